From an optimization exercise on the open Yosys and OpenROAD flow, aimed at small area; shortcuts taken in it are not production practice. At most, simulation tests tie the RTL to the original design; equivalence was not proved. Runs are listed by start time; runs that overlapped did not see each other's results, and the first one shown may already differ from the original design. The series may have gaps, and a smaller design here may also do less where the tests do not look. Function not checked in runs 3 to 5, 12, 13, 21, 23, 25 and 26: the RTL went through the layout flow alone. No activity file was given, so power comes from the tool's default toggle rates.

==> design.v <==
module coproc_lane_alu #(
    parameter int WIDTH  = 144,
    parameter int LANE_W = 8,
    parameter int DEPTH  = 4
) (
    input  logic                     clk,
    input  logic                     rst,
    input  logic [WIDTH-1:0]         din,
    input  logic                     din_valid,
    output logic                     din_ready,
    input  logic [2:0]               mode,
    input  logic [$clog2(DEPTH)-1:0] tap,
    input  logic                     clear,
    output logic [WIDTH-1:0]         dout,
    output logic                     dout_valid,
    input  logic                     dout_ready,
    output logic [15:0]              count
);
    localparam int LANES = WIDTH / LANE_W;
    localparam logic [2:0] MODE_PASS  = 3'd0;
    localparam logic [2:0] MODE_DELAY = 3'd1;
    localparam logic [2:0] MODE_ADD   = 3'd2;
    localparam logic [2:0] MODE_SUB   = 3'd3;
    localparam logic [2:0] MODE_XOR   = 3'd4;
    localparam logic [2:0] MODE_ACC   = 3'd5;
    logic [WIDTH-1:0] r_hist [0:DEPTH-1];
    logic [WIDTH-1:0] r_acc;
    logic [WIDTH-1:0] r_dout;
    logic             r_dout_valid;
    logic [15:0]      r_count;
    logic             w_accept;
    logic [WIDTH-1:0] w_h0;
    logic [WIDTH-1:0] w_tap_val;
    logic [WIDTH-1:0] w_acc;
    logic [WIDTH-1:0] w_sum;
    logic [WIDTH-1:0] w_diff;
    logic [WIDTH-1:0] w_acc_next;
    logic [WIDTH-1:0] w_result;
    function automatic logic [LANE_W-1:0] lane_add(input logic [LANE_W-1:0] a,
                                                   input logic [LANE_W-1:0] b);
        lane_add = a + b;
    endfunction
    function automatic logic [LANE_W-1:0] lane_sub(input logic [LANE_W-1:0] a,
                                                   input logic [LANE_W-1:0] b);
        lane_sub = a - b;
    endfunction
    assign din_ready  = !r_dout_valid || dout_ready;
    assign w_accept   = din_valid && din_ready;
    assign dout       = r_dout;
    assign dout_valid = r_dout_valid;
    assign count      = r_count;
    assign w_h0      = clear ? '0 : r_hist[0];
    assign w_tap_val = clear ? '0 : r_hist[tap];
    assign w_acc     = clear ? '0 : r_acc;
    always_comb begin
        w_sum      = '0;
        w_diff     = '0;
        w_acc_next = '0;
        for (int l = 0; l < LANES; l++) begin
            w_sum[l*LANE_W +: LANE_W]      = lane_add(din[l*LANE_W +: LANE_W], w_h0[l*LANE_W +: LANE_W]);
            w_diff[l*LANE_W +: LANE_W]     = lane_sub(din[l*LANE_W +: LANE_W], w_h0[l*LANE_W +: LANE_W]);
            w_acc_next[l*LANE_W +: LANE_W] = lane_add(w_acc[l*LANE_W +: LANE_W], din[l*LANE_W +: LANE_W]);
        end
    end
    always_comb begin
        w_result = din;
        case (mode)
            MODE_PASS:  w_result = din;
            MODE_DELAY: w_result = w_tap_val;
            MODE_ADD:   w_result = w_sum;
            MODE_SUB:   w_result = w_diff;
            MODE_XOR:   w_result = din ^ w_h0;
            MODE_ACC:   w_result = w_acc_next;
            default:    w_result = din;
        endcase
    end
    always_ff @(posedge clk or negedge rst) begin
        if (!rst) begin
            r_dout       <= '0;
            r_dout_valid <= 1'b0;
        end else if (w_accept) begin
            r_dout       <= w_result;
            r_dout_valid <= 1'b1;
        end else if (dout_ready) begin
            r_dout_valid <= 1'b0;
        end
    end
    always_ff @(posedge clk or negedge rst) begin
        if (!rst) begin
            for (int k = 0; k < DEPTH; k++) begin
                r_hist[k] <= '0;
            end
        end else if (w_accept) begin
            for (int k = DEPTH - 1; k > 0; k--) begin
                r_hist[k] <= clear ? '0 : r_hist[k-1];
            end
            r_hist[0] <= din;
        end else if (clear) begin
            for (int k = 0; k < DEPTH; k++) begin
                r_hist[k] <= '0;
            end
        end
    end
    always_ff @(posedge clk or negedge rst) begin
        if (!rst) begin
            r_acc <= '0;
        end else if (w_accept && (mode == MODE_ACC)) begin
            r_acc <= w_acc_next;
        end else if (clear) begin
            r_acc <= '0;
        end
    end
    always_ff @(posedge clk or negedge rst) begin
        if (!rst) begin
            r_count <= '0;
        end else if (w_accept) begin
            r_count <= (clear ? 16'd0 : r_count) + 16'd1;
        end else if (clear) begin
            r_count <= '0;
        end
    end
endmodule
==> run.sh <==
#!/bin/bash
# synth_recipe.tcl (not shown) runs the flow's synth.tcl, then flattens the netlist and writes it again
# the make line also repeats each setting of config.mk as NAME=value (left out here)
make -C /OpenROAD-flow-scripts/flow DESIGN_CONFIG=/design/flow/config.mk WORK_HOME=/design/flow/orfs CLKGATE_MAP_FILE= SYNTH_SCRIPT=/design/flow/synth_recipe.tcl finish
==> config.mk <==
export PLATFORM = sky130hd
export DESIGN_NAME = coproc_lane_alu
export DESIGN_NICKNAME = coproc_lane_alu
export VERILOG_FILES = /design/flow/design.v
export SDC_FILE = /design/flow/constraint.sdc
export NUM_CORES = 4
export LEC_CHECK = 0
export CAP_MARGIN = 20
export CORE_MARGIN = 2
export CORE_UTILIZATION = 40
export SLEW_MARGIN = 20
==> constraint.sdc <==
create_clock -name core_clock -period 3.5 [get_ports {clk}]
set_input_delay 0.7000 -clock core_clock [delete_from_list [all_inputs] [get_ports {clk}]]
set_output_delay 0.7000 -clock core_clock [all_outputs]
set_load 0.01 [all_outputs]
==> reports/results.txt, run 1 <==
Status - complete, no violations
Clock power share - 38.0%
Max capacitance violation total - 0
Setup violators final - 0
Syn-to-layout area delta - 19.4%
Reg2reg setup slack - 0.30 ns
Placeable Area - 0.141 mm^2
Post-DP HPWL - 129 mm
Largest stage delay, worst path - 0.75 ns
TritonRoute pass-1 iters - 6
Period utilization - 91.5%
CTS root buf - clkbuf_16
Leakage - 28.6 nW
Die height - 381 um
Layout Utilization - 48.1%
CP Buf/Inv Count - 0
Critical Path RT - 4.16 ns
Number of routed nets with antenna violations - 0
Fmax - 0.312 GHz
Total internal power - 20.8 mW
Number of CTS-inserted buffers - 103
Final Wtd Congestion - 0.869
Combinational share of power - 24.0%
R2r worst-path depth - 10
Seq cells post-synth - 881
Worst-path cell chain - or4_2 -> o21ai_0 -> xnor2_1 -> nand2_1 -> ha_1 -> or4_1 -> a31oi_1 -> xnor2_1 -> o21ai_1 -> a31oi_1
Library cells used by synthesis - 86
Worst Min Path Start - r_dout[120]$_DFFE_PN0P_
I/O Pins - 316
Final Hold Viols - 0
Critical path peak fanout - 6
Gate Count Post-Synth - 6485
Global-route wire length before repair - 293 mm
Area leader, netlist - dfrtp_1
Die area - 0.145 mm^2
Post-CTS Setup Bufs - 0
Pre-CTS WS - -0.00391 ns
Max Slew Vio Count - 0
Number of synthesized flops with an enable pin - 0
Placed insts - 8594
Largest cells by area after synthesis - dfrtp_1 (39%), nand2_1 (11%), a21oi_1 (5.7%)
Max clock buf depth - 3
Startpoint types - flip-flop
Routed WL - 190 mm
Share of the synthesized area in the top cell type - 38.7%
Seq/Total Area, Yosys - 38.7%
Rel. slew slack - 35.9%
Hold Crit Depth - 2
Critical path class - reg -> reg
Nets - 7237
Vias in the first global route - 48524
Buffers added on ports - 315
Vias after detailed routing - 50115
Most frequent cells in the layout - nand2_1 (1632), dfrtp_1 (881), a21oi_1 (645), o21ai_0 (438), xnor2_1 (310)
Post-Layout Cell Count - 8789
Warnings from Yosys - 2
Largest net degree at the start of global routing - 97
Clock sink total - 881
Worst-path clk slew - 0.06 ns
Worst r2r src - r_hist[0][123]$_DFF_PN0_
Residual DRC count - 0
Final worst setup slack - 0.299 ns
Pwr dens - 444 mW/mm^2
Net Switching - 9.38 mW
Ys async rst share - 100%
Worst Setup SP - r_hist[0][123]$_DFF_PN0_
Unrepaired setup endpoints after global routing - false
Critical Path End Type - flip-flop
Main synth FF type - dfrtp_1
Die Width - 381 um
Seq pwr share - 38.0%
Initial core utilization - 40.3%
Clock Latency Late Sink - 0.75 ns
Overflow after GRT - 0
RR Endpoint - r_dout[127]$_DFFE_PN0P_
Total Routing Usage GR - 25.7%
Initial antenna violation count - 10
Worst EP arrival - 3.86 ns
Peak supply drop - 410 uV
H-tree Lvls - 3
Syn_area_per_cell - 8.78 um^2
WL per Instance - 21.6 um
DRT iter0 DRCs - 4136
Vias/cell - 5.70
Final Critical Period - 3.20 ns
Post-Syn Area - 0.0569 mm^2
Slowest stage cell, crit path - or4_2
Delay-heaviest family, CP - simple AND/OR/NAND/NOR gates
Mapped Nets - 6912
Net Sw Frac - 31.1%
Hold crit path type - reg -> reg
Measured slew at the worst slew-check pin - 0.962 ns
Commonest non-fill, non-tap cell in the layout - nand2_1
Worst hold endpoint - r_dout[120]$_DFFE_PN0P_
Row count - 138
Post-route setup TNS - 0 ns
CTS tree - built
Share of cells above drive strength 1 - 13.0%
Max Clock Skew - 0.0206 ns
[metal layers]
metal | track usage (%) | share of wire, % | vias to the layer above
li1 | - | - | 23291
met1 | 35.6 | 44 | 25007
met2 | 41.3 | 47 | 1512
met3 | 3.43 | 5.6 | 299
met4 | 9.21 | 3.3 | 6
met5 | 0 | 0.019 | -
[synth_stat cells, types with 25 or more instances]
| cell | count |
|---|---|
| nand2b_1 | 84 |
| a211oi_1 | 43 |
| nand2_1 | 1637 |
| o22ai_1 | 47 |
| buf_2 | 108 |
| mux2_2 | 94 |
| a221o_1 | 25 |
| o21ai_1 | 80 |
| nand3_1 | 64 |
| inv_1 | 51 |
| o21ai_0 | 438 |
| mux4_2 | 143 |
| a31oi_1 | 80 |
| xor2_1 | 141 |
| nor2_1 | 196 |
| a221oi_1 | 58 |
| o31ai_1 | 44 |
| clkbuf_1 | 310 |
| nor3_1 | 57 |
| nor2b_1 | 172 |
| or2_2 | 32 |
| fa_1 | 36 |
| a21o_1 | 62 |
| o21bai_1 | 28 |
| ha_1 | 237 |
| buf_1 | 47 |
| xnor2_1 | 310 |
| a21oi_1 | 645 |
| dfrtp_1 | 881 |
[logic make-up (layout without fill, tap and decap cells)]
kind of cell	after synthesis	after routing	share of synthesized area [%]
AND/OR/NAND/NOR	2409	2409	18.4
AO/OA/AOI/OAI	1695	1695	17.8
flip-flops	881	881	38.7
buffers and inverters	522	932	3.71
XOR/XNOR	454	454	7.06
adder cells (fa/ha/maj)	273	273	6.47
multiplexers	251	251	7.79
other	0	4	0
[what timing repair did]
item	in CTS	in global routing
gates resized for setup	0	0
hold buffers	1	0
endpoints found under the hold margin	37	0
endpoints found under the setup margin	0	0
[worst register-to-register path, stage by stage, from the launching register on]
cell and delay (ns):
dfrtp_1 0.45, or4_2 0.75, o21ai_0 0.25, xnor2_1 0.16, nand2_1 0.08, ha_1 0.23, or4_1 0.54, a31oi_1 0.25
xnor2_1 0.15, o21ai_1 0.07, a31oi_1 0.19
[registers in the layout, indices dropped and copies added, names as in the netlist]
signal	cells
r_acc	144
r_count	16
r_dout	144
r_dout_valid	1
r_hist	576
[power by group through the flow]
stage	clock (mW)	combinational (mW)	sequential, mW
2_1_floorplan	0	4.12	11.5
6_report	11.5	7.23	11.5
3_3_place_gp	0	7.11	11.6
4_1_cts	11.7	7.25	11.5
5_1_grt	12.1	7.91	11.5
3_5_place_dp	0	7.21	11.6
[through the flow]
stage               cell area (um^2)  power (mW)  hold slack, ns
finish                         68000        30.2           0.479
CTS                            68000        30.4           0.454
global placement               64400        18.7           0.465
global route                   68000        31.6           0.501
detailed placement             64400        18.8           0.470
floorplan                      57000        15.6           0.404
[layout make-up]
class	count	area, um^2
fill	13275	73400
multi-input combinational	5082	32900
sequential	881	22000
timing repair buffer	690	6930
clock buffer	153	3110
tap	1890	2360
clock inverter	37	458
inverter	52	203
antenna	4	10.0
[worst max path at each step]
stage                               to  slack (ns)  depth (start not counted)
2_1_floorplan  r_dout[133]$_DFFE_PN0P_       -0.07                         16
3_3_place_gp    r_dout[71]$_DFFE_PN0P_       -0.07                         15
3_5_place_dp    r_dout[71]$_DFFE_PN0P_      -0.004                         15
4_1_cts        r_dout[127]$_DFFE_PN0P_        0.31                         10
5_1_grt        r_dout[127]$_DFFE_PN0P_        0.17                         10
6_report       r_dout[127]$_DFFE_PN0P_        0.30                         10
==> run 2: changes to the inputs <==
==> design.v (replaced) <==
module coproc_lane_alu #(
    parameter int WIDTH  = 144,
    parameter int LANE_W = 8,
    parameter int DEPTH  = 4
) (
    input  logic                     clk,
    input  logic                     rst,
    input  logic [WIDTH-1:0]         din,
    input  logic                     din_valid,
    output logic                     din_ready,
    input  logic [2:0]               mode,
    input  logic [$clog2(DEPTH)-1:0] tap,
    input  logic                     clear,
    output logic [WIDTH-1:0]         dout,
    output logic                     dout_valid,
    input  logic                     dout_ready,
    output logic [15:0]              count
);
    localparam int LANES = WIDTH / LANE_W;
    logic [WIDTH-1:0] r_hist [0:DEPTH-1];
    logic [WIDTH-1:0] r_acc;
    logic [WIDTH-1:0] r_dout;
    logic [DEPTH-1:0] r_hv;           
    logic             r_av;           
    logic             r_dout_valid;
    logic [15:0]      r_count;
    logic             w_accept;
    logic             m_delay, m_add, m_sub, m_xor, m_acc;
    logic [$clog2(DEPTH)-1:0] w_idx;
    logic             w_hen, w_aen;
    logic [WIDTH-1:0] w_hsel, w_a, w_b;
    logic [WIDTH-1:0] w_result;
    assign din_ready  = !r_dout_valid || dout_ready;
    assign w_accept   = din_valid && din_ready;
    assign dout       = r_dout;
    assign dout_valid = r_dout_valid;
    assign count      = r_count;
    assign m_delay = (mode == 3'd1);
    assign m_add   = (mode == 3'd2);
    assign m_sub   = (mode == 3'd3);
    assign m_xor   = (mode == 3'd4);
    assign m_acc   = (mode == 3'd5);
    assign w_idx  = m_delay ? tap : '0;
    assign w_hen  = (m_delay || m_add || m_sub || m_xor) && !clear && r_hv[w_idx];
    assign w_aen  = m_acc && !clear && r_av;
    assign w_hsel = r_hist[w_idx];
    assign w_a = m_delay ? '0 : din;
    assign w_b = ((w_hsel & {WIDTH{w_hen}}) | (r_acc & {WIDTH{w_aen}})) ^ {WIDTH{m_sub}};
    always_comb begin
        for (int l = 0; l < LANES; l++) begin
            logic c;
            c = m_sub;
            for (int i = 0; i < LANE_W; i++) begin
                logic a, b;
                a = w_a[l*LANE_W + i];
                b = w_b[l*LANE_W + i];
                w_result[l*LANE_W + i] = a ^ b ^ c;
                c = !m_xor && ((a && b) || (a && c) || (b && c));
            end
        end
    end
    always_ff @(posedge clk or negedge rst) begin
        if (!rst) begin
            r_dout_valid <= 1'b0;
        end else if (w_accept) begin
            r_dout_valid <= 1'b1;
        end else if (dout_ready) begin
            r_dout_valid <= 1'b0;
        end
    end
    always_ff @(posedge clk) begin
        if (w_accept) begin
            r_dout <= w_result;
        end
    end
    always_ff @(posedge clk) begin
        if (w_accept) begin
            for (int k = DEPTH - 1; k > 0; k--) begin
                r_hist[k] <= r_hist[k-1];
            end
            r_hist[0] <= din;
        end
    end
    always_ff @(posedge clk or negedge rst) begin
        if (!rst) begin
            r_hv <= '0;
        end else if (w_accept) begin
            r_hv <= {(clear ? {(DEPTH-1){1'b0}} : r_hv[DEPTH-2:0]), 1'b1};
        end else if (clear) begin
            r_hv <= '0;
        end
    end
    always_ff @(posedge clk) begin
        if (w_accept && m_acc) begin
            r_acc <= w_result;
        end
    end
    always_ff @(posedge clk or negedge rst) begin
        if (!rst) begin
            r_av <= 1'b0;
        end else if (w_accept && m_acc) begin
            r_av <= 1'b1;
        end else if (clear) begin
            r_av <= 1'b0;
        end
    end
    always_ff @(posedge clk or negedge rst) begin
        if (!rst) begin
            r_count <= '0;
        end else if (w_accept) begin
            r_count <= (clear ? 16'd0 : r_count) + 16'd1;
        end else if (clear) begin
            r_count <= '0;
        end
    end
endmodule
==> run 2 against run 1 <==
The layout now fails its checks (negative setup slack). Synthesized cell count down 59%. Utilization grew 3.8 points. Setup slack got worse by 2.4 ns. Cell count shrank 48%. Sequential share of layout area grew 19 points. Critical path depth rose by 14. Hold slack got worse by 0.47 ns. Die area fell by 29%. Area after synthesis is 30% lower. Via count decreased by 48%. Sequential cell count increased by 5. Register-to-register slack worse by 2.4 ns. Critical endpoint is now r_dout[55]$_DFFE_PP_. Largest power group unchanged. Highest routed layer unchanged.
==> reports/results.txt, run 2 <==
Status - complete, but fails checks
Failing Checks - negative setup slack
Combinational share of power - 13.6%
Largest net degree at the start of global routing - 113
H-tree Lvls - 3
Buffers added on ports - 315
I/O Pins - 316
Delay-heaviest family, CP - adder cells
Rel. slew slack - 46.2%
Reg2reg setup slack - -2.09 ns
Seq cells post-synth - 886
Worst EP arrival - 6.05 ns
Reg with most FFs - r_hist
Worst-path cell chain - buf_6 -> or3b_4 -> a211o_1 -> a221o_4 -> buf_12 -> buf_6 -> buf_12 -> o21ai_4 -> mux2i_2 -> buf_4 -> fa_2 -> nor2_2 -> fa_2 -> and2_4 -> fa_2 -> and2_4 -> fa_2 -> and2_4 -> fa_2 -> and2_4 -> fa_2 -> o22ai_1 -> a21oi_1 -> xor2_1
Period utilization - 161%
Die area - 0.103 mm^2
R2r worst-path depth - 23
Most frequent cell after synthesis - edfxtp_1
Max reg flops - 576
Largest stage delay, worst path - 0.46 ns
Met1 usage - 32.4%
Final Wtd Congestion - 0.843
Grt peak-use layer - met2
RR Endpoint - r_dout[55]$_DFFE_PP_
Peak supply drop - 345 uV
Commonest non-fill, non-tap cell in the layout - edfxtp_1
Share of cells above drive strength 1 - 27.9%
Worst Setup SP - mode[2]
Max clock buf depth - 3
Measured slew at the worst slew-check pin - 0.801 ns
Fmax - 0.177 GHz
CTS tree - built
Net Switching - 6.53 mW
Initial core utilization - 40.5%
Most frequent cells after synthesis - edfxtp_1 (864), nand2_1 (195), and2_1 (166)
Global-route wire length before repair - 177 mm
Worst-path clk slew - 0.06 ns
Post-Syn Area - 0.0400 mm^2
FILL cells - 8132
Vias/cell - 5.61
Number of CTS-inserted buffers - 95
Main synth FF type - edfxtp_1
Final Hold Viols - 0
Critical path peak fanout - 7
TritonRoute pass-1 iters - 6
Clock sink total - 886
WL per Instance - 26.2 um
Nets - 3501
Mapped Nets - 2943
Fin area - 0.0512 mm^2
CTS root buf - clkbuf_16
Startpoint types - input port
GR Util met2 - 35.2%
Net Sw Frac - 24.9%
Worst r2r src - r_hv[1]$_DFFE_PN0P_
Post-DP HPWL - 84.0 mm
Unrepaired setup endpoints after global routing - true
WP depth - 24
Syn-to-layout area delta - 28.0%
Leakage - 17.7 nW
Clock power share - 37.2%
DRT iter0 DRCs - 2742
Initial antenna violation count - 15
Final Power - 26.2 mW
Library cells used by synthesis - 51
Critical path class - in -> reg
Vias after detailed routing - 25865
Crit path top cell by count - fa_2
Area leader, netlist - edfxtp_1
Max Slew Vio Count - 0
Row count - 115
Slowest stage cell, crit path - a221o_4
Seq/Total Area, Yosys - 66.2%
Pwr dens - 512 mW/mm^2
Hold crit path type - in -> async
Share of the synthesized area in the top cell type - 64.9%
Number of synthesized flops with an enable pin - 864
Total Routing Usage GR - 23.2%
Critical Path End Type - flip-flop
Biggest registers after layout - r_hist x576, r_acc x144, r_dout x144
Ys async rst share - 2.48%
Clock Latency Late Sink - 0.67 ns
Placement Cell Area - 0.0475 mm^2
CP Buf/Inv Count - 5
Final worst setup slack - -2.15 ns
Most frequent cells in the layout - edfxtp_1 (864), clkdlybuf4s50_1 (309), buf_4 (279), nand2_1 (191), xnor2_1 (126)
Number of routed nets with antenna violations - 0
Seq pwr share - 49.2%
Max capacitance violation total - 0
Routed WL - 121 mm
Die height - 320 um
Largest cells by area after synthesis - edfxtp_1 (65%), fa_1 (5.4%), xnor2_1 (3.0%)
Placeable Area - 0.0987 mm^2
Syn_area_per_cell - 14.9 um^2
Die Width - 320 um
Total internal power - 19.7 mW
Residual DRC count - 0
Critical Path RT - 3.90 ns
Warnings from Yosys - 2
Overflow after GRT - 0
Gate Count Post-Synth - 2680
Setup violators final - 180
Cts hold-fix bufs - 0
Max Clock Skew - 0.0238 ns
Crit path to - r_dout[55]$_DFFE_PP_
Vias in the first global route - 26463
M3 GR Usage - 5.23%
Final Critical Period - 5.65 ns
[run 2: worst min path at each step]
stage | from | endpoint | cells after the start | slack [ns]
after CTS | r_hist[2][34]$_DFFE_PP_ | r_hist[3][34]$_DFFE_PP_ | 0 | 0.44
after floorplan | rst | r_av$_DFFE_PN0P_ | 0 | 0.40
after global routing | rst | r_count[12]$_DFF_PN0_ | 1 | 0.03
after global placement | r_hist[2][140]$_DFFE_PP_ | r_hist[3][140]$_DFFE_PP_ | 0 | 0.42
final | rst | r_count[13]$_DFF_PN0_ | 1 | 0.01
after detailed placement | r_hist[2][82]$_DFFE_PP_ | r_hist[3][82]$_DFFE_PP_ | 0 | 0.43
[run 2: timing repair]
action,CTS,global route
gates resized for setup,41,48
setup buffers,19,26
setup endpoints to repair,210,186
gates cloned,0,0
pin swaps,29,38
[run 2: stage by stage]
step	hold slack, ns	utilization (%)	setup WS [ns]	setup TNS, ns	instances
floorplan	0.404	-	-8.84	-6626.82	2680
global route	0.0299	51.9	-2.24	-212.87	4607
CTS	0.437	51.5	-2.22	-201.84	4579
global placement	0.425	48.1	-3.10	-408.08	4385
detailed placement	0.431	48.1	-3.10	-412.09	4385
finish	0.0121	51.9	-2.15	-202.27	4609
[run 2: metal layers]
| metal | wire [um] | part of all wire (%) | up-vias |
|---|---|---|---|
| met1 | 51300 | 42 | 13241 |
| met5 | 46 | 0.038 | - |
| met2 | 54800 | 45 | 1156 |
| li1 | - | - | 11271 |
| met3 | 10000 | 8.3 | 189 |
| met4 | 4700 | 3.9 | 8 |
[run 2: kinds of logic after synthesis]
kind of cell	after synthesis	synth area share (%)
AO/OA/AOI/OAI	562	10.6
XOR/XNOR	158	3.46
adder cells (fa/ha/maj)	109	5.44
buffers and inverters	243	2.48
flip-flops	886	66.2
multiplexers	189	5.04
AND/OR/NAND/NOR	533	6.76
[run 2: area by class of cell]
class | instances | area, um^2 | area share [%]
Tap cell | 1287 | 1610 | 3.14
Sequential cell | 886 | 26500 | 51.7
Timing Repair Buffer | 653 | 6320 | 12.3
Clock buffer | 123 | 2540 | 4.97
Antenna cell | 5 | 12.5 | 0.0244
Multi-Input combinational cell | 1551 | 13600 | 26.6
Inverter | 51 | 195 | 0.381
Clock inverter | 53 | 404 | 0.789
[run 2: worst reg2reg max path, cell delays in order, from the launching register on]
cell and delay, ns:
dfrtp_1 0.35, mux2i_1 0.12, a211o_1 0.33, a221o_4 0.46, buf_12 0.16, buf_6 0.11, buf_12 0.14, o21ai_4 0.15
mux2i_2 0.24, buf_4 0.18, fa_2 0.21, nor2_2 0.04, fa_2 0.42, and2_4 0.17, fa_2 0.32, and2_4 0.15
fa_2 0.33, and2_4 0.15, fa_2 0.39, and2_4 0.17, fa_2 0.36, o22ai_1 0.14, a21oi_1 0.07, xor2_1 0.18
[run 2: power groups by stage]
stage	Sequential, mW	Combinational [mW]	Clock [mW]
2_1_floorplan	13.3	1.64	0
3_3_place_gp	13.1	3.41	0
3_5_place_dp	13.1	3.45	0
4_1_cts	12.9	3.52	9.95
5_1_grt	12.9	3.80	10.4
6_report	12.9	3.57	9.76
==> run 3: changes to the inputs <==
--- a/design.v
+++ b/design.v
@@ -26,9 +26,7 @@
     logic [15:0]      r_count;
     logic             w_accept;
     logic             m_delay, m_add, m_sub, m_xor, m_acc;
-    logic [$clog2(DEPTH)-1:0] w_idx;
-    logic             w_hen, w_aen;
-    logic [WIDTH-1:0] w_hsel, w_a, w_b;
+    logic [WIDTH-1:0] w_a, w_b;
     logic [WIDTH-1:0] w_result;
     assign din_ready  = !r_dout_valid || dout_ready;
     assign w_accept   = din_valid && din_ready;
@@ -40,22 +38,44 @@
     assign m_sub   = (mode == 3'd3);
     assign m_xor   = (mode == 3'd4);
     assign m_acc   = (mode == 3'd5);
-    assign w_idx  = m_delay ? tap : '0;
-    assign w_hen  = (m_delay || m_add || m_sub || m_xor) && !clear && r_hv[w_idx];
-    assign w_aen  = m_acc && !clear && r_av;
-    assign w_hsel = r_hist[w_idx];
+    logic s_h0, s_h0n, s_h1, s_h2, s_h3, s_acc;
+    assign s_h0  = (m_add || m_xor || (m_delay && tap == 2'd0)) && !clear && r_hv[0];
+    assign s_h0n = m_sub && !clear && r_hv[0];
+    assign s_h1  = m_delay && tap == 2'd1 && !clear && r_hv[1];
+    assign s_h2  = m_delay && tap == 2'd2 && !clear && r_hv[2];
+    assign s_h3  = m_delay && tap == 2'd3 && !clear && r_hv[3];
+    assign s_acc = m_acc && !clear && r_av;
     assign w_a = m_delay ? '0 : din;
-    assign w_b = ((w_hsel & {WIDTH{w_hen}}) | (r_acc & {WIDTH{w_aen}})) ^ {WIDTH{m_sub}};
+    assign w_b = (r_hist[0] & {WIDTH{s_h0}}) | (~r_hist[0] & {WIDTH{s_h0n}}) | ({WIDTH{m_sub && !s_h0n}})
+               | (r_hist[1] & {WIDTH{s_h1}}) | (r_hist[2] & {WIDTH{s_h2}}) | (r_hist[3] & {WIDTH{s_h3}})
+               | (r_acc & {WIDTH{s_acc}});
     always_comb begin
         for (int l = 0; l < LANES; l++) begin
-            logic c;
-            c = m_sub;
-            for (int i = 0; i < LANE_W; i++) begin
-                logic a, b;
-                a = w_a[l*LANE_W + i];
-                b = w_b[l*LANE_W + i];
-                w_result[l*LANE_W + i] = a ^ b ^ c;
-                c = !m_xor && ((a && b) || (a && c) || (b && c));
+            logic [7:0] p, g, c;
+            logic [7:0] G1, P1, G2, P2;
+            for (int i = 0; i < 8; i++) begin
+                p[i] = w_a[l*8+i] ^ w_b[l*8+i];
+                g[i] = w_a[l*8+i] & w_b[l*8+i] & !m_xor;
+            end
+            g[0] = g[0] | (p[0] & m_sub);
+            G1 = g; P1 = p;
+            for (int i = 1; i < 8; i += 2) begin
+                G1[i] = g[i] | (p[i] & g[i-1]);
+                P1[i] = p[i] & p[i-1];
+            end
+            G2 = G1; P2 = P1;
+            for (int j = 0; j < 8; j += 4) begin
+                for (int i = j + 2; i < j + 4; i++) begin
+                    G2[i] = G1[i] | (P1[i] & G1[j+1]);
+                    P2[i] = P1[i] & P1[j+1];
+                end
+            end
+            for (int i = 0; i < 8; i++) begin
+                c[i] = (i < 4) ? G2[i] : (G2[i] | (P2[i] & G2[3]));
+            end
+            w_result[l*8]   = p[0] ^ m_sub;
+            for (int i = 1; i < 8; i++) begin
+                w_result[l*8+i] = p[i] ^ c[i-1];
             end
         end
     end
==> run 3 against run 2 <==
Still fails the layout checks on negative setup slack. Combinational power fell by 6.4%. Non-clock buffer count is 67 higher. Area after synthesis down 2.4%. Largest cell class unchanged. Cell area rose by 0.43%. Highest routed layer unchanged. Clock skew rose by 0.019 ns. Hold slack improved by 0.011 ns. Register-to-register slack gained 1.9 ns. Sequential cell count stayed put.
==> reports/results.txt, run 3 <==
Status - complete, but fails checks
Failing Checks - negative setup slack
Setup violators final - 36
Worst EP arrival - 4.05 ns
Max reg flops - 576
Seq/Total Area, Yosys - 67.8%
Initial core utilization - 40.4%
Main synth FF type - edfxtp_1
R2r worst-path depth - 15
Layout Utilization - 53.2%
Hold crit path type - in -> async
Critical Path RT - 3.91 ns
Buffers added on ports - 315
Grt peak-use layer - met2
Final Wtd Congestion - 0.849
Final Hold Viols - 0
TritonRoute pass-1 iters - 6
Row count - 114
Period utilization - 104%
Total Routing Usage GR - 23.5%
Fmax - 0.275 GHz
Critical path peak fanout - 6
Total internal power - 20.0 mW
Peak supply drop - 415 uV
Met1 usage - 31.8%
Share of the synthesized area in the top cell type - 66.4%
Vias after detailed routing - 27381
Max Clock Skew - 0.0431 ns
Most frequent cells after synthesis - edfxtp_1 (864), nand3_1 (273), ha_1 (199)
Reg with most FFs - r_hist
Number of routed nets with antenna violations - 0
Reg2reg setup slack - -0.14 ns
Max clock buf depth - 3
Net Switching - 6.43 mW
Number of synthesized flops with an enable pin - 864
DRT iter0 DRCs - 2942
Overflow after GRT - 0
CTS root buf - clkbuf_16
Unrepaired setup endpoints after global routing - true
Placed insts - 4491
Syn_area_per_cell - 14.3 um^2
Biggest registers after layout - r_hist x576, r_acc x144, r_dout x144
Vias/cell - 5.80
Leakage - 19.1 nW
Post-route setup TNS - -2.06 ns
Measured slew at the worst slew-check pin - 0.986 ns
Warnings from Yosys - 2
Area leader, netlist - edfxtp_1
Mapped Nets - 3079
Startpoint types - flip-flop
Most frequent cells in the layout - edfxtp_1 (864), buf_4 (309), clkdlybuf4s50_1 (308), nand3_1 (272), a22o_1 (180)
Post-DP HPWL - 77.8 mm
Largest net degree at the start of global routing - 140
Vias in the first global route - 27847
Max Slew Vio Count - 0
I/O Pins - 316
Placeable Area - 0.0967 mm^2
Global-route wire length before repair - 177 mm
Clock Latency Late Sink - 0.67 ns
Worst-path clk slew - 0.06 ns
Share of cells above drive strength 1 - 21.5%
FILL cells - 7895
Number of CTS-inserted buffers - 97
Largest cells by area after synthesis - edfxtp_1 (66%), ha_1 (6.4%), a22o_1 (4.0%)
RR Endpoint - r_dout[13]$_DFFE_PP_
Critical Path End Type - flip-flop
Clock power share - 38.7%
Die area - 0.100 mm^2
Placement Cell Area - 0.0470 mm^2
Initial antenna violation count - 10
Net Sw Frac - 24.4%
WL per Instance - 25.8 um
Commonest non-fill, non-tap cell in the layout - edfxtp_1
Final worst setup slack - -0.141 ns
Hold slack final - 0.0230 ns
Die Width - 316 um
Rel. slew slack - 34.2%
GR Util met2 - 38.4%
H-tree Lvls - 3
Cts hold-fix bufs - 0
Max capacitance violation total - 0
Gate Count Post-Synth - 2726
Post-Layout Cell Count - 4723
Routed WL - 122 mm
CTS tree - built
Seq cells post-synth - 886
Syn-to-layout area delta - 31.7%
M3 GR Usage - 4.35%
Most frequent cell after synthesis - edfxtp_1
Combinational share of power - 12.6%
Final Power - 26.4 mW
Seq pwr share - 48.7%
Fin area - 0.0514 mm^2
Library cells used by synthesis - 42
Worst r2r src - r_hv[3]$_DFFE_PN0P_
Post-Syn Area - 0.0391 mm^2
Die height - 316 um
Clock sink total - 886
Nets - 3721
Ys async rst share - 2.48%
Pre-CTS WS - -1.24 ns
Final Critical Period - 3.64 ns
Pwr dens - 513 mW/mm^2
Critical path class - reg -> reg
Residual DRC count - 0
-- run 3: power by group through the flow --
stage | Clock (mW) | Combinational (mW) | Sequential, mW
floorplan | 0 | 1.36 | 13.2
finish | 10.2 | 3.34 | 12.9
CTS | 10.4 | 3.20 | 12.9
global placement | 0 | 3.06 | 13.0
detailed placement | 0 | 3.11 | 13.1
global route | 10.8 | 3.56 | 12.9
-- run 3: kinds of logic after synthesis --
| family | after synthesis | share of synthesized area (%) |
|---|---|---|
| mux | 1 | 0.0288 |
| simple gates | 669 | 8.60 |
| buf+inv | 181 | 1.94 |
| fa+ha+maj | 199 | 6.38 |
| xor+xnor | 105 | 2.35 |
| compound gates | 685 | 12.9 |
| flops | 886 | 67.8 |
-- run 3: layer usage --
metal / share of wire [%] / up-vias
met3: 8.2 / 215
met4: 3.1 / 12
met1: 41 / 13813
li1: - / 12111
met2: 47 / 1230
met5: 0.065 / -
-- run 3: cell type report --
class / instances / area (um^2) / share of cell area [%]
clock buffer: 123 / 2590 / 5.03
sequential: 886 / 26500 / 51.5
clock inverter: 53 / 499 / 0.971
antenna: 2 / 5.00 / 0.00973
multi-input combinational: 1661 / 13000 / 25.3
timing repair buffer: 720 / 7190 / 14.0
inverter: 2 / 11.3 / 0.0219
tap: 1276 / 1600 / 3.10
-- run 3: how the worst max path moves through the flow --
stage	start	to	slack, ns	cells past startpoint
detailed placement	mode[0]	r_dout[95]$_DFFE_PP_	-1.24	15
global placement	mode[0]	r_dout[95]$_DFFE_PP_	-1.14	14
CTS	r_hv[3]$_DFFE_PN0P_	r_dout[5]$_DFFE_PP_	-0.11	15
floorplan	dout_ready	r_av$_DFFE_PN0P_	-10.39	6
finish	r_hv[3]$_DFFE_PN0P_	r_dout[13]$_DFFE_PP_	-0.14	15
global route	r_hv[3]$_DFFE_PN0P_	r_acc[21]$_DFFE_PP_	-0.22	16
-- run 3: worst max-delay path: stages, from the launching register on --
cell      delay (ns)
dfrtp_2         0.46
and3b_4         0.28
buf_12          0.18
a22o_1          0.26
a221oi_2        0.24
nand3_1         0.12
ha_1            0.31
ha_2            0.18
a21o_1          0.17
ha_2            0.18
a21o_1          0.18
a22o_1          0.19
a22o_1          0.23
ha_4            0.17
a21oi_4         0.13
xnor2_2         0.09
-- run 3: timing repair --
item / 4_1_cts / 5_1_grt
pin swaps: 54 / 90
cloned: 4 / 5
gates resized for setup: 72 / 92
endpoints found under the setup margin: 214 / 140
setup buffers: 27 / 20
==> run 4: changes to the inputs <==
--- a/design.v
+++ b/design.v
@@ -38,17 +38,17 @@
     assign m_sub   = (mode == 3'd3);
     assign m_xor   = (mode == 3'd4);
     assign m_acc   = (mode == 3'd5);
-    logic s_h0, s_h0n, s_h1, s_h2, s_h3, s_acc;
+    logic s_din, s_h0, s_h0n, s_h1, s_h2, s_h3, s_acc;
+    assign s_din = !m_delay;
     assign s_h0  = (m_add || m_xor || (m_delay && tap == 2'd0)) && !clear && r_hv[0];
     assign s_h0n = m_sub && !clear && r_hv[0];
     assign s_h1  = m_delay && tap == 2'd1 && !clear && r_hv[1];
     assign s_h2  = m_delay && tap == 2'd2 && !clear && r_hv[2];
     assign s_h3  = m_delay && tap == 2'd3 && !clear && r_hv[3];
     assign s_acc = m_acc && !clear && r_av;
-    assign w_a = m_delay ? '0 : din;
-    assign w_b = (r_hist[0] & {WIDTH{s_h0}}) | (~r_hist[0] & {WIDTH{s_h0n}}) | ({WIDTH{m_sub && !s_h0n}})
-               | (r_hist[1] & {WIDTH{s_h1}}) | (r_hist[2] & {WIDTH{s_h2}}) | (r_hist[3] & {WIDTH{s_h3}})
-               | (r_acc & {WIDTH{s_acc}});
+    assign w_a = (din & {WIDTH{s_din}}) | (r_hist[1] & {WIDTH{s_h1}})
+               | (r_hist[2] & {WIDTH{s_h2}}) | (r_hist[3] & {WIDTH{s_h3}});
+    assign w_b = (r_hist[0] & {WIDTH{s_h0}}) | (~r_hist[0] & {WIDTH{s_h0n}}) | (r_acc & {WIDTH{s_acc}});
     always_comb begin
         for (int l = 0; l < LANES; l++) begin
             logic [7:0] p, g, c;
@@ -57,7 +57,7 @@
                 p[i] = w_a[l*8+i] ^ w_b[l*8+i];
                 g[i] = w_a[l*8+i] & w_b[l*8+i] & !m_xor;
             end
-            g[0] = g[0] | (p[0] & m_sub);
+            g[0] = g[0] | (p[0] & s_h0n);
             G1 = g; P1 = p;
             for (int i = 1; i < 8; i += 2) begin
                 G1[i] = g[i] | (p[i] & g[i-1]);
@@ -73,7 +73,7 @@
             for (int i = 0; i < 8; i++) begin
                 c[i] = (i < 4) ? G2[i] : (G2[i] | (P2[i] & G2[3]));
             end
-            w_result[l*8]   = p[0] ^ m_sub;
+            w_result[l*8]   = p[0] ^ s_h0n;
             for (int i = 1; i < 8; i++) begin
                 w_result[l*8+i] = p[i] ^ c[i-1];
             end
==> run 4 against run 3 <==
The layout still fails its checks (negative setup slack). Die area decreased by 4.1%. Critical path depth increased by 1. Clock-buffer cell count decreased by 4. Setup slack got worse by 0.016 ns. Critical endpoint is now r_acc[111]$_DFFE_PP_. Utilization increased by 0.33 points. Global-route usage decreased by 1.5 points. Cell area decreased by 3.2%. Area after synthesis decreased by 4.1%. Combinational power decreased by 21%. Non-clock buffer count decreased by 36. Largest power group unchanged. Wire length decreased by 11%. Sequential cell count unchanged. Highest routed layer unchanged.
==> reports/results.txt, run 4 <==
Main synth FF type - edfxtp_1
I/O Pins - 316
Buffers added on ports - 315
Multi-input logic area - 0.0117 mm^2
Cts hold-fix bufs - 0
Most frequent cell after synthesis - edfxtp_1
Warnings from Yosys - 2
Syn-to-layout area delta - 33.0%
Final Critical Period - 3.66 ns
CTS tree - built
Critical Path End Type - flip-flop
Unrepaired setup endpoints after global routing - true
Vias in the first global route - 24501
Leakage - 18.6 nW
Mapped Nets - 2583
Max Clock Skew - 0.0391 ns
Most frequent cells after synthesis - edfxtp_1 (864), a221o_1 (270), ha_1 (199)
Layout Utilization - 53.5%
Overflow after GRT - 0
Period utilization - 104%
FILL cells - 7464
Routed WL - 108 mm
Final Wtd Congestion - 0.879
Vias after detailed routing - 24312
Most frequent cells in the layout - edfxtp_1 (864), clkdlybuf4s50_1 (308), a221o_1 (270), buf_4 (262), nor2_1 (190)
Die area - 0.0961 mm^2
Seq cells post-synth - 886
Post-Syn Area - 0.0374 mm^2
Die Width - 310 um
Max reg flops - 576
Hold slack final - 0.00867 ns
Max capacitance violation total - 0
Rel. slew slack - 55.6%
Final Hold Viols - 0
CP Buf/Inv Count - 3
Share of cells above drive strength 1 - 23.4%
Max Slew Vio Count - 0
Gate Count Post-Synth - 2230
Commonest non-fill, non-tap cell in the layout - edfxtp_1
Seq/Total Area, Yosys - 70.8%
Slowest stage cell, crit path - dfrtp_1
Area leader, netlist - edfxtp_1
Number of routed nets with antenna violations - 0
Clock Latency Late Sink - 0.68 ns
Critical path class - reg -> reg
Clock sink total - 886
Fmax - 0.273 GHz
Post-DP HPWL - 69.6 mm
Worst-path clk slew - 0.06 ns
Peak supply drop - 360 uV
Worst-path cell chain - and4b_1 -> and2_4 -> buf_4 -> a22o_1 -> a221o_1 -> ha_1 -> ha_2 -> a21o_1 -> ha_2 -> o21a_1 -> o211ai_1 -> nand2_2 -> buf_6 -> a41oi_2 -> buf_4 -> xnor3_1
Critical Path RT - 3.91 ns
Critical path peak fanout - 6
Ys async rst share - 2.48%
Status - complete, but fails checks
Largest cells by area after synthesis - edfxtp_1 (69%), a221o_1 (7.2%), ha_1 (6.7%)
Residual DRC count - 0
Final Power - 25.9 mW
Number of synthesized flops with an enable pin - 864
H-tree Lvls - 3
Share of the synthesized area in the top cell type - 69.3%
Largest net degree at the start of global routing - 121
DRT iter0 DRCs - 2542
Pre-CTS WS - -1.57 ns
Initial antenna violation count - 14
Hold crit path type - in -> async
Delay-heaviest family, CP - compound AO/OA/AOI/OAI gates
Global-route wire length before repair - 158 mm
Storage cell area - 0.0265 mm^2
Worst EP arrival - 4.06 ns
Placeable Area - 0.0930 mm^2
Row count - 112
Nets - 3238
Startpoint types - flip-flop
Die height - 310 um
Pwr dens - 520 mW/mm^2
Library cells used by synthesis - 45
Failing Checks - negative setup slack
Setup violators final - 64
CTS root buf - clkbuf_16
Max clock buf depth - 3
Biggest registers after layout - r_hist x576, r_acc x144, r_dout x144
Final worst setup slack - -0.156 ns
Vias/cell - 5.76
Initial core utilization - 40.2%
Total Routing Usage GR - 22.0%
Syn_area_per_cell - 16.8 um^2
Largest stage delay, worst path - 0.39 ns
WL per Instance - 25.7 um
TritonRoute pass-1 iters - 6
Measured slew at the worst slew-check pin - 0.666 ns
Reg with most FFs - r_hist
Number of CTS-inserted buffers - 99
[run 4: cell types whose count changed after synthesis, moves of 43 or more]
cell,previous run,this run
a21oi_1,183,76
a221o_1,0,270
a221oi_1,129,0
a22o_1,180,126
and2_1,127,2
clkbuf_1,116,73
nand2_1,175,35
nand3_1,273,1
nor2_1,35,192
[run 4: cells by family (layout without fill, tap and decap cells)]
logic type      Yosys count  in the layout  share of synthesized area [%]
flops                   886            886                           70.8
fa+ha+maj               199            199                           6.65
compound gates          638            638                           14.8
buf+inv                 134            867                           1.62
xor+xnor                 86             86                           2.67
other cells               0              6                              0
simple gates            287            287                           3.49
[run 4: final timing paths]
path,end,slack (ns),cells after the start,from
worst max-delay path,r_acc[111]$_DFFE_PP_,-0.16,16,r_hv[3]$_DFFE_PN0P_
worst min-delay path,r_count[13]$_DFF_PN0_,0.009,1,rst
worst max register to register,r_acc[111]$_DFFE_PP_,-0.16,16,r_hv[3]$_DFFE_PN0P_
worst min register to register,r_hist[2][19]$_DFFE_PP_,0.42,0,r_hist[1][19]$_DFFE_PP_
max in group asynchronous,r_count[12]$_DFF_PN0_,3.12,1,rst
min in group core_clock,r_hist[2][19]$_DFFE_PP_,0.42,0,r_hist[1][19]$_DFFE_PP_
[run 4: routing by layer]
| metal | up-vias | share of wire, % | global-route usage (%) |
|---|---|---|---|
| met5 | - | 0.066 | 0 |
| met4 | 10 | 2.1 | 6.20 |
| met3 | 148 | 8.4 | 4.77 |
| met2 | 1041 | 46 | 34.0 |
| met1 | 12476 | 43 | 31.4 |
| li1 | 10637 | - | - |
[run 4: repair_timing]
action                                  4_1_cts  5_1_grt
gates cloned                                  5        1
setup buffers                                54       22
pin swaps                                   155      119
gates resized for setup                     210      107
endpoints found under the setup margin      206      122
[run 4: area by class of cell]
type	instances	share of cell area (%)
inverters	4	0.0377
diodes	6	0.0302
well taps	1254	3.15
flip-flops and latches	886	53.2
repair buffers	684	13.6
clock buffers	119	5.17
multi-input cells	1210	23.5
clock inverters	60	1.30
[run 4: power breakdown]
part / switching (mW) / internal (mW) / total, mW
Combinational: 1.33 / 1.31 / 2.64
Sequential: 0.330 / 12.5 / 12.8
Clock: 4.29 / 6.18 / 10.5
Total: 5.95 / 20.0 / 25.9
[run 4: per-stage QoR]
stage          area [um^2]  std cells   TNS, ns
2_1_floorplan        37500       2230  -7029.97
4_1_cts              48900       4198     -2.16
5_1_grt              49800       4221    -14.70
6_report             49800       4223     -4.47
3_3_place_gp         44300       3966   -240.59
3_5_place_dp         44300       3966   -255.95
==> run 5: changes to the inputs <==
--- a/design.v
+++ b/design.v
@@ -51,31 +51,32 @@
     assign w_b = (r_hist[0] & {WIDTH{s_h0}}) | (~r_hist[0] & {WIDTH{s_h0n}}) | (r_acc & {WIDTH{s_acc}});
     always_comb begin
         for (int l = 0; l < LANES; l++) begin
-            logic [7:0] p, g, c;
-            logic [7:0] G1, P1, G2, P2;
+            logic [7:0] x, g, t, c;
+            logic [7:0] G1, T1, G2, T2;
             for (int i = 0; i < 8; i++) begin
-                p[i] = w_a[l*8+i] ^ w_b[l*8+i];
+                x[i] = w_a[l*8+i] ^ w_b[l*8+i];
                 g[i] = w_a[l*8+i] & w_b[l*8+i] & !m_xor;
+                t[i] = w_a[l*8+i] | w_b[l*8+i];
             end
-            g[0] = g[0] | (p[0] & s_h0n);
-            G1 = g; P1 = p;
+            g[0] = g[0] | (t[0] & s_h0n);
+            G1 = g; T1 = t;
             for (int i = 1; i < 8; i += 2) begin
-                G1[i] = g[i] | (p[i] & g[i-1]);
-                P1[i] = p[i] & p[i-1];
+                G1[i] = g[i] | (t[i] & g[i-1]);
+                T1[i] = t[i] & t[i-1];
             end
-            G2 = G1; P2 = P1;
+            G2 = G1; T2 = T1;
             for (int j = 0; j < 8; j += 4) begin
                 for (int i = j + 2; i < j + 4; i++) begin
-                    G2[i] = G1[i] | (P1[i] & G1[j+1]);
-                    P2[i] = P1[i] & P1[j+1];
+                    G2[i] = G1[i] | (T1[i] & G1[j+1]);
+                    T2[i] = T1[i] & T1[j+1];
                 end
             end
             for (int i = 0; i < 8; i++) begin
-                c[i] = (i < 4) ? G2[i] : (G2[i] | (P2[i] & G2[3]));
+                c[i] = (i < 4) ? G2[i] : (G2[i] | (T2[i] & G2[3]));
             end
-            w_result[l*8]   = p[0] ^ s_h0n;
+            w_result[l*8]   = x[0] ^ s_h0n;
             for (int i = 1; i < 8; i++) begin
-                w_result[l*8+i] = p[i] ^ c[i-1];
+                w_result[l*8+i] = x[i] ^ c[i-1];
             end
         end
     end
==> run 5 against run 4 <==
The run now finishes clean. Combinational power grew 11%. Wire length grew 13%. First-iteration DRC count fell by 4.9%. Setup slack gained 0.21 ns. Synthesized cell count grew 34%. Clock skew down 0.012 ns. Critical path depth is the same. Die area is 12% higher. Maximum frequency rose by 6.2%. Critical path type is now in -> reg. Critical endpoint is now r_dout[39]$_DFFE_PP_.
==> reports/results.txt, run 5 <==
Fin area - 0.0550 mm^2
Hold crit path type - in -> async
CTS root buf - clkbuf_16
Combinational share of power - 11.2%
Warnings from Yosys - 2
Most frequent cells in the layout - edfxtp_1 (864), buf_4 (415), inv_1 (338), nor2_1 (312), clkdlybuf4s50_1 (309)
Peak supply drop - 378 uV
Library cells used by synthesis - 66
Seq/Total Area, Yosys - 63.2%
Syn_area_per_cell - 14.0 um^2
Largest stage delay, worst path - 0.42 ns
Largest net degree at the start of global routing - 115
Final Wtd Congestion - 0.838
Seq pwr share - 48.7%
Worst EP arrival - 3.84 ns
Layout Utilization - 53.0%
DRT iter0 DRCs - 2417
Mapped Nets - 3395
TritonRoute pass-1 iters - 5
Unrepaired setup endpoints after global routing - true
Placeable Area - 0.104 mm^2
Setup violators final - 0
Post-route setup TNS - 0 ns
Die Width - 328 um
Row count - 118
Crit path top cell by count - buf_12
Period utilization - 98.3%
Rel. slew slack - 38.3%
H-tree Lvls - 3
FILL cells - 8663
Hold slack final - 0.412 ns
Initial core utilization - 40.4%
Critical Path RT - 3.90 ns
Biggest registers after layout - r_hist x576, r_acc x144, r_dout x144
Slowest stage cell, crit path - o311a_4
Max Clock Skew - 0.0275 ns
Number of synthesized flops with an enable pin - 864
Total Routing Usage GR - 22.1%
Commonest non-fill, non-tap cell in the layout - edfxtp_1
Total internal power - 20.0 mW
Share of cells above drive strength 1 - 21.5%
Critical path peak fanout - 10
Overflow after GRT - 0
Die height - 328 um
Initial antenna violation count - 6
Clock Latency Late Sink - 0.68 ns
Reg with most FFs - r_hist
Syn-to-layout area delta - 31.2%
Max clock buf depth - 3
Fmax - 0.291 GHz
Clock power share - 40.1%
Main synth FF type - edfxtp_1
Vias in the first global route - 27735
Vias/cell - 5.40
Number of CTS-inserted buffers - 99
Max Slew Vio Count - 0
Worst-path cell chain - dlygate4sd2_1 -> buf_12 -> nor2b_2 -> o311a_4 -> buf_12 -> buf_12 -> buf_4 -> a221o_1 -> inv_1 -> ha_1 -> nand2b_1 -> a21oi_1 -> o31a_1 -> a31oi_4 -> buf_6 -> xnor3_1
Measured slew at the worst slew-check pin - 0.922 ns
Residual DRC count - 0
Critical Path End Type - flip-flop
Status - complete, no violations
Delay-heaviest family, CP - compound AO/OA/AOI/OAI gates
Most frequent cell after synthesis - edfxtp_1
Final Critical Period - 3.44 ns
Largest cells by area after synthesis - edfxtp_1 (62%), ha_1 (7.5%), a221o_1 (5.3%)
CP Buf/Inv Count - 7
I/O Pins - 316
Post-Syn Area - 0.0419 mm^2
Global-route wire length before repair - 179 mm
Post-DP HPWL - 81.8 mm
Area leader, netlist - edfxtp_1
Max capacitance violation total - 0
CTS tree - built
Net Sw Frac - 23.6%
Worst-path clk slew - 0.06 ns
WL per Instance - 23.3 um
Placement Cell Area - 0.0508 mm^2
Net Switching - 6.20 mW
Ys async rst share - 2.48%
Max reg flops - 576
Clock sink total - 886
Number of routed nets with antenna violations - 0
Nets - 4177
Seq cells post-synth - 886
Gate Count Post-Synth - 2988
Critical path class - in -> reg
Leakage - 21.0 nW
Buffers added on ports - 315
Share of the synthesized area in the top cell type - 61.9%
Routed WL - 122 mm
Startpoint types - input port
Die area - 0.107 mm^2
Pwr dens - 477 mW/mm^2
Final Hold Viols - 0
Most frequent cells after synthesis - edfxtp_1 (864), inv_1 (338), nor2_1 (316)
Vias after detailed routing - 28267
## run 5: worst paths after layout
check	from	endpoint	slack, ns	cells past startpoint
min reg2reg	r_hist[2][22]$_DFFE_PP_	r_hist[3][22]$_DFFE_PP_	0.44	0
max in group asynchronous	rst	r_count[15]$_DFF_PN0_	2.83	2
max reg2reg	r_hv[0]$_DFFE_PN0P_	r_acc[79]$_DFFE_PP_	0.21	12
max	mode[1]	r_dout[39]$_DFFE_PP_	0.06	16
min	rst	r_av$_DFFE_PN0P_	0.41	2
min in group core_clock	r_hist[2][22]$_DFFE_PP_	r_hist[3][22]$_DFFE_PP_	0.44	0
## run 5: metal layers
| metal | up-vias | track usage, % | share of wire [%] |
|---|---|---|---|
| met5 | - | 0 | 0.024 |
| met4 | 6 | 5.10 | 1.9 |
| met3 | 142 | 3.86 | 6.4 |
| met2 | 899 | 34.3 | 45 |
| met1 | 14194 | 32.4 | 46 |
| li1 | 13026 | - | - |
## run 5: cell type report
cell class | instances | area, um^2 | area share (%)
inverter | 339 | 1300 | 2.36
timing repair buffer | 837 | 8350 | 15.2
multi-input combinational | 1607 | 13900 | 25.3
clock buffer | 113 | 2550 | 4.64
antenna | 2 | 5.00 | 0.00910
clock inverter | 66 | 686 | 1.25
sequential | 886 | 26500 | 48.2
tap | 1380 | 1730 | 3.14
## run 5: metrics by stage
stage / setup slack [ns] / instances / power, mW
CTS: 0.00621 / 5219 / 26.5
detailed placement: -0.951 / 5014 / 15.8
finish: 0.0579 / 5230 / 26.3
global route: -0.0361 / 5228 / 27.2
global placement: -0.872 / 5014 / 15.8
floorplan: -0.127 / 2988 / 14.3
## run 5: power groups by stage
stage | sequential (mW) | clock [mW] | combinational (mW)
finish | 12.8 | 10.5 | 2.94
detailed placement | 13.0 | 0 | 2.84
CTS | 12.8 | 10.8 | 2.92
floorplan | 13.0 | 0 | 1.33
global placement | 13.0 | 0 | 2.81
global route | 12.8 | 11.2 | 3.18
## run 5: cell families after synthesis
| kind of cell | share of synthesized area, % |
|---|---|
| flops | 63.2 |
| compound gates | 14.7 |
| simple gates | 5.98 |
| buf+inv | 4.95 |
| fa+ha+maj | 7.55 |
| xor+xnor | 3.64 |
## run 5: timing repair
action                     4_1_cts  5_1_grt
hold buffers                     0        0
setup buffers                   21        5
pin swaps                       17       15
gates cloned                     6        4
setup endpoints to repair       80      139
resized for setup               37       53
==> run 6: changes to the inputs <==
--- a/design.v
+++ b/design.v
@@ -51,11 +51,10 @@
     assign w_b = (r_hist[0] & {WIDTH{s_h0}}) | (~r_hist[0] & {WIDTH{s_h0n}}) | (r_acc & {WIDTH{s_acc}});
     always_comb begin
         for (int l = 0; l < LANES; l++) begin
-            logic [7:0] x, g, t, c;
+            logic [7:0] g, t, c;
             logic [7:0] G1, T1, G2, T2;
             for (int i = 0; i < 8; i++) begin
-                x[i] = w_a[l*8+i] ^ w_b[l*8+i];
-                g[i] = w_a[l*8+i] & w_b[l*8+i] & !m_xor;
+                g[i] = w_a[l*8+i] & (w_b[l*8+i] & !m_xor);
                 t[i] = w_a[l*8+i] | w_b[l*8+i];
             end
             g[0] = g[0] | (t[0] & s_h0n);
@@ -74,9 +73,9 @@
             for (int i = 0; i < 8; i++) begin
                 c[i] = (i < 4) ? G2[i] : (G2[i] | (T2[i] & G2[3]));
             end
-            w_result[l*8]   = x[0] ^ s_h0n;
+            w_result[l*8] = w_a[l*8] ^ (w_b[l*8] ^ s_h0n);
             for (int i = 1; i < 8; i++) begin
-                w_result[l*8+i] = x[i] ^ c[i-1];
+                w_result[l*8+i] = w_a[l*8+i] ^ (w_b[l*8+i] ^ c[i-1]);
             end
         end
     end
==> flow/run.sh (new file) <==
#!/bin/bash
set -euo pipefail
export BUFFER_PORTS_ARGS="-buffer_cell sky130_fd_sc_hd__buf_1"
export RECOVER_POWER=100
bash standard.sh > flow_make.log 2>&1
==> standard.sh (new file) <==
#!/bin/bash
# synth_recipe.tcl (not shown) runs the flow's synth.tcl, then flattens the netlist and writes it again
# the make line also repeats each setting of config.mk as NAME=value (left out here)
make -C /OpenROAD-flow-scripts/flow DESIGN_CONFIG=/design/flow/config.mk WORK_HOME=/design/flow/orfs CLKGATE_MAP_FILE= SYNTH_SCRIPT=/design/flow/synth_recipe.tcl "${@:-finish}"
--- a/config.mk
+++ b/config.mk
@@ -8,4 +8,6 @@
 export CAP_MARGIN = 20
 export CORE_MARGIN = 2
 export CORE_UTILIZATION = 40
+export CTS_BUF_LIST = sky130_fd_sc_hd__clkbuf_4 sky130_fd_sc_hd__clkbuf_8
+export SETUP_SLACK_MARGIN = 0.1
 export SLEW_MARGIN = 20
removed: run.sh
==> run 6 against run 5 <==
The layout now fails its checks (max-capacitance violations, max-slew violations). Cell count is 3.3% lower. Clock-buffer cell count is 85 higher. Cell area shrank 13%. Clock skew grew 0.016 ns. Critical path type is now reg -> reg. Critical endpoint unchanged. Largest cell class unchanged.
==> reports/results.txt, run 6 <==
Seq/Total Area, Yosys - 67.7%
Area leader, netlist - edfxtp_1
Buffers added on ports - 315
Combinational share of power - 9.8%
Die height - 317 um
Placed insts - 4763
Slowest stage cell, crit path - o311ai_0
Seq pwr share - 51.7%
Placeable Area - 0.0969 mm^2
Die area - 0.100 mm^2
Reg with most FFs - r_hist
Total Routing Usage GR - 22.6%
Post-Layout Cell Count - 5058
Clock sink total - 886
Status - complete, but fails checks
Delay-heaviest family, CP - compound AO/OA/AOI/OAI gates
Number of synthesized flops with an enable pin - 864
Seq cells post-synth - 886
H-tree Lvls - 4
Met1 usage - 31.6%
Residual DRC count - 0
Placement Cell Area - 0.0453 mm^2
I/O Pins - 316
DRT iter0 DRCs - 2832
Syn_area_per_cell - 13.5 um^2
CTS root buf - clkbuf_8
Max reg flops - 576
Most frequent cells in the layout - edfxtp_1 (864), buf_4 (331), buf_1 (301), nor2_1 (288), nand2_1 (179)
Critical Path RT - 4.09 ns
Fmax - 0.300 GHz
Net Switching - 6.20 mW
Clock Latency Late Sink - 0.84 ns
Net Sw Frac - 25.1%
Final Critical Period - 3.34 ns
Rel. slew slack - -6.34%
Leakage - 16.3 nW
Routed WL - 116 mm
Critical path peak fanout - 10
Share of cells above drive strength 1 - 18.3%
Failing Checks - max-capacitance violations, max-slew violations
Total internal power - 18.5 mW
Library cells used by synthesis - 81
Critical Path End Type - flip-flop
GR Util met2 - 34.1%
Setup violators final - 0
Hold slack final - 0.0779 ns
Period utilization - 95.3%
Post-DP HPWL - 79.1 mm
Unrepaired setup endpoints after global routing - false
Overflow after GRT - 0
Number of routed nets with antenna violations - 0
Worst EP arrival - 3.93 ns
Biggest registers after layout - r_hist x576, r_acc x144, r_dout x144
Nets - 3807
TritonRoute pass-1 iters - 7
Max clock buf depth - 3
Post-Syn Area - 0.0391 mm^2
Vias in the first global route - 26343
Global-route wire length before repair - 168 mm
WL per Instance - 22.9 um
Fin area - 0.0480 mm^2
Startpoint types - flip-flop
Grt peak-use layer - met2
Die Width - 317 um
M3 GR Usage - 5.33%
Peak supply drop - 349 uV
Max capacitance violation total - 1
Largest stage delay, worst path - 0.43 ns
Most frequent cell after synthesis - edfxtp_1
Number of CTS-inserted buffers - 153
Largest cells by area after synthesis - edfxtp_1 (66%), xnor2_1 (3.6%), a22oi_1 (3.2%)
Worst-path clk slew - 0.06 ns
Final Hold Viols - 0
Most frequent cells after synthesis - edfxtp_1 (864), nor2_1 (290), nand2_1 (180)
Largest net degree at the start of global routing - 151
Ys async rst share - 2.48%
CP Buf/Inv Count - 4
Vias/cell - 5.51
Worst-path cell chain - and4bb_4 -> buf_12 -> clkbuf_4 -> a22oi_1 -> a21oi_1 -> a31oi_1 -> o21a_1 -> o21ai_0 -> buf_4 -> o311ai_0 -> a21oi_1 -> buf_4 -> xnor2_1
Gate Count Post-Synth - 2890
Initial antenna violation count - 24
Syn-to-layout area delta - 22.8%
Mapped Nets - 3045
Critical path class - reg -> reg
Max Slew Vio Count - 110
Row count - 114
Hold crit path type - in -> reg
Warnings from Yosys - 2
Pwr dens - 514 mW/mm^2
Measured slew at the worst slew-check pin - 1.60 ns
Main synth FF type - edfxtp_1
Vias after detailed routing - 27885
Clock power share - 38.5%
Final Wtd Congestion - 0.837
Commonest non-fill, non-tap cell in the layout - edfxtp_1
Share of the synthesized area in the top cell type - 66.3%
Max Clock Skew - 0.0431 ns
Initial core utilization - 40.4%
CTS tree - built
run 6: worst paths after layout:
| path | cells past startpoint | startpoint | slack [ns] | end |
|---|---|---|---|---|
| hold / removal | 1 | din[43] | 0.08 | r_hist[0][43]$_DFFE_PP_ |
| max in group asynchronous | 3 | rst | 1.95 | r_count[2]$_DFF_PN0_ |
| hold reg to reg | 0 | r_hist[1][121]$_DFFE_PP_ | 0.43 | r_hist[2][121]$_DFFE_PP_ |
| setup reg to reg | 13 | r_hv[1]$_DFFE_PN0P_ | 0.16 | r_dout[39]$_DFFE_PP_ |
| setup / recovery | 13 | r_hv[1]$_DFFE_PN0P_ | 0.16 | r_dout[39]$_DFFE_PP_ |
| min in group asynchronous | 3 | rst | 0.77 | r_hv[1]$_DFFE_PN0P_ |
run 6: per-layer routing:
layer	vias to the layer above	part of all wire [%]
met5	-	0.078
met1	13786	44
met3	189	7.7
met2	1061	46
met4	14	3.0
li1	12835	-
run 6: power groups by stage:
stage | combinational [mW] | clock, mW | sequential (mW)
after floorplan | 1.24 | 0 | 12.9
after global placement | 2.44 | 0 | 12.9
after detailed placement | 2.47 | 0 | 13.0
after CTS | 2.50 | 9.73 | 12.7
after global routing | 2.63 | 10.2 | 12.8
final | 2.43 | 9.50 | 12.8
run 6: stage by stage:
stage	TNS [ns]	setup slack, ns	total power [mW]	util, %
after global routing	0	0.0520	25.6	49.6
after detailed placement	-31.58	-0.482	15.4	46.7
after floorplan	-20.43	-0.142	14.2	-
final	0	0.164	24.7	49.6
after CTS	0	0.163	25.0	49.9
after global placement	-25.92	-0.432	15.4	46.7
run 6: cell type report:
cell class | instances | area (um^2)
multi-input cells | 1811 | 11700
clock buffers | 198 | 2450
inverters | 14 | 78.8
clock inverters | 75 | 564
fillers | 8456 | 48800
well taps | 1276 | 1600
diodes | 12 | 30.0
flip-flops and latches | 886 | 26500
repair buffers | 786 | 5110
run 6: kinds of logic (layout without fill, tap and decap cells):
group / Yosys count / count (layout) / share of synthesized area (%)
DFF: 886 / 886 / 67.7
buffers and inverters: 193 / 1073 / 2.48
AOI/OAI and AO/OA: 805 / 805 / 15.3
xor gates and xnor gates: 231 / 231 / 5.17
and+or+nand+nor: 765 / 765 / 9.07
other: 0 / 12 / 0
adders and majority gates: 1 / 1 / 0.0320
muxes: 9 / 9 / 0.230
run 6: worst reg2reg max path: cells and delay by family (launching register included):
family,cells,cell delay (ns)
AO/OA/AOI/OAI,7,1.47
XOR/XNOR,1,0.30
buffers and inverters,4,0.65
flip-flops,1,0.39
AND/OR/NAND/NOR,1,0.28
run 6: what timing repair did:
item,CTS,global route
hold buffers,7,0
endpoints found under the hold margin,28,0
endpoints found under the setup margin,0,19
setup buffers,0,3
gates resized for setup,0,3
==> run 7: changes to the inputs <==
--- a/config.mk
+++ b/config.mk
@@ -8,6 +8,5 @@
 export CAP_MARGIN = 20
 export CORE_MARGIN = 2
 export CORE_UTILIZATION = 40
-export CTS_BUF_LIST = sky130_fd_sc_hd__clkbuf_4 sky130_fd_sc_hd__clkbuf_8
 export SETUP_SLACK_MARGIN = 0.1
 export SLEW_MARGIN = 20
==> run 7 against run 6 <==
Combinational power hardly changed. The layout still fails its checks (max-capacitance violations, max-slew violations). Critical path type is now in -> reg. Hold slack better by 0.15 ns. Non-clock buffer count is 7 lower. Via count is 1.2% lower. Register-to-register slack better by 0.08 ns. Sequential power hardly changed. Wire length is 0.91% lower.
==> reports/results.txt, run 7 <==
Critical Path End Type - flip-flop
Compound-Gate Fraction of Synth Area - 15.3%
Max clock buf depth - 3
Final Critical Period - 3.33 ns
Vias/cell - 5.57
Multi-input logic area - 0.0117 mm^2
Fin area - 0.0483 mm^2
Unrepaired setup endpoints after global routing - false
Storage cell area - 0.0265 mm^2
Pre-CTS WS - -0.482 ns
Overflow after GRT - 0
Most frequent cells in the layout - edfxtp_1 (864), buf_4 (334), buf_1 (301), nor2_1 (288), nand2_1 (179)
Pwr dens - 537 mW/mm^2
Largest cells by area after synthesis - edfxtp_1 (66%), xnor2_1 (3.6%), a22oi_1 (3.2%)
Largest family of logic cells by synthesized area - compound AO/OA/AOI/OAI gates
Status - complete, but fails checks
Max Clock Skew - 0.0256 ns
CTS tree - built
Fmax - 0.300 GHz
Xor/xnor share of the synthesized area - 5.17%
Row count - 114
Nets - 3743
Setup violators final - 0
Measured slew at the worst slew-check pin - 1.56 ns
Startpoint types - input port
I/O Pins - 316
H-tree Lvls - 3
Period utilization - 95.2%
Hold crit path type - in -> reg
Largest net degree at the start of global routing - 151
Total Routing Usage GR - 22.3%
Die Width - 317 um
Area leader, netlist - edfxtp_1
Routed WL - 115 mm
Initial core utilization - 40.4%
Clock sink total - 886
DRT iter0 DRCs - 2760
Number of routed nets with antenna violations - 0
Placeable Area - 0.0969 mm^2
Peak supply drop - 369 uV
Final worst setup slack - 0.170 ns
Max capacitance violation total - 1
Max Slew Vio Count - 110
Crit path top cell by count - buf_4
Critical path class - in -> reg
Worst hold endpoint - r_hist[0][51]$_DFFE_PP_
Worst-path cell chain - clkbuf_1 -> buf_4 -> or3b_4 -> buf_4 -> a21oi_1 -> a21oi_1 -> a31oi_1 -> o21ai_1 -> a21oi_2 -> clkbuf_1 -> nor4_1 -> buf_4 -> o22ai_1 -> xnor2_1
Library cells used by synthesis - 81
Worst EP arrival - 3.74 ns
Initial antenna violation count - 22
Seq cells post-synth - 886
Reg2reg setup slack - 0.24 ns
Mapped Nets - 3045
Most frequent cell after synthesis - edfxtp_1
Critical path peak fanout - 7
Reg with most FFs - r_hist
Max reg flops - 576
Warnings from Yosys - 2
Worst-path clk slew - 0.06 ns
Share of the synthesized area in the top cell type - 66.3%
Final Wtd Congestion - 0.837
Post-DP HPWL - 79.1 mm
WL per Instance - 23.2 um
Commonest non-fill, non-tap cell in the layout - edfxtp_1
TritonRoute pass-1 iters - 6
Syn_area_per_cell - 13.5 um^2
Global-route wire length before repair - 167 mm
FILL cells - 8383
Clock Latency Late Sink - 0.67 ns
Vias after detailed routing - 27560
Slowest stage cell, crit path - or3b_4
Buffers added on ports - 315
Number of CTS-inserted buffers - 96
Die height - 317 um
Main synth FF type - edfxtp_1
RR Endpoint - r_dout[135]$_DFFE_PP_
Die area - 0.100 mm^2
Vias in the first global route - 25906
Adder-cell share of the synthesized area - 0.0320%
Critical Path RT - 3.91 ns
Gate Count Post-Synth - 2890
Post-route setup TNS - 0 ns
Number of synthesized flops with an enable pin - 864
Biggest registers after layout - r_hist x576, r_acc x144, r_dout x144
Final Hold Viols - 0
Share of cells above drive strength 1 - 16.7%
Multiplexer share of the synthesized area - 0.230%
Rel. slew slack - -4.23%
R2r worst-path depth - 12
Failing Checks - max-capacitance violations, max-slew violations
Hold Crit Depth - 1
Post-synthesis simple-gate area fraction - 9.07%
Most frequent cells after synthesis - edfxtp_1 (864), nor2_1 (290), nand2_1 (180)
Syn-to-layout area delta - 23.6%
Worst r2r src - r_hv[2]$_DFFE_PN0P_
Worst Min Path Start - din[51]
CTS root buf - clkbuf_16
Post-Syn Area - 0.0391 mm^2
Largest stage delay, worst path - 0.48 ns
Ys async rst share - 2.48%
Placement Cell Area - 0.0453 mm^2
Seq/Total Area, Yosys - 67.7%
Leakage - 16.4 nW
Residual DRC count - 0
[run 7: cell type report]
| type | count | area share, % |
|---|---|---|
| timing repair buffer | 779 | 10.6 |
| sequential | 886 | 54.8 |
| antenna | 7 | 0.0362 |
| inverter | 14 | 0.163 |
| clock buffer | 113 | 5.29 |
| clock inverter | 64 | 1.59 |
| tap | 1276 | 3.30 |
| multi-input combinational | 1811 | 24.2 |
[run 7: how the worst max path moves through the flow]
stage | start | endpoint | slack, ns | cells past startpoint
5_1_grt | mode[0] | r_dout[39]$_DFFE_PP_ | 0.06 | 15
2_1_floorplan | mode[1] | r_acc[0]$_DFFE_PP_ | -0.14 | 3
6_report | mode[2] | r_dout[135]$_DFFE_PP_ | 0.17 | 14
4_1_cts | r_hv[0]$_DFFE_PN0P_ | r_dout[79]$_DFFE_PP_ | 0.20 | 11
3_3_place_gp | mode[1] | r_dout[79]$_DFFE_PP_ | -0.43 | 13
3_5_place_dp | mode[1] | r_dout[79]$_DFFE_PP_ | -0.48 | 13
[run 7: per-layer routing]
metal / wire length [um] / track usage [%] / up-vias
met4: 2880 / 6.78 / 14
met3: 8680 / 3.99 / 171
li1: - / - / 12670
met5: 95 / 0 / -
met2: 53500 / 35.0 / 1011
met1: 49700 / 31.7 / 13694
[run 7: metrics by stage]
| stage | utilization, % | power, mW | instances | hold WS, ns |
|---|---|---|---|---|
| finish | 49.9 | 26.0 | 4950 | 0.223 |
| global route | 49.9 | 26.8 | 4947 | 0.200 |
| CTS | 50.2 | 26.2 | 4941 | 0.182 |
| detailed placement | 46.7 | 15.4 | 4763 | 0.432 |
| global placement | 46.7 | 15.4 | 4763 | 0.427 |
| floorplan | - | 14.2 | 2890 | 0.404 |
[run 7: logic make-up (layout without fill, tap and decap cells)]
family,Yosys count,count (layout)
flip-flops,886,886
AO/OA/AOI/OAI,805,805
AND/OR/NAND/NOR,765,765
XOR/XNOR,231,231
buffers and inverters,193,970
multiplexers,9,9
adder cells (fa/ha/maj),1,1
other,0,7
[run 7: repair_timing]
action                                  CTS  global route
setup buffers                             0             2
resized for setup                         0             3
hold buffers                              1             0
endpoints found under the setup margin    0            20
endpoints found under the hold margin    22             0
[run 7: worst max-delay path, delay by kind of cell]
kind,cells,cell delay [ns]
AO/OA/AOI/OAI,6,1.32
XOR/XNOR,1,0.13
buffers and inverters,5,0.97
AND/OR/NAND/NOR,2,0.61
[run 7: report_power, final]
group / total (mW) / leakage, nW / switching [mW] / internal, mW
clock: 10.8 / 1.64 / 4.31 / 6.48
sequential: 12.8 / 8.46 / 0.298 / 12.5
combinational: 2.42 / 6.33 / 1.51 / 0.920
total: 26.0 / 16.4 / 6.11 / 19.9
==> run 8: changes to the inputs <==
==> flow/run.sh (replaced) <==
#!/bin/bash
set -euo pipefail
export BUFFER_PORTS_ARGS="-buffer_cell sky130_fd_sc_hd__buf_1"
bash standard.sh > flow_make.log 2>&1
--- a/config.mk
+++ b/config.mk
@@ -8,5 +8,6 @@
 export CAP_MARGIN = 20
 export CORE_MARGIN = 2
 export CORE_UTILIZATION = 40
+export CTS_BUF_LIST = sky130_fd_sc_hd__clkbuf_4
 export SETUP_SLACK_MARGIN = 0.1
 export SLEW_MARGIN = 20
==> run 8 against run 7 <==
Now clean on timing, DRC and antenna. Register-to-register slack hardly changed. Sequential share of layout area is 1.5 points lower. Total power is 6.4% lower. Via count is 4.9% higher. Critical path type unchanged. Largest cell class unchanged. Highest routed layer unchanged.
==> reports/results.txt, run 8 <==
Multiplexer share of the synthesized area - 0.230%
Largest cells by area after synthesis - edfxtp_1 (66%), xnor2_1 (3.6%), a22oi_1 (3.2%)
Main synth FF type - edfxtp_1
Adder-cell share of the synthesized area - 0.0320%
Crit path to - r_acc[135]$_DFFE_PP_
Compound-Gate Fraction of Synth Area - 15.3%
Clock Latency Late Sink - 1.12 ns
Vias in the first global route - 27579
Residual DRC count - 0
Reg with most FFs - r_hist
Post-route setup TNS - 0 ns
Ys async rst share - 2.48%
Seq cells post-synth - 886
Status - complete, no violations
Die Width - 317 um
Final Critical Period - 3.27 ns
Critical path class - in -> reg
Setup violators final - 0
Startpoint types - input port
Number of routed nets with antenna violations - 0
Final Wtd Congestion - 0.837
Biggest registers after layout - r_hist x576, r_acc x144, r_dout x144
Vias after detailed routing - 28899
Mapped Nets - 3045
Max Clock Skew - 0.0787 ns
Post-synthesis simple-gate area fraction - 9.07%
Max clock buf depth - 3
Seq/Total Area, Yosys - 67.7%
Library cells used by synthesis - 81
FILL cells - 8390
Leakage - 17.3 nW
Most frequent cell after synthesis - edfxtp_1
Post-DP HPWL - 79.1 mm
Max reg flops - 576
Routed WL - 117 mm
Worst Setup SP - clear
Final worst setup slack - 0.229 ns
Final Hold Viols - 0
Syn-to-layout area delta - 27.0%
WL per Instance - 22.1 um
Warnings from Yosys - 2
RR Endpoint - r_acc[135]$_DFFE_PP_
Unrepaired setup endpoints after global routing - false
CTS tree - built
Initial core utilization - 40.4%
Xor/xnor share of the synthesized area - 5.17%
Pre-CTS WS - -0.482 ns
Post-Layout Cell Count - 5315
Largest net degree at the start of global routing - 151
Share of cells above drive strength 1 - 21.3%
Number of CTS-inserted buffers - 226
DRT iter0 DRCs - 2824
Max capacitance violation total - 0
Fmax - 0.306 GHz
Critical path peak fanout - 8
H-tree Lvls - 4
Initial antenna violation count - 9
Worst-path clk slew - 0.07 ns
CTS root buf - clkbuf_4
TritonRoute pass-1 iters - 6
Largest family of logic cells by synthesized area - compound AO/OA/AOI/OAI gates
Die area - 0.100 mm^2
Hold crit path type - in -> reg
Pwr dens - 490 mW/mm^2
Nets - 4021
Worst EP arrival - 4.09 ns
Multi-input logic area - 0.0118 mm^2
Most frequent cells in the layout - edfxtp_1 (864), buf_4 (407), clkbuf_4 (334), buf_1 (314), nor2_1 (288)
Buffers added on ports - 315
Row count - 114
Overflow after GRT - 0
Placeable Area - 0.0969 mm^2
Gate Count Post-Synth - 2890
Peak supply drop - 327 uV
Critical Path End Type - flip-flop
Period utilization - 93.4%
Global-route wire length before repair - 173 mm
Layout Utilization - 51.3%
Critical Path RT - 4.32 ns
Most frequent cells after synthesis - edfxtp_1 (864), nor2_1 (290), nand2_1 (180)
Number of synthesized flops with an enable pin - 864
Share of the synthesized area in the top cell type - 66.3%
Vias/cell - 5.44
Storage cell area - 0.0265 mm^2
Max Slew Vio Count - 0
Worst Min Path Start - dout_ready
Placed insts - 4763
Measured slew at the worst slew-check pin - 0.840 ns
Reg2reg setup slack - 0.25 ns
R2r worst-path depth - 12
Total Routing Usage GR - 23.0%
Area leader, netlist - edfxtp_1
Worst r2r src - r_hv[2]$_DFFE_PN0P_
Commonest non-fill, non-tap cell in the layout - edfxtp_1
Syn_area_per_cell - 13.5 um^2
Hold slack final - 0.194 ns
Post-Syn Area - 0.0391 mm^2
Die height - 317 um
Clock sink total - 886
Rel. slew slack - 43.3%
I/O Pins - 316
run 8: cell count changes in the layout (fill, tap and decap cells not counted), moves of 26 or more:
cell and change:
buf_4 +73, clkbuf_1 -62, clkbuf_16 -99, clkbuf_4 +302, clkinv_1 +26, dlygate4sd3_1 +148
run 8: critical path, cell delays in order:
cell and delay, ns:
dlygate4sd3_1 0.54, buf_1 0.16, buf_4 0.16, nand4bb_4 0.21
or2_4 0.34, buf_4 0.18, a21oi_1 0.12, a31oi_1 0.11
o21ai_1 0.39, a21oi_2 0.10, buf_4 0.17, nor4_1 0.42
buf_4 0.18, o22ai_1 0.12, xnor2_1 0.17
run 8: worst min-delay path by stage:
stage / endpoint / slack, ns / cells after the start
2_1_floorplan: r_av$_DFFE_PN0P_ / 0.40 / 0
3_3_place_gp: r_hist[2][27]$_DFFE_PP_ / 0.43 / 0
3_5_place_dp: r_hist[3][117]$_DFFE_PP_ / 0.43 / 0
4_1_cts: r_hv[1]$_DFFE_PN0P_ / 0.07 / 5
5_1_grt: r_hv[1]$_DFFE_PN0P_ / 0.17 / 5
6_report: r_hv[1]$_DFFE_PN0P_ / 0.19 / 5
run 8: through the flow:
step	power, mW	area (um^2)
6_report	24.3	49700
5_1_grt	25.4	49700
4_1_cts	24.6	49600
3_5_place_dp	15.4	45300
3_3_place_gp	15.4	45300
2_1_floorplan	14.2	39200
run 8: cell families after synthesis:
logic type,count (synthesis)
compound gates,805
xor+xnor,231
fa+ha+maj,1
buf+inv,193
flops,886
mux,9
simple gates,765
run 8: area by class of cell:
type	instances	share of cell area (%)
diodes	7	0.0353
multi-input cells	1811	23.7
inverters	14	0.159
repair buffers	927	13.8
clock inverters	60	0.715
well taps	1276	3.21
clock buffers	334	5.05
flip-flops and latches	886	53.3
run 8: layer usage:
| layer | track usage, % | up-vias | share of wire [%] |
|---|---|---|---|
| li1 | - | 13365 | - |
| met4 | 7.54 | 8 | 2.3 |
| met5 | 0 | - | 0.046 |
| met2 | 35.6 | 1183 | 46 |
| met1 | 32.2 | 14177 | 44 |
| met3 | 4.96 | 166 | 7.1 |
run 8: report_power, final:
group / total [mW] / internal, mW / switching [mW]
Sequential: 12.7 / 12.4 / 0.300
Combinational: 2.64 / 1.08 / 1.55
Clock: 8.93 / 4.57 / 4.36
Total: 24.3 / 18.1 / 6.21
run 8: timing repair:
action,CTS,global route
setup buffers,0,2
endpoints found under the setup margin,0,16
gates resized for setup,0,3
endpoints found under the hold margin,173,0
hold buffers,149,0
==> run 9: changes to the inputs <==
--- a/config.mk
+++ b/config.mk
@@ -7,7 +7,6 @@
 export LEC_CHECK = 0
 export CAP_MARGIN = 20
 export CORE_MARGIN = 2
-export CORE_UTILIZATION = 40
-export CTS_BUF_LIST = sky130_fd_sc_hd__clkbuf_4
+export CORE_UTILIZATION = 55
 export SETUP_SLACK_MARGIN = 0.1
 export SLEW_MARGIN = 20
==> run 9 against run 8 <==
Still clean. First-iteration DRC count up 1.6%. Synthesized cell count is the same. Total power grew 0.69%. Clock-buffer cell count shrank 209. Die area is 27% lower. Clock skew decreased by 0.056 ns. Utilization up 17 points. Critical path type is now reg -> reg.
==> reports/results.txt, run 9 <==
Most frequent cells in the layout - edfxtp_1 (864), buf_4 (427), buf_1 (313), nor2_1 (287), nand2_1 (178)
Max capacitance violation total - 0
Reg with most FFs - r_hist
Peak supply drop - 411 uV
Multiplexer share of the synthesized area - 0.230%
Compound-Gate Fraction of Synth Area - 15.3%
Final Hold Viols - 0
Critical path class - reg -> reg
Commonest non-fill, non-tap cell in the layout - edfxtp_1
Pre-CTS WS - -0.593 ns
Clock Latency Late Sink - 0.65 ns
Fin area - 0.0478 mm^2
Max Slew Vio Count - 0
Number of routed nets with antenna violations - 0
Initial antenna violation count - 7
Reg2reg setup slack - 0.16 ns
Seq pwr share - 52.1%
Final Wtd Congestion - 0.864
Cts hold-fix bufs - 0
Biggest registers after layout - r_hist x576, r_acc x144, r_dout x144
Post-synthesis simple-gate area fraction - 9.07%
Max clock buf depth - 3
Combinational share of power - 9.9%
RR Endpoint - r_dout[63]$_DFFE_PP_
Post-Layout Cell Count - 4618
Final Critical Period - 3.34 ns
Critical path peak fanout - 28
Ys async rst share - 2.48%
Seq/Total Area, Yosys - 67.7%
Worst EP arrival - 3.71 ns
Crit path to - r_dout[63]$_DFFE_PP_
FILL cells - 5138
Critical Path RT - 3.87 ns
TritonRoute pass-1 iters - 6
Measured slew at the worst slew-check pin - 0.766 ns
Most frequent cells after synthesis - edfxtp_1 (864), nor2_1 (290), nand2_1 (180)
CTS root buf - clkbuf_16
Pwr dens - 512 mW/mm^2
Final Power - 24.5 mW
Row count - 97
Post-Syn Area - 0.0391 mm^2
Global-route wire length before repair - 166 mm
Vias/cell - 6.07
Max Clock Skew - 0.0228 ns
Nets - 3759
Initial core utilization - 55.7%
Main synth FF type - edfxtp_1
Overflow after GRT - 0
Library cells used by synthesis - 81
Gate Count Post-Synth - 2890
Warnings from Yosys - 2
Leakage - 16.5 nW
Placeable Area - 0.0703 mm^2
Hold crit path type - in -> async
Critical Path End Type - flip-flop
Number of CTS-inserted buffers - 93
Status - complete, no violations
Worst r2r src - r_hv[0]$_DFFE_PN0P_
Syn-to-layout area delta - 22.3%
Largest net degree at the start of global routing - 120
Net Sw Frac - 23.9%
Buffers added on ports - 315
WL per Instance - 23.8 um
Total Routing Usage GR - 29.5%
Setup violators final - 0
Seq cells post-synth - 886
Vias in the first global route - 27544
Unrepaired setup endpoints after global routing - true
CTS tree - built
DRT iter0 DRCs - 2870
Die height - 271 um
Area leader, netlist - edfxtp_1
Die area - 0.0733 mm^2
Max reg flops - 576
Total internal power - 18.6 mW
Most frequent cell after synthesis - edfxtp_1
I/O Pins - 316
Period utilization - 95.4%
Clock power share - 38.0%
Die Width - 271 um
Startpoint types - flip-flop
Fmax - 0.300 GHz
Rel. slew slack - 48.9%
Placed insts - 4442
Vias after detailed routing - 28029
Worst-path clk slew - 0.06 ns
Share of the synthesized area in the top cell type - 66.3%
H-tree Lvls - 3
Clock sink total - 886
Largest cells by area after synthesis - edfxtp_1 (66%), xnor2_1 (3.6%), a22oi_1 (3.2%)
Worst Setup SP - r_hv[0]$_DFFE_PN0P_
Share of cells above drive strength 1 - 17.8%
Post-DP HPWL - 74.9 mm
R2r worst-path depth - 11
Mapped Nets - 3045
Number of synthesized flops with an enable pin - 864
Net Switching - 5.85 mW
Residual DRC count - 0
Adder-cell share of the synthesized area - 0.0320%
Placement Cell Area - 0.0449 mm^2
Largest family of logic cells by synthesized area - compound AO/OA/AOI/OAI gates
Layout Utilization - 68.1%
Routed WL - 110 mm
Final worst setup slack - 0.161 ns
Xor/xnor share of the synthesized area - 5.17%
Syn_area_per_cell - 13.5 um^2
==> run 9: how the worst min path moves through the flow <==
stage,from,end,slack [ns],cells after the start
after global routing,rst,r_count[15]$_DFF_PN0_,0.03,1
after floorplan,rst,r_av$_DFFE_PN0P_,0.40,0
after CTS,rst,r_count[15]$_DFF_PN0_,0.007,1
final,rst,r_count[15]$_DFF_PN0_,0.02,1
after detailed placement,r_hist[2][62]$_DFFE_PP_,r_hist[3][62]$_DFFE_PP_,0.43,0
after global placement,r_hist[1][83]$_DFFE_PP_,r_hist[2][83]$_DFFE_PP_,0.43,0
==> run 9: logic make-up (layout without fill, tap and decap cells) <==
logic type | after synthesis | in the layout
compound gates | 805 | 805
xor+xnor | 231 | 231
fa+ha+maj | 1 | 1
buf+inv | 193 | 978
flops | 886 | 886
mux | 9 | 9
other cells | 0 | 3
simple gates | 765 | 765
==> run 9: routing by layer <==
metal	wire length, um	vias to the layer above	global-route usage (%)	part of all wire [%]
met5	58	-	0	0.053
met4	3240	8	9.57	2.9
met3	7100	209	4.17	6.5
met2	52500	1092	47.7	48
met1	47000	14006	41.6	43
li1	-	12714	-	-
==> run 9: power groups by stage <==
stage          Combinational, mW  Sequential, mW  Clock, mW
4_1_cts                     2.42            12.7       9.46
3_5_place_dp                2.40            12.9          0
3_3_place_gp                2.34            12.9          0
5_1_grt                     2.62            12.8       9.87
2_1_floorplan               1.24            12.9          0
6_report                    2.42            12.7       9.31
==> run 9: layout make-up <==
cell class | count | area (um^2) | share of cell area [%]
diodes | 3 | 7.51 | 0.0157
clock buffers | 125 | 2500 | 5.23
clock inverters | 41 | 304 | 0.636
inverters | 14 | 78.8 | 0.165
multi-input cells | 1811 | 11800 | 24.6
flip-flops and latches | 886 | 26500 | 55.4
well taps | 940 | 1180 | 2.46
repair buffers | 798 | 5500 | 11.5
==> run 9: timing repair <==
item / 4_1_cts / 5_1_grt
pin swaps: 0 / 2
setup buffers: 0 / 7
gates resized for setup: 1 / 3
setup endpoints to repair: 2 / 26
hold endpoints to repair: 0 / 0
==> run 9: per-stage QoR <==
stage / hold slack [ns] / setup TNS (ns)
finish: 0.0158 / 0
global route: 0.0317 / 0
CTS: 0.00707 / 0
detailed placement: 0.434 / -33.89
global placement: 0.428 / -23.20
floorplan: 0.404 / -20.43
==> run 9: worst max-delay path, stage by stage (launching register included) <==
cell and delay, ns:
dfrtp_1 0.42, nor2b_1 0.26, o311a_4 0.36, buf_6 0.27, buf_12 0.24, buf_4 0.17, a221o_1 0.21, nand3_1 0.12
nor3_1 0.46, a311o_1 0.19, o22ai_1 0.13, xnor2_1 0.19
==> run 10: changes to the inputs <==
--- a/config.mk
+++ b/config.mk
@@ -8,5 +8,6 @@
 export CAP_MARGIN = 20
 export CORE_MARGIN = 2
 export CORE_UTILIZATION = 55
+export GPL_TIMING_DRIVEN = 0
 export SETUP_SLACK_MARGIN = 0.1
 export SLEW_MARGIN = 20
==> run 10 against run 9 <==
Still clean. Maximum frequency shrank 1.0%. Cell count is 6.0% lower. Die area is the same. Sequential cell count unchanged. Synthesized cell count stayed put. Critical path type is now in -> reg.
==> reports/results.txt, run 10 <==
Area leader, netlist - edfxtp_1
Seq/Total Area, Yosys - 67.7%
Slowest stage cell, crit path - o311ai_1
Cts hold-fix bufs - 0
H-tree Lvls - 3
Total Routing Usage GR - 32.9%
Initial antenna violation count - 13
Vias/cell - 6.44
Pwr dens - 542 mW/mm^2
Share of cells above drive strength 1 - 14.0%
Post-route setup TNS - 0 ns
Reg with most FFs - r_hist
Max clock buf depth - 3
Number of routed nets with antenna violations - 0
Syn-to-layout area delta - 18.0%
Worst EP arrival - 3.76 ns
Largest stage delay, worst path - 0.40 ns
Delay-heaviest family, CP - compound AO/OA/AOI/OAI gates
Critical Path RT - 3.88 ns
Overflow after GRT - 0
Hold crit path type - in -> async
Most frequent cell after synthesis - edfxtp_1
Rel. slew slack - 15.2%
Nets - 3474
Most frequent cells in the layout - edfxtp_1 (864), buf_1 (313), nor2_1 (270), nand2_1 (178), a22oi_1 (169)
Largest cells by area after synthesis - edfxtp_1 (66%), xnor2_1 (3.6%), a22oi_1 (3.2%)
Reg2reg setup slack - 0.15 ns
Status - complete, no violations
Fmax - 0.296 GHz
Routed WL - 123 mm
Setup violators final - 0
Row count - 97
Max Clock Skew - 0.0260 ns
Final Critical Period - 3.37 ns
Share of the synthesized area in the top cell type - 66.3%
Number of synthesized flops with an enable pin - 864
Largest net degree at the start of global routing - 207
Die Width - 271 um
Syn_area_per_cell - 13.5 um^2
Seq cells post-synth - 886
TritonRoute pass-1 iters - 8
DRT iter0 DRCs - 3691
Global-route wire length before repair - 177 mm
Post-Layout Cell Count - 4343
Number of CTS-inserted buffers - 93
Max capacitance violation total - 0
Multi-input logic area - 0.0126 mm^2
Post-DP HPWL - 82.6 mm
Critical path peak fanout - 10
Max reg flops - 576
Hold slack final - 0.0494 ns
Final Hold Viols - 0
Vias after detailed routing - 27990
Peak supply drop - 438 uV
CP Buf/Inv Count - 4
Placeable Area - 0.0703 mm^2
Initial core utilization - 55.7%
Final Wtd Congestion - 0.859
Buffers added on ports - 314
Measured slew at the worst slew-check pin - 1.27 ns
Mapped Nets - 3045
I/O Pins - 316
Most frequent cells after synthesis - edfxtp_1 (864), nor2_1 (290), nand2_1 (180)
Clock Latency Late Sink - 0.66 ns
Critical Path End Type - flip-flop
Library cells used by synthesis - 81
Ys async rst share - 2.48%
Die area - 0.0733 mm^2
Storage cell area - 0.0265 mm^2
Biggest registers after layout - r_hist x576, r_acc x144, r_dout x144
Placed insts - 4157
Unrepaired setup endpoints after global routing - true
Worst-path cell chain - buf_1 -> buf_4 -> or3b_1 -> clkbuf_4 -> clkbuf_4 -> a21oi_1 -> a21oi_1 -> a31oi_1 -> o21a_1 -> o21ai_2 -> o311ai_1 -> a21oi_2 -> xnor2_1
Max Slew Vio Count - 0
Post-Syn Area - 0.0391 mm^2
CTS root buf - clkbuf_16
WL per Instance - 28.2 um
Worst-path clk slew - 0.06 ns
FILL cells - 5274
Leakage - 15.3 nW
Main synth FF type - edfxtp_1
Residual DRC count - 0
Gate Count Post-Synth - 2890
Commonest non-fill, non-tap cell in the layout - edfxtp_1
CTS tree - built
Startpoint types - input port
Period utilization - 96.4%
Die height - 271 um
Critical path class - in -> reg
Warnings from Yosys - 2
Vias in the first global route - 27044
Clock sink total - 886
Layout Utilization - 65.7%
## run 10: cell types whose count changed in the layout (fill, tap and decap cells not counted), sizes merged
cell and delta:
buf -353, clkbuf +62, inv -1, bufinv +7
clkdlybuf4s15 +1, clkinv +6, diode +3
## run 10: repair_timing
action | in CTS | in global routing
pin swaps | 4 | 15
resized for setup | 190 | 154
setup endpoints to repair | 196 | 118
setup buffers | 2 | 5
## run 10: final timing paths
path / to / cells after the start / from
max: r_acc[111]$_DFFE_PP_ / 13 / mode[0]
min: r_count[6]$_DFF_PN0_ / 1 / rst
max reg2reg: r_acc[109]$_DFFE_PP_ / 10 / r_hv[1]$_DFFE_PN0P_
min reg2reg: r_hist[2][0]$_DFFE_PP_ / 0 / r_hist[1][0]$_DFFE_PP_
max in group asynchronous: r_hv[2]$_DFFE_PN0P_ / 1 / rst
min in group core_clock: r_hist[0][39]$_DFFE_PP_ / 1 / din[39]
## run 10: power breakdown
part,internal (mW),leakage (nW),switching (mW)
registers,12.5,8.46,0.276
logic,0.726,5.32,1.57
clock network,5.77,1.48,4.22
## run 10: cell type report
type / count / area share (%)
sequential: 886 / 57.4
clock buffer: 120 / 5.40
clock inverter: 53 / 1.15
timing repair buffer: 334 / 3.42
buffer: 179 / 2.69
tap: 940 / 2.55
inverter: 14 / 0.171
antenna: 6 / 0.0325
multi-input combinational: 1811 / 27.2
## run 10: layer usage
metal  routed length [um]  share of wire [%]  track usage (%)
met1                49400                 40             45.7
met2                57200                 47             51.9
met3                11300                9.2             6.09
met4                 4700                3.8             12.3
met5                   68              0.055                0
## run 10: through the flow
stage                     worst slack [ns]  power, mW  cell area, um^2
after floorplan                     -0.142       14.2            39200
after global placement               -2.49       15.0            41500
after detailed placement             -1.99       15.0            41900
after CTS                           0.0711       25.0            45500
after global routing                0.0266       25.7            46200
final                                0.127       25.0            46200
## run 10: cell families (layout without fill, tap and decap cells)
kind of cell	Yosys count	count (layout)	share of synthesized area, %
muxes	9	9	0.230
xor gates and xnor gates	231	231	5.17
and+or+nand+nor	765	765	9.07
other	0	6	0
buffers and inverters	193	700	2.48
adders and majority gates	1	1	0.0320
AOI/OAI and AO/OA	805	805	15.3
DFF	886	886	67.7
==> run 11: changes to the inputs <==
--- a/config.mk
+++ b/config.mk
@@ -8,6 +8,7 @@
 export CAP_MARGIN = 20
 export CORE_MARGIN = 2
 export CORE_UTILIZATION = 55
-export GPL_TIMING_DRIVEN = 0
+export CTS_CLUSTER_DIAMETER = 100
+export CTS_CLUSTER_SIZE = 30
 export SETUP_SLACK_MARGIN = 0.1
 export SLEW_MARGIN = 20
==> run 11 against run 10 <==
Still clean. Setup slack gained 0.053 ns. Clock skew grew 0.0028 ns. Wire length is 12% lower. Area after synthesis unchanged. Non-clock buffer count is 287 higher. Sequential power barely moved. Clock power down 46%. Cell area about the same. Synthesized cell count unchanged. Die area unchanged. Utilization is essentially flat. Critical path type is now reg -> reg. Largest cell class unchanged. Largest power group unchanged.
==> reports/results.txt, run 11 <==
Peak supply drop - 414 uV
Delay-heaviest family, CP - compound AO/OA/AOI/OAI gates
Overflow after GRT - 0
Worst-path cell chain - nor2b_1 -> o311a_4 -> buf_6 -> buf_12 -> buf_4 -> a221o_1 -> nand3_1 -> nor3_1 -> a311o_1 -> o22ai_1 -> xnor2_1
Warnings from Yosys - 2
Total Routing Usage GR - 28.9%
CP Buf/Inv Count - 3
WL per Instance - 23.9 um
Initial core utilization - 55.7%
Clock sink total - 886
TritonRoute pass-1 iters - 6
Number of CTS-inserted buffers - 37
Final Wtd Congestion - 0.864
Die Width - 271 um
Final worst setup slack - 0.180 ns
Die area - 0.0733 mm^2
Syn-to-layout area delta - 18.0%
Cts hold-fix bufs - 0
Syn_area_per_cell - 13.5 um^2
Max reg flops - 576
Status - complete, no violations
Critical path peak fanout - 28
Most frequent cells in the layout - edfxtp_1 (864), buf_4 (427), buf_1 (313), nor2_1 (287), nand2_1 (178)
Post-Layout Cell Count - 4509
R2r worst-path depth - 11
Nets - 3705
Post-DP HPWL - 74.9 mm
CTS tree - built
Rel. slew slack - 49.3%
Buffers added on ports - 315
Share of cells above drive strength 1 - 16.3%
H-tree Lvls - 2
Max Clock Skew - 0.0288 ns
Placed insts - 4442
DRT iter0 DRCs - 2957
Critical path class - reg -> reg
Layout Utilization - 65.7%
CTS root buf - clkbuf_16
Post-Syn Area - 0.0391 mm^2
Pwr dens - 445 mW/mm^2
Max capacitance violation total - 0
Library cells used by synthesis - 81
Vias after detailed routing - 27481
Final Critical Period - 3.32 ns
Worst-path clk slew - 0.11 ns
Seq/Total Area, Yosys - 67.7%
Largest cells by area after synthesis - edfxtp_1 (66%), xnor2_1 (3.6%), a22oi_1 (3.2%)
Setup violators final - 0
Max Slew Vio Count - 0
Reg with most FFs - r_hist
Most frequent cells after synthesis - edfxtp_1 (864), nor2_1 (290), nand2_1 (180)
Number of routed nets with antenna violations - 0
Residual DRC count - 0
Largest stage delay, worst path - 0.46 ns
Clock Latency Late Sink - 0.61 ns
Startpoint types - flip-flop
WP depth - 11
Area leader, netlist - edfxtp_1
Fmax - 0.301 GHz
Unrepaired setup endpoints after global routing - false
Mapped Nets - 3045
Most frequent cell after synthesis - edfxtp_1
Leakage - 15.7 nW
Period utilization - 94.9%
Row count - 97
Final Hold Viols - 0
Post-route setup TNS - 0 ns
Routed WL - 108 mm
Gate Count Post-Synth - 2890
I/O Pins - 316
Global-route wire length before repair - 163 mm
Worst EP arrival - 3.66 ns
Main synth FF type - edfxtp_1
Pre-CTS WS - -0.593 ns
Largest net degree at the start of global routing - 120
Hold crit path type - in -> async
Number of synthesized flops with an enable pin - 864
Seq cells post-synth - 886
Hold slack final - 0.0549 ns
Share of the synthesized area in the top cell type - 66.3%
Placeable Area - 0.0703 mm^2
Initial antenna violation count - 7
Measured slew at the worst slew-check pin - 0.761 ns
Critical Path RT - 3.84 ns
Max clock buf depth - 3
Biggest registers after layout - r_hist x576, r_acc x144, r_dout x144
Vias/cell - 6.09
Slowest stage cell, crit path - nor3_1
Critical Path End Type - flip-flop
Die height - 271 um
Ys async rst share - 2.48%
Vias in the first global route - 26924
Commonest non-fill, non-tap cell in the layout - edfxtp_1
[run 11: cell type report]
cell class	instances	area, um^2
repair buffers	800	5530
clock inverters	14	155
well taps	940	1180
fillers	5302	24100
inverters	14	78.8
diodes	4	10.0
clock buffers	40	937
flip-flops and latches	886	26500
multi-input cells	1811	11800
[run 11: logic make-up (layout without fill, tap and decap cells)]
| kind of cell | Yosys count | count (layout) | share of synthesized area [%] |
|---|---|---|---|
| other cells | 0 | 4 | 0 |
| xor+xnor | 231 | 231 | 5.17 |
| flops | 886 | 886 | 67.7 |
| simple gates | 765 | 765 | 9.07 |
| mux | 9 | 9 | 0.230 |
| fa+ha+maj | 1 | 1 | 0.0320 |
| compound gates | 805 | 805 | 15.3 |
| buf+inv | 193 | 868 | 2.48 |
[run 11: routing by layer]
| layer | track usage, % | vias to the layer above | share of wire (%) |
|---|---|---|---|
| met1 | 41.6 | 13828 | 43 |
| li1 | - | 12528 | - |
| met3 | 3.01 | 147 | 6.0 |
| met5 | 0 | - | 0.028 |
| met2 | 47.2 | 974 | 48 |
| met4 | 8.08 | 4 | 2.4 |
[run 11: power by group]
group | internal, mW | total (mW) | switching [mW]
Combinational | 0.955 | 2.42 | 1.47
Clock | 2.15 | 5.40 | 3.25
Sequential | 12.4 | 12.7 | 0.296
[run 11: path summary, 6_finish.rpt]
kind | to | slack [ns] | from
worst max-delay path | r_acc[63]$_DFFE_PP_ | 0.18 | r_hv[0]$_DFFE_PN0P_
worst min-delay path | r_count[6]$_DFF_PN0_ | 0.05 | rst
worst max register to register | r_acc[63]$_DFFE_PP_ | 0.18 | r_hv[0]$_DFFE_PN0P_
worst min register to register | r_hist[2][92]$_DFFE_PP_ | 0.45 | r_hist[1][92]$_DFFE_PP_
max in group asynchronous | r_count[14]$_DFF_PN0_ | 3.09 | rst
min in group core_clock | r_hist[0][52]$_DFFE_PP_ | 0.30 | din[52]
[run 11: per-stage QoR]
step / cell area, um^2 / total power [mW]
after floorplan: 39200 / 14.2
after global placement: 44900 / 15.3
after detailed placement: 44900 / 15.3
after CTS: 46000 / 20.7
after global routing: 46200 / 21.2
final: 46200 / 20.5
[run 11: what timing repair did]
item	CTS	global route
setup endpoints to repair	2	30
setup buffers	0	9
resized for setup	1	7
pin swaps	1	4
==> run 12: changes to the inputs <==
--- a/design.v
+++ b/design.v
@@ -51,31 +51,14 @@
     assign w_b = (r_hist[0] & {WIDTH{s_h0}}) | (~r_hist[0] & {WIDTH{s_h0n}}) | (r_acc & {WIDTH{s_acc}});
     always_comb begin
         for (int l = 0; l < LANES; l++) begin
-            logic [7:0] g, t, c;
-            logic [7:0] G1, T1, G2, T2;
+            logic c;
+            c = s_h0n;
             for (int i = 0; i < 8; i++) begin
-                g[i] = w_a[l*8+i] & (w_b[l*8+i] & !m_xor);
-                t[i] = w_a[l*8+i] | w_b[l*8+i];
-            end
-            g[0] = g[0] | (t[0] & s_h0n);
-            G1 = g; T1 = t;
-            for (int i = 1; i < 8; i += 2) begin
-                G1[i] = g[i] | (t[i] & g[i-1]);
-                T1[i] = t[i] & t[i-1];
-            end
-            G2 = G1; T2 = T1;
-            for (int j = 0; j < 8; j += 4) begin
-                for (int i = j + 2; i < j + 4; i++) begin
-                    G2[i] = G1[i] | (T1[i] & G1[j+1]);
-                    T2[i] = T1[i] & T1[j+1];
-                end
-            end
-            for (int i = 0; i < 8; i++) begin
-                c[i] = (i < 4) ? G2[i] : (G2[i] | (T2[i] & G2[3]));
-            end
-            w_result[l*8] = w_a[l*8] ^ (w_b[l*8] ^ s_h0n);
-            for (int i = 1; i < 8; i++) begin
-                w_result[l*8+i] = w_a[l*8+i] ^ (w_b[l*8+i] ^ c[i-1]);
+                logic a, b;
+                a = w_a[l*8+i];
+                b = w_b[l*8+i];
+                w_result[l*8+i] = a ^ (b ^ c);
+                c = (a & (b & !m_xor)) | ((a | b) & c);
             end
         end
     end
--- a/config.mk
+++ b/config.mk
@@ -8,7 +8,6 @@
 export CAP_MARGIN = 20
 export CORE_MARGIN = 2
 export CORE_UTILIZATION = 55
-export CTS_CLUSTER_DIAMETER = 100
-export CTS_CLUSTER_SIZE = 30
+export GPL_TIMING_DRIVEN = 0
 export SETUP_SLACK_MARGIN = 0.1
 export SLEW_MARGIN = 20
==> run 12 against run 11 <==
Wire length grew 6.8%. Total power grew 22%. Utilization grew 0.62 points. Sequential power is essentially flat. Sequential share of layout area is essentially flat. Critical endpoint is now r_acc[61]$_DFFE_PP_. Maximum frequency shrank 1.8%. Synthesized cell count shrank 4.0%. Critical path depth grew 3. Clock-buffer cell count grew 66. Area after synthesis shrank 1.6%.
==> reports/results.txt, run 12 <==
Number of routed nets with antenna violations - 0
Period utilization - 96.6%
Max reg flops - 576
Peak supply drop - 381 uV
Most frequent cell after synthesis - edfxtp_1
Startpoint types - input port
WL per Instance - 27.1 um
Final worst setup slack - 0.120 ns
Warnings from Yosys - 2
Row count - 97
Vias in the first global route - 26005
Hold crit path type - in -> async
Unrepaired setup endpoints after global routing - true
Share of the synthesized area in the top cell type - 67.4%
Buffers added on ports - 314
Area leader, netlist - edfxtp_1
Max clock buf depth - 3
Critical Path RT - 3.89 ns
Critical Path End Type - flip-flop
Most frequent cells after synthesis - edfxtp_1 (864), nor2_1 (196), nand2_1 (187)
Commonest non-fill, non-tap cell in the layout - edfxtp_1
Final Hold Viols - 0
Vias/cell - 6.35
Layout Utilization - 66.3%
Worst-path cell chain - clkbuf_2 -> buf_4 -> nand2b_1 -> nor2_4 -> buf_4 -> clkbuf_2 -> a22o_1 -> a31oi_4 -> a221oi_4 -> buf_12 -> maj3_1 -> maj3_1 -> nand2_1 -> xnor2_1
Reg with most FFs - r_hist
Vias after detailed routing - 27019
Routed WL - 115 mm
H-tree Lvls - 3
Pwr dens - 544 mW/mm^2
DRT iter0 DRCs - 3452
TritonRoute pass-1 iters - 6
Final Critical Period - 3.38 ns
Seq pwr share - 50.6%
Status - complete, no violations
Syn_area_per_cell - 13.9 um^2
Rel. slew slack - 34.7%
Measured slew at the worst slew-check pin - 0.980 ns
CTS tree - built
Reg2reg setup slack - 0.18 ns
Nets - 3391
Worst r2r src - r_hv[3]$_DFFE_PN0P_
R2r worst-path depth - 12
Slowest stage cell, crit path - a31oi_4
Placeable Area - 0.0697 mm^2
Largest stage delay, worst path - 0.46 ns
CTS root buf - clkbuf_16
Leakage - 15.5 nW
Critical path peak fanout - 10
Seq/Total Area, Yosys - 68.8%
Critical path class - in -> reg
Overflow after GRT - 0
Gate Count Post-Synth - 2775
Main synth FF type - edfxtp_1
Die Width - 269 um
Largest net degree at the start of global routing - 216
Syn-to-layout area delta - 20.0%
Combinational share of power - 9.1%
Net Sw Frac - 24.0%
Max Slew Vio Count - 0
Pre-CTS WS - -2.42 ns
Die height - 269 um
Delay-heaviest family, CP - compound AO/OA/AOI/OAI gates
Share of cells above drive strength 1 - 15.1%
I/O Pins - 316
Residual DRC count - 0
Number of synthesized flops with an enable pin - 864
Initial antenna violation count - 6
Die area - 0.0721 mm^2
Net Switching - 6.04 mW
FILL cells - 5189
RR Endpoint - r_acc[117]$_DFFE_PP_
Largest cells by area after synthesis - edfxtp_1 (67%), xnor2_1 (4.2%), a221o_1 (2.6%)
Seq cells post-synth - 886
CP Buf/Inv Count - 5
Ys async rst share - 2.48%
Clock sink total - 886
Final Wtd Congestion - 0.874
Setup violators final - 0
Number of CTS-inserted buffers - 93
Clock power share - 40.3%
Cts hold-fix bufs - 0
Max Clock Skew - 0.0294 ns
Clock Latency Late Sink - 0.66 ns
Total internal power - 19.1 mW
Post-DP HPWL - 76.9 mm
Worst Setup SP - clear
Most frequent cells in the layout - edfxtp_1 (864), buf_1 (316), nor2_1 (186), nand3_1 (185), nand2_1 (183)
Post-Syn Area - 0.0385 mm^2
Final Power - 25.1 mW
Initial core utilization - 55.3%
Worst-path clk slew - 0.06 ns
Max capacitance violation total - 0
Biggest registers after layout - r_hist x576, r_acc x144, r_dout x144
Total Routing Usage GR - 31.3%
Global-route wire length before repair - 166 mm
Library cells used by synthesis - 55
Mapped Nets - 2930
Worst EP arrival - 3.77 ns
Fmax - 0.296 GHz
-- run 12: cell count changes in the layout (fill, tap and decap cells not counted), moves of 68 or more --
cell and change:
a22oi_1 -93, nor2_1 -101, nor3_1 +68, nand3_1 +103, buf_4 -382, a21oi_1 -73
-- run 12: cells by family (layout without fill, tap and decap cells) --
family / Yosys count / count (layout) / synth area share, %
xor gates and xnor gates: 284 / 284 / 6.46
buffers and inverters: 178 / 713 / 1.94
AOI/OAI and AO/OA: 554 / 554 / 11.5
DFF: 886 / 886 / 68.8
adders and majority gates: 35 / 35 / 0.917
muxes: 1 / 1 / 0.0292
and+or+nand+nor: 837 / 837 / 10.3
other: 0 / 4 / 0
-- run 12: how the worst max path moves through the flow --
stage	endpoint	depth (start not counted)
floorplan	r_acc[0]$_DFFE_PP_	3
global placement	r_dout[16]$_DFFE_PP_	12
detailed placement	r_dout[16]$_DFFE_PP_	12
CTS	r_acc[93]$_DFFE_PP_	12
global route	r_dout[45]$_DFFE_PP_	12
finish	r_acc[61]$_DFFE_PP_	14
-- run 12: metrics by stage --
step / hold slack, ns / area, um^2 / cells / setup TNS (ns)
global route: 0.0445 / 46200 / 4252 / 0
global placement: 0.422 / 41000 / 4029 / -737.40
CTS: 0.00508 / 45600 / 4234 / 0
floorplan: 0.404 / 38600 / 2775 / -19.07
detailed placement: 0.432 / 41300 / 4041 / -420.43
finish: 0.00760 / 46200 / 4254 / 0
-- run 12: layout make-up --
type | count | area, um^2 | area share (%)
Antenna cell | 4 | 10.0 | 0.0217
Buffer | 171 | 1070 | 2.33
Clock buffer | 106 | 2420 | 5.24
Clock inverter | 63 | 671 | 1.45
Inverter | 5 | 45.0 | 0.0975
Multi-Input combinational cell | 1711 | 12400 | 26.8
Sequential cell | 886 | 26500 | 57.4
Tap cell | 940 | 1180 | 2.55
Timing Repair Buffer | 368 | 1930 | 4.19
-- run 12: repair_timing --
action,4_1_cts,5_1_grt
setup endpoints to repair,276,122
pin swaps,31,28
setup buffers,26,15
resized for setup,257,139
-- run 12: metal layers --
metal	global-route usage, %	up-vias	routed length [um]
li1	-	11813	-
met1	42.6	13634	45900
met2	50.3	1339	55100
met3	5.21	229	9510
met4	12.8	4	4730
met5	0	-	27
-- run 12: power by group through the flow --
stage	logic, mW	registers [mW]	clock network (mW)
floorplan	1.20	12.9	0
global placement	1.98	12.9	0
detailed placement	2.05	12.9	0
CTS	2.21	12.7	10.2
global route	2.43	12.8	10.6
finish	2.29	12.7	10.1
==> run 13: changes to the inputs <==
--- a/design.v
+++ b/design.v
@@ -38,17 +38,20 @@
     assign m_sub   = (mode == 3'd3);
     assign m_xor   = (mode == 3'd4);
     assign m_acc   = (mode == 3'd5);
-    logic s_din, s_h0, s_h0n, s_h1, s_h2, s_h3, s_acc;
-    assign s_din = !m_delay;
-    assign s_h0  = (m_add || m_xor || (m_delay && tap == 2'd0)) && !clear && r_hv[0];
-    assign s_h0n = m_sub && !clear && r_hv[0];
-    assign s_h1  = m_delay && tap == 2'd1 && !clear && r_hv[1];
-    assign s_h2  = m_delay && tap == 2'd2 && !clear && r_hv[2];
-    assign s_h3  = m_delay && tap == 2'd3 && !clear && r_hv[3];
-    assign s_acc = m_acc && !clear && r_av;
+    logic s_go, s_dout, s_din, s_h0, s_h0n, s_h1, s_h2, s_h3, s_acc;
+    assign s_go   = din_ready;
+    assign s_dout = !din_ready;
+    assign s_din = s_go && !m_delay;
+    assign s_h0  = s_go && (m_add || m_xor || (m_delay && tap == 2'd0)) && !clear && r_hv[0];
+    assign s_h0n = s_go && m_sub && !clear && r_hv[0];
+    assign s_h1  = s_go && m_delay && tap == 2'd1 && !clear && r_hv[1];
+    assign s_h2  = s_go && m_delay && tap == 2'd2 && !clear && r_hv[2];
+    assign s_h3  = s_go && m_delay && tap == 2'd3 && !clear && r_hv[3];
+    assign s_acc = s_go && m_acc && !clear && r_av;
     assign w_a = (din & {WIDTH{s_din}}) | (r_hist[1] & {WIDTH{s_h1}})
                | (r_hist[2] & {WIDTH{s_h2}}) | (r_hist[3] & {WIDTH{s_h3}});
-    assign w_b = (r_hist[0] & {WIDTH{s_h0}}) | (~r_hist[0] & {WIDTH{s_h0n}}) | (r_acc & {WIDTH{s_acc}});
+    assign w_b = (r_hist[0] & {WIDTH{s_h0}}) | (~r_hist[0] & {WIDTH{s_h0n}}) | (r_acc & {WIDTH{s_acc}})
+               | (r_dout & {WIDTH{s_dout}});
     always_comb begin
         for (int l = 0; l < LANES; l++) begin
             logic c;
@@ -72,9 +75,7 @@
         end
     end
     always_ff @(posedge clk) begin
-        if (w_accept) begin
-            r_dout <= w_result;
-        end
+        r_dout <= w_result;
     end
     always_ff @(posedge clk) begin
         if (w_accept) begin
==> run 13 against run 12 <==
Now fails the layout checks on negative setup slack. Sequential cell count did not move. Cell count rose by 4.4%. Clock skew fell by 0.0063 ns. Sequential power rose by 5%. Wire length rose by 14%. Via count rose by 8.3%. Clock power barely moved. Die area fell by 1.6%. Critical path depth rose by 1. Sequential share of layout area fell by 6.3 points. First-iteration DRC count rose by 15%. Global-route usage rose by 4.5 points. Highest routed layer unchanged.
==> reports/results.txt, run 13 <==
Status - complete, but fails checks
Failing Checks - negative setup slack
Initial antenna violation count - 5
WL per Instance - 29.5 um
Mapped Nets - 2999
Worst r2r src - r_hv[3]$_DFFE_PN0P_
Most frequent cells after synthesis - edfxtp_1 (720), a22oi_1 (245), nand2_1 (230)
Critical path peak fanout - 9
I/O Pins - 316
Ys async rst share - 2.48%
Max clock buf depth - 3
Leakage - 17.3 nW
Final Hold Viols - 0
Cts hold-fix bufs - 0
Fin area - 0.0490 mm^2
Post-route setup TNS - -0.290 ns
Vias/cell - 6.59
Commonest non-fill, non-tap cell in the layout - edfxtp_1
TritonRoute pass-1 iters - 8
Max Clock Skew - 0.0231 ns
Layout Utilization - 71.7%
Hold crit path type - in -> async
Placed insts - 4047
Syn_area_per_cell - 13.3 um^2
Post-DP HPWL - 84.8 mm
Warnings from Yosys - 2
Biggest registers after layout - r_hist x576, r_acc x144, r_dout x144
Routed WL - 131 mm
Global-route wire length before repair - 185 mm
Final worst setup slack - -0.0982 ns
Buffers added on ports - 314
Die area - 0.0710 mm^2
Library cells used by synthesis - 87
Worst Setup SP - r_hv[3]$_DFFE_PN0P_
Placement Cell Area - 0.0409 mm^2
Critical Path End Type - flip-flop
Area leader, netlist - edfxtp_1
Main synth FF type - edfxtp_1
Overflow after GRT - 0
CTS root buf - clkbuf_16
Clock Latency Late Sink - 0.66 ns
Worst-path clk slew - 0.06 ns
Row count - 96
Hold slack final - 0.0248 ns
Share of cells above drive strength 1 - 24.4%
Gate Count Post-Synth - 2844
Startpoint types - flip-flop
Final Critical Period - 3.60 ns
Most frequent cells in the layout - edfxtp_1 (720), buf_1 (311), a22oi_1 (223), buf_4 (212), nand2_1 (206)
Share of the synthesized area in the top cell type - 57.1%
Pwr dens - 570 mW/mm^2
Seq cells post-synth - 886
Fmax - 0.278 GHz
Vias in the first global route - 28295
H-tree Lvls - 3
Number of CTS-inserted buffers - 94
Rel. slew slack - 29.7%
Most frequent cell after synthesis - edfxtp_1
DRT iter0 DRCs - 3979
Critical path class - reg -> reg
Critical Path RT - 3.89 ns
Vias after detailed routing - 29262
Initial core utilization - 55.4%
Post-Syn Area - 0.0379 mm^2
Nets - 3631
Clock sink total - 886
Placeable Area - 0.0683 mm^2
Largest cells by area after synthesis - edfxtp_1 (57%), dfxtp_1 (7.6%), a22oi_1 (4.9%)
Worst EP arrival - 3.98 ns
Post-Layout Cell Count - 4443
Syn-to-layout area delta - 29.5%
Number of synthesized flops with an enable pin - 720
Final Wtd Congestion - 0.899
Max Slew Vio Count - 0
Die Width - 266 um
CTS tree - built
Unrepaired setup endpoints after global routing - true
Period utilization - 103%
Seq/Total Area, Yosys - 66.2%
Residual DRC count - 0
Max reg flops - 576
Number of routed nets with antenna violations - 0
Total Routing Usage GR - 35.7%
Setup violators final - 6
Measured slew at the worst slew-check pin - 1.05 ns
Peak supply drop - 479 uV
Max capacitance violation total - 0
Die height - 266 um
Reg with most FFs - r_hist
Largest net degree at the start of global routing - 174
## run 13: changes by cell type after synthesis, moves of 71 or more
| cell | previous run | this run |
|---|---|---|
| a22oi_1 | 90 | 245 |
| clkbuf_1 | 131 | 60 |
| dfxtp_1 | 0 | 144 |
| edfxtp_1 | 864 | 720 |
| nand3_1 | 185 | 113 |
| nor3_1 | 125 | 10 |
## run 13: area by class of cell
cell class / count / area (um^2)
clock inverter: 37 / 369
inverter: 30 / 143
antenna: 4 / 10.0
tap: 882 / 1100
clock buffer: 140 / 2700
buffer: 171 / 1900
timing repair buffer: 538 / 3420
fill: 4658 / 19300
multi-input combinational: 1755 / 14300
sequential: 886 / 25100
## run 13: worst max-delay path, cell delays in order, from the launching register on
cell      delay [ns]
dfrtp_1         0.39
and3_1          0.20
clkbuf_8        0.14
nor4b_4         0.13
buf_6           0.17
buf_12          0.16
buf_12          0.15
a222oi_1        0.33
nand2_1         0.22
a211oi_4        0.34
a311oi_4        0.06
buf_6           0.15
a21oi_4         0.26
nor2_4          0.07
a22oi_2         0.40
xnor2_1         0.15
## run 13: cell families (layout without fill, tap and decap cells)
logic type	Yosys count	count (layout)	share of synthesized area, %
compound gates	787	787	15.9
mux	1	1	0.0297
xor+xnor	280	280	6.48
fa+ha+maj	18	18	0.496
flops	886	886	66.2
other cells	0	4	0
simple gates	669	669	8.49
buf+inv	203	916	2.46
## run 13: routing by layer
| metal | global-route usage, % | wire (um) | share of wire (%) |
|---|---|---|---|
| met1 | 47.0 | 49200 | 38 |
| met2 | 57.7 | 62000 | 47 |
| met3 | 6.37 | 12800 | 9.8 |
| met4 | 17.4 | 7010 | 5.3 |
| met5 | 0 | 23 | 0.018 |
## run 13: metrics by stage
step | power, mW | setup WS (ns)
floorplan | 15.5 | -0.313
global placement | 16.9 | -2.57
detailed placement | 17.1 | -2.63
CTS | 27.5 | -0.0179
global route | 28.7 | -0.159
finish | 27.9 | -0.0982
## run 13: what timing repair did
item	4_1_cts	5_1_grt
setup buffers	121	91
gates resized for setup	507	180
pin swaps	123	112
setup endpoints to repair	258	118
gates cloned	1	6
## run 13: path summary, 6_finish.rpt
| check | cells past startpoint | to | slack [ns] |
|---|---|---|---|
| min in group core_clock | 1 | r_hist[0][66]$_DFFE_PP_ | 0.25 |
| setup / recovery | 15 | r_acc[135]$_DFFE_PP_ | -0.1 |
| hold reg to reg | 0 | r_hist[3][26]$_DFFE_PP_ | 0.44 |
| max in group asynchronous | 1 | r_hv[2]$_DFFE_PN0P_ | 3.10 |
| setup reg to reg | 15 | r_acc[135]$_DFFE_PP_ | -0.1 |
| hold / removal | 1 | r_count[4]$_DFF_PN0_ | 0.02 |
## run 13: where the power goes
group          switching (mW)  leakage [nW]  internal, mW
registers               0.688          8.30          12.6
clock network            4.26          1.51          5.85
logic                    2.77          7.44          1.79
==> run 14: changes to the inputs <==
==> design.v: back to that of run 6 <==
==> flow/run.sh (replaced) <==
#!/bin/bash
set -euo pipefail
export BUFFER_PORTS_ARGS="-buffer_cell sky130_fd_sc_hd__buf_1"
export PRE_GLOBAL_PLACE_TCL="$(pwd)/flow/pre_gpl.tcl"
bash standard.sh > flow_make.log 2>&1
==> flow/pre_gpl.tcl (new file) <==
# Drop synthesis's buffers; repair_design after placement buffers what needs it.
remove_buffers
==> run 14 against run 13 <==
The run now finishes clean. Non-clock buffer count decreased by 299. Clock-buffer cell count decreased by 31. Hold slack got worse by 0.014 ns. Sequential cell count unchanged. Maximum frequency increased by 7.2%. Critical path type is now in -> reg.
==> reports/results.txt, run 14 <==
Status - complete, no violations
Row count - 97
DR WL met2 - 51.9 mm
Pwr dens - 541 mW/mm^2
Global-route wire length before repair - 161 mm
Final Wtd Congestion - 0.801
Residual DRC count - 0
Die Width - 271 um
Max Slew Vio Count - 0
Syn-to-layout area delta - 17.6%
Hold crit path type - in -> async
Mapped Nets - 3045
Critical Path End Type - flip-flop
Vias after detailed routing - 26646
Seq/Total Area, Yosys - 67.7%
Die area - 0.0733 mm^2
Critical path class - in -> reg
Max Clock Skew - 0.0262 ns
Xor/xnor share of the synthesized area - 5.17%
Number of CTS-inserted buffers - 93
CTS root buf - clkbuf_16
Max reg flops - 576
Met1 wire length - 44.6 mm
Compound-Gate Fraction of Synth Area - 15.3%
Hold slack final - 0.0109 ns
Largest net degree at the start of global routing - 183
I/O Pins - 316
Leakage - 15.0 nW
Share of cells above drive strength 1 - 10.7%
Total Routing Usage GR - 29.1%
Main synth FF type - edfxtp_1
Highest routed layer - met5
Commonest non-fill, non-tap cell in the layout - edfxtp_1
Final worst setup slack - 0.144 ns
Biggest registers after layout - r_hist x576, r_acc x144, r_dout x144
Buffers added on ports - 315
Reg with most FFs - r_hist
Vias/cell - 6.28
Final Critical Period - 3.36 ns
Largest family of logic cells by synthesized area - compound AO/OA/AOI/OAI gates
Initial core utilization - 55.7%
Max capacitance violation total - 0
Period utilization - 95.9%
Gate Count Post-Synth - 2890
Fmax - 0.298 GHz
Most frequent cells in the layout - edfxtp_1 (864), buf_1 (308), nor2_1 (274), nand2_1 (178), a22oi_1 (169)
Share of the synthesized area in the top cell type - 66.3%
Clock Latency Late Sink - 0.66 ns
FILL cells - 5320
Setup violators final - 0
Cts hold-fix bufs - 0
Number of routed nets with antenna violations - 0
Startpoint types - input port
Most frequent cells after synthesis - edfxtp_1 (864), nor2_1 (290), nand2_1 (180)
Placeable Area - 0.0703 mm^2
Syn_area_per_cell - 13.5 um^2
Final Hold Viols - 0
Measured slew at the worst slew-check pin - 0.988 ns
Adder-cell share of the synthesized area - 0.0320%
Number of synthesized flops with an enable pin - 864
Worst-path clk slew - 0.06 ns
Post-route setup TNS - 0 ns
Nets - 3375
Overflow after GRT - 0
Post-DP HPWL - 67.7 mm
Multiplexer share of the synthesized area - 0.230%
Library cells used by synthesis - 81
Worst EP arrival - 3.73 ns
WL per Instance - 25.7 um
CTS tree - built
Vias in the first global route - 26216
Max clock buf depth - 3
Post-synthesis simple-gate area fraction - 9.07%
Clock sink total - 886
Unrepaired setup endpoints after global routing - true
Rel. slew slack - 34.1%
H-tree Lvls - 3
TritonRoute pass-1 iters - 6
Ys async rst share - 2.48%
Warnings from Yosys - 2
Initial antenna violation count - 23
Routed WL - 109 mm
DR WL met3 - 8.80 mm
DRT iter0 DRCs - 2684
Seq cells post-synth - 886
Area leader, netlist - edfxtp_1
Pre-CTS WS - -1.81 ns
Largest cells by area after synthesis - edfxtp_1 (66%), xnor2_1 (3.6%), a22oi_1 (3.2%)
Peak supply drop - 443 uV
Most frequent cell after synthesis - edfxtp_1
Critical path peak fanout - 49
Die height - 271 um
Critical Path RT - 3.87 ns
Post-Syn Area - 0.0391 mm^2
==> run 14: changes by cell type in the layout (fill, tap and decap cells not counted), moves of 33 or more <==
cell | before | now
edfxtp_1 | 720 | 864
dfxtp_1 | 144 | 0
nor2_1 | 143 | 274
o21ai_0 | 27 | 60
buf_4 | 212 | 23
a22oi_1 | 223 | 169
buf_6 | 49 | 5
nor3_1 | 7 | 46
==> run 14: final timing paths <==
check,startpoint,endpoint,slack (ns),cells past startpoint
min in group core_clock,din[42],r_hist[0][42]$_DFFE_PP_,0.25,1
worst max-delay path,mode[1],r_dout[55]$_DFFE_PP_,0.14,13
max in group asynchronous,rst,r_hv[2]$_DFFE_PN0P_,3.10,1
worst min register to register,r_hist[1][119]$_DFFE_PP_,r_hist[2][119]$_DFFE_PP_,0.43,0
worst min-delay path,rst,r_count[15]$_DFF_PN0_,0.01,1
worst max register to register,r_hv[0]$_DFFE_PN0P_,r_dout[71]$_DFFE_PP_,0.19,10
==> run 14: kinds of logic (layout without fill, tap and decap cells) <==
kind of cell	after synthesis	in the layout
AO/OA/AOI/OAI	805	805
XOR/XNOR	231	231
adder cells (fa/ha/maj)	1	1
buffers and inverters	193	591
flip-flops	886	886
multiplexers	9	9
other	0	14
AND/OR/NAND/NOR	765	769
==> run 14: power by group <==
part           internal, mW  leakage, nW  switching [mW]
clock                  5.80         1.48            4.19
sequential             12.5         8.46           0.286
combinational         0.730         5.03            1.41
==> run 14: area by class of cell <==
cell class / instances / area [um^2] / share of cell area (%)
multi-input cells: 1815 / 12300 / 26.6
inverters: 14 / 78.8 / 0.171
well taps: 940 / 1180 / 2.56
clock inverters: 58 / 634 / 1.38
diodes: 14 / 35.0 / 0.0761
flip-flops and latches: 886 / 26500 / 57.6
clock buffers: 109 / 2410 / 5.23
repair buffers: 410 / 2930 / 6.37
==> run 14: routing by layer <==
metal | global-route usage (%) | up-vias
li1 | - | 11939
met1 | 39.2 | 13397
met2 | 46.0 | 1114
met3 | 6.08 | 182
met4 | 12.6 | 14
met5 | 0 | -
==> run 14: repair_timing <==
action / in CTS / in global routing
setup buffers: 20 / 8
gates cloned: 5 / 2
setup endpoints to repair: 408 / 87
gates resized for setup: 51 / 50
pin swaps: 11 / 9
==> run 14: stage by stage <==
| stage | cell area [um^2] | instances | utilization [%] | power (mW) |
|---|---|---|---|---|
| after detailed placement | 42100 | 4030 | 59.9 | 15.0 |
| after CTS | 45600 | 4222 | 64.9 | 25.0 |
| after floorplan | 39200 | 2890 | - | 14.2 |
| after global placement | 40600 | 3966 | 57.8 | 14.9 |
| after global routing | 46000 | 4245 | 65.5 | 25.7 |
| final | 46000 | 4246 | 65.5 | 24.9 |
==> run 14: critical path: stages <==
cell	delay (ns)
buf_2	0.20
or3b_4	0.45
buf_12	0.18
buf_12	0.18
buf_12	0.18
buf_12	0.19
a22oi_1	0.23
o21ai_1	0.16
nor2_2	0.28
a211oi_2	0.11
a311o_1	0.35
o22ai_2	0.25
xnor2_1	0.17
==> run 15: changes to the inputs <==
--- a/config.mk
+++ b/config.mk
@@ -8,6 +8,8 @@
 export CAP_MARGIN = 20
 export CORE_MARGIN = 2
 export CORE_UTILIZATION = 55
+export CTS_CLUSTER_DIAMETER = 80
+export CTS_CLUSTER_SIZE = 30
 export GPL_TIMING_DRIVEN = 0
-export SETUP_SLACK_MARGIN = 0.1
+export SETUP_SLACK_MARGIN = 0.15
 export SLEW_MARGIN = 20
==> run 15 against run 14 <==
Total power is 15% lower. Critical path depth is 1 lower. Combinational power is 4% higher. Maximum frequency is 1.5% higher. Sequential power hardly changed. Clock skew is 0.0040 ns higher. Largest cell class unchanged. Global-route usage hardly changed. Still clean on timing, DRC and antenna. Area after synthesis stayed put. Register-to-register slack better by 0.03 ns. Cell area is 2.5% lower. First-iteration DRC count is 20% higher. Critical endpoint is now r_dout[103]$_DFFE_PP_.
==> reports/results.txt, run 15 <==
Status - complete, no violations
Reg with most FFs - r_hist
Row count - 97
Worst-path cell chain - buf_2 -> nor4b_4 -> o311a_4 -> buf_4 -> buf_12 -> a221oi_1 -> nand2b_1 -> nor2b_2 -> a32oi_2 -> a31oi_4 -> o22ai_4 -> xnor2_2
Placeable Area - 0.0703 mm^2
Vias/cell - 6.38
Worst-path clk slew - 0.12 ns
Number of routed nets with antenna violations - 0
Measured slew at the worst slew-check pin - 1.11 ns
Share of the synthesized area in the top cell type - 66.3%
Peak supply drop - 397 uV
Fmax - 0.302 GHz
Number of synthesized flops with an enable pin - 864
Area leader, netlist - edfxtp_1
Vias after detailed routing - 26601
Slowest stage cell, crit path - a221oi_1
CTS root buf - clkbuf_16
Final Wtd Congestion - 0.802
Die area - 0.0733 mm^2
Critical path class - in -> reg
H-tree Lvls - 2
Highest routed layer - met5
Fin area - 0.0449 mm^2
Mapped Nets - 3045
Post-Layout Cell Count - 4168
Routed WL - 111 mm
Met1 wire length - 47.0 mm
Final Power - 21.0 mW
Most frequent cells after synthesis - edfxtp_1 (864), nor2_1 (290), nand2_1 (180)
DRT iter0 DRCs - 3209
Cts hold-fix bufs - 0
Buffers added on ports - 315
Hold crit path type - in -> async
Nets - 3344
Total Routing Usage GR - 29.1%
Initial core utilization - 55.7%
Placed insts - 4030
Largest cells by area after synthesis - edfxtp_1 (66%), xnor2_1 (3.6%), a22oi_1 (3.2%)
Biggest registers after layout - r_hist x576, r_acc x144, r_dout x144
Final worst setup slack - 0.194 ns
Main synth FF type - edfxtp_1
WL per Instance - 26.7 um
Period utilization - 94.5%
Vias in the first global route - 25700
Critical Path RT - 3.88 ns
Pre-CTS WS - -1.76 ns
DR WL met3 - 8.02 mm
Seq/Total Area, Yosys - 67.7%
Share of cells above drive strength 1 - 10.2%
Residual DRC count - 0
Most frequent cells in the layout - edfxtp_1 (864), buf_1 (308), nor2_1 (275), nand2_1 (178), a22oi_1 (167)
Unrepaired setup endpoints after global routing - true
Post-Syn Area - 0.0391 mm^2
Max clock buf depth - 3
Critical Path End Type - flip-flop
Placement Cell Area - 0.0421 mm^2
Library cells used by synthesis - 81
Gate Count Post-Synth - 2890
Syn-to-layout area delta - 14.7%
Worst EP arrival - 3.68 ns
Clock sink total - 886
Leakage - 14.4 nW
Seq cells post-synth - 886
Commonest non-fill, non-tap cell in the layout - edfxtp_1
Rel. slew slack - 26.3%
Ys async rst share - 2.48%
FILL cells - 5375
Max reg flops - 576
DR WL met2 - 53.5 mm
TritonRoute pass-1 iters - 6
Die Width - 271 um
Overflow after GRT - 0
Die height - 271 um
Max Clock Skew - 0.0302 ns
CTS tree - built
Critical path peak fanout - 26
Number of CTS-inserted buffers - 42
Final Hold Viols - 0
Warnings from Yosys - 2
Clock Latency Late Sink - 0.63 ns
Startpoint types - input port
Max capacitance violation total - 0
Final Critical Period - 3.31 ns
Post-DP HPWL - 67.7 mm
Syn_area_per_cell - 13.5 um^2
Max Slew Vio Count - 0
Setup violators final - 0
Global-route wire length before repair - 162 mm
Largest net degree at the start of global routing - 199
Initial antenna violation count - 24
Most frequent cell after synthesis - edfxtp_1
Largest stage delay, worst path - 0.47 ns
I/O Pins - 316
Pwr dens - 469 mW/mm^2
-- run 15: changes by cell type in the layout (fill, tap and decap cells not counted), moves of 7 or more --
cell | previous run | this run
bufinv_16 | 12 | 0
clkinv_1 | 23 | 0
buf_16 | 21 | 28
buf_4 | 23 | 35
clkbuf_16 | 95 | 50
clkinv_2 | 14 | 0
clkbuf_1 | 14 | 2
-- run 15: worst max-delay path, delay by kind of cell --
family | cells | cell delay [ns]
AO/OA/AOI/OAI | 5 | 1.71
buffers and inverters | 3 | 0.66
AND/OR/NAND/NOR | 3 | 0.48
XOR/XNOR | 1 | 0.10
-- run 15: per-stage QoR --
step	hold WS [ns]	TNS (ns)	utilization (%)
after global placement	0.427	-4033.55	57.8
after detailed placement	0.433	-268.76	59.9
after CTS	0.0154	0	63.0
after global routing	0.0571	0	63.8
after floorplan	0.404	-20.43	-
final	0.0243	0	63.8
-- run 15: per-layer routing --
| metal | GRT usage [%] | vias up |
|---|---|---|
| li1 | - | 11850 |
| met1 | 40.3 | 13546 |
| met2 | 47.6 | 1024 |
| met3 | 5.03 | 155 |
| met4 | 8.30 | 26 |
| met5 | 0 | - |
-- run 15: layout make-up --
cell class / count / area [um^2] / area share [%]
clock buffer: 46 / 1110 / 2.47
inverter: 14 / 81.3 / 0.181
antenna: 9 / 22.5 / 0.0502
clock inverter: 28 / 294 / 0.655
tap: 940 / 1180 / 2.62
sequential: 886 / 26500 / 59.1
timing repair buffer: 428 / 3250 / 7.24
multi-input combinational: 1817 / 12400 / 27.7
-- run 15: cells by family after synthesis --
logic type	synth area share [%]
muxes	0.230
adders and majority gates	0.0320
DFF	67.7
and+or+nand+nor	9.07
AOI/OAI and AO/OA	15.3
buffers and inverters	2.48
xor gates and xnor gates	5.17
-- run 15: what timing repair did --
action                     in CTS  in global routing
hold endpoints to repair        0                  0
setup buffers                  27                 14
setup endpoints to repair     236                 78
resized for setup              96                 44
cloned                          8                  6
pin swaps                      18                 18
-- run 15: path summary, 6_finish.rpt --
path	slack (ns)	from	endpoint	cells after the start
worst min-delay path	0.02	rst	r_count[9]$_DFF_PN0_	1
max in group asynchronous	3.08	rst	r_hv[2]$_DFFE_PN0P_	1
min in group core_clock	0.27	din[107]	r_hist[0][107]$_DFFE_PP_	1
worst max-delay path	0.19	tap[1]	r_dout[103]$_DFFE_PP_	12
worst min register to register	0.45	r_hist[2][5]$_DFFE_PP_	r_hist[3][5]$_DFFE_PP_	0
worst max register to register	0.22	r_hv[0]$_DFFE_PN0P_	r_acc[143]$_DFFE_PP_	10
-- run 15: power breakdown --
| group | switching, mW | internal [mW] | leakage (nW) |
|---|---|---|---|
| Sequential | 0.287 | 12.4 | 8.46 |
| Combinational | 1.45 | 0.771 | 5.28 |
| Clock | 3.63 | 2.46 | 0.676 |
==> run 16: changes to the inputs <==
==> flow/run.sh (replaced) <==
#!/bin/bash
set -euo pipefail
export BUFFER_PORTS_ARGS="-buffer_cell sky130_fd_sc_hd__buf_1"
bash standard.sh > flow_make.log 2>&1
--- a/config.mk
+++ b/config.mk
@@ -8,8 +8,8 @@
 export CAP_MARGIN = 20
 export CORE_MARGIN = 2
 export CORE_UTILIZATION = 55
-export CTS_CLUSTER_DIAMETER = 80
-export CTS_CLUSTER_SIZE = 30
+export CTS_CLUSTER_DIAMETER = 100
+export CTS_CLUSTER_SIZE = 20
 export GPL_TIMING_DRIVEN = 0
-export SETUP_SLACK_MARGIN = 0.15
+export SETUP_SLACK_MARGIN = 0.1
 export SLEW_MARGIN = 20
removed: flow/pre_gpl.tcl
==> run 16 against run 15 <==
Total power up 1.1%. Sequential share of layout area grew 0.22 points. Wire length rose by 10%. Highest routed layer unchanged. Largest power group unchanged.
==> reports/results.txt, run 16 <==
Status - complete, no violations
Final Power - 21.3 mW
Final Critical Period - 3.40 ns
Max Slew Vio Count - 0
Hold slack final - 0.0360 ns
Leakage - 14.5 nW
Initial core utilization - 55.7%
Worst EP arrival - 3.75 ns
Reg2reg setup slack - 0.1 ns
Max Clock Skew - 0.0316 ns
Net Switching - 5.35 mW
Startpoint types - flip-flop
Slowest stage cell, crit path - xor2_1
Unrepaired setup endpoints after global routing - true
Rel. slew slack - 22.5%
Hold crit path type - in -> async
Overflow after GRT - 0
CTS root buf - clkbuf_16
Critical Path End Type - flip-flop
Die Width - 271 um
TritonRoute pass-1 iters - 8
Final worst setup slack - 0.0972 ns
Share of the synthesized area in the top cell type - 66.3%
Total Routing Usage GR - 32.6%
Max capacitance violation total - 0
Clock Latency Late Sink - 0.65 ns
Critical Path RT - 3.85 ns
Warnings from Yosys - 2
Cts hold-fix bufs - 0
Largest stage delay, worst path - 0.47 ns
Syn-to-layout area delta - 14.2%
Largest net degree at the start of global routing - 207
Fin area - 0.0447 mm^2
Number of CTS-inserted buffers - 50
Nets - 3438
Post-route setup TNS - 0 ns
Placement Cell Area - 0.0419 mm^2
Seq pwr share - 59.8%
Buffers added on ports - 314
Pwr dens - 476 mW/mm^2
Die height - 271 um
Final Hold Viols - 0
Setup violators final - 0
Most frequent cells in the layout - edfxtp_1 (864), buf_1 (313), nor2_1 (270), nand2_1 (177), a22oi_1 (169)
Max reg flops - 576
Residual DRC count - 0
I/O Pins - 316
Gate Count Post-Synth - 2890
Mapped Nets - 3045
Number of synthesized flops with an enable pin - 864
Pre-CTS WS - -1.99 ns
Ys async rst share - 2.48%
Initial antenna violation count - 12
Worst-path cell chain - and4bb_1 -> buf_4 -> buf_2 -> a22oi_1 -> a21oi_1 -> a31oi_2 -> o21a_1 -> o21ai_2 -> inv_1 -> o21ai_0 -> xor2_1
Vias after detailed routing - 27586
Syn_area_per_cell - 13.5 um^2
Placeable Area - 0.0703 mm^2
Seq/Total Area, Yosys - 67.7%
Peak supply drop - 505 uV
Post-Syn Area - 0.0391 mm^2
Net Sw Frac - 25.2%
Seq cells post-synth - 886
Library cells used by synthesis - 81
Clock sink total - 886
Row count - 97
DRT iter0 DRCs - 3825
Routed WL - 122 mm
Largest cells by area after synthesis - edfxtp_1 (66%), xnor2_1 (3.6%), a22oi_1 (3.2%)
Max clock buf depth - 3
Delay-heaviest family, CP - compound AO/OA/AOI/OAI gates
Worst-path clk slew - 0.09 ns
Combinational share of power - 10.9%
Die area - 0.0733 mm^2
CTS tree - built
Biggest registers after layout - r_hist x576, r_acc x144, r_dout x144
Critical path peak fanout - 10
Critical path class - reg -> reg
Most frequent cell after synthesis - edfxtp_1
Global-route wire length before repair - 176 mm
Main synth FF type - edfxtp_1
Post-DP HPWL - 82.6 mm
Area leader, netlist - edfxtp_1
Clock power share - 29.3%
Most frequent cells after synthesis - edfxtp_1 (864), nor2_1 (290), nand2_1 (180)
Vias/cell - 6.50
Fmax - 0.294 GHz
H-tree Lvls - 2
WL per Instance - 28.8 um
Final Wtd Congestion - 0.859
Commonest non-fill, non-tap cell in the layout - edfxtp_1
Vias in the first global route - 26706
Reg with most FFs - r_hist
Share of cells above drive strength 1 - 12.4%
Total internal power - 15.9 mW
CP Buf/Inv Count - 3
Period utilization - 97.2%
Number of routed nets with antenna violations - 0
Measured slew at the worst slew-check pin - 1.16 ns
run 16: logic make-up after synthesis:
kind of cell               synth area share, %
AOI/OAI and AO/OA                         15.3
adders and majority gates               0.0320
muxes                                    0.230
DFF                                       67.7
buffers and inverters                     2.48
xor gates and xnor gates                  5.17
and+or+nand+nor                           9.07
run 16: routing by layer:
layer,share of wire (%),vias to the layer above,global-route usage [%]
li1,-,11995,-
met1,40,13908,45.7
met2,47,1456,51.9
met3,9.3,215,5.85
met4,3.3,12,10.7
met5,0.070,-,0
run 16: cell type report:
| class | instances | area (um^2) |
|---|---|---|
| inverter | 14 | 78.8 |
| tap | 940 | 1180 |
| buffer | 179 | 1240 |
| clock buffer | 63 | 1360 |
| clock inverter | 1 | 16.3 |
| sequential | 886 | 26500 |
| antenna | 7 | 17.5 |
| multi-input combinational | 1811 | 12600 |
| fill | 5444 | 25600 |
| timing repair buffer | 341 | 1670 |
run 16: worst reg2reg max path, cell delays in order (launching register included):
cell	delay [ns]
dfrtp_1	0.38
and4bb_1	0.21
buf_4	0.20
buf_2	0.30
a22oi_1	0.13
a21oi_1	0.27
a31oi_2	0.20
o21a_1	0.32
o21ai_2	0.34
inv_1	0.08
o21ai_0	0.21
xor2_1	0.47
run 16: through the flow:
step	cells	util [%]
2_1_floorplan	2890	-
3_3_place_gp	4144	59.1
3_5_place_dp	4157	59.6
4_1_cts	4229	62.7
5_1_grt	4239	63.6
6_report	4242	63.6
run 16: repair_timing:
item                       CTS  global route
setup buffers                8             6
setup endpoints to repair  200           111
resized for setup          203           158
pin swaps                    7            16
run 16: final timing paths:
path,end,start,cells past startpoint
min in group core_clock,r_hist[0][64]$_DFFE_PP_,din[64],1
max in group asynchronous,r_count[7]$_DFF_PN0_,rst,1
hold / removal,r_hv[2]$_DFFE_PN0P_,rst,1
setup / recovery,r_dout[108]$_DFFE_PP_,r_hv[1]$_DFFE_PN0P_,11
hold reg to reg,r_hist[3][124]$_DFFE_PP_,r_hist[2][124]$_DFFE_PP_,0
setup reg to reg,r_dout[108]$_DFFE_PP_,r_hv[1]$_DFFE_PN0P_,11
run 16: power by group through the flow:
stage / Clock, mW / Combinational (mW) / Sequential (mW)
6_report: 6.23 / 2.32 / 12.7
5_1_grt: 6.62 / 2.47 / 12.8
4_1_cts: 6.29 / 2.21 / 12.7
3_5_place_dp: 0 / 2.12 / 12.9
3_3_place_gp: 0 / 2.05 / 12.9
2_1_floorplan: 0 / 1.24 / 12.9
==> run 17: changes to the inputs <==
==> flow/run.sh (replaced) <==
#!/bin/bash
set -euo pipefail
export BUFFER_PORTS_ARGS="-buffer_cell sky130_fd_sc_hd__buf_1"
export PRE_GLOBAL_PLACE_TCL="$(pwd)/flow/pre_gpl.tcl"
bash standard.sh > flow_make.log 2>&1
==> flow/pre_gpl.tcl (new file) <==
# Drop synthesis's buffers; repair_design after placement buffers what needs it.
remove_buffers
==> run 17 against run 16 <==
Still clean. Utilization shrank 0.35 points. Combinational power shrank 7%. Wire length shrank 11%. Die area is the same. Cell area shrank 0.56%. Sequential power is essentially flat. Synthesized cell count is the same. Setup slack gained 0.040 ns.
==> reports/results.txt, run 17 <==
Status - complete, no violations
Critical path peak fanout - 30
Overflow after GRT - 0
Final Power - 21.0 mW
Pwr dens - 472 mW/mm^2
Seq cells post-synth - 886
Reg with most FFs - r_hist
Post-Syn Area - 0.0391 mm^2
Vias in the first global route - 25656
Max clock buf depth - 3
Number of routed nets with antenna violations - 0
Worst EP arrival - 3.72 ns
Setup violators final - 0
Warnings from Yosys - 2
Main synth FF type - edfxtp_1
Row count - 97
Nets - 3337
Vias after detailed routing - 26311
Max capacitance violation total - 0
Clock Latency Late Sink - 0.63 ns
Routed WL - 108 mm
Most frequent cells in the layout - edfxtp_1 (864), buf_1 (308), nor2_1 (275), nand2_1 (178), a22oi_1 (169)
Initial antenna violation count - 21
Max Slew Vio Count - 0
Clock sink total - 886
Critical path class - in -> reg
Residual DRC count - 0
Post-DP HPWL - 67.7 mm
Max Clock Skew - 0.0316 ns
Multi-input logic area - 0.0123 mm^2
Mapped Nets - 3045
Most frequent cells after synthesis - edfxtp_1 (864), nor2_1 (290), nand2_1 (180)
Critical Path RT - 3.86 ns
Die Width - 271 um
Combinational share of power - 10.3%
FILL cells - 5475
Hold crit path type - in -> async
Syn_area_per_cell - 13.5 um^2
Largest net degree at the start of global routing - 183
Critical Path End Type - flip-flop
Placeable Area - 0.0703 mm^2
Leakage - 14.2 nW
Fmax - 0.297 GHz
Initial core utilization - 55.7%
Die area - 0.0733 mm^2
TritonRoute pass-1 iters - 6
Final Critical Period - 3.36 ns
Number of CTS-inserted buffers - 50
CTS root buf - clkbuf_16
Storage cell area - 0.0265 mm^2
Post-route setup TNS - 0 ns
Measured slew at the worst slew-check pin - 0.965 ns
Seq/Total Area, Yosys - 67.7%
Area leader, netlist - edfxtp_1
Net Sw Frac - 24.2%
Worst-path clk slew - 0.09 ns
Peak supply drop - 491 uV
Share of cells above drive strength 1 - 9.05%
Net Switching - 5.07 mW
H-tree Lvls - 2
Buffers added on ports - 315
Startpoint types - input port
Period utilization - 96.1%
Vias/cell - 6.35
Clock power share - 29.1%
Commonest non-fill, non-tap cell in the layout - edfxtp_1
Biggest registers after layout - r_hist x576, r_acc x144, r_dout x144
Share of the synthesized area in the top cell type - 66.3%
Die height - 271 um
Largest cells by area after synthesis - edfxtp_1 (66%), xnor2_1 (3.6%), a22oi_1 (3.2%)
I/O Pins - 316
Ys async rst share - 2.48%
Rel. slew slack - 35.7%
Final Hold Viols - 0
Max reg flops - 576
Total Routing Usage GR - 28.6%
Final Wtd Congestion - 0.801
WL per Instance - 26.1 um
Gate Count Post-Synth - 2890
Library cells used by synthesis - 81
DRT iter0 DRCs - 2704
Most frequent cell after synthesis - edfxtp_1
Number of synthesized flops with an enable pin - 864
Unrepaired setup endpoints after global routing - true
Global-route wire length before repair - 159 mm
Syn-to-layout area delta - 13.6%
Seq pwr share - 60.6%
Total internal power - 15.9 mW
CTS tree - built
run 17: power by group through the flow:
stage	clock network [mW]	registers (mW)	logic (mW)
after CTS	6.23	12.7	2.09
after global placement	0	13.0	1.90
final	6.10	12.7	2.16
after global routing	6.57	12.8	2.33
after floorplan	0	12.9	1.24
after detailed placement	0	12.9	2.02
run 17: timing repair:
action                                  CTS  global route
hold buffers                              0             0
cloned                                    5             2
pin swaps                                11            10
endpoints found under the setup margin  410            92
setup buffers                            22            11
resized for setup                        52            63
run 17: final cells by class:
cell class	instances	share of cell area, %
clock inverters	1	0.0366
multi-input cells	1815	27.8
clock buffers	62	3.06
inverters	14	0.177
repair buffers	415	6.59
diodes	13	0.0732
flip-flops and latches	886	59.6
well taps	940	2.65
run 17: kinds of logic after synthesis:
family / Yosys count / synth area share (%)
AOI/OAI and AO/OA: 805 / 15.3
xor gates and xnor gates: 231 / 5.17
adders and majority gates: 1 / 0.0320
buffers and inverters: 193 / 2.48
DFF: 886 / 67.7
muxes: 9 / 0.230
and+or+nand+nor: 765 / 9.07
run 17: critical path, cell delays in order:
cell,delay [ns]
buf_4,0.24
buf_12,0.20
buf_12,0.22
and4b_4,0.33
buf_12,0.15
a22oi_1,0.08
a21oi_1,0.24
a31oi_1,0.19
o21a_1,0.31
o21ai_2,0.35
o311ai_1,0.17
a21oi_1,0.37
xnor2_1,0.15
run 17: path summary, 6_finish.rpt:
kind | slack [ns] | startpoint | to | depth (start not counted)
worst max-delay path | 0.14 | tap[0] | r_acc[111]$_DFFE_PP_ | 13
worst min-delay path | 0.03 | rst | r_count[11]$_DFF_PN0_ | 1
worst max register to register | 0.15 | r_hv[0]$_DFFE_PN0P_ | r_dout[63]$_DFFE_PP_ | 10
worst min register to register | 0.44 | r_hist[1][45]$_DFFE_PP_ | r_hist[2][45]$_DFFE_PP_ | 0
max in group asynchronous | 3.07 | rst | r_hv[2]$_DFFE_PN0P_ | 1
min in group core_clock | 0.26 | din[106] | r_hist[0][106]$_DFFE_PP_ | 1
run 17: through the flow:
step                      setup slack [ns]  util (%)  hold WS [ns]  instance area [um^2]  instances
after global placement              -14.83      57.8         0.427                 40600       3966
after global routing                0.0500      63.2        0.0483                 44400       4145
after floorplan                     -0.142         -         0.404                 39200       2890
final                                0.137      63.2        0.0312                 44400       4146
after CTS                            0.113      62.6        0.0241                 44000       4120
after detailed placement             -1.81      59.9         0.435                 42100       4030
run 17: routing by layer:
layer / vias up / part of all wire [%] / wire [um] / GRT usage, %
met3: 183 / 7.1 / 7700 / 5.02
li1: 11800 / - / - / -
met4: 14 / 3.6 / 3890 / 11.4
met5: - / 0.080 / 87 / 0
met1: 13310 / 42 / 45400 / 39.1
met2: 1004 / 47 / 51300 / 45.8
==> run 18: changes to the inputs <==
--- a/config.mk
+++ b/config.mk
@@ -11,5 +11,5 @@
 export CTS_CLUSTER_DIAMETER = 100
 export CTS_CLUSTER_SIZE = 20
 export GPL_TIMING_DRIVEN = 0
-export SETUP_SLACK_MARGIN = 0.1
+export SETUP_SLACK_MARGIN = 0.05
 export SLEW_MARGIN = 20
==> run 18 against run 17 <==
Cell count decreased by 0.22%. Combinational power about the same. Via count barely moved. Die area is the same. Critical path depth shrank 1. Setup slack lost 0.042 ns. Wire length grew 1.4%. Global-route usage rose by 0.80 points. Cell area is 0.65% lower.
==> reports/results.txt, run 18 <==
Max capacitance violation total - 0
Fmax - 0.294 GHz
Initial core utilization - 55.7%
Measured slew at the worst slew-check pin - 1.46 ns
Vias after detailed routing - 26297
Vias/cell - 6.36
Seq/Total Area, Yosys - 67.7%
Placeable Area - 0.0703 mm^2
Main synth FF type - edfxtp_1
R2r worst-path depth - 12
Rel. slew slack - 2.92%
Post-Layout Cell Count - 4137
Largest net degree at the start of global routing - 241
CTS tree - built
Clock Latency Late Sink - 0.63 ns
Peak supply drop - 457 uV
Commonest non-fill, non-tap cell in the layout - edfxtp_1
Vias in the first global route - 25835
I/O Pins - 316
Mapped Nets - 3045
RR Endpoint - r_acc[127]$_DFFE_PP_
WL per Instance - 26.6 um
CTS root buf - clkbuf_16
Clock sink total - 886
Most frequent cell after synthesis - edfxtp_1
Worst EP arrival - 3.70 ns
Startpoint types - input port
Final worst setup slack - 0.0953 ns
Delay-heaviest family, CP - compound AO/OA/AOI/OAI gates
Number of routed nets with antenna violations - 0
Total Routing Usage GR - 29.4%
Seq cells post-synth - 886
Biggest registers after layout - r_hist x576, r_acc x144, r_dout x144
Storage cell area - 0.0265 mm^2
Final Wtd Congestion - 0.807
Share of the synthesized area in the top cell type - 66.3%
Residual DRC count - 0
Slowest stage cell, crit path - o311a_4
Syn_area_per_cell - 13.5 um^2
Final Hold Viols - 0
Reg with most FFs - r_hist
Die Width - 271 um
Crit path top cell by count - buf_16
Critical path peak fanout - 43
Die height - 271 um
Row count - 97
Max Clock Skew - 0.0217 ns
Worst r2r src - r_hv[1]$_DFFE_PN0P_
Routed WL - 110 mm
Number of CTS-inserted buffers - 50
Pre-CTS WS - -1.98 ns
Final Critical Period - 3.40 ns
Worst-path cell chain - clkbuf_4 -> nor2b_4 -> o311a_4 -> buf_16 -> buf_16 -> a22o_1 -> a31oi_1 -> o21ai_2 -> a21oi_4 -> o21a_1 -> mux2i_1 -> o311ai_0
Largest stage delay, worst path - 0.39 ns
Ys async rst share - 2.48%
Share of cells above drive strength 1 - 7.97%
Overflow after GRT - 0
Gate Count Post-Synth - 2890
Pwr dens - 474 mW/mm^2
Buffers added on ports - 315
Die area - 0.0733 mm^2
FILL cells - 5441
TritonRoute pass-1 iters - 6
Reg2reg setup slack - 0.20 ns
Most frequent cells after synthesis - edfxtp_1 (864), nor2_1 (290), nand2_1 (180)
Hold crit path type - in -> async
Largest cells by area after synthesis - edfxtp_1 (66%), xnor2_1 (3.6%), a22oi_1 (3.2%)
DRT iter0 DRCs - 2966
Critical Path End Type - flip-flop
Post-Syn Area - 0.0391 mm^2
Setup violators final - 0
Unrepaired setup endpoints after global routing - false
Hold slack final - 0.0223 ns
Worst-path clk slew - 0.08 ns
Max Slew Vio Count - 0
Initial antenna violation count - 24
Leakage - 14.1 nW
Global-route wire length before repair - 162 mm
Status - complete, no violations
Period utilization - 97.3%
Critical Path RT - 3.80 ns
Max clock buf depth - 3
Final Power - 20.9 mW
Most frequent cells in the layout - edfxtp_1 (864), buf_1 (309), nor2_1 (286), nand2_1 (178), a22oi_1 (169)
Critical path class - in -> reg
Post-DP HPWL - 66.8 mm
Syn-to-layout area delta - 12.9%
Placed insts - 4026
Area leader, netlist - edfxtp_1
Multi-input logic area - 0.0122 mm^2
Library cells used by synthesis - 81
Max reg flops - 576
Number of synthesized flops with an enable pin - 864
H-tree Lvls - 2
CP Buf/Inv Count - 3
Nets - 3330
Warnings from Yosys - 2
[run 18: changes by cell type in the layout (fill, tap and decap cells not counted), moves of 4 or more]
cell	delta
a211oi_1	+4
buf_12	-6
buf_2	-5
buf_6	+5
buf_8	-4
nor2_1	+11
nor2_2	-9
o21ai_2	-4
[run 18: worst max-delay path by stage]
| stage | startpoint | end | slack (ns) | cells past startpoint |
|---|---|---|---|---|
| 5_1_grt | r_hv[1]$_DFFE_PN0P_ | r_acc[126]$_DFFE_PP_ | 0.05 | 12 |
| 3_3_place_gp | mode[2] | r_dout[6]$_DFFE_PP_ | -14.72 | 9 |
| 2_1_floorplan | mode[1] | r_acc[0]$_DFFE_PP_ | -0.14 | 3 |
| 3_5_place_dp | clear | r_dout[79]$_DFFE_PP_ | -1.98 | 12 |
| 4_1_cts | mode[1] | r_acc[61]$_DFFE_PP_ | 0.05 | 13 |
| 6_report | mode[1] | r_acc[69]$_DFFE_PP_ | 0.1 | 12 |
[run 18: layout make-up]
| class | count | area share [%] |
|---|---|---|
| antenna | 11 | 0.0624 |
| multi-input combinational | 1817 | 27.6 |
| timing repair buffer | 406 | 6.32 |
| tap | 940 | 2.66 |
| inverter | 14 | 0.190 |
| clock inverter | 1 | 0.0368 |
| sequential | 886 | 60.0 |
| clock buffer | 62 | 3.08 |
[run 18: what timing repair did]
item,4_1_cts,5_1_grt
resized for setup,66,24
pin swaps,11,7
gates cloned,7,0
setup buffers,24,7
setup endpoints to repair,375,65
hold buffers,0,0
endpoints found under the hold margin,0,0
[run 18: per-stage QoR]
stage,utilization [%],cell area (um^2),TNS [ns]
4_1_cts,62.5,43900,0
3_5_place_dp,59.7,42000,-440.45
3_3_place_gp,57.8,40600,-4085.93
5_1_grt,62.8,44100,0
6_report,62.8,44100,0
2_1_floorplan,-,39200,-20.43
[run 18: kinds of logic (layout without fill, tap and decap cells)]
group                    Yosys count  in the layout  share of synthesized area [%]
multiplexers                       9              9                          0.230
adder cells (fa/ha/maj)            1              1                         0.0320
other                              0             11                              0
AND/OR/NAND/NOR                  765            770                           9.07
AO/OA/AOI/OAI                    805            806                           15.3
buffers and inverters            193            483                           2.48
flip-flops                       886            886                           67.7
XOR/XNOR                         231            231                           5.17
[run 18: where the power goes]
part | total [mW] | switching [mW] | internal, mW | leakage, nW
sequential | 12.7 | 0.282 | 12.4 | 8.46
clock | 6.08 | 3.35 | 2.73 | 0.671
combinational | 2.13 | 1.42 | 0.712 | 4.96
[run 18: per-layer routing]
layer / GRT usage [%] / routed length [um] / vias to the layer above
met5: 0 / 121 / -
met4: 10.3 / 3480 / 22
met3: 5.32 / 8290 / 184
met2: 47.6 / 52500 / 1075
met1: 40.2 / 45400 / 13223
li1: - / - / 11793
==> run 19: changes to the inputs <==
--- a/config.mk
+++ b/config.mk
@@ -9,7 +9,7 @@
 export CORE_MARGIN = 2
 export CORE_UTILIZATION = 55
 export CTS_CLUSTER_DIAMETER = 100
-export CTS_CLUSTER_SIZE = 20
+export CTS_CLUSTER_SIZE = 25
 export GPL_TIMING_DRIVEN = 0
-export SETUP_SLACK_MARGIN = 0.05
+export SETUP_SLACK_MARGIN = 0.1
 export SLEW_MARGIN = 20
==> run 19 against run 18 <==
Critical endpoint is now r_dout[63]$_DFFE_PP_. Clock skew grew 0.023 ns. Still clean. Maximum frequency grew 2.0%. Critical path depth grew 2. Hold slack gained 0.036 ns. Area after synthesis is the same. Global-route usage shrank 0.97 points. Synthesized cell count is the same. Sequential power is essentially flat. Critical path type unchanged. Highest routed layer unchanged. First-iteration DRC count shrank 8.0%. Clock-buffer cell count shrank 13. Largest cell class unchanged.
==> reports/results.txt, run 19 <==
Clock power share - 26.9%
Reg with most FFs - r_hist
Final Critical Period - 3.34 ns
Ys async rst share - 2.48%
Global-route wire length before repair - 158 mm
Residual DRC count - 0
Fin area - 0.0443 mm^2
Max clock buf depth - 3
Slowest stage cell, crit path - a211oi_4
Unrepaired setup endpoints after global routing - true
Commonest non-fill, non-tap cell in the layout - edfxtp_1
Hold crit path type - in -> async
Post-Layout Cell Count - 4139
Rel. slew slack - 36.4%
Buffers added on ports - 315
Startpoint types - input port
Setup violators final - 0
Post-DP HPWL - 67.7 mm
Peak supply drop - 411 uV
Share of the synthesized area in the top cell type - 66.3%
Crit path top cell by count - buf_12
I/O Pins - 316
Net Sw Frac - 24.3%
Worst-path clk slew - 0.10 ns
Combinational share of power - 10.6%
CTS tree - built
Final Wtd Congestion - 0.801
Delay-heaviest family, CP - compound AO/OA/AOI/OAI gates
Number of CTS-inserted buffers - 41
Max Clock Skew - 0.0446 ns
Largest net degree at the start of global routing - 183
Critical path peak fanout - 32
Share of cells above drive strength 1 - 8.91%
Initial antenna violation count - 22
FILL cells - 5474
Most frequent cells in the layout - edfxtp_1 (864), buf_1 (308), nor2_1 (274), nand2_1 (178), a22oi_1 (169)
Largest stage delay, worst path - 0.37 ns
Largest cells by area after synthesis - edfxtp_1 (66%), xnor2_1 (3.6%), a22oi_1 (3.2%)
Critical Path End Type - flip-flop
H-tree Lvls - 2
Max capacitance violation total - 0
CP Buf/Inv Count - 5
Seq pwr share - 62.5%
Overflow after GRT - 0
Die height - 271 um
Mapped Nets - 3045
Status - complete, no violations
Final Power - 20.4 mW
Placeable Area - 0.0703 mm^2
Worst-path cell chain - buf_2 -> buf_12 -> buf_12 -> nor4bb_4 -> buf_6 -> and2_4 -> buf_16 -> a22oi_1 -> o21ai_1 -> nand2_1 -> a211oi_4 -> a311o_1 -> o22ai_1 -> xnor2_1
Row count - 97
Number of synthesized flops with an enable pin - 864
Most frequent cell after synthesis - edfxtp_1
Vias after detailed routing - 26279
Pwr dens - 460 mW/mm^2
Post-Syn Area - 0.0391 mm^2
Routed WL - 108 mm
Main synth FF type - edfxtp_1
Worst EP arrival - 3.70 ns
Final Hold Viols - 0
Clock Latency Late Sink - 0.63 ns
DRT iter0 DRCs - 2730
Vias/cell - 6.35
Die area - 0.0733 mm^2
Clock sink total - 886
Period utilization - 95.4%
Syn-to-layout area delta - 13.2%
WL per Instance - 26.0 um
Syn_area_per_cell - 13.5 um^2
Die Width - 271 um
Biggest registers after layout - r_hist x576, r_acc x144, r_dout x144
Max Slew Vio Count - 0
Total Routing Usage GR - 28.4%
Net Switching - 4.94 mW
Number of routed nets with antenna violations - 0
Total internal power - 15.4 mW
Max reg flops - 576
Library cells used by synthesis - 81
Most frequent cells after synthesis - edfxtp_1 (864), nor2_1 (290), nand2_1 (180)
Warnings from Yosys - 2
Placed insts - 4030
Fmax - 0.300 GHz
Seq cells post-synth - 886
Nets - 3333
Seq/Total Area, Yosys - 67.7%
CTS root buf - clkbuf_16
Leakage - 14.1 nW
Critical Path RT - 3.86 ns
TritonRoute pass-1 iters - 7
Initial core utilization - 55.7%
Measured slew at the worst slew-check pin - 0.954 ns
Placement Cell Area - 0.0421 mm^2
Critical path class - in -> reg
Area leader, netlist - edfxtp_1
Vias in the first global route - 25595
Gate Count Post-Synth - 2890
[run 19: power groups by stage]
stage / combinational [mW] / sequential (mW) / clock [mW]
2_1_floorplan: 1.24 / 12.9 / 0
6_report: 2.16 / 12.7 / 5.48
3_3_place_gp: 1.90 / 13.0 / 0
5_1_grt: 2.33 / 12.8 / 5.95
4_1_cts: 2.09 / 12.7 / 5.64
3_5_place_dp: 2.02 / 12.9 / 0
[run 19: final timing paths]
path / start / to / slack (ns) / cells past startpoint
max: tap[0] / r_dout[63]$_DFFE_PP_ / 0.16 / 14
min: rst / r_count[0]$_DFF_PN0_ / 0.06 / 1
max reg2reg: r_hv[0]$_DFFE_PN0P_ / r_acc[71]$_DFFE_PP_ / 0.20 / 10
min reg2reg: r_hist[2][116]$_DFFE_PP_ / r_hist[3][116]$_DFFE_PP_ / 0.44 / 0
max in group asynchronous: rst / r_hv[2]$_DFFE_PN0P_ / 3.06 / 1
min in group core_clock: din[108] / r_hist[0][108]$_DFFE_PP_ / 0.27 / 1
[run 19: worst register-to-register path, delay by kind of cell (launching register included)]
family                 cells  cell delay, ns
XOR/XNOR                   1            0.19
buffers and inverters      1            0.26
flip-flops                 1            0.44
AND/OR/NAND/NOR            2            0.75
AO/OA/AOI/OAI              6            1.44
[run 19: per-stage QoR]
step	setup WS (ns)	TNS (ns)	utilization, %	hold slack (ns)
floorplan	-0.142	-20.43	-	0.404
global placement	-14.83	-4084.90	57.8	0.427
detailed placement	-1.81	-385.49	59.9	0.435
CTS	0.0371	0	62.2	0.0441
global route	0.0902	0	63.0	0.0692
finish	0.162	0	63.0	0.0586
[run 19: cells by family (layout without fill, tap and decap cells)]
family | Yosys count | after routing | synth area share, %
flops | 886 | 886 | 67.7
compound gates | 805 | 805 | 15.3
simple gates | 765 | 769 | 9.07
xor+xnor | 231 | 231 | 5.17
buf+inv | 193 | 485 | 2.48
mux | 9 | 9 | 0.230
fa+ha+maj | 1 | 1 | 0.0320
other cells | 0 | 13 | 0
[run 19: cell type report]
type / instances / area [um^2] / share of cell area, %
multi-input combinational: 1815 / 12300 / 27.9
tap: 940 / 1180 / 2.66
sequential: 886 / 26500 / 59.9
inverter: 14 / 78.8 / 0.178
clock buffer: 49 / 1100 / 2.48
timing repair buffer: 420 / 3000 / 6.78
antenna: 13 / 32.5 / 0.0735
clock inverter: 2 / 25.0 / 0.0565
[run 19: layer usage]
metal | share of wire, % | vias up | routed length [um] | GRT usage, %
li1 | - | 11796 | - | -
met1 | 42 | 13329 | 44700 | 38.4
met2 | 48 | 978 | 51200 | 45.4
met3 | 7.6 | 162 | 8160 | 5.57
met4 | 3.2 | 14 | 3470 | 11.5
met5 | 0.070 | - | 75 | 0
[run 19: repair_timing]
| action | 4_1_cts | 5_1_grt |
|---|---|---|
| endpoints found under the setup margin | 384 | 91 |
| pin swaps | 11 | 11 |
| resized for setup | 51 | 62 |
| gates cloned | 4 | 3 |
| hold buffers | 0 | 0 |
| setup buffers | 24 | 14 |
==> run 20: changes to the inputs <==
--- a/config.mk
+++ b/config.mk
@@ -8,8 +8,9 @@
 export CAP_MARGIN = 20
 export CORE_MARGIN = 2
 export CORE_UTILIZATION = 55
+export CTS_BUF_LIST = sky130_fd_sc_hd__clkbuf_8
 export CTS_CLUSTER_DIAMETER = 100
-export CTS_CLUSTER_SIZE = 25
+export CTS_CLUSTER_SIZE = 16
 export GPL_TIMING_DRIVEN = 0
-export SETUP_SLACK_MARGIN = 0.1
+export SETUP_SLACK_MARGIN = 0.15
 export SLEW_MARGIN = 20
==> run 20 against run 19 <==
Clock skew shrank 0.0021 ns. Global-route usage grew 0.68 points. Maximum frequency is essentially flat. Total power shrank 2.7%. Cell count grew 0.46%. First-iteration DRC count grew 8.6%. Utilization shrank 0.25 points. Via count grew 0.52%. Sequential cell count is the same. Register-to-register slack lost 0.04 ns. Cell area shrank 0.40%. Critical endpoint is now r_dout[71]$_DFFE_PP_. Highest routed layer unchanged.
==> reports/results.txt, run 20 <==
Vias/cell - 6.35
Initial core utilization - 55.7%
Status - complete, no violations
Routed WL - 110 mm
Die height - 271 um
Vias after detailed routing - 26415
TritonRoute pass-1 iters - 6
Most frequent cell after synthesis - edfxtp_1
Max Slew Vio Count - 0
Main synth FF type - edfxtp_1
Peak supply drop - 321 uV
Seq/Total Area, Yosys - 67.7%
Syn_area_per_cell - 13.5 um^2
CP Buf/Inv Count - 2
H-tree Lvls - 2
Startpoint types - flip-flop
Clock sink total - 886
Largest stage delay, worst path - 0.45 ns
Reg with most FFs - r_hist
Share of cells above drive strength 1 - 9.41%
Critical Path RT - 4.01 ns
Commonest non-fill, non-tap cell in the layout - edfxtp_1
Final Power - 19.8 mW
I/O Pins - 316
Critical path peak fanout - 30
Period utilization - 95.4%
Measured slew at the worst slew-check pin - 1.10 ns
Slowest stage cell, crit path - dfrtp_1
Global-route wire length before repair - 162 mm
Pwr dens - 449 mW/mm^2
Syn-to-layout area delta - 12.7%
Mapped Nets - 3045
Worst-path clk slew - 0.12 ns
Fmax - 0.300 GHz
Buffers added on ports - 315
Overflow after GRT - 0
Post-DP HPWL - 67.7 mm
Vias in the first global route - 25836
Setup violators final - 0
Worst-path cell chain - nor2b_4 -> o311a_4 -> buf_12 -> buf_12 -> a22o_1 -> a31oi_1 -> o21ai_2 -> a21oi_4 -> nor4_4 -> o22ai_2 -> xnor2_1
Ys async rst share - 2.48%
Area leader, netlist - edfxtp_1
Max capacitance violation total - 0
Initial antenna violation count - 22
Die Width - 271 um
Worst EP arrival - 3.85 ns
Biggest registers after layout - r_hist x576, r_acc x144, r_dout x144
Clock Latency Late Sink - 0.74 ns
Library cells used by synthesis - 81
Delay-heaviest family, CP - compound AO/OA/AOI/OAI gates
Rel. slew slack - 26.8%
Max reg flops - 576
Post-Layout Cell Count - 4158
CTS tree - built
Total Routing Usage GR - 29.1%
Seq cells post-synth - 886
Largest net degree at the start of global routing - 199
Warnings from Yosys - 2
Hold crit path type - in -> reg
Number of routed nets with antenna violations - 0
Critical Path End Type - flip-flop
WL per Instance - 26.4 um
Reg2reg setup slack - 0.16 ns
Final Critical Period - 3.34 ns
Final Hold Viols - 0
Residual DRC count - 0
Most frequent cells after synthesis - edfxtp_1 (864), nor2_1 (290), nand2_1 (180)
Final Wtd Congestion - 0.802
Number of CTS-inserted buffers - 61
Die area - 0.0733 mm^2
Share of the synthesized area in the top cell type - 66.3%
Max clock buf depth - 3
DRT iter0 DRCs - 2964
Unrepaired setup endpoints after global routing - true
Placeable Area - 0.0703 mm^2
Critical path class - reg -> reg
Gate Count Post-Synth - 2890
Crit path top cell by count - buf_12
Number of synthesized flops with an enable pin - 864
CTS root buf - clkbuf_8
Placed insts - 4030
Leakage - 14.1 nW
Post-route setup TNS - 0 ns
Row count - 97
Post-Syn Area - 0.0391 mm^2
Most frequent cells in the layout - edfxtp_1 (864), buf_1 (308), nor2_1 (276), nand2_1 (178), a22oi_1 (167)
Nets - 3351
Largest cells by area after synthesis - edfxtp_1 (66%), xnor2_1 (3.6%), a22oi_1 (3.2%)
Max Clock Skew - 0.0425 ns
[run 20: power breakdown]
| group | switching [mW] | internal (mW) |
|---|---|---|
| Combinational | 1.43 | 0.745 |
| Sequential | 0.285 | 12.4 |
| Clock | 3.28 | 1.63 |
| Total | 5.00 | 14.8 |
[run 20: layer usage]
layer | track usage (%) | vias up | routed length (um)
met3 | 5.01 | 175 | 8050
met2 | 47.3 | 1012 | 52600
li1 | - | 11815 | -
met4 | 8.36 | 20 | 2720
met5 | 0 | - | 129
met1 | 40.6 | 13393 | 46200
[run 20: cell type report]
class                      instances  area, um^2
inverter                          14        81.3
fill                            5492       26200
tap                              940        1180
clock buffer                      63         867
timing repair buffer             416        3000
clock inverter                    12        56.3
antenna                           10        25.0
multi-input combinational       1817       12400
sequential                       886       26500
[run 20: worst paths after layout]
check / startpoint / end / depth (start not counted)
setup reg to reg: r_hv[0]$_DFFE_PN0P_ / r_dout[71]$_DFFE_PP_ / 11
min in group asynchronous: rst / r_count[0]$_DFF_PN0_ / 2
hold reg to reg: r_hist[1][117]$_DFFE_PP_ / r_hist[2][117]$_DFFE_PP_ / 0
setup / recovery: r_hv[0]$_DFFE_PN0P_ / r_dout[71]$_DFFE_PP_ / 11
hold / removal: din[42] / r_hist[0][42]$_DFFE_PP_ / 1
max in group asynchronous: rst / r_hv[3]$_DFFE_PN0P_ / 2
[run 20: what timing repair did]
action	4_1_cts	5_1_grt
setup buffers	25	8
pin swaps	16	17
gates cloned	6	3
hold endpoints to repair	22	0
setup endpoints to repair	190	70
gates resized for setup	74	52
hold buffers	1	0
[run 20: logic make-up (layout without fill, tap and decap cells)]
kind of cell	Yosys count	count (layout)	share of synthesized area, %
fa+ha+maj	1	1	0.0320
compound gates	805	806	15.3
xor+xnor	231	231	5.17
other cells	0	10	0
mux	9	9	0.230
flops	886	886	67.7
simple gates	765	770	9.07
buf+inv	193	505	2.48
[run 20: per-stage QoR]
stage / cell area [um^2] / hold WS (ns) / utilization (%) / setup WS [ns]
CTS: 43600 / 0.0916 / 62.1 / 0.158
global placement: 40600 / 0.427 / 57.8 / -14.84
finish: 44100 / 0.155 / 62.7 / 0.162
global route: 44100 / 0.112 / 62.7 / 0.0968
floorplan: 39200 / 0.404 / - / -0.142
detailed placement: 42100 / 0.433 / 59.9 / -1.76
[run 20: worst reg2reg max path: stages (launching register included)]
cell	delay, ns
dfrtp_1	0.45
nor2b_4	0.21
o311a_4	0.21
buf_12	0.20
buf_12	0.25
a22o_1	0.18
a31oi_1	0.19
o21ai_2	0.38
a21oi_4	0.17
nor4_4	0.42
o22ai_2	0.14
xnor2_1	0.32
==> run 21: changes to the inputs <==
--- a/design.v
+++ b/design.v
@@ -51,31 +51,31 @@
     assign w_b = (r_hist[0] & {WIDTH{s_h0}}) | (~r_hist[0] & {WIDTH{s_h0n}}) | (r_acc & {WIDTH{s_acc}});
     always_comb begin
         for (int l = 0; l < LANES; l++) begin
-            logic [7:0] g, t, c;
-            logic [7:0] G1, T1, G2, T2;
+            logic [7:0] p, g, c;
+            logic [7:0] G1, P1, G2, P2;
             for (int i = 0; i < 8; i++) begin
-                g[i] = w_a[l*8+i] & (w_b[l*8+i] & !m_xor);
-                t[i] = w_a[l*8+i] | w_b[l*8+i];
+                p[i] = w_a[l*8+i] ^ w_b[l*8+i];
+                g[i] = w_a[l*8+i] & w_b[l*8+i] & !m_xor;
             end
-            g[0] = g[0] | (t[0] & s_h0n);
-            G1 = g; T1 = t;
+            g[0] = g[0] | (p[0] & s_h0n);
+            G1 = g; P1 = p;
             for (int i = 1; i < 8; i += 2) begin
-                G1[i] = g[i] | (t[i] & g[i-1]);
-                T1[i] = t[i] & t[i-1];
+                G1[i] = g[i] | (p[i] & g[i-1]);
+                P1[i] = p[i] & p[i-1];
             end
-            G2 = G1; T2 = T1;
+            G2 = G1; P2 = P1;
             for (int j = 0; j < 8; j += 4) begin
                 for (int i = j + 2; i < j + 4; i++) begin
-                    G2[i] = G1[i] | (T1[i] & G1[j+1]);
-                    T2[i] = T1[i] & T1[j+1];
+                    G2[i] = G1[i] | (P1[i] & G1[j+1]);
+                    P2[i] = P1[i] & P1[j+1];
                 end
             end
             for (int i = 0; i < 8; i++) begin
-                c[i] = (i < 4) ? G2[i] : (G2[i] | (T2[i] & G2[3]));
+                c[i] = (i < 4) ? G2[i] : (G2[i] | (P2[i] & G2[3]));
             end
-            w_result[l*8] = w_a[l*8] ^ (w_b[l*8] ^ s_h0n);
+            w_result[l*8]   = p[0] ^ s_h0n;
             for (int i = 1; i < 8; i++) begin
-                w_result[l*8+i] = w_a[l*8+i] ^ (w_b[l*8+i] ^ c[i-1]);
+                w_result[l*8+i] = p[i] ^ c[i-1];
             end
         end
     end
--- a/config.mk
+++ b/config.mk
@@ -8,9 +8,8 @@
 export CAP_MARGIN = 20
 export CORE_MARGIN = 2
 export CORE_UTILIZATION = 55
-export CTS_BUF_LIST = sky130_fd_sc_hd__clkbuf_8
 export CTS_CLUSTER_DIAMETER = 100
-export CTS_CLUSTER_SIZE = 16
+export CTS_CLUSTER_SIZE = 25
 export GPL_TIMING_DRIVEN = 0
-export SETUP_SLACK_MARGIN = 0.15
+export SETUP_SLACK_MARGIN = 0.1
 export SLEW_MARGIN = 20
==> run 21 against run 20 <==
Now fails the layout checks on negative setup slack. Sequential power about the same. Sequential share of layout area down 2.5 points. Highest routed layer unchanged. First-iteration DRC count down 16%. Sequential cell count unchanged. Register-to-register slack got worse by 0.56 ns. Area after synthesis shrank 4.3%. Clock power grew 9.4%.
==> reports/results.txt, run 21 <==
Status - complete, but fails checks
Failing Checks - negative setup slack
Worst-path clk slew - 0.10 ns
Syn-to-layout area delta - 22.8%
Most frequent cell after synthesis - edfxtp_1
Final Power - 20.3 mW
Biggest registers after layout - r_hist x576, r_acc x144, r_dout x144
Measured slew at the worst slew-check pin - 0.795 ns
Ys async rst share - 2.48%
Worst EP arrival - 4.32 ns
Share of the synthesized area in the top cell type - 69.3%
WL per Instance - 28.9 um
Critical Path RT - 3.85 ns
Row count - 95
Pwr dens - 442 mW/mm^2
Die Width - 265 um
Seq cells post-synth - 886
Number of routed nets with antenna violations - 0
Number of synthesized flops with an enable pin - 864
Clock Latency Late Sink - 0.61 ns
Vias/cell - 6.50
Net Switching - 4.78 mW
FILL cells - 4563
Critical path peak fanout - 8
Reg with most FFs - r_hist
Hold slack final - 0.0515 ns
Gate Count Post-Synth - 2230
Critical path class - in -> reg
Storage cell area - 0.0265 mm^2
Placeable Area - 0.0673 mm^2
Final Hold Viols - 0
Most frequent cells in the layout - edfxtp_1 (864), buf_1 (308), a221o_1 (270), nor2_1 (190), ha_1 (130)
Share of cells above drive strength 1 - 19.9%
Max Clock Skew - 0.0147 ns
Unrepaired setup endpoints after global routing - true
Clock sink total - 886
Total internal power - 15.6 mW
Overflow after GRT - 0
Combinational share of power - 11.2%
Library cells used by synthesis - 45
Total Routing Usage GR - 29.4%
DRT iter0 DRCs - 2495
Final worst setup slack - -0.465 ns
Mapped Nets - 2583
Hold crit path type - in -> async
Commonest non-fill, non-tap cell in the layout - edfxtp_1
Seq pwr share - 62.4%
Multi-input logic area - 0.0119 mm^2
Startpoint types - input port
CTS tree - built
R2r worst-path depth - 15
Global-route wire length before repair - 153 mm
Rel. slew slack - 46.9%
Net Sw Frac - 23.5%
Worst Setup SP - mode[1]
Number of CTS-inserted buffers - 41
Final Critical Period - 3.96 ns
Die height - 265 um
Post-DP HPWL - 60.6 mm
CTS root buf - clkbuf_16
Most frequent cells after synthesis - edfxtp_1 (864), a221o_1 (270), ha_1 (199)
Post-route setup TNS - -29.17 ns
TritonRoute pass-1 iters - 6
Seq/Total Area, Yosys - 70.8%
Max clock buf depth - 3
Max Slew Vio Count - 0
Nets - 3092
Initial core utilization - 55.6%
Peak supply drop - 451 uV
Largest net degree at the start of global routing - 45
Cts hold-fix bufs - 0
Buffers added on ports - 315
Final Wtd Congestion - 0.768
Warnings from Yosys - 2
Max capacitance violation total - 0
Max reg flops - 576
Post-Syn Area - 0.0374 mm^2
Die area - 0.0702 mm^2
Syn_area_per_cell - 16.8 um^2
Worst r2r src - r_hv[3]$_DFFE_PN0P_
Vias in the first global route - 23664
I/O Pins - 316
H-tree Lvls - 2
Clock power share - 26.4%
Fmax - 0.252 GHz
Period utilization - 113%
Leakage - 16.8 nW
Initial antenna violation count - 24
Main synth FF type - edfxtp_1
Setup violators final - 134
Residual DRC count - 0
Area leader, netlist - edfxtp_1
Vias after detailed routing - 23627
Critical Path End Type - flip-flop
Largest cells by area after synthesis - edfxtp_1 (69%), a221o_1 (7.2%), ha_1 (6.7%)
Routed WL - 105 mm
[run 21: logic make-up (layout without fill, tap and decap cells)]
kind of cell,Yosys count,in the layout,synth area share (%)
buffers and inverters,134,650,1.62
XOR/XNOR,86,86,2.67
adder cells (fa/ha/maj),199,199,6.65
AO/OA/AOI/OAI,638,638,14.8
AND/OR/NAND/NOR,287,288,3.49
other,0,16,0
flip-flops,886,886,70.8
[run 21: layer usage]
metal	wire length (um)	global-route usage [%]
met5	122	0
met3	7760	5.34
met1	42900	39.9
met4	3090	9.22
met2	51200	48.5
[run 21: area by class of cell]
type,instances,share of cell area (%)
clock inverters,4,0.0463
diodes,16,0.0871
repair buffers,594,11.6
repair inverters,1,0.0109
flip-flops and latches,886,57.6
well taps,873,2.38
multi-input cells,1211,26.0
inverters,4,0.0408
clock buffers,47,2.28
[run 21: worst paths after layout]
kind                                           endpoint  slack, ns
min in group core_clock         r_hist[0][13]$_DFFE_PP_       0.29
worst max register to register     r_acc[119]$_DFFE_PP_      -0.40
worst min register to register  r_hist[3][77]$_DFFE_PP_       0.46
max in group asynchronous         r_count[10]$_DFF_PN0_       3.11
worst min-delay path                r_hv[2]$_DFFE_PN0P_       0.05
worst max-delay path                r_acc[39]$_DFFE_PP_      -0.46
[run 21: critical path: stages]
cell      delay [ns]
buf_12          0.11
or3b_4          0.41
buf_12          0.14
nor4_4          0.22
buf_8           0.16
buf_12          0.11
buf_12          0.11
buf_12          0.11
buf_8           0.11
a221o_1         0.14
ha_1            0.23
ha_2            0.18
a21o_1          0.16
ha_2            0.18
o21a_1          0.17
o211ai_1        0.19
nand2_2         0.12
a41oi_4         0.43
xnor3_1         0.30
[run 21: per-stage QoR]
step / instances / area (um^2) / setup slack, ns / utilization, %
floorplan: 2230 / 37500 / -8.72 / -
global placement: 3288 / 39100 / -14.39 / 58.2
detailed placement: 3383 / 40900 / -2.88 / 60.7
CTS: 3584 / 45000 / -0.366 / 66.9
global route: 3633 / 46000 / -0.529 / 68.3
finish: 3636 / 46000 / -0.465 / 68.3
[run 21: what timing repair did]
action / in CTS / in global routing
setup buffers: 131 / 42
resized for setup: 288 / 116
cloned: 21 / 1
pin swaps: 155 / 71
endpoints found under the hold margin: 0 / 0
setup endpoints to repair: 278 / 209
[run 21: power by group through the flow]
stage	logic, mW	clock network, mW	registers [mW]
global placement	1.66	0	13.2
floorplan	1.01	0	13.2
CTS	2.12	5.52	12.7
detailed placement	1.82	0	12.9
finish	2.27	5.37	12.7
global route	2.43	5.80	12.8
==> run 22: changes to the inputs <==
--- a/design.v
+++ b/design.v
@@ -51,31 +51,31 @@
     assign w_b = (r_hist[0] & {WIDTH{s_h0}}) | (~r_hist[0] & {WIDTH{s_h0n}}) | (r_acc & {WIDTH{s_acc}});
     always_comb begin
         for (int l = 0; l < LANES; l++) begin
-            logic [7:0] p, g, c;
-            logic [7:0] G1, P1, G2, P2;
+            logic [7:0] g, t, c;
+            logic [7:0] G1, T1, G2, T2;
             for (int i = 0; i < 8; i++) begin
-                p[i] = w_a[l*8+i] ^ w_b[l*8+i];
-                g[i] = w_a[l*8+i] & w_b[l*8+i] & !m_xor;
+                g[i] = w_a[l*8+i] & (w_b[l*8+i] & !m_xor);
+                t[i] = w_a[l*8+i] | w_b[l*8+i];
             end
-            g[0] = g[0] | (p[0] & s_h0n);
-            G1 = g; P1 = p;
+            g[0] = g[0] | (t[0] & s_h0n);
+            G1 = g; T1 = t;
             for (int i = 1; i < 8; i += 2) begin
-                G1[i] = g[i] | (p[i] & g[i-1]);
-                P1[i] = p[i] & p[i-1];
+                G1[i] = g[i] | (t[i] & g[i-1]);
+                T1[i] = t[i] & t[i-1];
             end
-            G2 = G1; P2 = P1;
+            G2 = G1; T2 = T1;
             for (int j = 0; j < 8; j += 4) begin
                 for (int i = j + 2; i < j + 4; i++) begin
-                    G2[i] = G1[i] | (P1[i] & G1[j+1]);
-                    P2[i] = P1[i] & P1[j+1];
+                    G2[i] = G1[i] | (T1[i] & G1[j+1]);
+                    T2[i] = T1[i] & T1[j+1];
                 end
             end
             for (int i = 0; i < 8; i++) begin
-                c[i] = (i < 4) ? G2[i] : (G2[i] | (P2[i] & G2[3]));
+                c[i] = (i < 4) ? G2[i] : (G2[i] | (T2[i] & G2[3]));
             end
-            w_result[l*8]   = p[0] ^ s_h0n;
+            w_result[l*8] = w_a[l*8] ^ (w_b[l*8] ^ s_h0n);
             for (int i = 1; i < 8; i++) begin
-                w_result[l*8+i] = p[i] ^ c[i-1];
+                w_result[l*8+i] = w_a[l*8+i] ^ (w_b[l*8+i] ^ c[i-1]);
             end
         end
     end
--- a/config.mk
+++ b/config.mk
@@ -7,9 +7,9 @@
 export LEC_CHECK = 0
 export CAP_MARGIN = 20
 export CORE_MARGIN = 2
-export CORE_UTILIZATION = 55
+export CORE_UTILIZATION = 65
 export CTS_CLUSTER_DIAMETER = 100
-export CTS_CLUSTER_SIZE = 25
+export CTS_CLUSTER_SIZE = 20
 export GPL_TIMING_DRIVEN = 0
 export SETUP_SLACK_MARGIN = 0.1
 export SLEW_MARGIN = 20
==> run 22 against run 21 <==
Utilization rose by 5.8 points. Via count rose by 14%. Setup slack improved by 0.63 ns. Maximum frequency rose by 19%. Clock power rose by 11%. The run now finishes clean. Wire length rose by 0.71%. Register-to-register slack improved by 0.57 ns. Sequential cell count did not move. Total power rose by 2.3%.
==> reports/results.txt, run 22 <==
Slowest stage cell, crit path - or4b_4
Clock sink total - 886
Routed WL - 106 mm
CTS tree - built
Placeable Area - 0.0592 mm^2
Post-Syn Area - 0.0391 mm^2
Startpoint types - input port
Number of synthesized flops with an enable pin - 864
Compound-Gate Fraction of Synth Area - 15.3%
Ys async rst share - 2.48%
Status - complete, no violations
Post-Layout Cell Count - 3972
Total Routing Usage GR - 33.1%
Worst-path cell chain - buf_2 -> nor2b_2 -> o311a_4 -> buf_12 -> a32o_1 -> a21oi_1 -> a21o_1 -> or4b_4 -> a31oi_4 -> o22ai_4 -> xnor2_1
Reg2reg setup slack - 0.17 ns
Gate Count Post-Synth - 2890
Commonest non-fill, non-tap cell in the layout - edfxtp_1
Biggest registers after layout - r_hist x576, r_acc x144, r_dout x144
Buffers added on ports - 315
Most frequent cells in the layout - edfxtp_1 (864), buf_1 (308), nor2_1 (279), nand2_1 (178), a22oi_1 (169)
Max capacitance violation total - 0
Largest family of logic cells by synthesized area - compound AO/OA/AOI/OAI gates
Die area - 0.0622 mm^2
CTS root buf - clkbuf_16
Critical path class - in -> reg
Largest stage delay, worst path - 0.58 ns
Warnings from Yosys - 2
Critical Path RT - 3.88 ns
Library cells used by synthesis - 81
Syn_area_per_cell - 13.5 um^2
Final Hold Viols - 0
TritonRoute pass-1 iters - 6
Number of routed nets with antenna violations - 0
Worst r2r src - r_hv[0]$_DFFE_PN0P_
Share of the synthesized area in the top cell type - 66.3%
Max reg flops - 576
Most frequent cell after synthesis - edfxtp_1
Final Critical Period - 3.34 ns
Cts hold-fix bufs - 0
Max clock buf depth - 3
Xor/xnor share of the synthesized area - 5.17%
Area leader, netlist - edfxtp_1
DRT iter0 DRCs - 3467
Max Slew Vio Count - 0
Final Wtd Congestion - 0.834
Syn-to-layout area delta - 12.3%
Worst-path clk slew - 0.08 ns
Share of cells above drive strength 1 - 7.82%
Nets - 3327
Die height - 249 um
Most frequent cells after synthesis - edfxtp_1 (864), nor2_1 (290), nand2_1 (180)
Seq cells post-synth - 886
Residual DRC count - 0
Largest cells by area after synthesis - edfxtp_1 (66%), xnor2_1 (3.6%), a22oi_1 (3.2%)
Initial antenna violation count - 21
Unrepaired setup endpoints after global routing - false
Seq/Total Area, Yosys - 67.7%
Global-route wire length before repair - 156 mm
Clock Latency Late Sink - 0.64 ns
RR Endpoint - r_acc[143]$_DFFE_PP_
Reg with most FFs - r_hist
Main synth FF type - edfxtp_1
Largest net degree at the start of global routing - 245
Pwr dens - 474 mW/mm^2
Vias after detailed routing - 26961
Layout Utilization - 74.1%
Critical path peak fanout - 40
Period utilization - 95.4%
R2r worst-path depth - 11
Vias/cell - 6.79
Final Power - 20.8 mW
Worst EP arrival - 3.71 ns
Rel. slew slack - 39.4%
CP Buf/Inv Count - 2
I/O Pins - 316
Mapped Nets - 3045
Peak supply drop - 411 uV
Die Width - 249 um
Post-DP HPWL - 65.4 mm
Hold crit path type - in -> async
Multiplexer share of the synthesized area - 0.230%
Setup violators final - 0
Measured slew at the worst slew-check pin - 0.909 ns
Critical Path End Type - flip-flop
WL per Instance - 26.6 um
H-tree Lvls - 2
Delay-heaviest family, CP - compound AO/OA/AOI/OAI gates
Leakage - 14.1 nW
Worst Setup SP - mode[1]
Fmax - 0.300 GHz
Placed insts - 3856
Adder-cell share of the synthesized area - 0.0320%
Post-synthesis simple-gate area fraction - 9.07%
Initial core utilization - 66.0%
Vias in the first global route - 25974
Max Clock Skew - 0.0295 ns
Row count - 89
Overflow after GRT - 0
Number of CTS-inserted buffers - 50
## run 22: cell types whose count changed in the layout (fill, tap and decap cells not counted), sizes merged, moves of 61 or more
cell	change
ha	-198
a221o	-196
buf	-174
a22oi	+169
nand2	+145
a22o	-109
o21ai	+103
xnor2	+100
nor2	+98
nand3	+81
xor2	+63
a221oi	+61
## run 22: timing repair
action                     4_1_cts  5_1_grt
gates resized for setup         54       37
setup buffers                   20       11
pin swaps                        8        2
gates cloned                     6        1
setup endpoints to repair      274       76
## run 22: cell type report
class | instances | area, um^2
multi-input combinational | 1816 | 12200
tap | 773 | 967
clock inverter | 4 | 50.0
timing repair buffer | 404 | 2790
clock buffer | 59 | 1280
inverter | 14 | 81.3
sequential | 886 | 26500
antenna | 16 | 40.0
fill | 3847 | 15300
## run 22: worst max-delay path by stage
| stage | endpoint | slack (ns) | cells past startpoint |
|---|---|---|---|
| detailed placement | r_acc[23]$_DFFE_PP_ | -2.01 | 12 |
| CTS | r_acc[103]$_DFFE_PP_ | 0.07 | 10 |
| floorplan | r_acc[0]$_DFFE_PP_ | -0.14 | 3 |
| global route | r_acc[103]$_DFFE_PP_ | 0.08 | 11 |
| finish | r_dout[103]$_DFFE_PP_ | 0.16 | 11 |
| global placement | r_acc[6]$_DFFE_PP_ | -13.77 | 9 |
## run 22: kinds of logic after synthesis
kind of cell             after synthesis
flip-flops                           886
AO/OA/AOI/OAI                        805
AND/OR/NAND/NOR                      765
XOR/XNOR                             231
buffers and inverters                193
multiplexers                           9
adder cells (fa/ha/maj)                1
## run 22: metal layers
layer  up-vias  part of all wire, %  GRT usage, %
li1      11789                    -             -
met1     13577                   40          46.0
met2      1388                   48          52.8
met3       197                  8.9          5.59
met4        10                  3.4          13.1
met5         -                0.060             0
## run 22: through the flow
step                instance area (um^2)  TNS [ns]  hold WS (ns)  setup WS [ns]
finish                             43900         0        0.0181          0.162
global route                       43900         0        0.0512         0.0784
CTS                                43600         0        0.0230         0.0725
detailed placement                 41700   -403.84         0.433          -2.01
global placement                   40400  -3718.83         0.428         -13.77
floorplan                          39200    -20.43         0.404         -0.142
## run 22: power by group
part / total, mW / switching [mW] / internal (mW)
Combinational: 2.13 / 1.42 / 0.713
Clock: 5.96 / 3.35 / 2.61
Sequential: 12.7 / 0.287 / 12.4
Total: 20.8 / 5.06 / 15.8
==> run 23: changes to the inputs <==
--- a/design.v
+++ b/design.v
@@ -89,7 +89,7 @@
         end
     end
     always_ff @(posedge clk) begin
-        if (w_accept) begin
+        if (din_ready) begin
             r_dout <= w_result;
         end
     end
==> run 23 against run 22 <==
Die area did not move. Maximum frequency fell by 2.0%. Sequential cell count did not move. Sequential power barely moved. Hold slack improved by 0.032 ns. Cell area rose by 0.82%. Total power rose by 2.4%. Setup slack got worse by 0.068 ns. Critical endpoint is now r_dout[71]$_DFFE_PN_. Largest cell class unchanged. Largest power group unchanged. Highest routed layer unchanged.
==> reports/results.txt, run 23 <==
Die Width - 249 um
Startpoint types - flip-flop
Hold crit path type - in -> async
Vias in the first global route - 26841
Max Clock Skew - 0.0309 ns
Most frequent cells in the layout - edfxtp_1 (864), buf_1 (308), nor2_1 (286), nand2_1 (173), a22oi_1 (169)
Final worst setup slack - 0.0937 ns
Die height - 249 um
CTS root buf - clkbuf_16
Post-Syn Area - 0.0391 mm^2
Share of cells above drive strength 1 - 8.47%
Seq/Total Area, Yosys - 67.7%
Peak supply drop - 484 uV
Critical Path End Type - flip-flop
Syn-to-layout area delta - 13.2%
Worst EP arrival - 3.76 ns
I/O Pins - 316
Pre-CTS WS - -1.79 ns
Unrepaired setup endpoints after global routing - true
Max clock buf depth - 3
Status - complete, no violations
WL per Instance - 28.2 um
Critical path peak fanout - 28
Post-DP HPWL - 67.6 mm
TritonRoute pass-1 iters - 6
Global-route wire length before repair - 165 mm
Vias/cell - 6.90
Final Wtd Congestion - 0.859
Max Slew Vio Count - 0
Clock sink total - 886
Library cells used by synthesis - 81
Critical Path RT - 3.86 ns
Main synth FF type - edfxtp_1
Syn_area_per_cell - 13.5 um^2
Most frequent cell after synthesis - edfxtp_1
Largest cells by area after synthesis - edfxtp_1 (66%), xnor2_1 (3.6%), a22oi_1 (3.2%)
Gate Count Post-Synth - 2890
Routed WL - 113 mm
Warnings from Yosys - 2
Cts hold-fix bufs - 0
Most frequent cells after synthesis - edfxtp_1 (864), nor2_1 (290), nand2_1 (180)
Biggest registers after layout - r_hist x576, r_acc x144, r_dout x144
Initial core utilization - 66.0%
Number of synthesized flops with an enable pin - 864
Setup violators final - 0
Total Routing Usage GR - 35.1%
Ys async rst share - 2.48%
Nets - 3344
Clock Latency Late Sink - 0.63 ns
Period utilization - 97.3%
Worst r2r src - r_hv[0]$_DFFE_PN0P_
Area leader, netlist - edfxtp_1
Post-route setup TNS - 0 ns
Die area - 0.0622 mm^2
Initial antenna violation count - 26
Number of CTS-inserted buffers - 50
Largest net degree at the start of global routing - 196
Final Hold Viols - 0
Share of the synthesized area in the top cell type - 66.3%
Max capacitance violation total - 0
CTS tree - built
Reg2reg setup slack - 0.09 ns
FILL cells - 3754
Reg with most FFs - r_hist
Placeable Area - 0.0592 mm^2
Row count - 89
Mapped Nets - 3045
Number of routed nets with antenna violations - 0
Measured slew at the worst slew-check pin - 1.13 ns
Commonest non-fill, non-tap cell in the layout - edfxtp_1
Vias after detailed routing - 27618
Leakage - 14.3 nW
Rel. slew slack - 24.7%
Residual DRC count - 0
H-tree Lvls - 2
Fmax - 0.294 GHz
Worst-path clk slew - 0.09 ns
Seq cells post-synth - 886
Buffers added on ports - 315
RR Endpoint - r_dout[71]$_DFFE_PN_
Max reg flops - 576
Overflow after GRT - 0
Pwr dens - 481 mW/mm^2
Final Critical Period - 3.41 ns
R2r worst-path depth - 11
DRT iter0 DRCs - 3702
Critical path class - reg -> reg
-- run 23: cell counts after synthesis --
Identical to the previous run, type by type.
-- run 23: power by group --
| group | leakage (nW) | internal (mW) | total, mW | switching (mW) |
|---|---|---|---|---|
| clock | 0.683 | 2.78 | 6.13 | 3.36 |
| combinational | 5.10 | 0.770 | 2.32 | 1.55 |
| sequential | 8.54 | 12.5 | 12.9 | 0.348 |
| total | 14.3 | 16.1 | 21.3 | 5.26 |
-- run 23: kinds of logic (layout without fill, tap and decap cells) --
kind of cell               count (synthesis)  after routing  synth area share [%]
xor gates and xnor gates                 231            231                  5.17
buffers and inverters                    193            505                  2.48
and+or+nand+nor                          765            773                  9.07
DFF                                      886            886                  67.7
AOI/OAI and AO/OA                        805            805                  15.3
other                                      0             18                     0
muxes                                      9              9                 0.230
adders and majority gates                  1              1                0.0320
-- run 23: area by class of cell --
type	count	area (um^2)	share of cell area (%)
diodes	18	45.0	0.102
repair inverters	1	11.3	0.0254
clock inverters	1	16.3	0.0367
inverters	14	83.8	0.189
repair buffers	417	2960	6.69
flip-flops and latches	886	26500	59.9
well taps	773	967	2.18
clock buffers	72	1400	3.16
multi-input cells	1819	12300	27.7
-- run 23: metal layers --
metal | vias up | GRT usage [%] | share of wire (%)
met5 | - | 0 | 0.092
met4 | 16 | 16.1 | 4.3
met3 | 253 | 6.45 | 10
met2 | 1758 | 54.8 | 47
met1 | 13741 | 48.5 | 39
li1 | 11850 | - | -
-- run 23: how the worst max path moves through the flow --
stage,cells after the start,startpoint,slack (ns),end
detailed placement,11,mode[2],-1.79,r_dout[71]$_DFFE_PN_
finish,11,r_hv[0]$_DFFE_PN0P_,0.09,r_dout[71]$_DFFE_PN_
global placement,9,clear,-13.56,r_acc[6]$_DFFE_PP_
floorplan,3,dout_ready,-1.13,r_acc[0]$_DFFE_PP_
CTS,13,tap[1],0.12,r_acc[127]$_DFFE_PP_
global route,12,clear,0.04,r_acc[6]$_DFFE_PP_
-- run 23: worst max-delay path, stage by stage (launching register included) --
cell and delay, ns:
dfrtp_1 0.46, nand4bb_4 0.19, buf_12 0.23, or2_4 0.33
buf_4 0.18, a21oi_1 0.22, a31oi_4 0.12, o21ai_2 0.32
a21oi_4 0.16, nor4_2 0.43, o22ai_2 0.24, xnor2_1 0.21
-- run 23: timing repair --
item / 4_1_cts / 5_1_grt
endpoints found under the setup margin: 453 / 273
setup buffers: 31 / 7
gates cloned: 9 / 7
gates resized for setup: 81 / 17
pin swaps: 17 / 7
-- run 23: stage by stage --
stage | std cells | hold WS (ns) | util [%] | area [um^2] | power, mW
after floorplan | 2890 | 0.404 | - | 39200 | 14.3
after global placement | 3799 | 0.428 | 68.3 | 40400 | 15.1
after detailed placement | 3856 | 0.433 | 70.4 | 41700 | 15.2
after CTS | 3969 | 0.0607 | 74.2 | 44000 | 21.3
after global routing | 3998 | 0.0906 | 74.7 | 44300 | 21.9
final | 4001 | 0.0502 | 74.7 | 44300 | 21.3
==> run 24: changes to the inputs <==
--- a/design.v
+++ b/design.v
@@ -89,7 +89,7 @@
         end
     end
     always_ff @(posedge clk) begin
-        if (din_ready) begin
+        if (w_accept) begin
             r_dout <= w_result;
         end
     end
--- a/config.mk
+++ b/config.mk
@@ -8,8 +8,9 @@
 export CAP_MARGIN = 20
 export CORE_MARGIN = 2
 export CORE_UTILIZATION = 65
+export CTS_BUF_LIST = sky130_fd_sc_hd__clkbuf_8
 export CTS_CLUSTER_DIAMETER = 100
-export CTS_CLUSTER_SIZE = 20
+export CTS_CLUSTER_SIZE = 14
 export GPL_TIMING_DRIVEN = 0
 export SETUP_SLACK_MARGIN = 0.1
 export SLEW_MARGIN = 20
==> run 24 against run 23 <==
Area after synthesis is the same. Synthesized cell count is the same. Clock-buffer cell count grew 7. Die area is the same. Setup slack gained 0.022 ns. Global-route usage shrank 1.7 points. Largest power group unchanged.
==> reports/results.txt, run 24 <==
Critical Path RT - 3.87 ns
Gate Count Post-Synth - 2890
Measured slew at the worst slew-check pin - 0.873 ns
Main synth FF type - edfxtp_1
Warnings from Yosys - 2
Fin area - 0.0437 mm^2
Seq/Total Area, Yosys - 67.7%
Max capacitance violation total - 0
Placeable Area - 0.0592 mm^2
Max Slew Vio Count - 0
Die Width - 249 um
CTS tree - built
Most frequent cells after synthesis - edfxtp_1 (864), nor2_1 (290), nand2_1 (180)
Share of the synthesized area in the top cell type - 66.3%
Setup violators final - 0
Share of cells above drive strength 1 - 8.55%
Area leader, netlist - edfxtp_1
Startpoint types - input port
Clock Latency Late Sink - 0.69 ns
Total Routing Usage GR - 33.4%
Rel. slew slack - 41.8%
Vias after detailed routing - 26948
Number of synthesized flops with an enable pin - 864
Clock sink total - 886
Status - complete, no violations
Nets - 3352
Biggest registers after layout - r_hist x576, r_acc x144, r_dout x144
Post-DP HPWL - 65.4 mm
RR Endpoint - r_acc[53]$_DFFE_PP_
Max Clock Skew - 0.0277 ns
Commonest non-fill, non-tap cell in the layout - edfxtp_1
Reg with most FFs - r_hist
Initial core utilization - 66.0%
H-tree Lvls - 3
Library cells used by synthesis - 81
DRT iter0 DRCs - 3320
I/O Pins - 316
Layout Utilization - 73.7%
Initial antenna violation count - 20
Max reg flops - 576
Die area - 0.0622 mm^2
Syn_area_per_cell - 13.5 um^2
Worst Min Path Start - din[140]
Hold Crit Depth - 1
Unrepaired setup endpoints after global routing - false
Reg2reg setup slack - 0.12 ns
TritonRoute pass-1 iters - 6
Vias/cell - 6.73
Fmax - 0.296 GHz
Routed WL - 106 mm
Vias in the first global route - 26230
Critical Path End Type - flip-flop
WL per Instance - 26.4 um
Critical path class - in -> reg
Worst hold endpoint - r_hist[0][140]$_DFFE_PP_
Leakage - 14.0 nW
Placement Cell Area - 0.0417 mm^2
Max clock buf depth - 3
Ys async rst share - 2.48%
Mapped Nets - 3045
Residual DRC count - 0
Peak supply drop - 458 uV
Hold crit path type - in -> reg
Pwr dens - 463 mW/mm^2
CTS root buf - clkbuf_8
Final Critical Period - 3.38 ns
Seq cells post-synth - 886
Syn-to-layout area delta - 11.6%
Die height - 249 um
Final Power - 20.2 mW
Worst-path clk slew - 0.09 ns
Final Hold Viols - 0
Number of routed nets with antenna violations - 0
Worst EP arrival - 3.76 ns
Final Wtd Congestion - 0.834
Largest cells by area after synthesis - edfxtp_1 (66%), xnor2_1 (3.6%), a22oi_1 (3.2%)
Post-Syn Area - 0.0391 mm^2
Buffers added on ports - 315
Largest net degree at the start of global routing - 245
Period utilization - 96.7%
Worst r2r src - r_hv[0]$_DFFE_PN0P_
Row count - 89
Critical path peak fanout - 30
Overflow after GRT - 0
Global-route wire length before repair - 157 mm
R2r worst-path depth - 11
Number of CTS-inserted buffers - 73
Most frequent cells in the layout - edfxtp_1 (864), buf_1 (308), nor2_1 (281), nand2_1 (178), a22oi_1 (169)
Most frequent cell after synthesis - edfxtp_1
[run 24: cell count changes in the layout (fill, tap and decap cells not counted), sizes merged, moves of 2 or more]
cell | previous run | this run
inv | 15 | 27
clkbuf | 76 | 79
or3b | 3 | 1
bufbuf | 2 | 0
buf | 411 | 405
diode | 18 | 15
[run 24: cell type report]
| cell class | count | area (um^2) |
|---|---|---|
| Clock buffer | 79 | 1090 |
| Fill cell | 3863 | 15600 |
| Sequential cell | 886 | 26500 |
| Tap cell | 773 | 967 |
| Antenna cell | 15 | 37.5 |
| Timing Repair Buffer | 406 | 2780 |
| Clock inverter | 15 | 67.6 |
| Inverter | 14 | 78.8 |
| Multi-Input combinational cell | 1816 | 12100 |
[run 24: worst max-delay path by stage]
stage	from	end	slack [ns]	cells after the start
floorplan	mode[1]	r_acc[0]$_DFFE_PP_	-0.14	3
global placement	mode[2]	r_acc[6]$_DFFE_PP_	-13.77	9
detailed placement	clear	r_acc[23]$_DFFE_PP_	-2.01	12
CTS	r_hv[0]$_DFFE_PN0P_	r_dout[103]$_DFFE_PP_	0.07	10
global route	mode[0]	r_dout[103]$_DFFE_PP_	0.07	13
finish	mode[2]	r_acc[53]$_DFFE_PP_	0.12	12
[run 24: report_power, final]
group	switching [mW]	internal, mW	leakage, nW	total (mW)
clock network	3.32	2.05	0.644	5.36
registers	0.286	12.4	8.46	12.7
logic	1.42	0.716	4.95	2.13
[run 24: routing by layer]
| layer | GRT usage, % | part of all wire, % | vias to the layer above |
|---|---|---|---|
| li1 | - | - | 11821 |
| met2 | 53.0 | 48 | 1493 |
| met5 | 0 | 0.065 | - |
| met1 | 46.2 | 40 | 13363 |
| met3 | 5.85 | 8.9 | 259 |
| met4 | 13.7 | 3.9 | 12 |
[run 24: cells by family (layout without fill, tap and decap cells)]
| logic type | Yosys count | in the layout | synth area share (%) |
|---|---|---|---|
| AOI/OAI and AO/OA | 805 | 806 | 15.3 |
| and+or+nand+nor | 765 | 769 | 9.07 |
| muxes | 9 | 9 | 0.230 |
| other | 0 | 15 | 0 |
| adders and majority gates | 1 | 1 | 0.0320 |
| xor gates and xnor gates | 231 | 231 | 5.17 |
| buffers and inverters | 193 | 514 | 2.48 |
| DFF | 886 | 886 | 67.7 |
[run 24: critical path, cell delays in order]
cell and delay, ns:
buf_2 0.34, nand4bb_4 0.24, buf_12 0.25, or2_4 0.25, buf_12 0.22, a21oi_1 0.07, a31oi_1 0.44, o21ai_2 0.22
a21oi_4 0.32, o21a_1 0.23, mux2i_1 0.19, o311ai_0 0.21
[run 24: stage by stage]
step | hold slack [ns] | TNS (ns) | std cells | worst slack [ns]
2_1_floorplan | 0.404 | -20.43 | 2890 | -0.142
4_1_cts | 0.152 | 0 | 3980 | 0.0673
3_5_place_dp | 0.433 | -403.84 | 3856 | -2.01
5_1_grt | 0.164 | 0 | 4000 | 0.0732
6_report | 0.213 | 0 | 4004 | 0.116
3_3_place_gp | 0.428 | -3718.83 | 3799 | -13.77
[run 24: what timing repair did]
item | 4_1_cts | 5_1_grt
hold endpoints to repair | 22 | 0
pin swaps | 8 | 6
setup buffers | 24 | 8
gates cloned | 5 | 0
resized for setup | 45 | 35
hold buffers | 1 | 0
setup endpoints to repair | 252 | 72
==> run 25: changes to the inputs <==
--- a/design.v
+++ b/design.v
@@ -54,7 +54,7 @@
             logic [7:0] g, t, c;
             logic [7:0] G1, T1, G2, T2;
             for (int i = 0; i < 8; i++) begin
-                g[i] = w_a[l*8+i] & (w_b[l*8+i] & !m_xor);
+                g[i] = w_a[l*8+i] & w_b[l*8+i];
                 t[i] = w_a[l*8+i] | w_b[l*8+i];
             end
             g[0] = g[0] | (t[0] & s_h0n);
@@ -75,7 +75,7 @@
             end
             w_result[l*8] = w_a[l*8] ^ (w_b[l*8] ^ s_h0n);
             for (int i = 1; i < 8; i++) begin
-                w_result[l*8+i] = w_a[l*8+i] ^ (w_b[l*8+i] ^ c[i-1]);
+                w_result[l*8+i] = w_a[l*8+i] ^ (w_b[l*8+i] ^ (c[i-1] & !m_xor));
             end
         end
     end
==> run 25 against run 24 <==
Register-to-register slack lost 0.87 ns. Critical endpoint is now r_acc[47]$_DFFE_PP_. Wire length shrank 2.7%. Now fails the layout checks on negative setup slack. Area after synthesis shrank 2.9%. Sequential power is essentially flat.
==> reports/results.txt, run 25 <==
Post-Syn Area - 0.0380 mm^2
CP Buf/Inv Count - 5
Clock power share - 26.3%
Hold crit path type - in -> reg
Pwr dens - 449 mW/mm^2
Net Switching - 5.02 mW
Seq/Total Area, Yosys - 69.7%
Crit path top cell by count - maj3_2
Leakage - 15.1 nW
Peak supply drop - 388 uV
Global-route wire length before repair - 153 mm
TritonRoute pass-1 iters - 9
Gate Count Post-Synth - 2690
Reg with most FFs - r_hist
Slowest stage cell, crit path - or4b_4
WL per Instance - 26.2 um
Net Sw Frac - 24.8%
Syn_area_per_cell - 14.1 um^2
Final worst setup slack - -0.751 ns
Nets - 3309
Final Hold Viols - 0
Final Critical Period - 4.25 ns
Die height - 246 um
Rel. slew slack - 38.0%
Number of routed nets with antenna violations - 0
Max clock buf depth - 3
Most frequent cells after synthesis - edfxtp_1 (864), nor2_1 (310), nand2_1 (201)
Main synth FF type - edfxtp_1
I/O Pins - 316
Row count - 88
Placed insts - 3702
Combinational share of power - 11.1%
Unrepaired setup endpoints after global routing - true
Hold slack final - 0.212 ns
Max capacitance violation total - 0
Worst-path clk slew - 0.10 ns
Commonest non-fill, non-tap cell in the layout - edfxtp_1
Most frequent cells in the layout - edfxtp_1 (864), buf_1 (308), nor2_1 (293), nand2_1 (173), a222oi_1 (129)
Largest stage delay, worst path - 0.49 ns
Placeable Area - 0.0577 mm^2
Fmax - 0.235 GHz
Share of cells above drive strength 1 - 19.9%
Residual DRC count - 0
Clock Latency Late Sink - 0.69 ns
Biggest registers after layout - r_hist x576, r_acc x144, r_dout x144
Library cells used by synthesis - 82
Final Wtd Congestion - 0.815
Total Routing Usage GR - 33.4%
Critical Path RT - 3.91 ns
Most frequent cell after synthesis - edfxtp_1
Failing Checks - negative setup slack
Number of synthesized flops with an enable pin - 864
Syn-to-layout area delta - 18.9%
Post-Layout Cell Count - 3932
Ys async rst share - 2.48%
Warnings from Yosys - 2
Overflow after GRT - 0
Critical path class - reg -> reg
CTS root buf - clkbuf_8
Vias in the first global route - 25915
Initial core utilization - 65.8%
Largest net degree at the start of global routing - 178
Die Width - 246 um
Max Clock Skew - 0.0344 ns
Measured slew at the worst slew-check pin - 0.931 ns
H-tree Lvls - 3
Routed WL - 103 mm
Setup violators final - 137
Number of CTS-inserted buffers - 73
Worst-path cell chain - nor4bb_4 -> buf_6 -> buf_8 -> buf_12 -> buf_12 -> a222oi_1 -> nor2_1 -> a21oi_2 -> fa_2 -> inv_2 -> maj3_2 -> maj3_2 -> maj3_2 -> o211ai_2 -> a21oi_1 -> or4b_4
Seq cells post-synth - 886
Mapped Nets - 2863
Area leader, netlist - edfxtp_1
Max reg flops - 576
Worst EP arrival - 4.66 ns
Delay-heaviest family, CP - adder cells
Seq pwr share - 62.6%
Status - complete, but fails checks
Die area - 0.0604 mm^2
Vias/cell - 6.65
Buffers added on ports - 315
Post-DP HPWL - 63.9 mm
DRT iter0 DRCs - 3438
Period utilization - 121%
Critical Path End Type - flip-flop
Clock sink total - 886
Total internal power - 15.3 mW
Largest cells by area after synthesis - edfxtp_1 (68%), a222oi_1 (3.4%), nor2_1 (3.1%)
Critical path peak fanout - 5
Vias after detailed routing - 26152
Startpoint types - flip-flop
Final Power - 20.3 mW
Share of the synthesized area in the top cell type - 68.3%
Max Slew Vio Count - 0
CTS tree - built
Initial antenna violation count - 19
run 25: cell count changes in the layout (fill, tap and decap cells not counted), moves of 37 or more:
cell | before | now
a22oi_1 | 169 | 4
a222oi_1 | 5 | 129
xnor2_1 | 161 | 96
buf_6 | 9 | 69
buf_4 | 27 | 84
maj3_2 | 0 | 41
nand3_1 | 82 | 41
a21oi_1 | 105 | 68
run 25: layout make-up:
class                           instances  area [um^2]
Timing Repair Buffer                  529         4020
Fill cell                            3376        12500
Sequential cell                       886        26500
Clock inverter                         16         75.1
Clock buffer                           77         1060
Antenna cell                           13         32.5
Inverter                               62          259
Tap cell                              765          957
Multi-Input combinational cell       1584        12300
run 25: repair_timing:
action / 4_1_cts / 5_1_grt
pin swaps: 150 / 131
gates cloned: 5 / 0
hold buffers: 1 / 0
endpoints found under the setup margin: 288 / 165
endpoints found under the hold margin: 22 / 0
setup buffers: 95 / 38
gates resized for setup: 189 / 116
run 25: power by group through the flow:
stage / logic [mW] / registers (mW) / clock network, mW
after detailed placement: 1.91 / 12.9 / 0
after CTS: 2.11 / 12.7 / 5.40
after global routing: 2.41 / 12.8 / 5.74
after global placement: 1.78 / 12.9 / 0
final: 2.25 / 12.7 / 5.33
after floorplan: 1.19 / 12.9 / 0
run 25: worst paths after layout:
path	startpoint	endpoint	slack, ns	cells past startpoint
max reg2reg	r_hv[2]$_DFFE_PN0P_	r_acc[47]$_DFFE_PP_	-0.75	16
min reg2reg	r_hist[1][68]$_DFFE_PP_	r_hist[2][68]$_DFFE_PP_	0.44	0
min in group asynchronous	rst	r_count[3]$_DFF_PN0_	0.49	2
max in group asynchronous	rst	r_hv[3]$_DFFE_PN0P_	2.64	2
min	din[115]	r_hist[0][115]$_DFFE_PP_	0.21	1
max	r_hv[2]$_DFFE_PN0P_	r_acc[47]$_DFFE_PP_	-0.75	16
run 25: per-layer routing:
layer	vias to the layer above	track usage, %	share of wire [%]
met3	223	6.68	10
met5	-	0	0.092
li1	11369	-	-
met1	13027	46.0	38
met4	14	12.8	3.4
met2	1519	53.3	48
run 25: cell families after synthesis:
| family | count (synthesis) | share of synthesized area [%] |
|---|---|---|
| DFF | 886 | 69.7 |
| buffers and inverters | 223 | 2.70 |
| xor gates and xnor gates | 188 | 4.43 |
| AOI/OAI and AO/OA | 592 | 12.3 |
| adders and majority gates | 62 | 2.18 |
| and+or+nand+nor | 739 | 8.62 |
run 25: metrics by stage:
stage               utilization [%]   TNS, ns  area, um^2  worst slack (ns)
floorplan                         -   -158.80       39000             -1.26
global placement               69.3  -7696.45       40000            -26.86
detailed placement             72.0   -443.72       41500             -2.69
CTS                            77.0    -39.51       44400            -0.726
global route                   78.3    -61.88       45200            -0.859
finish                         78.3    -46.02       45200            -0.751
==> run 26: changes to the inputs <==
--- a/design.v
+++ b/design.v
@@ -57,7 +57,7 @@
                 g[i] = w_a[l*8+i] & w_b[l*8+i];
                 t[i] = w_a[l*8+i] | w_b[l*8+i];
             end
-            g[0] = g[0] | (t[0] & s_h0n);
+            g[0] = (g[0] & !m_xor) | (t[0] & s_h0n);
             G1 = g; T1 = t;
             for (int i = 1; i < 8; i += 2) begin
                 G1[i] = g[i] | (t[i] & g[i-1]);
--- a/config.mk
+++ b/config.mk
@@ -7,7 +7,7 @@
 export LEC_CHECK = 0
 export CAP_MARGIN = 20
 export CORE_MARGIN = 2
-export CORE_UTILIZATION = 65
+export CORE_UTILIZATION = 55
 export CTS_BUF_LIST = sky130_fd_sc_hd__clkbuf_8
 export CTS_CLUSTER_DIAMETER = 100
 export CTS_CLUSTER_SIZE = 14
==> run 26 against run 25 <==
The run now finishes clean. Non-clock buffer count is 48 lower. Register-to-register slack improved by 0.92 ns. Clock power hardly changed. Clock-buffer cell count shrank 2. Global-route usage down 4.1 points. Via count rose by 2.9%. Cell area down 1.2%. Critical path depth shrank 4. Critical path type is now in -> reg. Critical endpoint is now r_dout[86]$_DFFE_PP_.
==> reports/results.txt, run 26 <==
Commonest non-fill, non-tap cell in the layout - edfxtp_1
Rel. slew slack - 31.1%
WL per Instance - 25.7 um
Post-Syn Area - 0.0389 mm^2
Number of CTS-inserted buffers - 73
Routed WL - 109 mm
Most frequent cells after synthesis - edfxtp_1 (864), nor2_1 (250), xnor2_1 (213)
Most frequent cells in the layout - edfxtp_1 (864), buf_1 (308), nor2_1 (248), xnor2_1 (211), nand2_1 (210)
Slowest stage cell, crit path - or2_4
Unrepaired setup endpoints after global routing - true
Row count - 97
Clock sink total - 886
Vias in the first global route - 26171
Hold crit path type - in -> reg
Largest cells by area after synthesis - edfxtp_1 (67%), xnor2_1 (4.8%), a22oi_1 (2.9%)
Pwr dens - 453 mW/mm^2
Number of routed nets with antenna violations - 0
Final Wtd Congestion - 0.826
Reg with most FFs - r_hist
Worst-path cell chain - buf_2 -> or2_2 -> or2_4 -> buf_16 -> nand3_2 -> a221oi_2 -> a211oi_4 -> buf_4 -> buf_4 -> a211o_1 -> a21oi_2 -> xnor2_1
Final Power - 20.2 mW
Largest net degree at the start of global routing - 211
Most frequent cell after synthesis - edfxtp_1
Critical Path End Type - flip-flop
Seq cells post-synth - 886
Max capacitance violation total - 0
Final Critical Period - 3.38 ns
Syn_area_per_cell - 13.4 um^2
Peak supply drop - 420 uV
Largest stage delay, worst path - 0.55 ns
Die height - 270 um
Layout Utilization - 63.7%
H-tree Lvls - 3
Warnings from Yosys - 2
Worst Setup SP - mode[1]
Measured slew at the worst slew-check pin - 1.03 ns
Worst-path clk slew - 0.09 ns
CTS tree - built
Hold slack final - 0.203 ns
Buffers added on ports - 315
Startpoint types - input port
Worst r2r src - r_hv[2]$_DFFE_PN0P_
Final Hold Viols - 0
Die area - 0.0729 mm^2
FILL cells - 5413
Library cells used by synthesis - 70
Crit path top cell by count - buf_4
TritonRoute pass-1 iters - 6
Post-DP HPWL - 68.0 mm
Critical path peak fanout - 39
Worst Min Path Start - din[57]
Placement Cell Area - 0.0423 mm^2
Max Clock Skew - 0.0326 ns
Critical path class - in -> reg
Biggest registers after layout - r_hist x576, r_acc x144, r_dout x144
Critical Path RT - 3.92 ns
Ys async rst share - 2.48%
DRT iter0 DRCs - 2827
Main synth FF type - edfxtp_1
Clock Latency Late Sink - 0.70 ns
Nets - 3437
Initial antenna violation count - 20
Global-route wire length before repair - 163 mm
Gate Count Post-Synth - 2894
Worst EP arrival - 3.79 ns
Period utilization - 96.5%
Max clock buf depth - 3
Number of synthesized flops with an enable pin - 864
Total Routing Usage GR - 29.3%
Die Width - 270 um
Fin area - 0.0446 mm^2
Initial core utilization - 55.6%
Residual DRC count - 0
Area leader, netlist - edfxtp_1
Overflow after GRT - 0
Max Slew Vio Count - 0
Seq/Total Area, Yosys - 68.1%
Share of cells above drive strength 1 - 12.3%
Placeable Area - 0.0700 mm^2
Status - complete, no violations
Fmax - 0.296 GHz
Placed insts - 4075
Vias after detailed routing - 26912
Vias/cell - 6.33
Mapped Nets - 3049
Max reg flops - 576
Post-Layout Cell Count - 4253
Setup violators final - 0
Syn-to-layout area delta - 14.7%
I/O Pins - 316
Leakage - 14.4 nW
Share of the synthesized area in the top cell type - 66.7%
CTS root buf - clkbuf_8
==> run 26: logic make-up (layout without fill, tap and decap cells) <==
family          Yosys count  count (layout)  synth area share (%)
compound gates          652             652                  12.7
xor+xnor                275             275                  6.26
fa+ha+maj                16              16                 0.418
buf+inv                 200             598                  2.18
flops                   886             886                  68.1
other cells               0              14                     0
simple gates            865             872                  10.3
==> run 26: per-stage QoR <==
step | setup TNS [ns] | setup slack [ns]
global route | 0 | 0.0351
global placement | -7254.50 | -25.65
floorplan | -157.45 | -1.09
detailed placement | -473.68 | -2.34
finish | 0 | 0.123
CTS | 0 | 0.0786
==> run 26: power breakdown <==
group	total (mW)	internal (mW)	leakage, nW	switching [mW]
Sequential	12.7	12.4	8.47	0.277
Combinational	2.18	0.750	5.35	1.43
Clock	5.33	1.96	0.615	3.37
==> run 26: worst max-delay path, delay by kind of cell <==
family	cells	cell delay (ns)
xor gates and xnor gates	1	0.12
AOI/OAI and AO/OA	4	0.87
buffers and inverters	4	0.87
and+or+nand+nor	3	1.20
==> run 26: cell type report <==
class	instances	area [um^2]	area share, %
tap	940	1180	2.64
timing repair buffer	481	3190	7.15
clock buffer	75	1030	2.31
multi-input combinational	1815	12500	28.0
clock inverter	17	82.6	0.185
antenna	14	35.0	0.0785
inverter	25	124	0.278
sequential	886	26500	59.4
==> run 26: timing repair <==
item                                   4_1_cts  5_1_grt
pin swaps                                   20       41
setup buffers                               32       31
resized for setup                           85       39
cloned                                       7        2
hold buffers                                 1        0
endpoints found under the hold margin       22        0
setup endpoints to repair                  294      108
==> run 26: path summary, 6_finish.rpt <==
check                                     endpoint  slack (ns)  cells after the start
setup / recovery              r_dout[86]$_DFFE_PP_        0.12                     12
hold / removal             r_hist[0][57]$_DFFE_PP_        0.20                      1
setup reg to reg              r_dout[71]$_DFFE_PP_        0.17                     13
hold reg to reg            r_hist[3][10]$_DFFE_PP_        0.44                      0
max in group asynchronous      r_hv[3]$_DFFE_PN0P_        2.58                      2
min in group asynchronous      r_hv[0]$_DFFE_PN0P_        0.51                      2
==> run 26: metal layers <==
layer	vias to the layer above	share of wire [%]	global-route usage, %
met5	-	0.080	0
met4	14	2.8	9.34
met3	179	7.0	4.69
met2	1108	48	47.9
met1	13622	42	40.5
li1	11989	-	-

==> re-timing with driven ports <==
How much do the figures lean on ideal ports? The routed layouts below were timed once more, with nothing changed but the port constraints.
Step 1: set_driving_cell puts a clkbuf_16 on clk and a buf_2 on each other input, an assumption about the parent block.
Step 2 also shifts input and output timing later by t, the mid clock arrival at the registers, as if the neighbouring blocks saw the same clock.
Slacks: no drivers / after step 1 / after step 2; pairs: no drivers / after step 1.
| run | shift t [ns] | setup WS [ns] | hold slack, ns | worst register clock-pin slew, ns |
|---|---|---|---|---|
| run 1 | 0.807 | 0.299 / 0.299 / -0.068 | 0.479 / 0.438 / 0.479 | 0.07 / 0.07 |
| run 2 | 0.726 | -2.145 / -2.107 / -2.833 | 0.012 / -0.032 / 0.444 | 0.06 / 0.06 |
| run 3 | 0.713 | -0.141 / -0.141 / -0.828 | 0.023 / -0.027 / 0.438 | 0.07 / 0.07 |
| run 4 | 0.730 | -0.156 / -0.156 / -0.762 | 0.009 / -0.036 / 0.425 | 0.06 / 0.06 |
| run 5 | 0.741 | 0.058 / 0.106 / -0.635 | 0.412 / 0.360 / 0.439 | 0.06 / 0.06 |
| run 6 | 0.887 | 0.164 / 0.164 / -0.539 | 0.078 / 0.034 / 0.427 | 0.07 / 0.07 |
| run 7 | 0.736 | 0.170 / 0.216 / -0.520 | 0.223 / 0.202 / 0.436 | 0.07 / 0.07 |
| run 8 | 1.146 | 0.229 / 0.250 / -0.868 | 0.194 / 0.149 / 0.397 | 0.08 / 0.08 |
| run 9 | 0.711 | 0.161 / 0.161 / -0.481 | 0.016 / -0.032 / 0.441 | 0.07 / 0.07 |
| run 10 | 0.714 | 0.127 / 0.152 / -0.551 | 0.049 / 0.007 / 0.445 | 0.07 / 0.07 |
| run 11 | 0.669 | 0.180 / 0.180 / -0.413 | 0.055 / 0.007 / 0.450 | 0.13 / 0.13 |
| run 12 | 0.713 | 0.120 / 0.158 / -0.555 | 0.008 / -0.038 / 0.443 | 0.07 / 0.07 |
| run 13 | 0.718 | -0.098 / -0.098 / -0.732 | 0.025 / -0.002 / 0.444 | 0.07 / 0.07 |
| run 14 | 0.718 | 0.144 / 0.189 / -0.530 | 0.011 / -0.028 / 0.430 | 0.07 / 0.07 |
| run 15 | 0.687 | 0.194 / 0.225 / -0.456 | 0.024 / -0.022 / 0.452 | 0.12 / 0.12 |
| run 16 | 0.704 | 0.097 / 0.097 / -0.562 | 0.036 / -0.007 / 0.443 | 0.10 / 0.10 |
| run 17 | 0.687 | 0.137 / 0.150 / -0.509 | 0.031 / -0.010 / 0.442 | 0.09 / 0.09 |
| run 18 | 0.694 | 0.095 / 0.139 / -0.554 | 0.022 / -0.026 / 0.448 | 0.09 / 0.09 |
| run 19 | 0.672 | 0.162 / 0.196 / -0.462 | 0.059 / 0.018 / 0.437 | 0.10 / 0.10 |
| run 20 | 0.786 | 0.162 / 0.162 / -0.576 | 0.155 / 0.121 / 0.441 | 0.12 / 0.12 |
| run 21 | 0.665 | -0.465 / -0.458 / -1.123 | 0.052 / 0.025 / 0.456 | 0.11 / 0.11 |
| run 22 | 0.698 | 0.162 / 0.170 / -0.502 | 0.018 / -0.030 / 0.449 | 0.09 / 0.09 |
| run 23 | 0.685 | 0.094 / 0.094 / -0.556 | 0.050 / 0.025 / 0.448 | 0.09 / 0.09 |
| run 24 | 0.738 | 0.116 / 0.118 / -0.594 | 0.213 / 0.182 / 0.445 | 0.10 / 0.10 |
| run 25 | 0.738 | -0.751 / -0.751 / -1.325 | 0.212 / 0.178 / 0.443 | 0.10 / 0.10 |
| run 26 | 0.746 | 0.123 / 0.166 / -0.580 | 0.203 / 0.171 / 0.439 | 0.11 / 0.11 |
For run 8, which loses most, drivers alone change the setup slack by +0.021 ns; drivers and shift together by -1.097 ns.
